Context: an optimization exercise on an open-source flow, tuned for small area and few clock cycles. The choices shown serve that exercise and are no tape-out recipe. RTL that was checked went through simulation tests only; none was proved equivalent to the original. Runs are listed by start time; runs that overlapped did not see each other's results, and the first one shown may already differ from the original design. Not every run is shown, and edits may drop behaviour that the tests do not exercise. Only the layout flow was run in runs 2 and 3; the RTL was not checked for function there.

### design/flow/run.sh
#!/bin/bash
# synth_recipe.tcl (not shown) runs the flow's synth.tcl, then flattens the netlist and writes it again
# the make line also repeats each setting of config.mk as NAME=value (left out here)
make -C /OpenROAD-flow-scripts/flow DESIGN_CONFIG=/design/flow/config.mk WORK_HOME=/design/flow/orfs CLKGATE_MAP_FILE= SYNTH_SCRIPT=/design/flow/synth_recipe.tcl finish
### design/flow/config.mk
export PLATFORM = sky130hd
export DESIGN_NAME = dbf_table_stream_parser_unit
export DESIGN_NICKNAME = dbf_table_stream_parser_unit
export VERILOG_FILES = /design/flow/design.v
export SDC_FILE = /design/flow/constraint.sdc
export NUM_CORES = 4
export LEC_CHECK = 0
export CAP_MARGIN = 20
export CORE_MARGIN = 2
export CORE_UTILIZATION = 40
export SLEW_MARGIN = 20
export SYNTH_MEMORY_MAX_BITS = 16384
### design/flow/constraint.sdc
create_clock -name core_clock -period 10.0 [get_ports {clk}]
set_input_delay 2.0000 -clock core_clock [delete_from_list [all_inputs] [get_ports {clk}]]
set_output_delay 2.0000 -clock core_clock [all_outputs]
set_load 0.01 [all_outputs]
### design/flow/design.v
`default_nettype none
package dbfp_pkg;
	localparam int MAX_FIELDS_DEF = 256;
	localparam logic [2:0] KIND_HDR_DONE = 3'd0;
	localparam logic [2:0] KIND_REC_START = 3'd1;
	localparam logic [2:0] KIND_FLD_BYTE = 3'd2;
	localparam logic [2:0] KIND_EXT_REF = 3'd3;
	localparam logic [2:0] KIND_END = 3'd4;
	localparam logic [2:0] KIND_ERROR = 3'd5;
	localparam logic [1:0] ERR_DEL_FLAG = 2'd0;
	localparam logic [1:0] ERR_TYPE = 2'd1;
	localparam logic [1:0] ERR_HEADER = 2'd2;
	localparam logic [1:0] ERR_TRUNC = 2'd3;
	localparam logic [7:0] FLAG_LIVE = 8'h20;
	localparam logic [7:0] FLAG_DELETED = 8'h2A;
	localparam logic [3:0] TYPE_CHAR = 4'd0;
	localparam logic [3:0] TYPE_BAD = 4'd12;
	localparam logic [7:0] EXT_REF_LEN = 8'd6;
	typedef struct packed {
		logic [2:0]  kind;
		logic [31:0] record_index;
		logic [7:0]  field_index;
		logic [3:0]  field_type;
		logic [7:0]  field_byte;
		logic        last_of_field;
		logic        deleted;
		logic [31:0] ext_offset;
		logic [15:0] ext_length;
		logic [1:0]  error_code;
		logic [23:0] date_stamp;
		logic [8:0]  field_count;
	} res_t;
	function automatic logic [3:0] type_code(input logic [7:0] b);
		logic [3:0] c;
		case (b)
			8'h43: c = 4'd0;   
			8'h59: c = 4'd1;   
			8'h4E: c = 4'd2;   
			8'h46: c = 4'd3;   
			8'h44: c = 4'd4;   
			8'h54: c = 4'd5;   
			8'h42: c = 4'd6;   
			8'h49: c = 4'd7;   
			8'h4C: c = 4'd8;   
			8'h4D: c = 4'd9;   
			8'h47: c = 4'd10;  
			8'h50: c = 4'd11;  
			default: c = TYPE_BAD;
		endcase
		type_code = c;
	endfunction
endpackage
`default_nettype wire
`default_nettype none
module dbfp_parser #(
	parameter int MAX_FIELDS = dbfp_pkg::MAX_FIELDS_DEF
) (
	input  wire logic        clk,
	input  wire logic        arst_n,
	input  wire logic        in_valid,
	output logic             in_ready,
	input  wire logic [7:0]  data_byte,
	input  wire logic        end_of_input,
	output logic             out_valid,
	input  wire logic        out_ready,
	output logic [2:0]       kind,
	output logic [31:0]      record_index,
	output logic [7:0]       field_index,
	output logic [3:0]       field_type,
	output logic [7:0]       field_byte,
	output logic             last_of_field,
	output logic             deleted,
	output logic [31:0]      ext_offset,
	output logic [15:0]      ext_length,
	output logic [1:0]       error_code,
	output logic [23:0]      date_stamp,
	output logic [8:0]       field_count
);
	localparam int IW = (MAX_FIELDS > 1) ? $clog2(MAX_FIELDS) : 1;
	localparam int CW = $clog2(MAX_FIELDS + 1);
	localparam int DEPTH = 1 << IW;
	localparam logic [CW-1:0] MAXF = CW'(MAX_FIELDS);
	localparam logic [2:0] PH_HEADER = 3'd0;
	localparam logic [2:0] PH_FLAG   = 3'd1;
	localparam logic [2:0] PH_FIELD  = 3'd2;
	localparam logic [2:0] PH_DONE   = 3'd3;
	localparam logic [2:0] PH_ERROR  = 3'd4;
	localparam int RL = DEPTH + 1;
	localparam int RW = $clog2(RL);
	logic [RL*12-1:0] ring_q;
	logic [RW-1:0] rp_q, fs_q, ls_q;
	logic          rdy_q;
	logic          bpend_q;
	logic [2:0]    phase_q, phase_n;
	logic [31:0]   cnt_q, cnt_n;
	logic [71:0]   sh_q;
	logic [CW-1:0] seen_q, seen_n;
	logic          anynz_q, anynz_n;
	logic [IW-1:0] first_q, first_n;
	logic [IW-1:0] lastnz_q, lastnz_n;
	logic [IW-1:0] cf_q, cf_n;
	logic [IW-1:0] sp_q;
	logic          sp_step, sp_jump, load, fetch;
	logic [11:0]   nxt_q, first_ent_q, av;
	logic          nxt_v_q;
	logic          rpe, avnz, avz;
	logic [3:0]    ctype_q, ctype_n;
	logic          cext_q, cext_n;
	logic [7:0]    rem_q, rem_n;
	logic          del_q, del_n;
	logic [3:0]    dtype_q, dtype_n;
	logic [15:0]   hlen;
	logic [31:0]   total;
	logic [23:0]   date;
	logic [7:0]    b8;
	assign hlen  = sh_q[71:56];
	assign b8    = sh_q[71:64];
	assign total = sh_q[55:24];
	assign date  = {sh_q[7:0], sh_q[15:8], sh_q[23:16]};
	logic [11:0]   rd;
	localparam int NT = (RL + 1) / 2;
	logic [NT-1:0] rsel;
	always_comb begin
		rd = '0;
		for (int i = 0; i < NT; i++) begin
			rsel[i] = (rp_q[RW-1:1] == (RW-1)'(i));
			rd = rd | ({12{rsel[i]}} & ring_q[2*i*12 +: 12]);
		end
	end
	function automatic logic [RW-1:0] rinc(input logic [RW-1:0] x);
		rinc = (x == RW'(RL - 1)) ? '0 : x + 1'b1;
	endfunction
	function automatic logic [RW-1:0] rnext(input logic [RW-1:0] x);
		rnext = (x >= RW'(31)) ? x - RW'(31) : x + RW'(RL - 31);
	endfunction
	logic [15:0]   pos;
	logic [4:0]    off;
	logic [3:0]    code;
	logic          ph_hdr, ph_flag, ph_field, ph_done, ph_err;
	logic          desc, err2a, err2b, err1, hdr_err, hdr_done, hdr_sh;
	logic          good;
	logic          last, more, stall;
	logic          rec_end, rec_last;
	logic          va, err_n;
	logic          acc, shift, wr_en, wslot, wstall;
	logic [31:0]   cnt_inc;
	always_comb begin
		pos = cnt_q[15:0];
		off = pos[4:0];
		code = dbfp_pkg::type_code(data_byte);
		ph_hdr = (phase_q == PH_HEADER);
		ph_flag = (phase_q == PH_FLAG);
		ph_field = (phase_q == PH_FIELD);
		ph_done = (phase_q == PH_DONE);
		ph_err = (phase_q == PH_ERROR);
		cnt_inc = cnt_q + 1'b1;
		desc = (pos[15:5] != 11'd0) && (pos[15:5] < hlen[15:5]);
		err2a = (pos == 16'd9) && ({data_byte, b8} < 16'd12);
		err2b = desc && (off == 5'd0) && (seen_q >= MAXF);
		err1 = desc && (off == 5'd11) && (seen_q < MAXF) && (code == dbfp_pkg::TYPE_BAD);
		hdr_err = err2a || err2b || err1;
		hdr_done = !hdr_err && (pos >= 16'd11) && (cnt_inc[15:0] == hlen);
		hdr_sh = (pos >= 16'd1) && (pos <= 16'd9);
		good = (data_byte == dbfp_pkg::FLAG_LIVE) || (data_byte == dbfp_pkg::FLAG_DELETED);
		last = (rem_q == 8'd0);
		more = (cf_q != lastnz_q);
		rpe = !rp_q[0];
		av = nxt_v_q ? nxt_q : rd;
		avnz = nxt_v_q || (rpe && (rd[7:0] != 8'd0));
		avz = !nxt_v_q && rpe && (rd[7:0] == 8'd0);
		wslot = (seen_q == '0) || (ls_q == RW'(31));
		wstall = ph_hdr && desc && (seen_q < MAXF) && (off == 5'd16) && !wslot;
		stall = (ph_field && last && more && !avnz) || wstall;
		rec_last = (cnt_inc == total);
		rec_end = (ph_flag && good && !anynz_q) || (ph_field && last && !more);
		va = (ph_hdr && (hdr_err || hdr_done)) || ph_flag || (ph_field && (!cext_q || last));
		err_n = ph_err || (ph_hdr && hdr_err) || (ph_flag && !good);
		out_valid = rdy_q && (bpend_q || (in_valid && !stall && va));
		in_ready = rdy_q && !bpend_q && !stall && (out_ready || !va);
		acc = in_valid && in_ready;
		phase_n = phase_q;
		cnt_n = cnt_q;
		seen_n = seen_q;
		anynz_n = anynz_q;
		first_n = first_q;
		lastnz_n = lastnz_q;
		cf_n = cf_q;
		ctype_n = ctype_q;
		cext_n = cext_q;
		rem_n = rem_q;
		del_n = del_q;
		dtype_n = dtype_q;
		wr_en = 1'b0;
		shift = 1'b0;
		case (phase_q)
			PH_HEADER: begin
				shift = hdr_sh;
				cf_n = '0;
				if (hdr_err) begin
					phase_n = PH_ERROR;
				end else begin
					if (desc && (seen_q < MAXF)) begin
						if (off == 5'd11)
							dtype_n = code;
						if (off == 5'd16) begin
							wr_en = 1'b1;
							if (data_byte != 8'd0) begin
								lastnz_n = IW'(seen_q);
								anynz_n = 1'b1;
								if (!anynz_q)
									first_n = IW'(seen_q);
							end
						end
						if (off == 5'd31)
							seen_n = seen_q + 1'b1;
					end
					if (hdr_done) begin
						cnt_n = '0;
						phase_n = (total == 32'd0) ? PH_DONE : PH_FLAG;
					end else begin
						cnt_n = cnt_inc;
					end
				end
			end
			PH_FLAG: begin
				shift = 1'b1;
				cf_n = '0;
				if (good) begin
					del_n = data_byte[1];
					if (anynz_q) begin
						phase_n = PH_FIELD;
						cf_n = first_q;
						ctype_n = first_ent_q[11:8];
						cext_n = (first_ent_q[11:8] == dbfp_pkg::TYPE_CHAR) && (first_ent_q[7:0] == dbfp_pkg::EXT_REF_LEN);
						rem_n = first_ent_q[7:0] - 1'b1;
					end
				end else begin
					phase_n = PH_ERROR;
				end
			end
			PH_FIELD: begin
				shift = 1'b1;
				rem_n = rem_q - 1'b1;
				if (last && more) begin
					cf_n = sp_q;
					ctype_n = av[11:8];
					cext_n = (av[11:8] == dbfp_pkg::TYPE_CHAR) && (av[7:0] == dbfp_pkg::EXT_REF_LEN);
					rem_n = av[7:0] - 1'b1;
				end
			end
			default: begin
			end
		endcase
		if (rec_end) begin
			cnt_n = cnt_inc;
			phase_n = rec_last ? PH_DONE : PH_FLAG;
		end
		if (end_of_input) begin
			if (ph_hdr)
				cnt_n = '0;
			if (err_n) begin
				phase_n = PH_HEADER;
				cnt_n = '0;
				seen_n = '0;
				anynz_n = 1'b0;
			end
		end
		sp_jump = acc && ((ph_hdr && hdr_done) || rec_end);
		load = acc && ph_field && last && more;
		sp_step = !sp_jump && (load || (ph_field && more && avz));
		fetch = !sp_jump && !load && ph_field && more && !nxt_v_q && avnz;
		kind = '0;
		record_index = '0;
		field_index = '0;
		field_type = '0;
		field_byte = '0;
		last_of_field = 1'b0;
		deleted = 1'b0;
		ext_offset = '0;
		ext_length = '0;
		error_code = '0;
		date_stamp = '0;
		field_count = '0;
		if (bpend_q) begin
			if (phase_q == PH_DONE) begin
				kind = dbfp_pkg::KIND_END;
				record_index = total;
			end else begin
				kind = dbfp_pkg::KIND_ERROR;
				error_code = dbfp_pkg::ERR_TRUNC;
				record_index = cnt_q;
				field_index = 8'(cf_q);
			end
		end else if (ph_hdr) begin
			if (hdr_err) begin
				kind = dbfp_pkg::KIND_ERROR;
				error_code = err1 ? dbfp_pkg::ERR_TYPE : dbfp_pkg::ERR_HEADER;
			end else begin
				kind = dbfp_pkg::KIND_HDR_DONE;
				record_index = total;
				date_stamp = date;
				field_count = 9'(seen_q) + 9'(desc && (off == 5'd31));
			end
		end else if (ph_flag) begin
			record_index = cnt_q;
			if (good) begin
				kind = dbfp_pkg::KIND_REC_START;
				deleted = data_byte[1];
			end else begin
				kind = dbfp_pkg::KIND_ERROR;
				error_code = dbfp_pkg::ERR_DEL_FLAG;
			end
		end else begin
			record_index = cnt_q;
			field_index = 8'(cf_q);
			field_type = ctype_q;
			deleted = del_q;
			if (cext_q) begin
				kind = dbfp_pkg::KIND_EXT_REF;
				ext_offset = {sh_q[63:56], sh_q[23:0]};
				ext_length = {data_byte, sh_q[71:64]};
			end else begin
				kind = dbfp_pkg::KIND_FLD_BYTE;
				field_byte = data_byte;
				last_of_field = last;
			end
		end
	end
	always_ff @(posedge clk or negedge arst_n) begin
		if (!arst_n) begin
			rdy_q <= 1'b0;
			bpend_q <= 1'b0;
			phase_q <= PH_HEADER;
			cnt_q <= '0;
			seen_q <= '0;
			anynz_q <= 1'b0;
		end else begin
			rdy_q <= 1'b1;
			if (bpend_q) begin
				if (out_ready) begin
					bpend_q <= 1'b0;
					phase_q <= PH_HEADER;
					cnt_q <= '0;
					seen_q <= '0;
					anynz_q <= 1'b0;
				end
			end else if (acc) begin
				bpend_q <= end_of_input && !err_n;
				phase_q <= phase_n;
				cnt_q <= cnt_n;
				seen_q <= seen_n;
				anynz_q <= anynz_n;
			end
		end
	end
	always_ff @(posedge clk) begin
		if (acc) begin
			first_q <= first_n;
			lastnz_q <= lastnz_n;
			cf_q <= cf_n;
			ctype_q <= ctype_n;
			cext_q <= cext_n;
			rem_q <= rem_n;
			del_q <= del_n;
			dtype_q <= dtype_n;
		end
		if (sp_jump)
			sp_q <= first_q + 1'b1;
		else if (sp_step)
			sp_q <= sp_q + 1'b1;
		rp_q <= sp_jump ? rnext(fs_q) : sp_step ? rnext(rp_q) : rinc(rp_q);
		if (sp_jump || load)
			nxt_v_q <= 1'b0;
		else if (fetch)
			nxt_v_q <= 1'b1;
		if (fetch)
			nxt_q <= rd;
		if (acc && wr_en && (data_byte != 8'd0) && !anynz_q)
			first_ent_q <= {dtype_q, data_byte};
		fs_q <= (acc && wr_en && (data_byte != 8'd0) && !anynz_q) ? '0 : rinc(fs_q);
		ls_q <= (acc && wr_en) ? '0 : rinc(ls_q);
		ring_q <= {ring_q[RL*12-13:0], (acc && wr_en) ? {dtype_q, data_byte} : ring_q[RL*12-1 -: 12]};
		if (acc && shift) begin
			sh_q[71:56] <= {data_byte, sh_q[71:64]};
			sh_q[23:0] <= {ph_hdr ? sh_q[31:24] : sh_q[63:56], sh_q[23:8]};
			if (ph_hdr)
				sh_q[55:24] <= sh_q[63:32];
		end
	end
endmodule
`default_nettype wire
`default_nettype none
module dbf_table_stream_parser_unit #(
	parameter int MAX_FIELDS = dbfp_pkg::MAX_FIELDS_DEF
) (
	input  wire logic        clk,
	input  wire logic        arst_n,
	input  wire logic        in_valid,
	output logic             in_ready,
	input  wire logic [7:0]  data_byte,
	input  wire logic        end_of_input,
	output logic             out_valid,
	input  wire logic        out_ready,
	output logic [2:0]       kind,
	output logic [31:0]      record_index,
	output logic [7:0]       field_index,
	output logic [3:0]       field_type,
	output logic [7:0]       field_byte,
	output logic             last_of_field,
	output logic             deleted,
	output logic [31:0]      ext_offset,
	output logic [15:0]      ext_length,
	output logic [1:0]       error_code,
	output logic [23:0]      date_stamp,
	output logic [8:0]       field_count
);
	dbfp_parser #(.MAX_FIELDS(MAX_FIELDS)) u_parser (
		.clk           (clk),
		.arst_n        (arst_n),
		.in_valid      (in_valid),
		.in_ready      (in_ready),
		.data_byte     (data_byte),
		.end_of_input  (end_of_input),
		.out_valid     (out_valid),
		.out_ready     (out_ready),
		.kind          (kind),
		.record_index  (record_index),
		.field_index   (field_index),
		.field_type    (field_type),
		.field_byte    (field_byte),
		.last_of_field (last_of_field),
		.deleted       (deleted),
		.ext_offset    (ext_offset),
		.ext_length    (ext_length),
		.error_code    (error_code),
		.date_stamp    (date_stamp),
		.field_count   (field_count)
	);
endmodule
`default_nettype wire
==> impl_metrics.py, run 1 <==
metrics = {
    "setup_path": {
        "worst_ep_arrival_time_ns": 7.13,
        "cp_cell_sequence": "inv_1 > ha_4 > buf_4 > and3b_2 > and2_4 > a2111o_1 > nor4_1 > nand4_1 > or4_4 > or4_4 > or3_4 > a21oi_4 > nor2_1 > o21a_1 > clkdlybuf4s50_1",
        "crit_type": "reg -> out",
        "crit_top_cell": "or4_4",
        "cp-start-kind": "register",
        "ff2ff_setup_slack_ns": 3.00,
        "worstSetupEndpointType": "output pin",
        "r2r_start": "u_parser.rp_q[1]",
        "startpoint": "u_parser.rp_q[2]",
        "crit_slowest_cell": "or4_4",
        "slowest_delay_ns": 0.65,
        "worstPathRequired_ns": 8.00,
        "reg2reg_depth": 16,
        "cp_top_family": "simple AND/OR/NAND/NOR gates",
        "crit_buf_inv": 3,
        "rr_endpoint": "u_parser.fs_q[2]",
        "cp_max_fo": 27,
    },
    "clocking": {
        "cts_hold_buf": 0,
        "cts_buffers": 325,
        "clkTransAtPathRegs_ns": 0.06,
        "cts_tree": "built",
        "cts_max_level": 5,
        "cts.repair.resized": 0,
        "post-cts-setup-buffer-count": 0,
        "clkLatencyLatePin_ns": 0.98,
        "cts_root_buf": "clkbuf_16",
        "cts.sinks": 3305,
        "cts_buffer_depth": 4,
    },
    "drt": {
        "first_pass_iters": 7,
        "wl_mm": 300,
        "vias_per_cell": 5.62,
        "drt_iter0_drc": 7960,
        "routedWlPerCell_um": 29.5,
        "vias": 57267,
        "final_antenna_net_count": 0,
        "drc": 0,
    },
    "min_path": {
        "min_to": "u_parser.ring_q[1995]",
        "hold_class": "reg -> reg",
        "worstHoldStart": "u_parser.ring_q[1983]",
        "whs_path_depth": 0,
    },
    "layout": {
        "synthToLayoutAreaGrowth_pct": 18.2,
        "nets": 6999,
        "final_common_cell": "dfxtp_1",
        "fill_cells": 19338,
        "layout_common_cells": "dfxtp_1 (3105), clkbuf_16 (334), nand3_1 (327), nand2_1 (321), a22oi_1 (238)",
        "drive_gt1_share_pct": 11.7,
    },
    "grt": {
        "grt_pass1_wl_mm": 416,
        "grtUsageTotal_pct": 25.8,
        "grt_pass1_vias": 55071,
        "overflow": 0,
        "grt_max_degree": 69,
        "antenna_found_initial": 22,
    },
    "die": {
        "io_pins": 155,
        "die_height_um": 476,
        "coreArea_mm2": 0.222,
        "num_rows": 173,
        "start_util_pct": 40.2,
        "die_x_um": 476,
        "design.die.area_mm2": 0.227,
    },
    "synthesis": {
        "synthDistinctLibCells": 93,
        "synth_fp_nets": 6741,
        "synthCells": 6697,
        "syn_avg_cell_area_um2": 13.3,
        "ys.flop_type": "dfxtp_1",
        "ys_async_sr_fraction_pct": 1.42,
        "synth-edff-count": 147,
        "yosys_warnings": 1,
        "yosysSeqAreaShare_pct": 76.2,
        "ys_ff_latch": 3305,
        "syn_area_mm2": 0.0891,
    },
    "timing": {
        "finalCritPeriodShare_pct": 91.3,
        "hold_viol_final": 0,
        "timing.fmax_mhz": 110,
        "period_minus_slack_ns": 9.13,
        "rsz0062_at_grt": "no",
        "worst_pin_slew_ns": 1.14,
        "maxSlewHeadroom_pct": 21.9,
        "setup-violations-final": 0,
        "clock_skew_ns": 0.0941,
        "tns_ns": 0,
        "slew_viol_final": 0,
    },
    "place": {
        "port_buffers": 154,
        "dp_hpwl_mm": 200,
        "routabilityCongestion": 0.970,
    },
    "status": {
        "status": "complete, no violations",
    },
    "flow_run": {
        "cap_viol_max_count": 0,
    },
}
-- cell families after synthesis --
group / after synthesis / share of synthesized area [%]
mux: 119 / 1.43
other cells: 1 / 0.00421
xor+xnor: 135 / 1.33
simple gates: 1431 / 8.59
fa+ha+maj: 31 / 0.435
compound gates: 1223 / 9.96
flops: 3305 / 76.2
buf+inv: 452 / 2.08
-- registers in the layout (all words and copies together), names as in the netlist, 9 cells and up --
signal / flops
u_parser.nxt_q: 12
u_parser.ls_q: 9
u_parser.sh_q: 72
u_parser.first_ent_q: 12
u_parser.ring_q: 3084
u_parser.rp_q: 9
u_parser.fs_q: 9
u_parser.seen_q: 9
u_parser.cnt_q: 32
-- worst max-delay path by stage --
stage	endpoint	depth (start not counted)	slack [ns]
5_1_grt	out_valid	15	0.88
3_5_place_dp	record_index[8]	11	1.73
6_report	out_valid	15	0.87
2_1_floorplan	u_parser.sh_q[24]	13	3.60
3_3_place_gp	record_index[29]	11	1.95
4_1_cts	out_valid	15	1.01
-- through the flow --
stage	cell area, µm²	utilization [%]	std cells	setup slack [ns]	hold WS (ns)
final	105000	47.4	10183	0.870	0.253
after CTS	105000	47.4	10174	1.01	0.254
after global routing	105000	47.4	10177	0.877	0.260
after global placement	94300	42.5	9602	1.95	0.310
after floorplan	89100	-	6697	3.60	0.310
after detailed placement	94400	42.5	9602	1.73	0.312
-- metal layers --
layer / global-route usage, % / up-vias / part of all wire, %
met4: 14.3 / 14 / 6.4
met3: 6.62 / 1005 / 10
met2: 38.7 / 3572 / 43
met1: 33.8 / 28178 / 41
li1: - / 24498 / -
met5: 0 / - / 0.035
-- cell usage after synthesis (16+ instances only) --
| cell | n | share of area, % |
|---|---|---|
| mux2i_1 | 56 | 0.63 |
| clkbuf_1 | 252 | 1.1 |
| dfrtp_1 | 47 | 1.3 |
| a221oi_1 | 75 | 0.74 |
| and2_1 | 25 | 0.18 |
| or4_1 | 16 | 0.13 |
| o22ai_1 | 73 | 0.51 |
| a21o_1 | 16 | 0.13 |
| edfxtp_1 | 147 | 5.0 |
| a222oi_1 | 23 | 0.26 |
| nor2_1 | 147 | 0.62 |
| inv_1 | 52 | 0.22 |
| a32oi_1 | 78 | 0.77 |
| a22o_1 | 96 | 0.94 |
| and3b_1 | 30 | 0.29 |
| nor4_1 | 79 | 0.55 |
| ha_1 | 31 | 0.44 |
| a31oi_1 | 95 | 0.67 |
| nand2b_1 | 26 | 0.18 |
| xor2_1 | 58 | 0.57 |
| nand4_1 | 100 | 0.70 |
| nand3b_1 | 29 | 0.24 |
| buf_1 | 56 | 0.24 |
| a211oi_1 | 28 | 0.24 |
| nor3_1 | 55 | 0.31 |
| xnor2_1 | 77 | 0.76 |
| and3_1 | 145 | 1.0 |
| nor2b_1 | 36 | 0.25 |
| nand2_1 | 321 | 1.4 |
| a22oi_1 | 238 | 2.0 |
| buf_2 | 79 | 0.44 |
| nand3_1 | 327 | 1.8 |
| o21ai_0 | 137 | 0.77 |
| a21oi_1 | 158 | 0.89 |
| nor3b_1 | 19 | 0.16 |
| dfxtp_1 | 3111 | 70 |
| mux2_2 | 63 | 0.80 |
| o211ai_1 | 36 | 0.30 |
-- cell type report --
cell class	instances	area [µm²]	area share, %
Timing Repair Buffer	330	2900	2.76
Tap cell	2975	3720	3.54
Clock buffer	463	9530	9.06
Antenna cell	8	20.0	0.0190
Sequential cell	3305	67900	64.5
Multi-Input combinational cell	2940	19700	18.7
Clock inverter	109	1320	1.25
Inverter	53	199	0.189
Testbench counts, summed over its fixed seeds: cycles 156,273.
Power of run 1 is not shown: the default activity estimate is doubtful for this run.
==> inputs of run 2 (changes only) <==
--- a/design/flow/design.v
+++ b/design/flow/design.v
@@ -87,3 +87,5 @@
 	localparam logic [2:0] PH_ERROR  = 3'd4;
-	localparam int RL = DEPTH + 1;
+	localparam int TP = 4;
+	localparam int TPW = (TP > 1) ? $clog2(TP) : 1;
+	localparam int RL = (TP == 1) ? DEPTH + 1 : DEPTH + TP;
 	localparam int RW = $clog2(RL);
@@ -101,7 +103,7 @@
 	logic [IW-1:0] cf_q, cf_n;
-	logic [IW-1:0] sp_q;
-	logic          sp_step, sp_jump, load, fetch;
-	logic [11:0]   nxt_q, first_ent_q, av;
-	logic          nxt_v_q;
-	logic          rpe, avnz, avz;
+	logic [IW-1:0] sp_q, sp_n, ft;
+	logic          sp_jump, load, fscan, ft_step;
+	logic [11:0]   e0_q, e0_n, e1_q, e1_n, first_ent_q, av;
+	logic          v0_q, v0_n, v1_q, v1_n;
+	logic          rpe, rdnz, rdz, avnz, woff;
 	logic [3:0]    ctype_q, ctype_n;
@@ -110,3 +112,2 @@
 	logic          del_q, del_n;
-	logic [3:0]    dtype_q, dtype_n;
 	logic [15:0]   hlen;
@@ -120,3 +121,3 @@
 	logic [11:0]   rd;
-	localparam int NT = (RL + 1) / 2;
+	localparam int NT = RL / TP;
 	logic [NT-1:0] rsel;
@@ -125,4 +126,4 @@
 		for (int i = 0; i < NT; i++) begin
-			rsel[i] = (rp_q[RW-1:1] == (RW-1)'(i));
-			rd = rd | ({12{rsel[i]}} & ring_q[2*i*12 +: 12]);
+			rsel[i] = (rp_q == RW'(TP * i));
+			rd = rd | ({12{rsel[i]}} & ring_q[TP*i*12 +: 12]);
 		end
@@ -132,4 +133,6 @@
 	endfunction
-	function automatic logic [RW-1:0] rnext(input logic [RW-1:0] x);
-		rnext = (x >= RW'(31)) ? x - RW'(31) : x + RW'(RL - 31);
+	function automatic logic [RW-1:0] rnext(input logic [RW-1:0] x, input logic [IW-1:0] k);
+		logic [RW-1:0] d;
+		d = ((TP == 1) || (k[TPW-1:0] == TPW'(TP - 1))) ? RW'(32 - TP) : RW'(32);
+		rnext = (x >= d) ? x - d : x + (RW'(RL) - d);
 	endfunction
@@ -166,8 +169,10 @@
 		more = (cf_q != lastnz_q);
-		rpe = !rp_q[0];
-		av = nxt_v_q ? nxt_q : rd;
-		avnz = nxt_v_q || (rpe && (rd[7:0] != 8'd0));
-		avz = !nxt_v_q && rpe && (rd[7:0] == 8'd0);
-		wslot = (seen_q == '0) || (ls_q == RW'(31));
-		wstall = ph_hdr && desc && (seen_q < MAXF) && (off == 5'd16) && !wslot;
+		rpe = (TP == 1) || (rp_q[TPW-1:0] == '0);
+		rdnz = rpe && (rd[7:0] != 8'd0);
+		rdz = rpe && (rd[7:0] == 8'd0);
+		av = v0_q ? e0_q : rd;
+		avnz = v0_q || rdnz;
+		woff = (off == 5'(17 + ((TP == 1) ? 0 : int'(seen_q[TPW-1:0]))));
+		wslot = (seen_q == '0) || (ls_q == (((TP == 1) || (seen_q[TPW-1:0] == '0)) ? RW'(32 - TP) : RW'(32)));
+		wstall = ph_hdr && desc && (seen_q < MAXF) && woff && !wslot;
 		stall = (ph_field && last && more && !avnz) || wstall;
@@ -191,3 +196,2 @@
 		del_n = del_q;
-		dtype_n = dtype_q;
 		wr_en = 1'b0;
@@ -203,6 +207,8 @@
 						if (off == 5'd11)
-							dtype_n = code;
-						if (off == 5'd16) begin
+							ctype_n = code;
+						if (off == 5'd16)
+							rem_n = data_byte;
+						if (woff) begin
 							wr_en = 1'b1;
-							if (data_byte != 8'd0) begin
+							if (rem_q != 8'd0) begin
 								lastnz_n = IW'(seen_q);
@@ -269,4 +275,48 @@
 		load = acc && ph_field && last && more;
-		sp_step = !sp_jump && (load || (ph_field && more && avz));
-		fetch = !sp_jump && !load && ph_field && more && !nxt_v_q && avnz;
+		fscan = (ph_field && more) || ph_flag;
+		ft = sp_q + IW'(v0_q) + IW'(v1_q);
+		sp_n = sp_q;
+		v0_n = v0_q;
+		v1_n = v1_q;
+		e0_n = e0_q;
+		e1_n = e1_q;
+		ft_step = 1'b0;
+		if (load) begin
+			sp_n = sp_q + 1'b1;
+			if (v0_q) begin
+				e0_n = e1_q;
+				v0_n = v1_q;
+				v1_n = 1'b0;
+				if (rdnz) begin
+					if (v1_q) begin
+						e1_n = rd;
+						v1_n = 1'b1;
+					end else begin
+						e0_n = rd;
+						v0_n = 1'b1;
+					end
+					ft_step = 1'b1;
+				end else if (rdz && !v1_q) begin
+					sp_n = sp_q + 2'd2;
+					ft_step = 1'b1;
+				end
+			end else begin
+				ft_step = 1'b1;
+			end
+		end else if (fscan) begin
+			if (rdnz) begin
+				if (!v0_q) begin
+					e0_n = rd;
+					v0_n = 1'b1;
+					ft_step = 1'b1;
+				end else if (!v1_q) begin
+					e1_n = rd;
+					v1_n = 1'b1;
+					ft_step = 1'b1;
+				end
+			end else if (rdz && !v0_q && ph_field) begin
+				sp_n = sp_q + 1'b1;
+				ft_step = 1'b1;
+			end
+		end
 		kind = '0;
@@ -364,20 +414,14 @@
 			del_q <= del_n;
-			dtype_q <= dtype_n;
 		end
-		if (sp_jump)
-			sp_q <= first_q + 1'b1;
-		else if (sp_step)
-			sp_q <= sp_q + 1'b1;
-		rp_q <= sp_jump ? rnext(fs_q) : sp_step ? rnext(rp_q) : rinc(rp_q);
-		if (sp_jump || load)
-			nxt_v_q <= 1'b0;
-		else if (fetch)
-			nxt_v_q <= 1'b1;
-		if (fetch)
-			nxt_q <= rd;
-		if (acc && wr_en && (data_byte != 8'd0) && !anynz_q)
-			first_ent_q <= {dtype_q, data_byte};
-		fs_q <= (acc && wr_en && (data_byte != 8'd0) && !anynz_q) ? '0 : rinc(fs_q);
+		sp_q <= sp_jump ? first_q + 1'b1 : sp_n;
+		v0_q <= !sp_jump && v0_n;
+		v1_q <= !sp_jump && v1_n;
+		e0_q <= e0_n;
+		e1_q <= e1_n;
+		rp_q <= sp_jump ? rnext(fs_q, first_q) : ft_step ? rnext(rp_q, ft) : rinc(rp_q);
+		if (acc && wr_en && (rem_q != 8'd0) && !anynz_q)
+			first_ent_q <= {ctype_q, rem_q};
+		fs_q <= (acc && wr_en && (rem_q != 8'd0) && !anynz_q) ? '0 : rinc(fs_q);
 		ls_q <= (acc && wr_en) ? '0 : rinc(ls_q);
-		ring_q <= {ring_q[RL*12-13:0], (acc && wr_en) ? {dtype_q, data_byte} : ring_q[RL*12-1 -: 12]};
+		ring_q <= {ring_q[RL*12-13:0], (acc && wr_en) ? {ctype_q, rem_q} : ring_q[RL*12-1 -: 12]};
 		if (acc && shift) begin
--- a/design/flow/config.mk
+++ b/design/flow/config.mk
@@ -9,3 +9,3 @@
 export CORE_MARGIN = 2
-export CORE_UTILIZATION = 40
+export CORE_UTILIZATION = 65
 export SLEW_MARGIN = 20
==> run 2 against run 1 <==
  * Still clean
  * Critical path depth is 1 lower
  * Non-clock buffer count fell by 96
  * Clock skew is 0.020 ns lower
  * Final area shrank 6.7%
  * Clock-buffer cell count fell by 34
  * Setup slack gained 0.00087 ns
  * Sequential cell count rose by 45
  * Sequential share of layout area up 5.6 points
  * Core utilization grew 28 points
  * Global-route usage is 4.5 points higher
  * Largest cell class unchanged
==> impl_metrics.py, run 2 <==
metrics = {
    "die": {
        "io_pins": 155,
        "die_height_um": 366,
        "coreArea_mm2": 0.130,
        "num_rows": 132,
        "design.die.area_mm2": 0.134,
        "die_x_um": 366,
        "start_util_pct": 65.5,
    },
    "min_path": {
        "worstHoldStart": "u_parser.ring_q[421]",
        "min_to": "u_parser.ring_q[433]",
        "hold_class": "reg -> reg",
        "whs_path_depth": 0,
    },
    "synthesis": {
        "synth_comb_area_leader": "compound AO/OA/AOI/OAI gates",
        "syn_avg_cell_area_um2": 14.5,
        "ys.flop_type": "dfxtp_1",
        "synth-simple-area-share_pct": 5.85,
        "synth.most_common_cell": "dfxtp_1",
        "synth_top_area_share_pct": 74.2,
        "synthDistinctLibCells": 104,
        "synth_xor_area_share_pct": 1.62,
        "yosys.area.top_type": "dfxtp_1",
        "ys_async_sr_fraction_pct": 1.40,
        "synth_fp_nets": 5927,
        "synthCells": 5845,
        "synthAdderAreaFrac_pct": 1.08,
        "syn_area_mm2": 0.0849,
        "synthTopCellsByCount": "dfxtp_1 (3147), nand2_1 (252), nor2_1 (168)",
        "yosys_warnings": 1,
        "yosysSeqAreaShare_pct": 81.1,
        "synth-compound-area-share_pct": 7.01,
        "muxShareOfSynthArea_pct": 1.58,
        "synth-edff-count": 156,
        "ys_ff_latch": 3350,
        "synth_area_leaders": "dfxtp_1 (74%), edfxtp_1 (5.5%), dfrtp_1 (1.4%), a22oi_1 (1.3%), nand2_1 (1.1%)",
    },
    "clocking": {
        "cts_root_buf": "clkbuf_16",
        "cts_max_level": 5,
        "clkTransAtPathRegs_ns": 0.06,
        "cts.sinks": 3350,
        "cts_buffer_depth": 4,
        "cts_tree": "built",
        "post-cts-setup-buffer-count": 0,
        "cts_hold_buf": 0,
        "clkLatencyLatePin_ns": 0.91,
        "cts_buffers": 306,
        "cts.repair.resized": 0,
    },
    "timing": {
        "clock_skew_ns": 0.0737,
        "hold_viol_final": 0,
        "period_minus_slack_ns": 9.13,
        "worst_pin_slew_ns": 1.11,
        "maxSlewHeadroom_pct": 25.3,
        "setup-violations-final": 0,
        "timing.fmax_mhz": 110,
        "slew_viol_final": 0,
        "tns_ns": 0,
        "rsz0062_at_grt": "no",
        "finalCritPeriodShare_pct": 91.3,
    },
    "place": {
        "dp_hpwl_mm": 128,
        "routabilityCongestion": 0.921,
        "port_buffers": 154,
        "placed_cell_area_mm2": 0.0882,
    },
    "drt": {
        "first_pass_iters": 6,
        "vias": 45578,
        "final_antenna_net_count": 0,
        "wl_mm": 204,
        "routedWlPerCell_um": 25.2,
        "drc": 0,
        "vias_per_cell": 5.63,
        "drt_iter0_drc": 4706,
    },
    "grt": {
        "grt_pass1_vias": 44857,
        "grtUsageTotal_pct": 30.3,
        "overflow": 0,
        "grt_pass1_wl_mm": 296,
        "antenna_found_initial": 15,
        "grt_max_degree": 76,
    },
    "layout": {
        "nets": 6224,
        "regMostFlops": "u_parser.ring_q",
        "reg.largest.list": "u_parser.ring_q x3120, u_parser.sh_q x72, u_parser.cnt_q x32",
        "final_common_cell": "dfxtp_1",
        "drive_gt1_share_pct": 10.4,
        "layout_common_cells": "dfxtp_1 (3144), clkbuf_16 (315), nand2_1 (252), nor2_1 (160), edfxtp_1 (156)",
        "fin_area_mm2": 0.0982,
        "multiInputGateArea_mm2": 0.0147,
        "regArea_mm2": 0.0689,
        "largest_reg_flops": 3120,
        "fill_cells": 7740,
        "synthToLayoutAreaGrowth_pct": 15.6,
        "fin_util_pct": 75.7,
    },
    "setup_path": {
        "cp-start-kind": "register",
        "worstPathRequired_ns": 8.00,
        "cp_max_fo": 38,
        "r2r_start": "u_parser.rp_q[6]",
        "worstSetupEndpointType": "output pin",
        "crit_type": "reg -> out",
        "worst_ep_arrival_time_ns": 7.13,
        "startpoint": "u_parser.rp_q[6]",
        "rr_endpoint": "u_parser.rem_q[2]",
        "reg2reg_depth": 15,
        "ff2ff_setup_slack_ns": 3.22,
    },
    "status": {
        "status": "complete, no violations",
    },
    "flow_run": {
        "cap_viol_max_count": 0,
    },
}
[run 2: cell count changes after synthesis, sizes merged, moves of 33 or more]
| cell | delta |
|---|---|
| inv | +35 |
| a22oi | -91 |
| nand3 | -188 |
| nand2 | -68 |
| clkbuf | -121 |
| buf | -33 |
| dfxtp | +36 |
| nor4 | -34 |
| nand4 | -53 |
| a32oi | -68 |
| a22o | -51 |
| o22ai | -37 |
| and3 | -39 |
[run 2: logic make-up (layout without fill, tap and decap cells)]
family | Yosys count | in the layout
flops | 3350 | 3350
simple gates | 972 | 972
compound gates | 847 | 847
buf+inv | 334 | 843
xor+xnor | 152 | 152
mux | 120 | 120
fa+ha+maj | 69 | 69
other cells | 1 | 5
[run 2: routing by layer]
metal / share of wire (%) / global-route usage, % / vias up
li1: - / - / 20714
met1: 45 / 43.4 / 22631
met2: 45 / 47.1 / 1825
met3: 6.7 / 5.08 / 406
met4: 3.1 / 10.3 / 2
met5: 0.0098 / 0 / -
[run 2: metrics by stage]
step                      cells  hold WS, ns  setup WS (ns)
after global routing       8097        0.300          0.954
final                      8100        0.293          0.871
after global placement     7576        0.310           1.74
after floorplan            5845        0.310           3.57
after CTS                  8096        0.290           1.21
after detailed placement   7576        0.312           2.14
[run 2: worst max-delay path by stage]
| stage | to | slack [ns] |
|---|---|---|
| 2_1_floorplan | u_parser.sh_q[0] | 3.57 |
| 3_3_place_gp | record_index[2] | 1.74 |
| 3_5_place_dp | record_index[14] | 2.14 |
| 4_1_cts | out_valid | 1.21 |
| 5_1_grt | out_valid | 0.95 |
| 6_report | out_valid | 0.87 |
[run 2: area by class of cell]
type	instances	share of cell area [%]
Clock inverter	91	1.09
Timing Repair Buffer	234	2.18
Multi-Input combinational cell	2161	15.0
Inverter	89	0.340
Tap cell	1742	2.22
Clock buffer	429	9.03
Antenna cell	4	0.0102
Sequential cell	3350	70.1
[run 2: critical path, stage by stage, from the launching register on]
cell	delay [ns]
dfxtp_1	0.43
inv_1	0.34
ha_4	0.61
buf_4	0.46
nand2b_1	0.39
nor3_2	0.96
nand2_1	0.31
nand4_1	0.18
a2111oi_0	0.08
nand3_1	0.46
nor4b_1	0.16
nand2_2	0.24
o31ai_1	0.11
a21boi_0	0.77
clkdlybuf4s50_1	0.70
Power of run 2 is not shown: the default activity estimate is doubtful for this run.
==> inputs of run 3 (changes only) <==
--- a/design/flow/config.mk
+++ b/design/flow/config.mk
@@ -9,3 +9,4 @@
 export CORE_MARGIN = 2
-export CORE_UTILIZATION = 65
+export CORE_UTILIZATION = 40
+export CTS_BUF_LIST = sky130_fd_sc_hd__clkbuf_4 sky130_fd_sc_hd__clkbuf_8
 export SLEW_MARGIN = 20
==> run 3 against run 2 <==
  * Still clean on timing, DRC and antenna
  * Register-to-register slack better by 0.39 ns
  * Critical path depth fell by 1
  * Wire length fell by 4.3%
==> impl_metrics.py, run 3 <==
metrics = {
    "synthesis": {
        "synthTopCellsByCount": "dfxtp_1 (3147), nand2_1 (252), nor2_1 (168)",
        "ys.flop_type": "dfxtp_1",
        "synth-edff-count": 156,
        "yosys_warnings": 1,
        "synthCells": 5845,
        "synth_area_leaders": "dfxtp_1 (74%), edfxtp_1 (5.5%), dfrtp_1 (1.4%), a22oi_1 (1.3%), nand2_1 (1.1%)",
        "syn_area_mm2": 0.0849,
        "synth.most_common_cell": "dfxtp_1",
        "synth_top_area_share_pct": 74.2,
        "synth_fp_nets": 5927,
        "yosysSeqAreaShare_pct": 81.1,
        "synthDistinctLibCells": 104,
        "yosys.area.top_type": "dfxtp_1",
        "ys_ff_latch": 3350,
        "ys_async_sr_fraction_pct": 1.40,
        "syn_avg_cell_area_um2": 14.5,
    },
    "clocking": {
        "clkTransAtPathRegs_ns": 0.07,
        "cts.repair.resized": 0,
        "cts_max_level": 5,
        "cts_buffers": 474,
        "cts_buffer_depth": 4,
        "clkLatencyLatePin_ns": 1.10,
        "cts_tree": "built",
        "cts.sinks": 3350,
        "cts_hold_buf": 0,
        "cts_root_buf": "clkbuf_8",
        "post-cts-setup-buffer-count": 0,
    },
    "die": {
        "io_pins": 155,
        "num_rows": 169,
        "design.die.area_mm2": 0.216,
        "coreArea_mm2": 0.212,
        "die_height_um": 465,
        "start_util_pct": 40.1,
        "die_x_um": 465,
    },
    "drt": {
        "vias_per_cell": 4.80,
        "wl_mm": 195,
        "routedWlPerCell_um": 20.6,
        "drt_iter0_drc": 3583,
        "first_pass_iters": 7,
        "final_antenna_net_count": 0,
        "drc": 0,
        "vias": 45609,
    },
    "grt": {
        "antenna_found_initial": 11,
        "grt_max_degree": 77,
        "busiest_layer": "met2",
        "overflow": 0,
        "grtUsageTotal_pct": 17.7,
        "grt_util_met1_pct": 24.6,
        "grt_pass1_wl_mm": 288,
        "grt.met2_usage_pct": 27.0,
        "grt_pass1_vias": 45120,
        "globalRouteMet3Util_pct": 4.15,
    },
    "timing": {
        "slew_viol_final": 0,
        "clock_skew_ns": 0.150,
        "finalCritPeriodShare_pct": 86.4,
        "hold_viol_final": 0,
        "worst_pin_slew_ns": 1.08,
        "maxSlewHeadroom_pct": 27.7,
        "rsz0062_at_grt": "no",
        "period_minus_slack_ns": 8.64,
        "setup-violations-final": 0,
        "tns_ns": 0,
        "timing.fmax_mhz": 116,
    },
    "status": {
        "status": "complete, no violations",
    },
    "place": {
        "routabilityCongestion": 0.882,
        "dp_hpwl_mm": 127,
        "port_buffers": 154,
    },
    "setup_path": {
        "crit_type": "reg -> out",
        "cp-start-kind": "register",
        "worst_ep_arrival_time_ns": 6.64,
        "worstSetupEndpointType": "output pin",
        "cp_max_fo": 54,
        "worstPathRequired_ns": 8.00,
    },
    "layout": {
        "nets": 6396,
        "layout_common_cells": "dfxtp_1 (3144), clkbuf_8 (599), nand2_1 (252), nor2_1 (160), edfxtp_1 (156)",
        "largest_reg_flops": 3120,
        "drive_gt1_share_pct": 15.4,
        "synthToLayoutAreaGrowth_pct": 17.5,
        "final_common_cell": "dfxtp_1",
        "regMostFlops": "u_parser.ring_q",
        "reg.largest.list": "u_parser.ring_q x3120, u_parser.sh_q x72, u_parser.cnt_q x32",
    },
    "min_path": {
        "hold_class": "reg -> reg",
    },
    "flow_run": {
        "cap_viol_max_count": 0,
    },
}
## run 3: changes by cell type in the layout (fill, tap and decap cells not counted), moves of 4 or more
cell,delta
buf_4,+4
bufinv_16,-8
clkbuf_1,-58
clkbuf_16,-315
clkbuf_4,+153
clkbuf_8,+543
clkinvlp_4,-8
diode_2,+4
## run 3: cell families (layout without fill, tap and decap cells)
kind of cell	after synthesis	after routing	share of synthesized area, %
and+or+nand+nor	972	972	5.85
DFF	3350	3350	81.1
other	1	9	0.00441
muxes	120	120	1.58
AOI/OAI and AO/OA	847	847	7.01
buffers and inverters	334	1153	1.80
xor gates and xnor gates	152	152	1.62
adders and majority gates	69	69	1.08
## run 3: critical path, cell delays in order (launching register included)
cell,delay [ns]
dfxtp_1,0.59
inv_1,0.28
ha_4,0.49
buf_4,0.35
inv_1,0.37
nor2_2,0.09
a221oi_1,0.32
o31ai_1,0.12
a2111oi_0,0.44
nand3_1,0.42
or4b_1,0.78
o31ai_4,0.64
inv_2,0.12
clkdlybuf4s50_1,0.56
## run 3: area by class of cell
| cell class | count | area (µm²) |
|---|---|---|
| antenna | 8 | 20.0 |
| clock buffer | 752 | 9390 |
| clock inverter | 74 | 768 |
| fill | 18165 | 112000 |
| inverter | 89 | 334 |
| multi-input combinational | 2161 | 14700 |
| sequential | 3350 | 68900 |
| tap | 2821 | 3530 |
| timing repair buffer | 238 | 2170 |
## run 3: final timing paths
kind | to | slack [ns] | startpoint | cells past startpoint
worst max-delay path | in_ready | 1.36 | u_parser.rp_q[6] | 13
worst min-delay path | u_parser.ring_q[554] | 0.24 | u_parser.ring_q[542] | 0
worst max register to register | u_parser.sp_q[4] | 3.61 | u_parser.rp_q[6] | 13
worst min register to register | u_parser.ring_q[554] | 0.24 | u_parser.ring_q[542] | 0
max in group asynchronous | u_parser.bpend_q | 8.38 | arst_n | 2
min in group asynchronous | u_parser.cnt_q[12] | 1.02 | arst_n | 2
## run 3: metrics by stage
stage,area (µm²),util (%),instances,setup WS [ns],hold slack (ns)
5_1_grt,99800,47.1,9486,1.12,0.242
3_5_place_dp,89600,42.3,8659,2.21,0.312
3_3_place_gp,89600,42.3,8659,2.27,0.310
2_1_floorplan,84900,-,5845,3.57,0.310
4_1_cts,99800,47.1,9485,1.40,0.237
6_report,99800,47.1,9493,1.36,0.239
## run 3: routing by layer
metal	share of wire [%]	vias up
li1	-	21175
met1	47	22326
met2	44	1735
met3	6.7	373
met4	2.5	0
met5	0	-
Power of run 3 is not shown: the default activity estimate is doubtful for this run.
==> inputs of run 4 (changes only) <==
--- a/design/flow/design.v
+++ b/design/flow/design.v
@@ -87,3 +87,3 @@
 	localparam logic [2:0] PH_ERROR  = 3'd4;
-	localparam int TP = 4;
+	localparam int TP = 8;
 	localparam int TPW = (TP > 1) ? $clog2(TP) : 1;
@@ -104,4 +104,4 @@
 	logic [IW-1:0] sp_q, sp_n, ft;
-	logic          sp_jump, load, fscan, ft_step;
-	logic [11:0]   e0_q, e0_n, e1_q, e1_n, first_ent_q, av;
+	logic          sp_jump, load, fscan, ft_step, wrap;
+	logic [11:0]   e0_q, e0_n, e1_q, e1_n, av;
 	logic          v0_q, v0_n, v1_q, v1_n;
@@ -177,3 +177,3 @@
 		wstall = ph_hdr && desc && (seen_q < MAXF) && woff && !wslot;
-		stall = (ph_field && last && more && !avnz) || wstall;
+		stall = (((ph_field && last && more) || (ph_flag && good && anynz_q)) && !avnz) || wstall;
 		rec_last = (cnt_inc == total);
@@ -237,6 +237,6 @@
 						phase_n = PH_FIELD;
-						cf_n = first_q;
-						ctype_n = first_ent_q[11:8];
-						cext_n = (first_ent_q[11:8] == dbfp_pkg::TYPE_CHAR) && (first_ent_q[7:0] == dbfp_pkg::EXT_REF_LEN);
-						rem_n = first_ent_q[7:0] - 1'b1;
+						cf_n = sp_q;
+						ctype_n = av[11:8];
+						cext_n = (av[11:8] == dbfp_pkg::TYPE_CHAR) && (av[7:0] == dbfp_pkg::EXT_REF_LEN);
+						rem_n = av[7:0] - 1'b1;
 					end
@@ -273,5 +273,6 @@
 		end
-		sp_jump = acc && ((ph_hdr && hdr_done) || rec_end);
-		load = acc && ph_field && last && more;
-		fscan = (ph_field && more) || ph_flag;
+		load = acc && ((ph_field && last && more) || (ph_flag && good && anynz_q));
+		wrap = load && (sp_q == lastnz_q);
+		sp_jump = (acc && ph_hdr && hdr_done) || wrap;
+		fscan = ph_field || ph_flag;
 		ft = sp_q + IW'(v0_q) + IW'(v1_q);
@@ -316,3 +317,3 @@
 				end
-			end else if (rdz && !v0_q && ph_field) begin
+			end else if (rdz && !v0_q) begin
 				sp_n = sp_q + 1'b1;
@@ -415,3 +416,3 @@
 		end
-		sp_q <= sp_jump ? first_q + 1'b1 : sp_n;
+		sp_q <= sp_jump ? first_q : sp_n;
 		v0_q <= !sp_jump && v0_n;
@@ -420,5 +421,3 @@
 		e1_q <= e1_n;
-		rp_q <= sp_jump ? rnext(fs_q, first_q) : ft_step ? rnext(rp_q, ft) : rinc(rp_q);
-		if (acc && wr_en && (rem_q != 8'd0) && !anynz_q)
-			first_ent_q <= {ctype_q, rem_q};
+		rp_q <= sp_jump ? rinc(fs_q) : ft_step ? rnext(rp_q, ft) : rinc(rp_q);
 		fs_q <= (acc && wr_en && (rem_q != 8'd0) && !anynz_q) ? '0 : rinc(fs_q);
--- a/design/flow/config.mk
+++ b/design/flow/config.mk
@@ -9,4 +9,5 @@
 export CORE_MARGIN = 2
-export CORE_UTILIZATION = 40
-export CTS_BUF_LIST = sky130_fd_sc_hd__clkbuf_4 sky130_fd_sc_hd__clkbuf_8
+export CORE_UTILIZATION = 65
+export CTS_CLUSTER_DIAMETER = 100
+export CTS_CLUSTER_SIZE = 30
 export SLEW_MARGIN = 20
==> run 4 against run 3 <==
  * Cell count down 24%
  * Critical path depth down 1
  * Hold slack better by 0.046 ns
  * First-iteration DRC count up 5.0%
  * Sequential cell count up 36
  * Via count down 15%
  * Still clean on timing, DRC and antenna
  * Highest routed layer unchanged
  * Final area down 11%
  * Register-to-register slack better by 0.32 ns
  * Critical endpoint is now out_valid
  * Largest cell class unchanged
  * Core utilization up 24 points
  * Die area down 40%
  * Clock-buffer cell count down 607
==> impl_metrics.py, run 4 <==
metrics = {
    "setup_path": {
        "crit_type": "reg -> out",
        "crit_buf_inv": 2,
        "worstPathRequired_ns": 8.00,
        "worstSetupEndpointType": "output pin",
        "cp_max_fo": 12,
        "slowest_delay_ns": 0.84,
        "cp_cell_sequence": "inv_1 > ha_1 > or4b_1 > nor2_2 > a2111oi_0 > o22ai_1 > nand4bb_1 > nor4_2 > nand3_2 > nand4_1 > a21boi_0 > clkdlybuf4s50_1",
        "cp-start-kind": "register",
        "worst_ep_arrival_time_ns": 6.22,
        "crit_slowest_cell": "or4b_1",
        "cp_top_family": "simple AND/OR/NAND/NOR gates",
    },
    "clocking": {
        "clkTransAtPathRegs_ns": 0.12,
        "post-cts-setup-buffer-count": 0,
        "cts.sinks": 3386,
        "cts_buffers": 132,
        "cts.repair.resized": 0,
        "cts_hold_buf": 0,
        "cts_root_buf": "clkbuf_16",
        "cts_buffer_depth": 3,
        "clkLatencyLatePin_ns": 0.80,
        "cts_tree": "built",
        "cts_max_level": 4,
    },
    "timing": {
        "tns_ns": 0,
        "finalCritPeriodShare_pct": 82.2,
        "timing.fmax_mhz": 122,
        "hold_viol_final": 0,
        "worst_pin_slew_ns": 1.11,
        "rsz0062_at_grt": "no",
        "fin_ws_ns": 1.78,
        "period_minus_slack_ns": 8.22,
        "clock_skew_ns": 0.0530,
        "setup-violations-final": 0,
        "slew_viol_final": 0,
        "maxSlewHeadroom_pct": 25.2,
    },
    "die": {
        "design.die.area_mm2": 0.129,
        "start_util_pct": 65.4,
        "die_x_um": 359,
        "die_height_um": 359,
        "coreArea_mm2": 0.125,
        "io_pins": 155,
        "num_rows": 130,
    },
    "layout": {
        "synthToLayoutAreaGrowth_pct": 8.84,
        "nets": 5594,
        "layout_common_cells": "dfxtp_1 (3192), nand2_1 (223), clkdlybuf4s50_1 (153), edfxtp_1 (145), clkbuf_16 (136)",
        "final_common_cell": "dfxtp_1",
        "finalNonFillerCells": 7215,
        "drive_gt1_share_pct": 5.66,
        "regMostFlops": "u_parser.ring_q",
        "reg.largest.list": "u_parser.ring_q x3168, u_parser.sh_q x72, u_parser.cnt_q x32",
        "largest_reg_flops": 3168,
    },
    "grt": {
        "overflow": 0,
        "grtUsageTotal_pct": 25.0,
        "grt_max_degree": 89,
        "grt_pass1_wl_mm": 239,
        "grt_pass1_vias": 37133,
        "antenna_found_initial": 14,
    },
    "synthesis": {
        "syn_area_mm2": 0.0820,
        "yosysSeqAreaShare_pct": 84.7,
        "ys_async_sr_fraction_pct": 1.39,
        "yosys_warnings": 1,
        "ys_ff_latch": 3386,
        "ys.flop_type": "dfxtp_1",
        "synthCells": 5373,
        "synthDistinctLibCells": 91,
        "synth.most_common_cell": "dfxtp_1",
        "syn_avg_cell_area_um2": 15.3,
        "yosys.area.top_type": "dfxtp_1",
        "synth_area_leaders": "dfxtp_1 (78%), edfxtp_1 (5.3%), dfrtp_1 (1.4%), nand2_1 (1.0%), and3_1 (0.92%)",
        "synth_fp_nets": 5435,
        "synthTopCellsByCount": "dfxtp_1 (3194), nand2_1 (224), clkbuf_1 (152)",
        "synth_top_area_share_pct": 78.0,
        "synth-edff-count": 145,
    },
    "drt": {
        "first_pass_iters": 6,
        "final_antenna_net_count": 0,
        "wl_mm": 163,
        "drc": 0,
        "drt_iter0_drc": 3763,
        "vias": 38985,
        "vias_per_cell": 5.40,
        "routedWlPerCell_um": 22.6,
    },
    "place": {
        "place_ws_ns": 1.92,
        "dp_hpwl_mm": 108,
        "port_buffers": 154,
        "routabilityCongestion": 0.940,
        "placed_cells": 7048,
    },
    "status": {
        "status": "complete, no violations",
    },
    "min_path": {
        "hold_class": "reg -> reg",
    },
    "flow_run": {
        "cap_viol_max_count": 0,
    },
}
## run 4: cell count changes in the layout (fill, tap and decap cells not counted), sizes merged, moves of 20 or more
cell    change
clkbuf    -607
inv        -25
nand3      -39
o21ai      -44
a31oi      -20
o22ai      -22
a22oi      -88
nand2      -29
a221oi     -25
nor2       -42
dfxtp      +47
a21oi      -43
clkinv     -40
## run 4: metrics by stage
| step | util (%) | hold slack (ns) | cell area [µm²] |
|---|---|---|---|
| 3_3_place_gp | 68.2 | 0.310 | 85500 |
| 5_1_grt | 71.2 | 0.298 | 89200 |
| 3_5_place_dp | 68.2 | 0.312 | 85500 |
| 6_report | 71.2 | 0.284 | 89300 |
| 4_1_cts | 71.2 | 0.297 | 89200 |
| 2_1_floorplan | - | 0.310 | 82000 |
## run 4: cell type report
type / instances / area [µm²]
flip-flops and latches: 3386 / 69500
fillers: 8229 / 36200
multi-input cells: 1731 / 11700
clock buffers: 145 / 3440
well taps: 1650 / 2060
repair buffers: 220 / 2030
clock inverters: 19 / 320
inverters: 61 / 229
diodes: 3 / 7.51
## run 4: worst reg2reg max path, cell delays in order, from the launching register on
cell and delay [ns]:
dfrtp_1 0.64, ha_1 0.47, nand3_1 0.12, buf_4 0.25, inv_1 0.15, ha_1 0.31
xor2_1 0.17, nor3_1 0.38, nand3_1 0.11, or4_1 0.58, a2111o_1 0.36, or4_1 0.66
nor2_1 0.24, o211a_1 0.16, buf_4 0.31, clkinv_1 0.50, mux2_2 0.44
## run 4: cells by family after synthesis
kind of cell | synth area share (%)
AOI/OAI and AO/OA | 5.05
and+or+nand+nor | 5.68
buffers and inverters | 1.23
muxes | 1.07
other | 0.00457
DFF | 84.7
adders and majority gates | 0.775
xor gates and xnor gates | 1.46
## run 4: worst paths after layout
kind,start,to,slack (ns),depth (start not counted)
max reg2reg,u_parser.cnt_q[1],u_parser.sp_q[6],3.93,16
max,u_parser.rp_q[1],out_valid,1.78,12
min in group asynchronous,arst_n,u_parser.cnt_q[30],1.32,2
max in group asynchronous,arst_n,u_parser.bpend_q,8.12,2
min reg2reg,u_parser.ring_q[3121],u_parser.ring_q[3133],0.28,0
min,u_parser.ring_q[3121],u_parser.ring_q[3133],0.28,0
## run 4: per-layer routing
layer / track usage [%] / share of wire, %
met5: 0 / 0
met4: 7.92 / 3.1
met3: 5.12 / 6.9
met2: 38.2 / 44
met1: 36.2 / 46
Testbench counts for the RTL of run 4, summed over its fixed seeds: cycles 157,470.
Power of run 4 is not shown: the default activity estimate is doubtful for this run.
==> inputs of run 5 (changes only) <==
--- a/design/flow/config.mk
+++ b/design/flow/config.mk
@@ -10,4 +10,4 @@
 export CORE_UTILIZATION = 65
-export CTS_CLUSTER_DIAMETER = 100
-export CTS_CLUSTER_SIZE = 30
+export CTS_CLUSTER_DIAMETER = 80
+export CTS_CLUSTER_SIZE = 24
 export SLEW_MARGIN = 20
==> run 5 against run 4 <==
  * Critical path depth unchanged
  * Still clean
  * Wire length increased by 0.76%
  * Sequential cell count unchanged
  * Via count up 0.43%
  * Clock skew fell by 0.019 ns
  * Critical endpoint unchanged
  * Non-clock buffer count is the same
  * Area after synthesis stayed put
  * Cell count grew 0.46%
  * Largest cell class unchanged
  * Setup slack worse by 0.039 ns
==> impl_metrics.py, run 5 <==
metrics = {
    "clocking": {
        "clkTransAtPathRegs_ns": 0.10,
        "cts_buffer_depth": 3,
        "post-cts-setup-buffer-count": 0,
        "cts.sinks": 3386,
        "clkLatencyLatePin_ns": 0.82,
        "cts.repair.resized": 0,
        "cts_hold_buf": 0,
        "cts_buffers": 162,
        "cts_root_buf": "clkbuf_16",
        "cts_tree": "built",
        "cts_max_level": 4,
    },
    "synthesis": {
        "yosys_warnings": 1,
        "synthCells": 5373,
        "synth_top_area_share_pct": 78.0,
        "ys.flop_type": "dfxtp_1",
        "syn_avg_cell_area_um2": 15.3,
        "synthTopCellsByCount": "dfxtp_1 (3194), nand2_1 (224), clkbuf_1 (152)",
        "synth_area_leaders": "dfxtp_1 (78%), edfxtp_1 (5.3%), dfrtp_1 (1.4%), nand2_1 (1.0%), and3_1 (0.92%)",
        "ys_ff_latch": 3386,
        "synthDistinctLibCells": 91,
        "yosys.area.top_type": "dfxtp_1",
        "ys_async_sr_fraction_pct": 1.39,
        "syn_area_mm2": 0.0820,
        "synth_fp_nets": 5435,
        "synth-edff-count": 145,
        "yosysSeqAreaShare_pct": 84.7,
        "synth.most_common_cell": "dfxtp_1",
    },
    "drt": {
        "drc": 0,
        "routedWlPerCell_um": 22.7,
        "wl_mm": 164,
        "drt_iter0_drc": 3765,
        "first_pass_iters": 6,
        "final_antenna_net_count": 0,
        "vias": 39151,
        "vias_per_cell": 5.40,
    },
    "layout": {
        "nets": 5624,
        "synthToLayoutAreaGrowth_pct": 9.80,
        "largest_reg_flops": 3168,
        "final_common_cell": "dfxtp_1",
        "layout_common_cells": "dfxtp_1 (3192), nand2_1 (223), clkbuf_16 (167), clkdlybuf4s50_1 (153), edfxtp_1 (145)",
        "drive_gt1_share_pct": 6.24,
        "regMostFlops": "u_parser.ring_q",
        "reg.largest.list": "u_parser.ring_q x3168, u_parser.sh_q x72, u_parser.cnt_q x32",
    },
    "die": {
        "coreArea_mm2": 0.125,
        "design.die.area_mm2": 0.129,
        "die_x_um": 359,
        "start_util_pct": 65.4,
        "die_height_um": 359,
        "io_pins": 155,
        "num_rows": 130,
    },
    "timing": {
        "maxSlewHeadroom_pct": 25.5,
        "period_minus_slack_ns": 8.26,
        "finalCritPeriodShare_pct": 82.6,
        "slew_viol_final": 0,
        "clock_skew_ns": 0.0343,
        "rsz0062_at_grt": "no",
        "tns_ns": 0,
        "worst_pin_slew_ns": 1.11,
        "timing.fmax_mhz": 121,
        "setup-violations-final": 0,
        "hold_viol_final": 0,
    },
    "grt": {
        "grt_pass1_vias": 37924,
        "grtUsageTotal_pct": 25.4,
        "grt_pass1_wl_mm": 243,
        "overflow": 0,
        "antenna_found_initial": 13,
        "grt_max_degree": 89,
    },
    "flow_run": {
        "cap_viol_max_count": 0,
    },
    "place": {
        "dp_hpwl_mm": 108,
        "port_buffers": 154,
        "routabilityCongestion": 0.940,
    },
    "min_path": {
        "hold_class": "reg -> reg",
        "worstHoldStart": "u_parser.ring_q[650]",
    },
    "setup_path": {
        "worst_ep_arrival_time_ns": 6.26,
        "worstPathRequired_ns": 8.00,
        "cp_max_fo": 12,
        "startpoint": "u_parser.rp_q[1]",
        "crit_type": "reg -> out",
        "r2r_start": "u_parser.cnt_q[1]",
        "worstSetupEndpointType": "output pin",
        "cp-start-kind": "register",
    },
    "status": {
        "status": "complete, no violations",
    },
}
[run 5: cell counts after synthesis]
Identical to the previous run, type by type.
[run 5: worst paths after layout]
check	to	slack, ns	cells after the start
worst max-delay path	out_valid	1.74	12
worst min-delay path	u_parser.ring_q[662]	0.31	0
worst max register to register	u_parser.sp_q[6]	3.94	16
worst min register to register	u_parser.ring_q[662]	0.31	0
max in group asynchronous	u_parser.bpend_q	8.17	2
min in group asynchronous	u_parser.cnt_q[24]	1.33	2
[run 5: cells by family (layout without fill, tap and decap cells)]
family	Yosys count	count (layout)	share of synthesized area (%)
DFF	3386	3386	84.7
xor gates and xnor gates	134	134	1.46
other	1	3	0.00457
buffers and inverters	256	479	1.23
muxes	83	83	1.07
adders and majority gates	49	49	0.775
AOI/OAI and AO/OA	581	581	5.05
and+or+nand+nor	883	883	5.68
[run 5: layout make-up]
type	instances	area [µm²]
Multi-Input combinational cell	1731	11700
Clock buffer	176	4210
Fill cell	8100	35400
Clock inverter	22	330
Timing Repair Buffer	220	2030
Inverter	61	229
Tap cell	1650	2060
Sequential cell	3386	69500
Antenna cell	2	5.00
[run 5: layer usage]
| metal | wire length (µm) | track usage (%) | vias up |
|---|---|---|---|
| li1 | - | - | 18414 |
| met1 | 74800 | 36.2 | 19055 |
| met2 | 73200 | 39.0 | 1340 |
| met3 | 11100 | 5.20 | 342 |
| met4 | 5350 | 9.15 | 0 |
| met5 | 0 | 0 | - |
[run 5: stage by stage]
stage / instance area (µm²) / instances / setup slack [ns] / hold slack, ns / util, %
floorplan: 82000 / 5373 / 2.95 / 0.310 / -
global placement: 85500 / 7048 / 1.99 / 0.310 / 68.2
detailed placement: 85500 / 7048 / 1.92 / 0.312 / 68.2
CTS: 90000 / 7246 / 1.84 / 0.305 / 71.8
global route: 90000 / 7246 / 1.58 / 0.307 / 71.8
finish: 90000 / 7248 / 1.74 / 0.310 / 71.8
[run 5: critical path, cell delays in order, from the launching register on]
cell and delay (ns):
edfxtp_1 0.50, inv_1 0.13, ha_1 0.40, or4b_1 0.83
nor2_2 0.77, a2111oi_0 0.25, o22ai_1 0.31, nand4bb_1 0.43
nor4_2 0.18, nand3_2 0.28, nand4_1 0.12, a21boi_0 0.55
clkdlybuf4s50_1 0.66
Power of run 5 is not shown: the default activity estimate is doubtful for this run.
==> inputs of run 6 (changes only) <==
--- a/design/flow/config.mk
+++ b/design/flow/config.mk
@@ -10,4 +10,4 @@
 export CORE_UTILIZATION = 65
-export CTS_CLUSTER_DIAMETER = 80
-export CTS_CLUSTER_SIZE = 24
+export CTS_CLUSTER_DIAMETER = 60
+export CTS_CLUSTER_SIZE = 30
 export SLEW_MARGIN = 20
==> run 6 against run 5 <==
  * Still clean
  * Clock skew increased by 0.011 ns
  * Area after synthesis did not move
  * Synthesized cell count unchanged
  * Non-clock buffer count did not move
  * Critical path depth unchanged
  * Final area about the same
  * Largest cell class unchanged
==> impl_metrics.py, run 6 <==
metrics = {
    "status": {
        "status": "complete, no violations",
    },
    "layout": {
        "reg.largest.list": "u_parser.ring_q x3168, u_parser.sh_q x72, u_parser.cnt_q x32",
        "layout_common_cells": "dfxtp_1 (3192), nand2_1 (223), clkdlybuf4s50_1 (153), clkbuf_16 (152), edfxtp_1 (145)",
        "nets": 5612,
        "fill_cells": 8110,
        "multiInputGateArea_mm2": 0.0117,
        "regArea_mm2": 0.0695,
        "synthToLayoutAreaGrowth_pct": 9.90,
        "regMostFlops": "u_parser.ring_q",
        "fin_util_pct": 71.9,
        "largest_reg_flops": 3168,
        "drive_gt1_share_pct": 6.60,
        "final_common_cell": "dfxtp_1",
        "fin_area_mm2": 0.0901,
    },
    "min_path": {
        "whs_path_depth": 0,
        "hold_class": "reg -> reg",
    },
    "synthesis": {
        "synth_top_area_share_pct": 78.0,
        "syn_avg_cell_area_um2": 15.3,
        "ys.flop_type": "dfxtp_1",
        "yosysSeqAreaShare_pct": 84.7,
        "synthTopCellsByCount": "dfxtp_1 (3194), nand2_1 (224), clkbuf_1 (152)",
        "synth_fp_nets": 5435,
        "ys_async_sr_fraction_pct": 1.39,
        "synth-edff-count": 145,
        "syn_area_mm2": 0.0820,
        "synthCells": 5373,
        "ys_ff_latch": 3386,
        "yosys.area.top_type": "dfxtp_1",
        "yosys_warnings": 1,
        "synth.most_common_cell": "dfxtp_1",
        "synth_area_leaders": "dfxtp_1 (78%), edfxtp_1 (5.3%), dfrtp_1 (1.4%), nand2_1 (1.0%), and3_1 (0.92%)",
        "synthDistinctLibCells": 91,
    },
    "die": {
        "die_height_um": 359,
        "io_pins": 155,
        "coreArea_mm2": 0.125,
        "design.die.area_mm2": 0.129,
        "start_util_pct": 65.4,
        "die_x_um": 359,
        "num_rows": 130,
    },
    "grt": {
        "overflow": 0,
        "grtUsageTotal_pct": 25.3,
        "grt_max_degree": 89,
        "grt_pass1_vias": 37649,
        "antenna_found_initial": 14,
        "grt_pass1_wl_mm": 242,
    },
    "clocking": {
        "post-cts-setup-buffer-count": 0,
        "cts.repair.resized": 0,
        "cts_buffer_depth": 3,
        "cts_root_buf": "clkbuf_16",
        "cts_buffers": 150,
        "clkTransAtPathRegs_ns": 0.10,
        "cts.sinks": 3386,
        "cts_max_level": 4,
        "clkLatencyLatePin_ns": 0.80,
        "cts_hold_buf": 0,
        "cts_tree": "built",
    },
    "drt": {
        "drc": 0,
        "final_antenna_net_count": 0,
        "drt_iter0_drc": 3835,
        "vias_per_cell": 5.38,
        "vias": 39123,
        "routedWlPerCell_um": 22.6,
        "first_pass_iters": 6,
        "wl_mm": 164,
    },
    "setup_path": {
        "worstSetupEndpointType": "output pin",
        "worstPathRequired_ns": 8.00,
        "critical_path_depth": 12,
        "crit_buf_inv": 2,
        "reg2reg_depth": 16,
        "cp_cell_sequence": "inv_1 > ha_1 > or4b_1 > nor2_2 > a2111oi_0 > o22ai_1 > nand4bb_1 > nor4_2 > nand3_2 > nand4_1 > a21boi_0 > clkdlybuf4s50_1",
        "worst_ep_arrival_time_ns": 6.22,
        "cp_max_fo": 12,
        "cp_top_family": "simple AND/OR/NAND/NOR gates",
        "crit_slowest_cell": "or4b_1",
        "crit_type": "reg -> out",
        "slowest_delay_ns": 0.83,
        "cp-start-kind": "register",
    },
    "timing": {
        "finalCritPeriodShare_pct": 82.2,
        "timing.fmax_mhz": 122,
        "maxSlewHeadroom_pct": 26.4,
        "setup-violations-final": 0,
        "tns_ns": 0,
        "hold_slack_ns": 0.288,
        "clock_skew_ns": 0.0457,
        "rsz0062_at_grt": "no",
        "period_minus_slack_ns": 8.22,
        "slew_viol_final": 0,
        "worst_pin_slew_ns": 1.09,
        "hold_viol_final": 0,
    },
    "place": {
        "port_buffers": 154,
        "dp_hpwl_mm": 108,
        "routabilityCongestion": 0.940,
        "placed_cell_area_mm2": 0.0855,
    },
    "flow_run": {
        "cap_viol_max_count": 0,
    },
}
-- run 6: changes by cell type in the layout (fill, tap and decap cells not counted), moves of 5 or more --
cell       previous run  this run
clkbuf_16           167       152
inv_6                 5        13
clkbuf_8              0         5
clkinv_8              3         8
inv_12                0         5
inv_8                 3         8
-- run 6: kinds of logic (layout without fill, tap and decap cells) --
| family | Yosys count | after routing | share of synthesized area, % |
|---|---|---|---|
| xor gates and xnor gates | 134 | 134 | 1.46 |
| and+or+nand+nor | 883 | 883 | 5.68 |
| adders and majority gates | 49 | 49 | 0.775 |
| other | 1 | 3 | 0.00457 |
| buffers and inverters | 256 | 502 | 1.23 |
| DFF | 3386 | 3386 | 84.7 |
| muxes | 83 | 83 | 1.07 |
| AOI/OAI and AO/OA | 581 | 581 | 5.05 |
-- run 6: worst register-to-register path, cell delays in order (launching register included) --
cell      delay [ns]
dfrtp_1         0.60
ha_1            0.47
nand3_1         0.12
buf_4           0.24
inv_1           0.15
ha_1            0.31
xor2_1          0.17
nor3_1          0.36
nand3_1         0.11
or4_1           0.56
a2111o_1        0.35
or4_1           0.67
nor2_1          0.24
o211a_1         0.16
buf_4           0.32
clkinv_1        0.48
mux2_2          0.44
-- run 6: area by class of cell --
type / count / share of cell area [%]
sequential: 3386 / 77.1
multi-input combinational: 1731 / 13.0
clock buffer: 166 / 4.33
tap: 1650 / 2.29
timing repair buffer: 220 / 2.25
clock inverter: 55 / 0.797
inverter: 61 / 0.254
antenna: 2 / 0.00555
-- run 6: path summary, 6_finish.rpt --
check	start	end	slack, ns
max in group asynchronous	arst_n	u_parser.bpend_q	8.09
min in group asynchronous	arst_n	u_parser.cnt_q[31]	1.32
max	u_parser.rp_q[1]	out_valid	1.78
min reg2reg	u_parser.ring_q[155]	u_parser.ring_q[167]	0.29
max reg2reg	u_parser.cnt_q[1]	u_parser.sp_q[6]	4.02
min	u_parser.ring_q[155]	u_parser.ring_q[167]	0.29
-- run 6: metrics by stage --
step / std cells / setup WS, ns
floorplan: 5373 / 2.95
global placement: 7048 / 1.99
detailed placement: 7048 / 1.92
CTS: 7269 / 1.86
global route: 7269 / 1.63
finish: 7271 / 1.78
-- run 6: routing by layer --
metal / global-route usage [%] / vias up / wire (µm)
met3: 4.58 / 338 / 10700
li1: - / 18443 / -
met1: 36.4 / 19007 / 75300
met4: 8.62 / 0 / 5260
met5: 0 / - / 0
met2: 39.1 / 1335 / 73200
Power of run 6 is not shown: the default activity estimate is doubtful for this run.
==> inputs of run 7 (changes only) <==
==> design/flow/flow/run.sh (new file) <==
#!/bin/bash
# The standard layout (standard.sh, unchanged synthesis, floorplan, power grid, placement, clock
# tree, routing), with one change: the buffers that buffer_ports puts on every input and output
# port are sky130_fd_sc_hd__buf_1 instead of the buffer it picks by default.
# ORFS writes each tool's log under orfs/logs/; make's own output goes to make.log here.
set -euo pipefail
export BUFFER_PORTS_ARGS="-buffer_cell sky130_fd_sc_hd__buf_1"
bash standard.sh > make.log 2>&1
==> design/flow/standard.sh (new file) <==
#!/bin/bash
# synth_recipe.tcl (not shown) runs the flow's synth.tcl, then flattens the netlist and writes it again
# the make line also repeats each setting of config.mk as NAME=value (left out here)
make -C /OpenROAD-flow-scripts/flow DESIGN_CONFIG=/design/flow/config.mk WORK_HOME=/design/flow/orfs CLKGATE_MAP_FILE= SYNTH_SCRIPT=/design/flow/synth_recipe.tcl "${@:-finish}"
--- a/design/flow/config.mk
+++ b/design/flow/config.mk
@@ -10,3 +10,3 @@
 export CORE_UTILIZATION = 65
-export CTS_CLUSTER_DIAMETER = 60
+export CTS_CLUSTER_DIAMETER = 100
 export CTS_CLUSTER_SIZE = 30
removed: design/flow/run.sh
==> run 7 against run 6 <==
  * Final area shrank 2.0%
  * Clock skew down 0.0012 ns
  * Register-to-register slack worse by 0.20 ns
  * Hold slack improved by 0.028 ns
  * Area after synthesis stayed put
  * Cell count down 0.83%
  * Die area unchanged
  * Synthesized cell count is the same
  * Sequential cell count unchanged
  * Clock-buffer cell count shrank 26
  * Critical path depth rose by 2
  * Wire length rose by 3.3%
  * Critical path type unchanged
  * Critical endpoint unchanged
  * Largest cell class unchanged
==> impl_metrics.py, run 7 <==
metrics = {
    "place": {
        "dp_hpwl_mm": 115,
        "routabilityCongestion": 0.952,
        "placed_cells": 7046,
        "placed_cell_area_mm2": 0.0845,
        "port_buffers": 154,
    },
    "setup_path": {
        "ff2ff_setup_slack_ns": 3.82,
        "endpoint": "out_valid",
        "startpoint": "u_parser.rp_q[1]",
        "cp_max_fo": 19,
        "crit_type": "reg -> out",
        "r2r_start": "u_parser.cnt_q[1]",
        "worstPathRequired_ns": 8.00,
        "reg2reg_depth": 14,
        "worstSetupEndpointType": "output pin",
        "worst_ep_arrival_time_ns": 5.70,
        "cp-start-kind": "register",
        "rr_endpoint": "u_parser.sp_q[0]",
    },
    "synthesis": {
        "yosys.area.top_type": "dfxtp_1",
        "synth_fp_nets": 5435,
        "yosysSeqAreaShare_pct": 84.7,
        "synthCells": 5373,
        "ys_ff_latch": 3386,
        "synthTopCellsByCount": "dfxtp_1 (3194), nand2_1 (224), clkbuf_1 (152)",
        "synth.most_common_cell": "dfxtp_1",
        "syn_avg_cell_area_um2": 15.3,
        "ys.flop_type": "dfxtp_1",
        "ys_async_sr_fraction_pct": 1.39,
        "synth-edff-count": 145,
        "synth_area_leaders": "dfxtp_1 (78%), edfxtp_1 (5.3%), dfrtp_1 (1.4%), nand2_1 (1.0%), and3_1 (0.92%)",
        "yosys_warnings": 1,
        "synth_top_area_share_pct": 78.0,
        "synthDistinctLibCells": 91,
        "syn_area_mm2": 0.0820,
    },
    "drt": {
        "first_pass_iters": 5,
        "vias": 38980,
        "routedWlPerCell_um": 23.5,
        "final_antenna_net_count": 0,
        "drc": 0,
        "vias_per_cell": 5.41,
        "drt_iter0_drc": 3918,
        "wl_mm": 170,
    },
    "timing": {
        "hold_viol_final": 0,
        "timing.fmax_mhz": 130,
        "finalCritPeriodShare_pct": 77.0,
        "worst_pin_slew_ns": 1.13,
        "clock_skew_ns": 0.0445,
        "slew_viol_final": 0,
        "rsz0062_at_grt": "no",
        "tns_ns": 0,
        "period_minus_slack_ns": 7.70,
        "setup-violations-final": 0,
        "maxSlewHeadroom_pct": 23.4,
    },
    "layout": {
        "largest_reg_flops": 3168,
        "reg.largest.list": "u_parser.ring_q x3168, u_parser.sh_q x72, u_parser.cnt_q x32",
        "fill_cells": 8198,
        "regMostFlops": "u_parser.ring_q",
        "fin_area_mm2": 0.0883,
        "finalNonFillerCells": 7211,
        "nets": 5593,
        "layout_common_cells": "dfxtp_1 (3192), nand2_1 (224), buf_1 (153), edfxtp_1 (145), clkbuf_16 (134)",
        "drive_gt1_share_pct": 5.63,
        "final_common_cell": "dfxtp_1",
        "synthToLayoutAreaGrowth_pct": 7.73,
    },
    "die": {
        "coreArea_mm2": 0.125,
        "start_util_pct": 65.4,
        "design.die.area_mm2": 0.129,
        "die_x_um": 359,
        "die_height_um": 359,
        "num_rows": 130,
        "io_pins": 155,
    },
    "status": {
        "status": "complete, no violations",
    },
    "grt": {
        "grt_pass1_wl_mm": 246,
        "antenna_found_initial": 21,
        "grtUsageTotal_pct": 26.0,
        "grt_pass1_vias": 37247,
        "overflow": 0,
        "grt_max_degree": 89,
    },
    "clocking": {
        "cts_root_buf": "clkbuf_16",
        "cts_buffer_depth": 3,
        "cts.repair.resized": 0,
        "clkTransAtPathRegs_ns": 0.11,
        "cts_max_level": 4,
        "clkLatencyLatePin_ns": 0.82,
        "post-cts-setup-buffer-count": 0,
        "cts_hold_buf": 0,
        "cts_tree": "built",
        "cts.sinks": 3386,
        "cts_buffers": 132,
    },
    "min_path": {
        "hold_class": "reg -> reg",
    },
    "flow_run": {
        "cap_viol_max_count": 0,
    },
}
## run 7: critical path, cell delays in order, from the launching register on
cell and delay [ns]:
edfxtp_1 0.50, inv_1 0.10, ha_1 0.36, nor4b_2 0.25, buf_4 0.27, and2_1 0.24
buf_4 0.27, a22o_1 0.23, a222oi_1 0.46, nand4b_1 0.42, nor4_2 0.75, nand3_2 0.39
nand4_1 0.20, a21boi_0 0.23, buf_1 0.20
## run 7: cell type report
class,instances,area (µm²),share of cell area [%]
Antenna cell,3,7.51,0.00850
Clock buffer,140,3380,3.82
Clock inverter,21,419,0.474
Inverter,61,229,0.259
Multi-Input combinational cell,1731,11700,13.2
Sequential cell,3386,69500,78.7
Tap cell,1650,2060,2.34
Timing Repair Buffer,219,1070,1.22
## run 7: metal layers
layer | track usage (%) | up-vias | part of all wire [%]
met3 | 4.68 | 387 | 6.4
met4 | 10.8 | 2 | 4.4
met2 | 39.8 | 1425 | 44
met1 | 36.9 | 18844 | 45
li1 | - | 18322 | -
met5 | 0 | - | 0.0077
## run 7: cells by family (layout without fill, tap and decap cells)
| family | after synthesis | after routing | synth area share, % |
|---|---|---|---|
| other | 1 | 4 | 0.00457 |
| and+or+nand+nor | 883 | 883 | 5.68 |
| buffers and inverters | 256 | 441 | 1.23 |
| adders and majority gates | 49 | 49 | 0.775 |
| xor gates and xnor gates | 134 | 134 | 1.46 |
| muxes | 83 | 83 | 1.07 |
| DFF | 3386 | 3386 | 84.7 |
| AOI/OAI and AO/OA | 581 | 581 | 5.05 |
## run 7: worst min-delay path by stage
stage                          startpoint                    end  slack, ns  cells past startpoint
floorplan            u_parser.ring_q[988]  u_parser.ring_q[1000]       0.31                      0
global placement    u_parser.ring_q[1892]  u_parser.ring_q[1904]       0.31                      0
detailed placement  u_parser.ring_q[1487]  u_parser.ring_q[1499]       0.31                      0
CTS                 u_parser.ring_q[2931]  u_parser.ring_q[2943]       0.31                      0
global route        u_parser.ring_q[1862]  u_parser.ring_q[1874]       0.31                      0
finish              u_parser.ring_q[2931]  u_parser.ring_q[2943]       0.32                      0
## run 7: stage by stage
step           setup slack (ns)  utilization [%]  hold slack [ns]
5_1_grt                    2.06             70.4            0.308
6_report                   2.30             70.4            0.316
3_3_place_gp               2.72             67.4            0.309
3_5_place_dp               2.60             67.4            0.312
2_1_floorplan              2.95                -            0.310
4_1_cts                    2.41             70.4            0.305
Power of run 7 is not shown: the default activity estimate is doubtful for this run.
==> inputs of run 8 (changes only) <==
--- a/design/flow/design.v
+++ b/design/flow/design.v
@@ -93,3 +93,2 @@
 	logic [RW-1:0] rp_q, fs_q, ls_q;
-	logic          rdy_q;
 	logic          bpend_q;
@@ -105,4 +104,7 @@
 	logic          sp_jump, load, fscan, ft_step, wrap;
-	logic [11:0]   e0_q, e0_n, e1_q, e1_n, av;
-	logic          v0_q, v0_n, v1_q, v1_n;
+	localparam int QD = 2;
+	localparam int QW = $clog2(QD + 1);
+	logic [QD*12-1:0] eq_q, eq_n;
+	logic [11:0]   av;
+	logic [QW-1:0] qn_q, qn_n, qa;
 	logic          rpe, rdnz, rdz, avnz, woff;
@@ -172,4 +174,4 @@
 		rdz = rpe && (rd[7:0] == 8'd0);
-		av = v0_q ? e0_q : rd;
-		avnz = v0_q || rdnz;
+		av = (qn_q != '0) ? eq_q[11:0] : rd;
+		avnz = (qn_q != '0) || rdnz;
 		woff = (off == 5'(17 + ((TP == 1) ? 0 : int'(seen_q[TPW-1:0]))));
@@ -182,4 +184,4 @@
 		err_n = ph_err || (ph_hdr && hdr_err) || (ph_flag && !good);
-		out_valid = rdy_q && (bpend_q || (in_valid && !stall && va));
-		in_ready = rdy_q && !bpend_q && !stall && (out_ready || !va);
+		out_valid = bpend_q || (in_valid && !stall && va);
+		in_ready = !bpend_q && !stall && (out_ready || !va);
 		acc = in_valid && in_ready;
@@ -219,3 +221,3 @@
 						end
-						if (off == 5'd31)
+						if (off == 5'd25)
 							seen_n = seen_q + 1'b1;
@@ -277,8 +279,6 @@
 		fscan = ph_field || ph_flag;
-		ft = sp_q + IW'(v0_q) + IW'(v1_q);
+		ft = sp_q + IW'(qn_q);
 		sp_n = sp_q;
-		v0_n = v0_q;
-		v1_n = v1_q;
-		e0_n = e0_q;
-		e1_n = e1_q;
+		eq_n = eq_q;
+		qa = qn_q;
 		ft_step = 1'b0;
@@ -286,19 +286,6 @@
 			sp_n = sp_q + 1'b1;
-			if (v0_q) begin
-				e0_n = e1_q;
-				v0_n = v1_q;
-				v1_n = 1'b0;
-				if (rdnz) begin
-					if (v1_q) begin
-						e1_n = rd;
-						v1_n = 1'b1;
-					end else begin
-						e0_n = rd;
-						v0_n = 1'b1;
-					end
-					ft_step = 1'b1;
-				end else if (rdz && !v1_q) begin
-					sp_n = sp_q + 2'd2;
-					ft_step = 1'b1;
-				end
+			if (qn_q != '0) begin
+				for (int i = 0; i < QD - 1; i++)
+					eq_n[i*12 +: 12] = eq_q[(i+1)*12 +: 12];
+				qa = qn_q - 1'b1;
 			end else begin
@@ -306,15 +293,15 @@
 			end
-		end else if (fscan) begin
+		end
+		qn_n = qa;
+		if ((load && (qn_q != '0)) || (!load && fscan)) begin
 			if (rdnz) begin
-				if (!v0_q) begin
-					e0_n = rd;
-					v0_n = 1'b1;
-					ft_step = 1'b1;
-				end else if (!v1_q) begin
-					e1_n = rd;
-					v1_n = 1'b1;
+				if (qa != QW'(QD)) begin
+					for (int i = 0; i < QD; i++)
+						if (QW'(i) == qa)
+							eq_n[i*12 +: 12] = rd;
+					qn_n = qa + 1'b1;
 					ft_step = 1'b1;
 				end
-			end else if (rdz && !v0_q) begin
-				sp_n = sp_q + 1'b1;
+			end else if (rdz && (qa == '0)) begin
+				sp_n = ft + 1'b1;
 				ft_step = 1'b1;
@@ -352,3 +339,3 @@
 				date_stamp = date;
-				field_count = 9'(seen_q) + 9'(desc && (off == 5'd31));
+				field_count = 9'(seen_q);
 			end
@@ -381,3 +368,2 @@
 		if (!arst_n) begin
-			rdy_q <= 1'b0;
 			bpend_q <= 1'b0;
@@ -388,3 +374,2 @@
 		end else begin
-			rdy_q <= 1'b1;
 			if (bpend_q) begin
@@ -417,6 +402,4 @@
 		sp_q <= sp_jump ? first_q : sp_n;
-		v0_q <= !sp_jump && v0_n;
-		v1_q <= !sp_jump && v1_n;
-		e0_q <= e0_n;
-		e1_q <= e1_n;
+		qn_q <= sp_jump ? '0 : qn_n;
+		eq_q <= eq_n;
 		rp_q <= sp_jump ? rinc(fs_q) : ft_step ? rnext(rp_q, ft) : rinc(rp_q);
==> run 8 against run 7 <==
  * Highest routed layer unchanged
  * Critical endpoint unchanged
  * Core utilization down 0.20 points
  * Global-route usage up 0.27 points
  * Sequential share of layout area up 0.18 points
  * Still clean
  * Cell count down 0.49%
==> impl_metrics.py, run 8 <==
metrics = {
    "timing": {
        "worst_pin_slew_ns": 1.07,
        "hold_viol_final": 0,
        "period_minus_slack_ns": 7.95,
        "slew_viol_final": 0,
        "timing.fmax_mhz": 126,
        "tns_ns": 0,
        "setup-violations-final": 0,
        "finalCritPeriodShare_pct": 79.5,
        "rsz0062_at_grt": "no",
        "maxSlewHeadroom_pct": 28.7,
        "clock_skew_ns": 0.0397,
    },
    "drt": {
        "vias_per_cell": 5.36,
        "drt_iter0_drc": 3713,
        "wl_mm": 171,
        "final_antenna_net_count": 0,
        "drc": 0,
        "vias": 38477,
        "routedWlPerCell_um": 23.8,
        "first_pass_iters": 7,
    },
    "layout": {
        "layout_common_cells": "dfxtp_1 (3211), nand2_1 (188), buf_1 (153), nor2_1 (143), clkbuf_16 (133)",
        "final_common_cell": "dfxtp_1",
        "regMostFlops": "u_parser.ring_q",
        "nets": 5554,
        "largest_reg_flops": 3168,
        "finalNonFillerCells": 7176,
        "drive_gt1_share_pct": 5.76,
        "reg.largest.list": "u_parser.ring_q x3168, u_parser.sh_q x72, u_parser.cnt_q x32",
        "synthToLayoutAreaGrowth_pct": 7.66,
    },
    "grt": {
        "grt_pass1_wl_mm": 242,
        "grt_max_degree": 57,
        "antenna_found_initial": 31,
        "grtUsageTotal_pct": 26.3,
        "grt_pass1_vias": 35807,
        "overflow": 0,
    },
    "die": {
        "coreArea_mm2": 0.125,
        "start_util_pct": 65.2,
        "io_pins": 155,
        "die_height_um": 358,
        "num_rows": 130,
        "die_x_um": 358,
        "design.die.area_mm2": 0.128,
    },
    "setup_path": {
        "crit_slowest_cell": "o41ai_1",
        "slowest_delay_ns": 0.90,
        "cp_max_fo": 24,
        "crit_type": "reg -> out",
        "cp_top_family": "simple AND/OR/NAND/NOR gates",
        "cp_cell_sequence": "inv_1 > ha_1 > buf_4 > nand2_1 > nor3_4 > buf_4 > a221oi_1 > o32a_1 > nand4_1 > nor2_1 > nand3_1 > nor2_1 > o41ai_1 > buf_1",
        "crit_buf_inv": 4,
        "cp-start-kind": "register",
        "worstSetupEndpointType": "output pin",
        "worst_ep_arrival_time_ns": 5.95,
        "worstPathRequired_ns": 8.00,
    },
    "clocking": {
        "post-cts-setup-buffer-count": 0,
        "cts_max_level": 4,
        "cts_tree": "built",
        "clkTransAtPathRegs_ns": 0.12,
        "clkLatencyLatePin_ns": 0.81,
        "cts_root_buf": "clkbuf_16",
        "cts_hold_buf": 0,
        "cts_buffers": 132,
        "cts.sinks": 3385,
        "cts.repair.resized": 0,
        "cts_buffer_depth": 3,
    },
    "place": {
        "placed_cells": 7005,
        "routabilityCongestion": 0.984,
        "dp_hpwl_mm": 119,
        "port_buffers": 154,
    },
    "synthesis": {
        "synthDistinctLibCells": 102,
        "synthCells": 5296,
        "synth_fp_nets": 5360,
        "syn_avg_cell_area_um2": 15.4,
        "ys_async_sr_fraction_pct": 1.36,
        "synth-edff-count": 125,
        "yosysSeqAreaShare_pct": 84.9,
        "synth_area_leaders": "dfxtp_1 (79%), edfxtp_1 (4.6%), dfrtp_1 (1.4%), xnor2_1 (0.92%), nand2_1 (0.86%)",
        "yosys.area.top_type": "dfxtp_1",
        "synth_top_area_share_pct": 78.8,
        "yosys_warnings": 1,
        "syn_area_mm2": 0.0816,
        "synthTopCellsByCount": "dfxtp_1 (3214), nand2_1 (188), nor2_1 (151)",
        "ys.flop_type": "dfxtp_1",
        "ys_ff_latch": 3385,
        "synth.most_common_cell": "dfxtp_1",
    },
    "status": {
        "status": "complete, no violations",
    },
    "min_path": {
        "hold_class": "reg -> reg",
    },
    "flow_run": {
        "cap_viol_max_count": 0,
    },
}
==> run 8: logic make-up (layout without fill, tap and decap cells) <==
logic type / after synthesis / in the layout / synth area share [%]
DFF: 3385 / 3385 / 84.9
and+or+nand+nor: 857 / 857 / 5.66
AOI/OAI and AO/OA: 534 / 534 / 4.66
buffers and inverters: 230 / 452 / 1.18
xor gates and xnor gates: 150 / 150 / 1.68
muxes: 88 / 88 / 1.14
adders and majority gates: 52 / 52 / 0.822
other: 0 / 8 / 0
==> run 8: cell type report <==
class,instances,area (µm²)
tap,1650,2060
clock inverter,16,313
sequential,3385,69300
antenna,8,20.0
fill,8315,37200
clock buffer,146,3380
multi-input combinational,1681,11500
inverter,68,255
timing repair buffer,222,1090
==> run 8: metal layers <==
metal  part of all wire, %  global-route usage, %  vias up
met4                   4.1                   10.2        2
met2                    43                   39.2     1505
met5                0.0070                      0        -
met3                   7.0                   4.94      383
met1                    46                   38.3    18541
li1                      -                      -    18046
==> run 8: worst reg2reg max path: cells and delay by family (launching register included) <==
family                     cells  cell delay, ns
DFF                            1            0.50
buffers and inverters          3            0.82
adders and majority gates      1            0.16
and+or+nand+nor                7            3.24
AOI/OAI and AO/OA              3            1.26
==> run 8: worst paths after layout <==
check / start / to / slack, ns / cells past startpoint
worst max-delay path: u_parser.rp_q[1] / out_valid / 2.05 / 14
worst min-delay path: u_parser.ring_q[85] / u_parser.ring_q[97] / 0.30 / 0
worst max register to register: u_parser.rp_q[1] / u_parser.lastnz_q[3] / 3.63 / 14
worst min register to register: u_parser.ring_q[85] / u_parser.ring_q[97] / 0.30 / 0
max in group asynchronous: arst_n / u_parser.seen_q[6] / 8.19 / 2
min in group asynchronous: arst_n / u_parser.cnt_q[3] / 1.33 / 2
==> run 8: per-stage QoR <==
stage / area [µm²] / setup slack, ns / util (%) / hold WS (ns)
final: 87900 / 2.05 / 70.2 / 0.300
after global routing: 87800 / 2.00 / 70.2 / 0.307
after CTS: 87800 / 2.20 / 70.2 / 0.299
after detailed placement: 84100 / 2.66 / 67.3 / 0.312
after global placement: 84100 / 2.80 / 67.3 / 0.309
after floorplan: 81600 / 2.64 / - / 0.310
Testbench counts for the RTL of run 8, summed over its fixed seeds: cycles 157,470.
Power of run 8 is not shown: the default activity estimate is doubtful for this run.
==> inputs of run 9 (changes only) <==
--- a/design/flow/design.v
+++ b/design/flow/design.v
@@ -87,3 +87,3 @@
 	localparam logic [2:0] PH_ERROR  = 3'd4;
-	localparam int TP = 8;
+	localparam int TP = 4;
 	localparam int TPW = (TP > 1) ? $clog2(TP) : 1;
==> run 9 against run 8 <==
  * Core utilization is 0.063 points lower
  * Highest routed layer is now met4
  * Largest cell class unchanged
  * Sequential cell count shrank 48
  * Maximum frequency is 2.0% lower
  * Still clean
  * Clock-buffer cell count is 3 lower
  * Hold slack better by 0.016 ns
  * Synthesized cell count is 7.9% higher
  * Clock skew down 0.0077 ns
  * Die area increased by 2.3%
  * Area after synthesis grew 2.4%
  * First-iteration DRC count up 18%
==> impl_metrics.py, run 9 <==
metrics = {
    "clocking": {
        "post-cts-setup-buffer-count": 0,
        "cts_tree": "built",
        "cts_buffer_depth": 3,
        "cts_max_level": 4,
        "clkTransAtPathRegs_ns": 0.11,
        "clkLatencyLatePin_ns": 0.81,
        "cts_root_buf": "clkbuf_16",
        "cts.repair.resized": 0,
        "cts.sinks": 3337,
        "cts_hold_buf": 0,
        "cts_buffers": 130,
    },
    "drt": {
        "drt_iter0_drc": 4376,
        "vias_per_cell": 5.66,
        "drc": 0,
        "final_antenna_net_count": 0,
        "first_pass_iters": 6,
        "wl_mm": 187,
        "routedWlPerCell_um": 24.9,
        "vias": 42579,
    },
    "setup_path": {
        "crit_top_cell": "buf_4",
        "cp_cell_sequence": "inv_1 > ha_4 > buf_4 > nor3b_2 > buf_4 > a22o_1 > o21ai_0 > o2111ai_1 > nor4_2 > buf_4 > nand4_1 > nor4_4 > nand2_1 > nand2_1 > nor2_1 > buf_1",
        "cp_max_fo": 48,
        "crit_type": "reg -> out",
        "worstSetupEndpointType": "output pin",
        "crit_slowest_cell": "nor4_2",
        "worstPathRequired_ns": 8.00,
        "slowest_delay_ns": 0.78,
        "cp-start-kind": "register",
        "worst_ep_arrival_time_ns": 6.11,
    },
    "layout": {
        "final_common_cell": "dfxtp_1",
        "regMostFlops": "u_parser.ring_q",
        "drive_gt1_share_pct": 5.08,
        "layout_common_cells": "dfxtp_1 (3165), nand2_1 (213), nor2_1 (169), buf_1 (153), a21oi_1 (149)",
        "synthToLayoutAreaGrowth_pct": 7.13,
        "largest_reg_flops": 3120,
        "reg.largest.list": "u_parser.ring_q x3120, u_parser.sh_q x72, u_parser.cnt_q x32",
        "nets": 5887,
        "fin_util_pct": 70.2,
    },
    "grt": {
        "globalRouteMet3Util_pct": 3.97,
        "overflow": 0,
        "grt.met2_usage_pct": 43.0,
        "grtUsageTotal_pct": 28.2,
        "grt_util_met1_pct": 42.4,
        "grt_pass1_vias": 40484,
        "busiest_layer": "met2",
        "antenna_found_initial": 10,
        "grt_pass1_wl_mm": 271,
        "grt_max_degree": 116,
    },
    "timing": {
        "hold_slack_ns": 0.316,
        "hold_viol_final": 0,
        "slew_viol_final": 0,
        "worst_pin_slew_ns": 1.23,
        "period_minus_slack_ns": 8.11,
        "timing.fmax_mhz": 123,
        "finalCritPeriodShare_pct": 81.1,
        "rsz0062_at_grt": "no",
        "maxSlewHeadroom_pct": 17.7,
        "tns_ns": 0,
        "clock_skew_ns": 0.0320,
        "setup-violations-final": 0,
    },
    "synthesis": {
        "ys.flop_type": "dfxtp_1",
        "syn_avg_cell_area_um2": 14.6,
        "synth_area_leaders": "dfxtp_1 (76%), edfxtp_1 (4.5%), dfrtp_1 (1.4%), a22oi_1 (1.1%), nand2_1 (0.96%)",
        "synthDistinctLibCells": 96,
        "syn_area_mm2": 0.0835,
        "synth.most_common_cell": "dfxtp_1",
        "yosys_warnings": 1,
        "synthTopCellsByCount": "dfxtp_1 (3167), nand2_1 (213), nor2_1 (170)",
        "synth-edff-count": 124,
        "ys_async_sr_fraction_pct": 1.38,
        "synth_fp_nets": 5781,
        "synth_top_area_share_pct": 75.9,
        "yosysSeqAreaShare_pct": 81.7,
        "yosys.area.top_type": "dfxtp_1",
        "ys_ff_latch": 3337,
        "synthCells": 5717,
    },
    "min_path": {
        "hold_class": "reg -> reg",
    },
    "die": {
        "design.die.area_mm2": 0.131,
        "coreArea_mm2": 0.128,
        "io_pins": 155,
        "die_x_um": 362,
        "num_rows": 131,
        "die_height_um": 362,
        "start_util_pct": 65.5,
    },
    "status": {
        "status": "complete, no violations",
    },
    "flow_run": {
        "cap_viol_max_count": 0,
    },
    "place": {
        "port_buffers": 154,
        "routabilityCongestion": 0.932,
        "dp_hpwl_mm": 124,
    },
}
## run 9: cell types whose count changed after synthesis, moves of 26 or more
| cell | delta |
|---|---|
| clkbuf_1 | +31 |
| a22oi_1 | +71 |
| dfxtp_1 | -47 |
| mux2_2 | -27 |
| a21oi_1 | +72 |
| a22o_1 | +36 |
| buf_2 | +32 |
| a222oi_1 | +26 |
## run 9: routing by layer
metal / vias up / routed length [µm]
li1: 19740 / -
met1: 21051 / 86900
met2: 1496 / 83900
met3: 292 / 11700
met4: 0 / 4930
met5: - / 0
## run 9: path summary, 6_finish.rpt
| check | slack, ns | startpoint | end | cells after the start |
|---|---|---|---|---|
| worst min-delay path | 0.32 | u_parser.ring_q[2152] | u_parser.ring_q[2164] | 0 |
| worst min register to register | 0.32 | u_parser.ring_q[2152] | u_parser.ring_q[2164] | 0 |
| worst max-delay path | 1.89 | u_parser.rp_q[6] | in_ready | 16 |
| max in group asynchronous | 8.24 | arst_n | u_parser.anynz_q | 2 |
| min in group asynchronous | 1.30 | arst_n | u_parser.cnt_q[7] | 2 |
| worst max register to register | 3.14 | u_parser.rp_q[6] | u_parser.rp_q[1] | 20 |
## run 9: kinds of logic (layout without fill, tap and decap cells)
family          count (synthesis)  after routing  synth area share (%)
compound gates                849            849                  7.22
xor+xnor                      138            138                  1.46
fa+ha+maj                      51             51                 0.800
buf+inv                       316            450                  1.60
flops                        3337           3337                  81.7
mux                            95             95                  1.23
other cells                     0              6                     0
simple gates                  931            931                  5.95
## run 9: area by class of cell
type	instances	area, µm²
flip-flops and latches	3337	68300
clock inverters	17	295
repair buffers	222	1110
well taps	1662	2080
clock buffers	143	3340
inverters	68	255
diodes	6	15.0
fillers	8590	38000
multi-input cells	2064	14100
## run 9: metrics by stage
step | area (µm²) | instances | setup slack [ns]
finish | 89500 | 7519 | 1.89
global route | 89500 | 7515 | 1.64
CTS | 89500 | 7513 | 1.93
detailed placement | 85800 | 7353 | 2.81
global placement | 85800 | 7353 | 2.93
floorplan | 83500 | 5717 | 2.76
## run 9: worst max-delay path, delay by kind of cell (launching register included)
| family | cells | cell delay [ns] |
|---|---|---|
| buffers and inverters | 5 | 1.41 |
| adders and majority gates | 1 | 0.33 |
| and+or+nand+nor | 7 | 2.46 |
| DFF | 1 | 0.56 |
| AOI/OAI and AO/OA | 3 | 0.52 |
Testbench counts for the RTL of run 9, summed over its fixed seeds: cycles 155,495.
Power of run 9 is not shown: the default activity estimate is doubtful for this run.
==> inputs of run 10 (changes only) <==
--- a/design/flow/design.v
+++ b/design/flow/design.v
@@ -87,3 +87,3 @@
 	localparam logic [2:0] PH_ERROR  = 3'd4;
-	localparam int TP = 4;
+	localparam int TP = 8;
 	localparam int TPW = (TP > 1) ? $clog2(TP) : 1;
@@ -112,3 +112,3 @@
 	logic          cext_q, cext_n;
-	logic [7:0]    rem_q, rem_n;
+	logic [7:0]    rem_q, rem_n, rem_dec;
 	logic          del_q, del_n;
@@ -124,17 +124,33 @@
 	localparam int NT = RL / TP;
-	logic [NT-1:0] rsel;
+	localparam int NG = (NT + 15) / 16;
+	logic [15:0]    lsel;
+	logic [NG-1:0] hsel;
+	logic [NG*12-1:0] grp;
 	always_comb begin
+		for (int l = 0; l < 16; l++)
+			lsel[l] = (rp_q[TPW+3:0] == (TPW+4)'(l * TP));
+		for (int h = 0; h < NG; h++)
+			hsel[h] = (rp_q[RW-1:TPW+4] == (RW-TPW-4)'(h));
+		grp = '0;
+		for (int i = 0; i < NT; i++)
+			grp[(i/16)*12 +: 12] = grp[(i/16)*12 +: 12] | ({12{lsel[i%16]}} & ring_q[TP*i*12 +: 12]);
 		rd = '0;
-		for (int i = 0; i < NT; i++) begin
-			rsel[i] = (rp_q == RW'(TP * i));
-			rd = rd | ({12{rsel[i]}} & ring_q[TP*i*12 +: 12]);
-		end
+		for (int h = 0; h < NG; h++)
+			rd = rd | ({12{hsel[h]}} & grp[h*12 +: 12]);
 	end
+	localparam int RM = RL / TP;
+	localparam int HW = RW - TPW;
 	function automatic logic [RW-1:0] rinc(input logic [RW-1:0] x);
-		rinc = (x == RW'(RL - 1)) ? '0 : x + 1'b1;
+		logic [HW-1:0] h;
+		h = x[RW-1:TPW];
+		if (x[TPW-1:0] == TPW'(TP - 1))
+			rinc = {(h == HW'(RM - 1)) ? HW'(0) : h + 1'b1, TPW'(0)};
+		else
+			rinc = {h, x[TPW-1:0] + 1'b1};
 	endfunction
 	function automatic logic [RW-1:0] rnext(input logic [RW-1:0] x, input logic [IW-1:0] k);
-		logic [RW-1:0] d;
-		d = ((TP == 1) || (k[TPW-1:0] == TPW'(TP - 1))) ? RW'(32 - TP) : RW'(32);
-		rnext = (x >= d) ? x - d : x + (RW'(RL) - d);
+		logic [HW-1:0] h, d;
+		h = x[RW-1:TPW];
+		d = (k[TPW-1:0] == TPW'(TP - 1)) ? HW'(32 / TP - 1) : HW'(32 / TP);
+		rnext = {(h >= d) ? h - d : h + (HW'(RM) - d), x[TPW-1:0]};
 	endfunction
@@ -170,9 +186,10 @@
 		last = (rem_q == 8'd0);
+		rem_dec = rem_q - 1'b1;
 		more = (cf_q != lastnz_q);
 		rpe = (TP == 1) || (rp_q[TPW-1:0] == '0);
-		rdnz = rpe && (rd[7:0] != 8'd0);
-		rdz = rpe && (rd[7:0] == 8'd0);
+		rdnz = rpe && (rd[7:0] != 8'hFF);
+		rdz = rpe && (rd[7:0] == 8'hFF);
 		av = (qn_q != '0) ? eq_q[11:0] : rd;
 		avnz = (qn_q != '0) || rdnz;
-		woff = (off == 5'(17 + ((TP == 1) ? 0 : int'(seen_q[TPW-1:0]))));
+		woff = (off == 5'(17 + int'(seen_q[TPW-1:0])));
 		wslot = (seen_q == '0) || (ls_q == (((TP == 1) || (seen_q[TPW-1:0] == '0)) ? RW'(32 - TP) : RW'(32)));
@@ -241,4 +258,4 @@
 						ctype_n = av[11:8];
-						cext_n = (av[11:8] == dbfp_pkg::TYPE_CHAR) && (av[7:0] == dbfp_pkg::EXT_REF_LEN);
-						rem_n = av[7:0] - 1'b1;
+						cext_n = (av[11:8] == dbfp_pkg::TYPE_CHAR) && (av[7:0] == dbfp_pkg::EXT_REF_LEN - 1'b1);
+						rem_n = av[7:0];
 					end
@@ -250,3 +267,3 @@
 				shift = 1'b1;
-				rem_n = rem_q - 1'b1;
+				rem_n = rem_dec;
 				if (last && more) begin
@@ -254,4 +271,4 @@
 					ctype_n = av[11:8];
-					cext_n = (av[11:8] == dbfp_pkg::TYPE_CHAR) && (av[7:0] == dbfp_pkg::EXT_REF_LEN);
-					rem_n = av[7:0] - 1'b1;
+					cext_n = (av[11:8] == dbfp_pkg::TYPE_CHAR) && (av[7:0] == dbfp_pkg::EXT_REF_LEN - 1'b1);
+					rem_n = av[7:0];
 				end
@@ -407,3 +424,3 @@
 		ls_q <= (acc && wr_en) ? '0 : rinc(ls_q);
-		ring_q <= {ring_q[RL*12-13:0], (acc && wr_en) ? {ctype_q, rem_q} : ring_q[RL*12-1 -: 12]};
+		ring_q <= {ring_q[RL*12-13:0], (acc && wr_en) ? {ctype_q, rem_dec} : ring_q[RL*12-1 -: 12]};
 		if (acc && shift) begin
==> run 10 against run 9 <==
  * Clock skew increased by 0.029 ns
  * Non-clock buffer count is 26 lower
  * Still clean on timing, DRC and antenna
  * Register-to-register slack improved by 0.45 ns
  * Hold slack lost 0.031 ns
  * Area after synthesis decreased by 3.3%
  * Maximum frequency grew 4.8%
  * Final area decreased by 2.8%
  * Clock-buffer cell count up 5
  * Critical path type unchanged
  * Via count down 13%
  * Synthesized cell count down 8.8%
  * Critical path depth down 4
  * First-iteration DRC count is 25% lower
==> impl_metrics.py, run 10 <==
metrics = {
    "clocking": {
        "clkLatencyLatePin_ns": 0.83,
        "cts_buffers": 132,
        "cts_max_level": 4,
        "clkTransAtPathRegs_ns": 0.12,
        "post-cts-setup-buffer-count": 0,
        "cts_hold_buf": 0,
        "cts_root_buf": "clkbuf_16",
        "cts.sinks": 3385,
        "cts_tree": "built",
        "cts.repair.resized": 0,
        "cts_buffer_depth": 3,
    },
    "setup_path": {
        "crit_type": "reg -> out",
        "cp_max_fo": 51,
        "worst_ep_arrival_time_ns": 5.74,
        "worstSetupEndpointType": "output pin",
        "cp-start-kind": "register",
        "worstPathRequired_ns": 8.00,
    },
    "timing": {
        "finalCritPeriodShare_pct": 77.4,
        "worst_pin_slew_ns": 1.15,
        "tns_ns": 0,
        "clock_skew_ns": 0.0612,
        "period_minus_slack_ns": 7.74,
        "rsz0062_at_grt": "no",
        "slew_viol_final": 0,
        "timing.fmax_mhz": 129,
        "hold_viol_final": 0,
        "maxSlewHeadroom_pct": 23.0,
        "setup-violations-final": 0,
    },
    "drt": {
        "routedWlPerCell_um": 21.9,
        "final_antenna_net_count": 0,
        "vias_per_cell": 5.24,
        "vias": 36970,
        "wl_mm": 155,
        "drc": 0,
        "first_pass_iters": 6,
        "drt_iter0_drc": 3293,
    },
    "synthesis": {
        "synth_top_area_share_pct": 79.5,
        "synthTopCellsByCount": "dfxtp_1 (3208), nand2_1 (221), edfxtp_1 (131)",
        "ys_async_sr_fraction_pct": 1.36,
        "synth.most_common_cell": "dfxtp_1",
        "yosys_warnings": 1,
        "syn_avg_cell_area_um2": 15.5,
        "syn_area_mm2": 0.0808,
        "yosys.area.top_type": "dfxtp_1",
        "ys.flop_type": "dfxtp_1",
        "synth_area_leaders": "dfxtp_1 (79%), edfxtp_1 (4.9%), dfrtp_1 (1.4%), nand2_1 (1.0%), a22oi_1 (0.94%)",
        "synthCells": 5215,
        "ys_ff_latch": 3385,
        "synth_fp_nets": 5286,
        "yosysSeqAreaShare_pct": 85.8,
        "synth-edff-count": 131,
        "synthDistinctLibCells": 92,
    },
    "place": {
        "port_buffers": 154,
        "dp_hpwl_mm": 103,
        "routabilityCongestion": 0.968,
    },
    "layout": {
        "nets": 5463,
        "final_common_cell": "dfxtp_1",
        "drive_gt1_share_pct": 4.74,
        "layout_common_cells": "dfxtp_1 (3208), nand2_1 (221), buf_1 (153), clkbuf_16 (136), edfxtp_1 (131)",
        "synthToLayoutAreaGrowth_pct": 7.59,
        "reg.largest.list": "u_parser.ring_q x3168, u_parser.sh_q x72, u_parser.cnt_q x32",
        "regMostFlops": "u_parser.ring_q",
        "largest_reg_flops": 3168,
    },
    "die": {
        "die_x_um": 357,
        "design.die.area_mm2": 0.127,
        "num_rows": 129,
        "io_pins": 155,
        "coreArea_mm2": 0.123,
        "start_util_pct": 65.4,
        "die_height_um": 357,
    },
    "grt": {
        "antenna_found_initial": 14,
        "grt_max_degree": 64,
        "grt_pass1_wl_mm": 226,
        "grtUsageTotal_pct": 24.2,
        "grt_pass1_vias": 35094,
        "overflow": 0,
    },
    "min_path": {
        "hold_class": "reg -> reg",
    },
    "flow_run": {
        "cap_viol_max_count": 0,
    },
    "status": {
        "status": "complete, no violations",
    },
}
-- run 10: through the flow --
| step | cell area, µm² | hold slack, ns | setup WS [ns] | util (%) | instances |
|---|---|---|---|---|---|
| global route | 86900 | 0.311 | 2.03 | 70.4 | 7056 |
| global placement | 83200 | 0.309 | 2.88 | 67.4 | 6890 |
| finish | 86900 | 0.285 | 2.26 | 70.4 | 7058 |
| detailed placement | 83200 | 0.312 | 2.78 | 67.4 | 6892 |
| floorplan | 80800 | 0.310 | 1.84 | - | 5215 |
| CTS | 86900 | 0.302 | 2.10 | 70.4 | 7053 |
-- run 10: worst paths after layout --
path | endpoint | depth (start not counted) | slack, ns | start
max in group asynchronous | u_parser.cnt_q[25] | 2 | 8.22 | arst_n
hold reg to reg | u_parser.ring_q[84] | 0 | 0.28 | u_parser.ring_q[72]
hold / removal | u_parser.ring_q[84] | 0 | 0.28 | u_parser.ring_q[72]
setup reg to reg | u_parser.first_q[7] | 12 | 3.59 | u_parser.rp_q[5]
setup / recovery | out_valid | 12 | 2.26 | u_parser.rp_q[5]
min in group asynchronous | u_parser.cnt_q[6] | 2 | 1.29 | arst_n
-- run 10: per-layer routing --
metal  global-route usage, %  vias to the layer above  share of wire, %
li1                        -                    17665                 -
met5                       0                        -            0.0084
met3                    3.76                      235               5.1
met2                    36.5                     1017                44
met1                    36.6                    18051                48
met4                    6.84                        2               2.4
-- run 10: final cells by class --
type,count,area [µm²]
Fill cell,8085,36500
Multi-Input combinational cell,1607,10700
Sequential cell,3385,69300
Inverter,70,263
Tap cell,1637,2050
Clock buffer,148,3460
Timing Repair Buffer,196,925
Antenna cell,2,5.00
Clock inverter,13,205
-- run 10: worst max-delay path: stages (launching register included) --
cell       delay (ns)
edfxtp_1         0.71
buf_4            0.64
nand2_1          0.39
nor2_2           0.96
a22oi_1          0.21
and4_1           0.23
a41oi_1          0.39
o2bb2ai_1        0.35
nor2_1           0.18
a221o_1          0.16
buf_4            0.25
o21ai_0          0.21
buf_1            0.22
-- run 10: kinds of logic (layout without fill, tap and decap cells) --
logic type                 Yosys count  after routing  share of synthesized area [%]
AOI/OAI and AO/OA                  534            534                           4.55
xor gates and xnor gates           125            125                           1.35
adders and majority gates           59             59                          0.938
buffers and inverters              223            427                           1.13
DFF                               3385           3385                           85.8
muxes                               76             76                           1.01
other                                0              2                              0
and+or+nand+nor                    813            813                           5.24
Testbench counts for the RTL of run 10, summed over its fixed seeds: cycles 157,470.
Power of run 10 is not shown: the default activity estimate is doubtful for this run.
==> inputs of run 11 (changes only) <==
--- a/design/flow/config.mk
+++ b/design/flow/config.mk
@@ -7,3 +7,3 @@
 export LEC_CHECK = 0
-export CAP_MARGIN = 20
+export CAP_MARGIN = 0
 export CORE_MARGIN = 2
@@ -12,3 +12,3 @@
 export CTS_CLUSTER_SIZE = 30
-export SLEW_MARGIN = 20
+export SLEW_MARGIN = 0
 export SYNTH_MEMORY_MAX_BITS = 16384
==> run 11 against run 10 <==
  * Now fails the layout checks on capacitance limit, slew limit
  * Largest cell class unchanged
  * Sequential share of layout area hardly changed
  * Global-route usage is 0.10 points higher
  * First-iteration DRC count is 0.33% lower
  * Register-to-register slack got worse by 0.09 ns
  * Critical path depth is the same
  * Final area barely moved
  * Cell count barely moved
  * Maximum frequency fell by 2.4%
  * Clock-buffer cell count is 3 lower
  * Highest routed layer is now met4
  * Clock skew decreased by 0.023 ns
==> impl_metrics.py, run 11 <==
metrics = {
    "die": {
        "num_rows": 129,
        "io_pins": 155,
        "die_x_um": 357,
        "die_height_um": 357,
        "start_util_pct": 65.4,
        "design.die.area_mm2": 0.127,
        "coreArea_mm2": 0.123,
    },
    "clocking": {
        "cts.repair.resized": 0,
        "cts_hold_buf": 0,
        "cts_buffers": 132,
        "cts.sinks": 3385,
        "cts_buffer_depth": 3,
        "cts_max_level": 4,
        "clkLatencyLatePin_ns": 0.81,
        "cts_tree": "built",
        "clkTransAtPathRegs_ns": 0.12,
        "post-cts-setup-buffer-count": 0,
        "cts_root_buf": "clkbuf_16",
    },
    "grt": {
        "grt_max_degree": 64,
        "antenna_found_initial": 8,
        "grt_pass1_vias": 35370,
        "overflow": 0,
        "grt_pass1_wl_mm": 227,
        "grtUsageTotal_pct": 24.3,
    },
    "synthesis": {
        "ys.flop_type": "dfxtp_1",
        "synth_area_leaders": "dfxtp_1 (79%), edfxtp_1 (4.9%), dfrtp_1 (1.4%), nand2_1 (1.0%), a22oi_1 (0.94%)",
        "yosysSeqAreaShare_pct": 85.8,
        "syn_avg_cell_area_um2": 15.5,
        "synthDistinctLibCells": 92,
        "syn_area_mm2": 0.0808,
        "synthTopCellsByCount": "dfxtp_1 (3208), nand2_1 (221), edfxtp_1 (131)",
        "synth.most_common_cell": "dfxtp_1",
        "ys_async_sr_fraction_pct": 1.36,
        "yosys_warnings": 1,
        "synth-edff-count": 131,
        "yosys.area.top_type": "dfxtp_1",
        "synth_fp_nets": 5286,
        "ys_ff_latch": 3385,
        "synthCells": 5215,
        "synth_top_area_share_pct": 79.5,
    },
    "drt": {
        "drt_iter0_drc": 3282,
        "routedWlPerCell_um": 22.0,
        "drc": 0,
        "wl_mm": 155,
        "vias": 36972,
        "first_pass_iters": 8,
        "final_antenna_net_count": 0,
        "vias_per_cell": 5.24,
    },
    "timing": {
        "clock_skew_ns": 0.0381,
        "period_minus_slack_ns": 7.93,
        "timing.fmax_mhz": 126,
        "worst_pin_slew_ns": 1.55,
        "maxSlewHeadroom_pct": -3.49,
        "hold_slack_ns": 0.311,
        "tns_ns": 0,
        "finalCritPeriodShare_pct": 79.3,
        "slew_viol_final": 16,
        "hold_viol_final": 0,
        "rsz0062_at_grt": "no",
        "setup-violations-final": 0,
    },
    "flow_run": {
        "cap_viol_max_count": 1,
    },
    "layout": {
        "fill_cells": 8071,
        "largest_reg_flops": 3168,
        "synthToLayoutAreaGrowth_pct": 7.53,
        "multiInputGateArea_mm2": 0.0107,
        "regArea_mm2": 0.0693,
        "final_common_cell": "dfxtp_1",
        "reg.largest.list": "u_parser.ring_q x3168, u_parser.sh_q x72, u_parser.cnt_q x32",
        "regMostFlops": "u_parser.ring_q",
        "fin_area_mm2": 0.0869,
        "drive_gt1_share_pct": 4.62,
        "nets": 5458,
        "layout_common_cells": "dfxtp_1 (3208), nand2_1 (221), buf_1 (153), clkbuf_16 (134), edfxtp_1 (131)",
        "finalNonFillerCells": 7059,
    },
    "place": {
        "placed_cell_area_mm2": 0.0832,
        "placed_cells": 6890,
        "port_buffers": 154,
        "dp_hpwl_mm": 103,
        "routabilityCongestion": 0.968,
    },
    "setup_path": {
        "worstSetupEndpointType": "output pin",
        "crit_type": "reg -> out",
        "cp_max_fo": 51,
        "cp-start-kind": "register",
        "worst_ep_arrival_time_ns": 5.93,
        "worstPathRequired_ns": 8.00,
    },
    "status": {
        "status": "finished with violations",
        "so_faults": "capacitance limit, slew limit",
    },
    "min_path": {
        "hold_class": "reg -> reg",
    },
}
[run 11: cell count changes in the layout (fill, tap and decap cells not counted), moves of 2 or more]
cell	change
inv_6	+3
diode_2	+5
nor2_4	-4
clkinv_16	+4
clkbuf_16	-2
buf_6	-2
nor2_2	+3
clkinv_8	-3
buf_8	-3
[run 11: final cells by class]
class,count,area share (%)
Antenna cell,7,0.0202
Clock buffer,145,3.92
Clock inverter,17,0.346
Inverter,70,0.302
Multi-Input combinational cell,1607,12.3
Sequential cell,3385,79.8
Tap cell,1637,2.36
Timing Repair Buffer,191,0.986
[run 11: cells by family after synthesis]
logic type	count (synthesis)	share of synthesized area (%)
DFF	3385	85.8
and+or+nand+nor	813	5.24
AOI/OAI and AO/OA	534	4.55
buffers and inverters	223	1.13
xor gates and xnor gates	125	1.35
muxes	76	1.01
adders and majority gates	59	0.938
[run 11: through the flow]
stage                     utilization, %  setup WS, ns
after floorplan                        -          1.84
after global placement              67.4          2.88
after detailed placement            67.4          2.70
after CTS                           70.4          2.15
after global routing                70.4          1.84
final                               70.4          2.07
[run 11: path summary, 6_finish.rpt]
path                            slack [ns]  depth (start not counted)                    to                  from
worst max register to register        3.50                         11      u_parser.rp_q[1]      u_parser.rp_q[5]
worst max-delay path                  2.07                         12             out_valid      u_parser.rp_q[5]
worst min-delay path                  0.31                          0  u_parser.ring_q[163]  u_parser.ring_q[151]
max in group asynchronous             8.18                          2      u_parser.bpend_q                arst_n
min in group asynchronous             1.30                          2     u_parser.cnt_q[8]                arst_n
worst min register to register        0.31                          0  u_parser.ring_q[163]  u_parser.ring_q[151]
[run 11: critical path, cell delays in order, from the launching register on]
cell and delay [ns]:
edfxtp_1 0.73, buf_4 0.64, nand2_1 0.34, nor2_2 1.15, a22oi_1 0.14, and4_1 0.29, a41oi_1 0.41, o2bb2ai_1 0.35
nor2_1 0.19, a221o_1 0.16, buf_4 0.24, o21ai_0 0.21, buf_1 0.22
[run 11: routing by layer]
| layer | track usage (%) | share of wire [%] | wire (µm) | up-vias |
|---|---|---|---|---|
| met5 | 0 | 0 | 0 | - |
| met4 | 7.09 | 2.7 | 4120 | 0 |
| met3 | 3.55 | 4.7 | 7300 | 249 |
| met2 | 37.0 | 44 | 68500 | 934 |
| met1 | 36.5 | 48 | 75100 | 18140 |
| li1 | - | - | - | 17649 |
Power of run 11 is not shown: the default activity estimate is doubtful for this run.
==> inputs of run 12 (changes only) <==
--- a/design/flow/config.mk
+++ b/design/flow/config.mk
@@ -7,8 +7,8 @@
 export LEC_CHECK = 0
-export CAP_MARGIN = 0
+export CAP_MARGIN = 20
 export CORE_MARGIN = 2
 export CORE_UTILIZATION = 65
-export CTS_CLUSTER_DIAMETER = 100
-export CTS_CLUSTER_SIZE = 30
-export SLEW_MARGIN = 0
+export CTS_CLUSTER_DIAMETER = 80
+export CTS_CLUSTER_SIZE = 24
+export SLEW_MARGIN = 20
 export SYNTH_MEMORY_MAX_BITS = 16384
==> run 12 against run 11 <==
  * Now clean on timing, DRC and antenna
  * Global-route usage rose by 0.22 points
  * Clock-buffer cell count rose by 32
  * Critical path depth unchanged
  * Area after synthesis stayed put
  * Setup slack better by 0.17 ns
==> impl_metrics.py, run 12 <==
metrics = {
    "layout": {
        "regMostFlops": "u_parser.ring_q",
        "final_common_cell": "dfxtp_1",
        "layout_common_cells": "dfxtp_1 (3208), nand2_1 (221), clkbuf_16 (165), buf_1 (153), edfxtp_1 (131)",
        "reg.largest.list": "u_parser.ring_q x3168, u_parser.sh_q x72, u_parser.cnt_q x32",
        "largest_reg_flops": 3168,
        "fill_cells": 7999,
        "synthToLayoutAreaGrowth_pct": 8.67,
        "multiInputGateArea_mm2": 0.0107,
        "drive_gt1_share_pct": 5.35,
        "nets": 5493,
        "regArea_mm2": 0.0693,
    },
    "clocking": {
        "cts_max_level": 4,
        "cts_hold_buf": 0,
        "cts.sinks": 3385,
        "cts_tree": "built",
        "clkTransAtPathRegs_ns": 0.09,
        "cts_buffers": 162,
        "post-cts-setup-buffer-count": 0,
        "cts_buffer_depth": 3,
        "clkLatencyLatePin_ns": 0.80,
        "cts.repair.resized": 0,
        "cts_root_buf": "clkbuf_16",
    },
    "min_path": {
        "hold_class": "reg -> reg",
        "worstHoldStart": "u_parser.ring_q[1213]",
        "min_to": "u_parser.ring_q[1225]",
        "whs_path_depth": 0,
    },
    "synthesis": {
        "synth_top_area_share_pct": 79.5,
        "yosys_warnings": 1,
        "synth_fp_nets": 5286,
        "ys_async_sr_fraction_pct": 1.36,
        "synthTopCellsByCount": "dfxtp_1 (3208), nand2_1 (221), edfxtp_1 (131)",
        "synthDistinctLibCells": 92,
        "synth-edff-count": 131,
        "syn_area_mm2": 0.0808,
        "synth_area_leaders": "dfxtp_1 (79%), edfxtp_1 (4.9%), dfrtp_1 (1.4%), nand2_1 (1.0%), a22oi_1 (0.94%)",
        "syn_avg_cell_area_um2": 15.5,
        "ys.flop_type": "dfxtp_1",
        "yosys.area.top_type": "dfxtp_1",
        "ys_ff_latch": 3385,
        "yosysSeqAreaShare_pct": 85.8,
        "synthCells": 5215,
        "synth.most_common_cell": "dfxtp_1",
    },
    "drt": {
        "top_layer": "met5",
        "final_antenna_net_count": 0,
        "wl_mm": 156,
        "drt_iter0_drc": 3278,
        "vias": 37186,
        "vias_per_cell": 5.24,
        "first_pass_iters": 6,
        "routedWlPerCell_um": 22.0,
        "met1_length_mm": 74.3,
        "met3_length_mm": 8.72,
        "drc": 0,
        "wl_met2_mm": 69.7,
    },
    "setup_path": {
        "r2r_start": "u_parser.rp_q[5]",
        "worstPathRequired_ns": 8.00,
        "cp-start-kind": "register",
        "worstSetupEndpointType": "output pin",
        "startpoint": "u_parser.rp_q[5]",
        "cp_max_fo": 51,
        "crit_type": "reg -> out",
        "worst_ep_arrival_time_ns": 5.75,
        "ff2ff_setup_slack_ns": 3.55,
        "reg2reg_depth": 12,
        "rr_endpoint": "u_parser.first_q[5]",
    },
    "place": {
        "dp_hpwl_mm": 103,
        "port_buffers": 154,
        "routabilityCongestion": 0.968,
    },
    "status": {
        "status": "complete, no violations",
    },
    "die": {
        "design.die.area_mm2": 0.127,
        "num_rows": 129,
        "die_height_um": 357,
        "die_x_um": 357,
        "start_util_pct": 65.4,
        "coreArea_mm2": 0.123,
        "io_pins": 155,
    },
    "grt": {
        "grt_pass1_vias": 35902,
        "antenna_found_initial": 14,
        "grtUsageTotal_pct": 24.5,
        "grt_max_degree": 64,
        "grt_pass1_wl_mm": 229,
        "overflow": 0,
    },
    "flow_run": {
        "cap_viol_max_count": 0,
    },
    "timing": {
        "slew_viol_final": 0,
        "clock_skew_ns": 0.0399,
        "hold_viol_final": 0,
        "rsz0062_at_grt": "no",
        "finalCritPeriodShare_pct": 77.5,
        "timing.fmax_mhz": 129,
        "worst_pin_slew_ns": 1.17,
        "setup-violations-final": 0,
        "maxSlewHeadroom_pct": 21.6,
        "period_minus_slack_ns": 7.75,
        "tns_ns": 0,
    },
}
run 12: cell counts after synthesis:
No cell type changed its count.
run 12: final cells by class:
| cell class | instances | share of cell area (%) |
|---|---|---|
| Sequential cell | 3385 | 78.9 |
| Inverter | 70 | 0.299 |
| Tap cell | 1637 | 2.33 |
| Timing Repair Buffer | 196 | 1.06 |
| Clock buffer | 177 | 4.77 |
| Antenna cell | 6 | 0.0171 |
| Multi-Input combinational cell | 1607 | 12.2 |
| Clock inverter | 18 | 0.382 |
run 12: per-stage QoR:
step	instances	util [%]	hold slack [ns]	area (µm²)	setup slack, ns
CTS	7087	71.1	0.313	87700	2.12
global placement	6890	67.4	0.309	83200	2.88
finish	7096	71.1	0.316	87800	2.25
global route	7090	71.1	0.321	87800	2.03
floorplan	5215	-	0.310	80800	1.84
detailed placement	6892	67.4	0.312	83200	2.78
run 12: critical path, cell delays in order, from the launching register on:
cell,delay [ns]
edfxtp_1,0.70
buf_4,0.65
nand2_1,0.39
nor2_2,0.95
a22oi_1,0.20
and4_1,0.23
a41oi_1,0.41
o2bb2ai_1,0.36
nor2_1,0.19
a221o_1,0.17
buf_4,0.24
o21ai_0,0.21
buf_1,0.22
run 12: worst max-delay path by stage:
stage / end / slack [ns]
3_5_place_dp: out_valid / 2.78
2_1_floorplan: u_parser.sh_q[24] / 1.84
3_3_place_gp: out_valid / 2.88
6_report: out_valid / 2.25
5_1_grt: out_valid / 2.03
4_1_cts: in_ready / 2.12
run 12: logic make-up after synthesis:
logic type	synth area share, %
compound gates	4.55
xor+xnor	1.35
fa+ha+maj	0.938
buf+inv	1.13
flops	85.8
mux	1.01
simple gates	5.24
run 12: per-layer routing:
| layer | up-vias | global-route usage (%) |
|---|---|---|
| met3 | 249 | 3.98 |
| li1 | 17750 | - |
| met1 | 18122 | 36.7 |
| met2 | 1063 | 37.5 |
| met4 | 2 | 6.51 |
| met5 | - | 0 |
Power of run 12 is not shown: the default activity estimate is doubtful for this run.
==> inputs of run 13 (changes only) <==
==> design/flow/run.sh (new file) <==
#!/bin/bash
# synth_recipe.tcl (not shown) runs the flow's synth.tcl, then flattens the netlist and writes it again
# the make line also repeats each setting of config.mk as NAME=value (left out here)
make -C /OpenROAD-flow-scripts/flow DESIGN_CONFIG=/design/flow/config.mk WORK_HOME=/design/flow/orfs CLKGATE_MAP_FILE= SYNTH_SCRIPT=/design/flow/synth_recipe.tcl finish
removed: design/flow/flow/run.sh
removed: design/flow/standard.sh
==> run 13 against run 12 <==
  * Non-clock buffer count rose by 10
  * Setup slack worse by 0.40 ns
  * Core utilization up 0.83 points
  * Highest routed layer unchanged
  * Global-route usage about the same
  * Clock-buffer cell count decreased by 3
  * Still clean on timing, DRC and antenna
  * Critical path depth is 1 higher
  * Sequential share of layout area is 0.91 points lower
==> impl_metrics.py, run 13 <==
metrics = {
    "clocking": {
        "clkLatencyLatePin_ns": 0.83,
        "cts.sinks": 3385,
        "post-cts-setup-buffer-count": 0,
        "clkTransAtPathRegs_ns": 0.09,
        "cts_root_buf": "clkbuf_16",
        "cts_tree": "built",
        "cts_buffers": 162,
        "cts_buffer_depth": 3,
        "cts_hold_buf": 0,
        "cts_max_level": 4,
        "cts.repair.resized": 0,
    },
    "die": {
        "num_rows": 129,
        "design.die.area_mm2": 0.127,
        "start_util_pct": 65.4,
        "die_x_um": 357,
        "coreArea_mm2": 0.123,
        "die_height_um": 357,
        "io_pins": 155,
    },
    "grt": {
        "grt_pass1_vias": 36368,
        "overflow": 0,
        "grtUsageTotal_pct": 24.5,
        "grt_pass1_wl_mm": 230,
        "grt_max_degree": 64,
        "antenna_found_initial": 11,
    },
    "layout": {
        "regArea_mm2": 0.0693,
        "regMostFlops": "u_parser.ring_q",
        "multiInputGateArea_mm2": 0.0107,
        "fill_cells": 7941,
        "final_common_cell": "dfxtp_1",
        "drive_gt1_share_pct": 5.51,
        "largest_reg_flops": 3168,
        "layout_common_cells": "dfxtp_1 (3208), nand2_1 (221), clkbuf_16 (163), clkdlybuf4s50_1 (153), edfxtp_1 (131)",
        "synthToLayoutAreaGrowth_pct": 9.94,
        "reg.largest.list": "u_parser.ring_q x3168, u_parser.sh_q x72, u_parser.cnt_q x32",
        "nets": 5503,
    },
    "drt": {
        "final_antenna_net_count": 0,
        "vias": 37338,
        "first_pass_iters": 6,
        "drc": 0,
        "wl_mm": 156,
        "routedWlPerCell_um": 22.0,
        "vias_per_cell": 5.26,
        "drt_iter0_drc": 3647,
    },
    "synthesis": {
        "muxShareOfSynthArea_pct": 1.01,
        "synth_area_leaders": "dfxtp_1 (79%), edfxtp_1 (4.9%), dfrtp_1 (1.4%), nand2_1 (1.0%), a22oi_1 (0.94%)",
        "ys_ff_latch": 3385,
        "yosysSeqAreaShare_pct": 85.8,
        "synth.most_common_cell": "dfxtp_1",
        "synth_fp_nets": 5286,
        "synth-compound-area-share_pct": 4.55,
        "ys_async_sr_fraction_pct": 1.36,
        "synth_comb_area_leader": "simple AND/OR/NAND/NOR gates",
        "synth-simple-area-share_pct": 5.24,
        "synthCells": 5215,
        "synthDistinctLibCells": 92,
        "synthTopCellsByCount": "dfxtp_1 (3208), nand2_1 (221), edfxtp_1 (131)",
        "synthAdderAreaFrac_pct": 0.938,
        "yosys_warnings": 1,
        "synth_top_area_share_pct": 79.5,
        "syn_avg_cell_area_um2": 15.5,
        "synth-edff-count": 131,
        "ys.flop_type": "dfxtp_1",
        "syn_area_mm2": 0.0808,
        "synth_xor_area_share_pct": 1.35,
        "yosys.area.top_type": "dfxtp_1",
    },
    "setup_path": {
        "r2r_start": "u_parser.rp_q[3]",
        "slowest_delay_ns": 0.81,
        "crit_type": "reg -> out",
        "cp_max_fo": 13,
        "crit_slowest_cell": "nand4bb_1",
        "cp-start-kind": "register",
        "worstPathRequired_ns": 8.00,
        "cp_cell_sequence": "inv_1 > ha_1 > nand4bb_1 > nor2_2 > buf_4 > a22oi_1 > and4_1 > a41oi_1 > o2bb2ai_1 > nor2_1 > a221o_1 > o21ai_0 > clkdlybuf4s50_1",
        "worst_ep_arrival_time_ns": 6.16,
        "worstSetupEndpointType": "output pin",
        "startpoint": "u_parser.rp_q[0]",
    },
    "flow_run": {
        "cap_viol_max_count": 0,
    },
    "timing": {
        "finalCritPeriodShare_pct": 81.6,
        "timing.fmax_mhz": 123,
        "setup-violations-final": 0,
        "clock_skew_ns": 0.0390,
        "tns_ns": 0,
        "period_minus_slack_ns": 8.16,
        "maxSlewHeadroom_pct": 35.7,
        "slew_viol_final": 0,
        "worst_pin_slew_ns": 0.962,
        "hold_viol_final": 0,
        "fin_ws_ns": 1.84,
        "rsz0062_at_grt": "no",
    },
    "place": {
        "dp_hpwl_mm": 101,
        "routabilityCongestion": 0.987,
        "place_ws_ns": 1.96,
        "port_buffers": 154,
    },
    "status": {
        "status": "complete, no violations",
    },
    "min_path": {
        "worstHoldStart": "u_parser.ring_q[915]",
        "hold_class": "reg -> reg",
    },
}
-- run 13: path summary, 6_finish.rpt --
path | to | slack (ns) | depth (start not counted)
setup / recovery | out_valid | 1.84 | 13
hold reg to reg | u_parser.ring_q[927] | 0.30 | 0
max in group asynchronous | u_parser.bpend_q | 8.20 | 2
setup reg to reg | u_parser.first_q[7] | 3.55 | 13
min in group asynchronous | u_parser.seen_q[3] | 1.31 | 2
hold / removal | u_parser.ring_q[927] | 0.30 | 0
-- run 13: kinds of logic (layout without fill, tap and decap cells) --
kind of cell | count (synthesis) | count (layout)
AO/OA/AOI/OAI | 534 | 534
XOR/XNOR | 125 | 125
adder cells (fa/ha/maj) | 59 | 59
buffers and inverters | 223 | 474
flip-flops | 3385 | 3385
multiplexers | 76 | 76
other | 0 | 2
AND/OR/NAND/NOR | 813 | 813
-- run 13: layout make-up --
cell class,count,share of cell area (%)
Antenna cell,2,0.00563
Clock buffer,174,4.64
Clock inverter,24,0.490
Inverter,70,0.296
Multi-Input combinational cell,1607,12.0
Sequential cell,3385,78.0
Tap cell,1637,2.31
Timing Repair Buffer,206,2.21
-- run 13: critical path, delay by kind of cell, from the launching register on --
kind                       cells  cell delay (ns)
and+or+nand+nor                4             1.70
AOI/OAI and AO/OA              5             1.67
buffers and inverters          3             1.08
DFF                            1             0.43
adders and majority gates      1             0.40
-- run 13: per-stage QoR --
stage,hold slack (ns),util [%],std cells,area [µm²]
4_1_cts,0.298,71.9,7102,88800
5_1_grt,0.305,71.9,7103,88800
6_report,0.303,71.9,7105,88800
3_5_place_dp,0.312,68.2,6904,84300
2_1_floorplan,0.310,-,5215,80800
3_3_place_gp,0.309,68.2,6904,84200
-- run 13: layer usage --
layer	share of wire, %	GRT usage (%)
met1	46	35.1
met2	45	37.7
met3	5.8	4.80
met4	3.3	8.44
met5	0.0083	0
Power of run 13 is not shown: the default activity estimate is doubtful for this run.
==> inputs of run 14 (changes only) <==
==> design/flow/flow/run.sh (new file) <==
#!/bin/bash
# The standard layout (standard.sh, unchanged synthesis, floorplan, power grid, placement, clock
# tree, routing), with one change: the buffers that buffer_ports puts on every input and output
# port are sky130_fd_sc_hd__buf_1 instead of the buffer it picks by default.
# ORFS writes each tool's log under orfs/logs/; make's own output goes to make.log here.
set -euo pipefail
export BUFFER_PORTS_ARGS="-buffer_cell sky130_fd_sc_hd__buf_1"
bash standard.sh > make.log 2>&1
==> design/flow/standard.sh (new file) <==
#!/bin/bash
# synth_recipe.tcl (not shown) runs the flow's synth.tcl, then flattens the netlist and writes it again
# the make line also repeats each setting of config.mk as NAME=value (left out here)
make -C /OpenROAD-flow-scripts/flow DESIGN_CONFIG=/design/flow/config.mk WORK_HOME=/design/flow/orfs CLKGATE_MAP_FILE= SYNTH_SCRIPT=/design/flow/synth_recipe.tcl "${@:-finish}"
--- a/design/flow/config.mk
+++ b/design/flow/config.mk
@@ -10,4 +10,5 @@
 export CORE_UTILIZATION = 65
-export CTS_CLUSTER_DIAMETER = 80
-export CTS_CLUSTER_SIZE = 24
+export CTS_CLUSTER_DIAMETER = 100
+export CTS_CLUSTER_SIZE = 30
+export GPL_TIMING_DRIVEN = 0
 export SLEW_MARGIN = 20
removed: design/flow/run.sh
==> run 14 against run 13 <==
  * Non-clock buffer count up 113
  * Maximum frequency down 8.4%
  * Cell count up 1.1%
  * Wire length up 1.5%
  * Critical endpoint unchanged
  * Largest cell class unchanged
==> impl_metrics.py, run 14 <==
metrics = {
    "status": {
        "status": "complete, no violations",
    },
    "setup_path": {
        "r2r_start": "u_parser.rp_q[4]",
        "cp_max_fo": 10,
        "worst_ep_arrival_time_ns": 6.90,
        "worstSetupEndpointType": "output pin",
        "endpoint": "out_valid",
        "rr_endpoint": "u_parser.sh_q[44]",
        "reg2reg_depth": 15,
        "ff2ff_setup_slack_ns": 2.88,
        "worstPathRequired_ns": 8.00,
        "cp-start-kind": "register",
        "startpoint": "u_parser.rp_q[6]",
        "crit_type": "reg -> out",
    },
    "clocking": {
        "cts_buffer_depth": 3,
        "clkTransAtPathRegs_ns": 0.11,
        "cts_root_buf": "clkbuf_16",
        "cts.repair.resized": 0,
        "cts.sinks": 3385,
        "clkLatencyLatePin_ns": 0.80,
        "cts_max_level": 4,
        "cts_hold_buf": 0,
        "post-cts-setup-buffer-count": 0,
        "cts_buffers": 133,
        "cts_tree": "built",
    },
    "layout": {
        "synthToLayoutAreaGrowth_pct": 8.18,
        "layout_common_cells": "dfxtp_1 (3208), nand2_1 (221), buf_1 (164), clkbuf_16 (136), edfxtp_1 (131)",
        "final_common_cell": "dfxtp_1",
        "regMostFlops": "u_parser.ring_q",
        "fin_util_pct": 70.8,
        "drive_gt1_share_pct": 4.93,
        "nets": 5587,
        "multiInputGateArea_mm2": 0.0107,
        "largest_reg_flops": 3168,
        "fill_cells": 8120,
        "reg.largest.list": "u_parser.ring_q x3168, u_parser.sh_q x72, u_parser.cnt_q x32",
        "regArea_mm2": 0.0693,
    },
    "die": {
        "io_pins": 155,
        "num_rows": 129,
        "die_x_um": 357,
        "die_height_um": 357,
        "design.die.area_mm2": 0.127,
        "coreArea_mm2": 0.123,
        "start_util_pct": 65.4,
    },
    "synthesis": {
        "synth_area_leaders": "dfxtp_1 (79%), edfxtp_1 (4.9%), dfrtp_1 (1.4%), nand2_1 (1.0%), a22oi_1 (0.94%)",
        "synth_top_area_share_pct": 79.5,
        "synth.most_common_cell": "dfxtp_1",
        "ys.flop_type": "dfxtp_1",
        "syn_area_mm2": 0.0808,
        "synth_fp_nets": 5286,
        "yosys_warnings": 1,
        "yosys.area.top_type": "dfxtp_1",
        "synthCells": 5215,
        "synthDistinctLibCells": 92,
        "synthTopCellsByCount": "dfxtp_1 (3208), nand2_1 (221), edfxtp_1 (131)",
        "syn_avg_cell_area_um2": 15.5,
        "ys_ff_latch": 3385,
        "synth-edff-count": 131,
        "ys_async_sr_fraction_pct": 1.36,
        "yosysSeqAreaShare_pct": 85.8,
    },
    "grt": {
        "grt_pass1_vias": 36318,
        "grt_max_degree": 33,
        "grtUsageTotal_pct": 25.0,
        "grt_pass1_wl_mm": 233,
        "antenna_found_initial": 8,
        "overflow": 0,
    },
    "timing": {
        "hold_slack_ns": 0.311,
        "finalCritPeriodShare_pct": 89.0,
        "hold_viol_final": 0,
        "timing.fmax_mhz": 112,
        "clock_skew_ns": 0.0340,
        "rsz0062_at_grt": "no",
        "tns_ns": 0,
        "slew_viol_final": 0,
        "setup-violations-final": 0,
        "maxSlewHeadroom_pct": 18.2,
        "worst_pin_slew_ns": 1.23,
        "period_minus_slack_ns": 8.90,
    },
    "place": {
        "dp_hpwl_mm": 105,
        "routabilityCongestion": 0.983,
        "port_buffers": 154,
    },
    "drt": {
        "vias": 37468,
        "vias_per_cell": 5.22,
        "first_pass_iters": 6,
        "drc": 0,
        "drt_iter0_drc": 3367,
        "wl_mm": 158,
        "final_antenna_net_count": 0,
        "routedWlPerCell_um": 22.1,
    },
    "min_path": {
        "hold_class": "reg -> reg",
    },
    "flow_run": {
        "cap_viol_max_count": 0,
    },
}
## run 14: layout make-up
| type | instances | share of cell area (%) |
|---|---|---|
| Antenna cell | 6 | 0.0172 |
| Buffer | 153 | 0.766 |
| Clock buffer | 145 | 3.93 |
| Clock inverter | 14 | 0.293 |
| Inverter | 70 | 0.301 |
| Multi-Input combinational cell | 1607 | 12.2 |
| Sequential cell | 3385 | 79.3 |
| Tap cell | 1637 | 2.34 |
| Timing Repair Buffer | 166 | 0.875 |
## run 14: worst max-delay path, stage by stage (launching register included)
cell	delay [ns]
edfxtp_1	0.55
buf_2	0.34
nand4b_2	0.66
nor2_2	0.81
buf_8	0.24
clkbuf_2	0.54
a21oi_1	0.15
a41o_1	0.29
nand3_1	0.43
nand2_1	0.24
and4b_1	0.32
a221o_1	0.29
clkbuf_1	0.61
o21ai_0	0.38
buf_1	0.21
## run 14: kinds of logic after synthesis
kind of cell | Yosys count | synth area share, %
flip-flops | 3385 | 85.8
AND/OR/NAND/NOR | 813 | 5.24
AO/OA/AOI/OAI | 534 | 4.55
buffers and inverters | 223 | 1.13
XOR/XNOR | 125 | 1.35
multiplexers | 76 | 1.01
adder cells (fa/ha/maj) | 59 | 0.938
## run 14: routing by layer
metal  wire (µm)  share of wire, %  track usage (%)
met5           0                 0                0
met4        4940               3.1             8.53
met3        7610               4.8             3.99
met2       69500                44             37.4
met1       76500                48             37.4
## run 14: worst min-delay path by stage
stage / start / end / cells after the start
5_1_grt: u_parser.ring_q[281] / u_parser.ring_q[293] / 0
3_5_place_dp: u_parser.ring_q[1053] / u_parser.ring_q[1065] / 0
4_1_cts: u_parser.ring_q[627] / u_parser.ring_q[639] / 0
3_3_place_gp: u_parser.ring_q[3119] / u_parser.ring_q[3131] / 0
2_1_floorplan: u_parser.ring_q[988] / u_parser.ring_q[1000] / 0
6_report: u_parser.ring_q[3004] / u_parser.ring_q[3016] / 0
## run 14: through the flow
step	worst slack (ns)	area, µm²	std cells
floorplan	1.84	80800	5215
global placement	-1.56	83400	7006
detailed placement	1.94	83700	7018
CTS	1.09	87400	7177
global route	0.958	87400	7179
finish	1.10	87400	7183
Power of run 14 is not shown: the default activity estimate is doubtful for this run.
==> inputs of run 15 (changes only) <==
--- a/design/flow/config.mk
+++ b/design/flow/config.mk
@@ -10,5 +10,4 @@
 export CORE_UTILIZATION = 65
-export CTS_CLUSTER_DIAMETER = 100
-export CTS_CLUSTER_SIZE = 30
-export GPL_TIMING_DRIVEN = 0
+export CTS_CLUSTER_DIAMETER = 90
+export CTS_CLUSTER_SIZE = 27
 export SLEW_MARGIN = 20
==> run 15 against run 14 <==
  * Area after synthesis unchanged
  * Wire length is 1.6% lower
  * Largest cell class unchanged
  * Sequential share of layout area about the same
  * Clock-buffer cell count is 13 higher
  * Clock skew shrank 0.0076 ns
  * Cell count decreased by 1.4%
  * Non-clock buffer count down 123
  * Highest routed layer is now met5
  * Critical endpoint is now in_ready
  * Critical path type unchanged
  * Sequential cell count unchanged
  * Maximum frequency rose by 15%
  * Hold slack better by 0.0048 ns
==> impl_metrics.py, run 15 <==
metrics = {
    "clocking": {
        "cts_buffer_depth": 3,
        "cts.sinks": 3385,
        "cts_buffers": 146,
        "cts.repair.resized": 0,
        "cts_tree": "built",
        "cts_root_buf": "clkbuf_16",
        "cts_hold_buf": 0,
        "post-cts-setup-buffer-count": 0,
        "clkLatencyLatePin_ns": 0.82,
        "clkTransAtPathRegs_ns": 0.10,
        "cts_max_level": 4,
    },
    "timing": {
        "timing.fmax_mhz": 130,
        "finalCritPeriodShare_pct": 77.2,
        "tns_ns": 0,
        "maxSlewHeadroom_pct": 23.7,
        "worst_pin_slew_ns": 1.14,
        "slew_viol_final": 0,
        "rsz0062_at_grt": "no",
        "clock_skew_ns": 0.0264,
        "period_minus_slack_ns": 7.72,
        "hold_viol_final": 0,
        "setup-violations-final": 0,
    },
    "layout": {
        "synthToLayoutAreaGrowth_pct": 8.18,
        "nets": 5477,
        "final_common_cell": "dfxtp_1",
        "multiInputGateArea_mm2": 0.0107,
        "drive_gt1_share_pct": 5.09,
        "layout_common_cells": "dfxtp_1 (3208), nand2_1 (221), buf_1 (153), clkbuf_16 (148), edfxtp_1 (131)",
        "finalNonFillerCells": 7081,
        "largest_reg_flops": 3168,
        "fill_cells": 8070,
        "regMostFlops": "u_parser.ring_q",
        "reg.largest.list": "u_parser.ring_q x3168, u_parser.sh_q x72, u_parser.cnt_q x32",
        "regArea_mm2": 0.0693,
    },
    "synthesis": {
        "synthTopCellsByCount": "dfxtp_1 (3208), nand2_1 (221), edfxtp_1 (131)",
        "ys_ff_latch": 3385,
        "synth_top_area_share_pct": 79.5,
        "syn_avg_cell_area_um2": 15.5,
        "synth-edff-count": 131,
        "synthCells": 5215,
        "synth_area_leaders": "dfxtp_1 (79%), edfxtp_1 (4.9%), dfrtp_1 (1.4%), nand2_1 (1.0%), a22oi_1 (0.94%)",
        "yosysSeqAreaShare_pct": 85.8,
        "yosys.area.top_type": "dfxtp_1",
        "synth.most_common_cell": "dfxtp_1",
        "synthDistinctLibCells": 92,
        "synth_fp_nets": 5286,
        "ys_async_sr_fraction_pct": 1.36,
        "syn_area_mm2": 0.0808,
        "ys.flop_type": "dfxtp_1",
        "yosys_warnings": 1,
    },
    "setup_path": {
        "crit_top_cell": "buf_4",
        "r2r_start": "u_parser.rp_q[5]",
        "crit_slowest_cell": "or4_1",
        "rr_endpoint": "u_parser.first_q[5]",
        "crit_type": "reg -> out",
        "cp-start-kind": "register",
        "reg2reg_depth": 12,
        "worst_ep_arrival_time_ns": 5.72,
        "cp_max_fo": 51,
        "worstSetupEndpointType": "output pin",
        "cp_cell_sequence": "buf_4 > nand2b_1 > nor2_4 > a2111oi_0 > a41oi_1 > or4_1 > and4b_1 > a221o_1 > buf_4 > nor3_1 > buf_1",
        "cp_top_family": "simple AND/OR/NAND/NOR gates",
        "ff2ff_setup_slack_ns": 3.59,
        "crit_buf_inv": 3,
        "worstPathRequired_ns": 8.00,
        "slowest_delay_ns": 0.78,
    },
    "drt": {
        "drc": 0,
        "routedWlPerCell_um": 22.0,
        "wl_mm": 156,
        "vias_per_cell": 5.25,
        "vias": 37147,
        "final_antenna_net_count": 0,
        "drt_iter0_drc": 3485,
        "first_pass_iters": 6,
    },
    "place": {
        "dp_hpwl_mm": 103,
        "port_buffers": 154,
        "routabilityCongestion": 0.968,
        "placed_cells": 6892,
    },
    "die": {
        "num_rows": 129,
        "coreArea_mm2": 0.123,
        "die_x_um": 357,
        "io_pins": 155,
        "start_util_pct": 65.4,
        "die_height_um": 357,
        "design.die.area_mm2": 0.127,
    },
    "grt": {
        "grt_pass1_vias": 35704,
        "overflow": 0,
        "grt_pass1_wl_mm": 229,
        "antenna_found_initial": 14,
        "grtUsageTotal_pct": 24.5,
        "grt_max_degree": 64,
    },
    "min_path": {
        "hold_class": "reg -> reg",
        "worstHoldStart": "u_parser.ring_q[1661]",
        "whs_path_depth": 0,
        "min_to": "u_parser.ring_q[1673]",
    },
    "flow_run": {
        "cap_viol_max_count": 0,
    },
    "status": {
        "status": "complete, no violations",
    },
}
## run 15: cell counts after synthesis
Identical to the previous run, type by type.
## run 15: through the flow
step	instance area, µm²	util (%)	setup slack (ns)	hold slack (ns)
after floorplan	80800	-	1.84	0.310
after global placement	83200	67.4	2.88	0.309
after detailed placement	83200	67.4	2.78	0.312
after CTS	87300	70.7	2.10	0.310
after global routing	87400	70.8	2.03	0.321
final	87400	70.8	2.28	0.316
## run 15: kinds of logic after synthesis
| logic type | after synthesis | share of synthesized area [%] |
|---|---|---|
| AO/OA/AOI/OAI | 534 | 4.55 |
| XOR/XNOR | 125 | 1.35 |
| adder cells (fa/ha/maj) | 59 | 0.938 |
| buffers and inverters | 223 | 1.13 |
| flip-flops | 3385 | 85.8 |
| multiplexers | 76 | 1.01 |
| AND/OR/NAND/NOR | 813 | 5.24 |
## run 15: area by class of cell
type	count	area share (%)
flip-flops and latches	3385	79.3
multi-input cells	1607	12.3
clock buffers	158	4.29
well taps	1637	2.34
repair buffers	196	1.06
clock inverters	21	0.429
inverters	70	0.301
diodes	7	0.0200
## run 15: worst max-delay path by stage
stage / startpoint / to / slack, ns / depth (start not counted)
5_1_grt: u_parser.rp_q[5] / out_valid / 2.03 / 12
6_report: u_parser.rp_q[5] / in_ready / 2.28 / 11
3_5_place_dp: data_byte[3] / out_valid / 2.78 / 11
3_3_place_gp: data_byte[3] / out_valid / 2.88 / 11
2_1_floorplan: data_byte[0] / u_parser.sh_q[24] / 1.84 / 11
4_1_cts: u_parser.rp_q[5] / in_ready / 2.10 / 11
## run 15: metal layers
layer	vias to the layer above	GRT usage, %	share of wire (%)	wire length (µm)
li1	17709	-	-	-
met1	18073	36.8	48	74700
met2	1095	37.2	44	69200
met3	268	3.72	5.2	8070
met4	2	6.99	2.6	4010
met5	-	0	0.0026	4
Power of run 15 is not shown: the default activity estimate is doubtful for this run.

-- port drivers added, routing unchanged --
No port has a modelled driver above. Below, the same layouts with a new extraction and two added sets of constraints. Step 1: set_driving_cell puts a clkbuf_16 on clk and a buf_2 on each other input, an assumption about the parent block. Step 2 moves the port delays by t, midway between the first and last clock arrival at a register: inputs arrive t later, outputs are due t later. That takes back most of the time a late clock gives input paths. Slacks: ideal / step 1 / step 2; pairs: ideal / step 1.
run	shift t [ns]	slack for setup (ns)	latest minus earliest clock arrival (ns)	worst register clock-pin slew, ns
run 1	1.022	0.870 / 0.775 / 1.797	0.102 / 0.102	0.07 / 0.07
run 2	0.954	0.871 / 0.791 / 1.745	0.074 / 0.074	0.07 / 0.07
run 3	1.111	1.362 / 1.285 / 2.059	0.161 / 0.161	0.07 / 0.07
run 4	0.853	1.783 / 1.708 / 1.787	0.054 / 0.054	0.12 / 0.12
run 5	0.877	1.744 / 1.668 / 1.800	0.035 / 0.035	0.10 / 0.10
run 6	0.859	1.780 / 1.703 / 1.817	0.047 / 0.047	0.11 / 0.11
run 7	0.875	2.303 / 2.224 / 2.531	0.047 / 0.047	0.12 / 0.12
run 8	0.867	2.050 / 1.970 / 2.561	0.044 / 0.043	0.12 / 0.12
run 9	0.878	1.886 / 1.804 / 2.682	0.035 / 0.036	0.12 / 0.12
run 10	0.875	2.260 / 2.184 / 2.672	0.064 / 0.064	0.12 / 0.12
run 11	0.863	2.072 / 1.998 / 2.611	0.039 / 0.038	0.12 / 0.12
run 12	0.853	2.247 / 2.173 / 2.700	0.040 / 0.039	0.10 / 0.10
run 13	0.883	1.844 / 1.769 / 1.860	0.041 / 0.041	0.10 / 0.10
run 14	0.858	1.096 / 1.021 / 1.782	0.034 / 0.034	0.11 / 0.11
run 15	0.878	2.280 / 2.205 / 2.736	0.030 / 0.030	0.11 / 0.11
